Background: an optimization exercise with open tools, aiming at small area. Do not read the settings as production practice. Where RTL was checked, it was by simulation tests only, not by an equivalence proof against the original. Runs are listed by start time; runs that overlapped did not see each other's results, and the first one shown may already differ from the original design. Some runs may be left out. An edit can pass the tests and still lose a function that they never use. For run 23, only the layout was checked, not whether the RTL still works. The clock cells of runs 13 to 23 come from the design's own scripts or RTL, not from TritonCTS. The clock port is modelled as an ideal driver, which makes a skipped or thinned clock tree look cheaper than it is; a real chip needs a root buffer or a tree. Power and IR drop assume default switching activity.

File: flow/design.v
`timescale 1ns/1ns
package wallace_mult_pkg;
  localparam logic [7:0] ADDR_OPERAND_A = 8'h00;
  localparam logic [7:0] ADDR_OPERAND_B = 8'h04;
  localparam logic [7:0] ADDR_CTRL      = 8'h08;
  localparam logic [7:0] ADDR_STATUS    = 8'h0C;
  localparam logic [7:0] ADDR_PRODUCT   = 8'h10;
endpackage
`timescale 1ns/1ns
`default_nettype none
module wallace_mult_apb (
  input  wire        clk,
  input  wire        rst_n,
  input  wire        psel,
  input  wire        penable,
  input  wire        pwrite,
  input  wire [7:0]  paddr,
  input  wire [31:0] pwdata,
  output wire [31:0] prdata,
  output wire        pready,
  output wire        pslverr
);
  logic [15:0] a_q, b_q;    
  logic        a_v, b_v;    
  logic [15:0] ac;          
  logic [31:0] p;           
  logic [3:0]  cnt;
  logic        busy, done;
  logic        zf;          
  wire base   = (paddr[7:5] == 3'b000) & (paddr[1:0] == 2'b00);
  wire sel_a  = base & (paddr[4:2] == 3'd0);
  wire sel_b  = base & (paddr[4:2] == 3'd1);
  wire sel_c  = base & (paddr[4:2] == 3'd2);
  wire sel_s  = base & (paddr[4:2] == 3'd3);
  wire sel_p  = base & (paddr[4:2] == 3'd4);
  wire mapped = base & (~paddr[4] | (paddr[3:2] == 2'b00));
  wire wr    = psel & penable & pwrite;
  wire start = wr & sel_c & pwdata[0] & ~busy;
  assign pready  = ~(busy & ~pwrite & sel_p);
  assign pslverr = ~mapped;
  wire rd_a = sel_a & a_v;
  wire rd_b = sel_b & b_v;
  wire rd_p = sel_p & done & ~zf;
  assign prdata[31:16] = {16{rd_p}} & p[31:16];
  assign prdata[15:2]  = ({14{rd_a}} & a_q[15:2]) | ({14{rd_b}} & b_q[15:2]) |
                         ({14{rd_p}} & p[15:2]);
  assign prdata[1:0]   = ({2{rd_a}} & a_q[1:0]) | ({2{rd_b}} & b_q[1:0]) |
                         ({2{rd_p}} & p[1:0]) | ({2{sel_s}} & {done, busy});
  wire [15:0] addend = ac & {16{p[0]}};
  wire [16:0] c;
  wire [15:0] s;
  assign c[0] = 1'b0;
  genvar i;
  generate
    for (i = 0; i < 16; i++) begin : g_add
      assign s[i]   = p[16+i] ^ addend[i] ^ c[i];
      assign c[i+1] = (p[16+i] & addend[i]) | (p[16+i] & c[i]) | (addend[i] & c[i]);
    end
  endgenerate
  always_ff @(posedge clk) begin
    if (wr & sel_a) a_q <= pwdata[15:0];
    if (wr & sel_b) b_q <= pwdata[15:0];
    if (start) ac <= a_q;
    if (start) p <= {16'h0000, b_q};
    else if (busy) p <= {c[16], s, p[15:1]};
    cnt <= start ? 4'd0 : cnt + 4'd1;
    if (start) zf <= ~(a_v & b_v);
  end
  always_ff @(posedge clk) begin
    if (!rst_n) begin
      a_v  <= 1'b0;
      b_v  <= 1'b0;
      busy <= 1'b0;
      done <= 1'b0;
    end else begin
      if (wr & sel_a) a_v <= 1'b1;
      if (wr & sel_b) b_v <= 1'b1;
      if (start) begin
        busy <= 1'b1;
        done <= 1'b0;
      end else if (busy & (cnt == 4'd15)) begin
        busy <= 1'b0;
        done <= 1'b1;
      end
    end
  end
endmodule
`default_nettype wire
File: flow/run.sh
#!/bin/bash
# synth_recipe.tcl (not shown) runs the flow's synth.tcl, then flattens the netlist and writes it again
# the make line also repeats each setting of config.mk as NAME=value (left out here)
make -C /OpenROAD-flow-scripts/flow DESIGN_CONFIG=/design/flow/config.mk WORK_HOME=/design/flow/orfs CLKGATE_MAP_FILE= SYNTH_SCRIPT=/design/flow/synth_recipe.tcl finish
File: flow/config.mk
export PLATFORM = sky130hd
export DESIGN_NAME = wallace_mult_apb
export DESIGN_NICKNAME = wallace_mult_apb
export VERILOG_FILES = /design/flow/design.v
export SDC_FILE = /design/flow/constraint.sdc
export NUM_CORES = 4
export LEC_CHECK = 0
export CAP_MARGIN = 20
export CORE_MARGIN = 2
export CORE_UTILIZATION = 40
export SLEW_MARGIN = 20
File: flow/constraint.sdc
create_clock -name core_clock -period 5.0 [get_ports {clk}]
set_input_delay 1.0000 -clock core_clock [delete_from_list [all_inputs] [get_ports {clk}]]
set_output_delay 1.0000 -clock core_clock [all_outputs]
set_load 0.01 [all_outputs]
==> results of run 1 <==
-- worst paths after layout --
check / startpoint / endpoint / slack (ns) / cells past startpoint
setup / recovery: p[0]$_DFFE_PP_ / p[30]$_SDFFE_PP0P_ / -1.12 / 21
hold reg to reg: cnt[0]$_SDFF_PP0_ / cnt[0]$_SDFF_PP0_ / 0.46 / 1
setup reg to reg: p[0]$_DFFE_PP_ / p[30]$_SDFFE_PP0P_ / -1.12 / 21
hold / removal: cnt[0]$_SDFF_PP0_ / cnt[0]$_SDFF_PP0_ / 0.46 / 1
-- layout make-up --
| type | instances | area (µm²) | area share [%] |
|---|---|---|---|
| clock inverters | 7 | 93.8 | 1.81 |
| clock buffers | 9 | 124 | 2.39 |
| repair buffers | 74 | 711 | 13.7 |
| inverters | 9 | 33.8 | 0.651 |
| multi-input cells | 199 | 1620 | 31.3 |
| well taps | 136 | 170 | 3.28 |
| flip-flops and latches | 89 | 2430 | 46.9 |
-- state kept, by name (all words and copies together) (netlist names) --
name,cells
p,32
a_q,16
ac,16
b_q,16
cnt,4
a_v,1
b_v,1
busy,1
done,1
zf,1
-- critical path: stages, from the launching register on --
cell and delay (ns):
edfxtp_1 0.40, and2_1 0.16, ha_2 0.17, fa_2 0.33
inv_2 0.06, fa_2 0.18, inv_2 0.04, fa_2 0.33
fa_2 0.35, fa_2 0.35, fa_2 0.35, fa_2 0.35
fa_2 0.35, fa_2 0.35, fa_2 0.34, fa_2 0.35
fa_2 0.35, fa_2 0.34, fa_2 0.34, inv_2 0.06
fa_1 0.40, o22ai_1 0.14
-- synth_stat cells (4+ instances only) --
cell      count  area share [%]
a22oi_1      14             2.5
o21ai_0      12             1.5
edfxtp_1     65              47
nand3_1      19             2.3
and2_1       15             2.3
nand2_1      33             3.0
and3_1       16             2.4
buf_2         5            0.61
inv_1         8            0.73
mux2_4       15             5.5
dfxtp_1      24              12
fa_1         15             7.3
a21oi_1      17             2.1
nor2_1        4            0.36
clkbuf_1     14             1.3
-- logic make-up (layout without fill, tap and decap cells) --
family                   after synthesis  after routing  synth area share, %
buffers and inverters                 31             99                 3.61
XOR/XNOR                               2              2                0.424
multiplexers                          16             16                 5.73
AO/OA/AOI/OAI                         55             55                 8.21
flip-flops                            89             89                 58.9
AND/OR/NAND/NOR                      109            109                 15.2
adder cells (fa/ha/maj)               17             17                 7.88
-- layer usage --
metal	GRT usage [%]	share of wire, %	vias to the layer above
met1	21.7	47	1304
met3	3.96	4.8	7
met2	25.4	47	77
met4	4.51	0.79	0
met5	0	0	-
li1	-	-	1292
-- power by group --
part	switching, W	internal (W)	leakage (nW)
clock network	0.000258	0.000282	0.109
logic	0.0000290	0.0000400	0.904
registers	0.0000124	0.000800	0.777
total	0.000299	0.00112	1.79
-- through the flow --
stage / setup WS [ns] / instances
floorplan: -1.04 / 319
global placement: -1.07 / 506
detailed placement: -1.12 / 506
CTS: -1.14 / 523
global route: -1.33 / 523
finish: -1.12 / 523
-- timing repair --
| item | CTS | global route |
|---|---|---|
| gates resized for setup | 1 | 0 |
| setup buffers | 1 | 0 |
| setup endpoints to repair | 5 | 5 |
| endpoints found under the hold margin | 0 | 0 |
==> out/qor.yml, run 1 <==
status: "finished with violations"
violations: "setup timing"
synth_edf_count: 65
routed_via_density: 5.12
io_buffers: 62
die_y_um: 106
grt-ovfl-total: 0
clk_latency_ns: 0.35
hold_buffers: 0
worst_slack_ns: -1.12
ioPinCount: 79
yosysWarnings: 1
cts_buffer_depth: 2
fmax_mhz: 163
yosysSeqAreaShare_pct: 58.9
rsz0062_at_grt: "true"
ys_ff_latch: 89
synth_cells: 319
rows: 37
p_leak_nw: 1.79
syn-num-nets: 381
drtAntennaViolNets: 0
first_iter_violations: 161
track_usage_pct: 15.9
slew_violations: 0
num-fill-cells: 912
utilization_pct: 50.9
cts_buffers: 9
syn_area_um2: 4130
antenna_found_initial: 0
dp.final_hpwl_um: 5820
wl_um: 8570
placed_area_um2: 4960
final_common_cell: "edfxtp_1"
async_flop_share_pct: 0
clk_pin_slew_ns: 0.09
maxSlewHeadroom_pct: 43.9
worstSetupEndpointType: "flop"
num_vias: 2680
grt_pass1_vias: 2738
hold_path.class: "flop to flop"
layout_common_cells: "edfxtp_1 (65), clkdlybuf4s50_1 (62), nand2_1 (33)"
n_antenna_cell: 0
min_period_over_period_pct: 122
cts.sinks: 89
firstDrtPassIters: 4
cts_tree: "built"
start_kind: "flop"
post-route-drc-count: 0
critPathRequiredTime_ns: 5.28
fin_crit_ns: 6.12
avgSynthCellArea_um2: 12.9
critPathArrivalTime_ns: 6.40
gp_congestion: 0.786
power.density_nw_per_um2: 274
ys.flop_type: "edfxtp_1"
coreArea_um2: 10200
finClkSkew_ns: 0.0119
die_x_um: 106
final_nets: 444
drive_gt1_share_pct: 18.6
synth_cell_types: 43
holdWs_ns: 0.456
fin_tns_setup_ns: -3.51
grt_max_degree: 22
ir_worst_vdd_uv: 141
worst_pin_slew_ns: 0.836
die-area_um2: 11200
stdcell_area_um2: 5190
area_growth_pct: 25.6
path_class: "flop to flop"
wl_per_cell_um: 16.4
root_buffer: "clkbuf_8"
worstPathMaxFanout: 3
total_power_w: 0.00142
ctsHtreeMaxLevel: 3
setup_viol: 5
grt_pass1_wl_um: 13900
finalHoldViolCount: 0
start_util_pct: 40.5
cap_violations: 0
==> run 2: changes to the inputs <==
--- a/flow/design.v
+++ b/flow/design.v
@@ -22,9 +22,11 @@
 );
   logic [15:0] a_q, b_q;    
   logic        a_v, b_v;    
-  logic [15:0] ac;          
-  logic [31:0] p;           
-  logic [3:0]  cnt;
+  logic [7:0]  ax, ay;      
+  logic [7:0]  x, y;        
+  logic [15:0] pl;          
+  logic        bq;          
+  logic [4:0]  cnt;         
   logic        busy, done;
   logic        zf;          
   wire base   = (paddr[7:5] == 3'b000) & (paddr[1:0] == 2'b00);
@@ -38,6 +40,7 @@
   wire start = wr & sel_c & pwdata[0] & ~busy;
   assign pready  = ~(busy & ~pwrite & sel_p);
   assign pslverr = ~mapped;
+  wire [31:0] p = {y, x, pl};
   wire rd_a = sel_a & a_v;
   wire rd_b = sel_b & b_v;
   wire rd_p = sel_p & done & ~zf;
@@ -46,24 +49,35 @@
                          ({14{rd_p}} & p[15:2]);
   assign prdata[1:0]   = ({2{rd_a}} & a_q[1:0]) | ({2{rd_b}} & b_q[1:0]) |
                          ({2{rd_p}} & p[1:0]) | ({2{sel_s}} & {done, busy});
-  wire [15:0] addend = ac & {16{p[0]}};
-  wire [16:0] c;
-  wire [15:0] s;
-  assign c[0] = 1'b0;
+  wire       ph  = cnt[0];
+  wire       b   = ph ? bq : pl[0];
+  wire [7:0] addend = ax & {8{b}};
+  wire [8:0] c;
+  wire [7:0] u;
+  assign c[0] = ph & y[7];
   genvar i;
   generate
-    for (i = 0; i < 16; i++) begin : g_add
-      assign s[i]   = p[16+i] ^ addend[i] ^ c[i];
-      assign c[i+1] = (p[16+i] & addend[i]) | (p[16+i] & c[i]) | (addend[i] & c[i]);
+    for (i = 0; i < 8; i++) begin : g_add
+      assign u[i]   = x[i] ^ addend[i] ^ c[i];
+      assign c[i+1] = (x[i] & addend[i]) | (x[i] & c[i]) | (addend[i] & c[i]);
     end
   endgenerate
   always_ff @(posedge clk) begin
     if (wr & sel_a) a_q <= pwdata[15:0];
     if (wr & sel_b) b_q <= pwdata[15:0];
-    if (start) ac <= a_q;
-    if (start) p <= {16'h0000, b_q};
-    else if (busy) p <= {c[16], s, p[15:1]};
-    cnt <= start ? 4'd0 : cnt + 4'd1;
+    ax <= start ? a_q[7:0]  : ay;
+    ay <= start ? a_q[15:8] : ax;
+    if (start) begin
+      x <= 8'h00;
+      y <= 8'h00;
+    end else if (busy) begin
+      x <= {ph ? u[0] : y[7], y[6:0]};
+      y <= {c[8], u[7:1]};
+    end
+    if (start) pl <= b_q;
+    else if (busy & ~ph) pl <= {u[0], pl[15:1]};
+    bq  <= pl[0];
+    cnt <= start ? 5'd0 : cnt + 5'd1;
     if (start) zf <= ~(a_v & b_v);
   end
   always_ff @(posedge clk) begin
@@ -78,7 +92,7 @@
       if (start) begin
         busy <= 1'b1;
         done <= 1'b0;
-      end else if (busy & (cnt == 4'd15)) begin
+      end else if (busy & (cnt == 5'd31)) begin
         busy <= 1'b0;
         done <= 1'b1;
       end
==> out/qor.yml, run 2 <==
fin_crit_ns: 4.37  # was 6.12 ns
cts_buffers: 9  # unchanged
wl_um: 9350  # was 8570 µm
finClkSkew_ns: 0.00966  # was 0.0119 ns
ys_ff_latch: 91  # was 89
final_common_cell: "clkdlybuf4s50_1"  # was edfxtp_1
dp.final_hpwl_um: 6250  # was 5820 µm
drive_gt1_share_pct: 13.2  # was 18.6%
multi_input_area_um2: 1770  # was 1620 µm²
post-route-drc-count: 0  # unchanged
cts-resized-gates: 0  # was 1
area_growth_pct: 23.3  # was 25.6%
synth_top_area_share_pct: 35.1  # was 47.3%
drtAntennaViolNets: 0  # unchanged
start_util_pct: 41.0  # was 40.5%
firstDrtPassIters: 4  # unchanged
avgSynthCellArea_um2: 12.5  # was 12.9 µm²
final_nets: 452  # was 444
grt_max_degree: 44  # was 22
synth.most_common_cell: "edfxtp_1"  # unchanged
max_stage_delay_ns: 0.47  # was 0.40 ns
yosysWarnings: 1  # unchanged
cap_violations: 0  # unchanged
num-fill-cells: 920  # was 912
first_iter_violations: 93  # was 161
critPathRequiredTime_ns: 5.27  # was 5.28 ns
regArea_um2: 2310  # was 2430 µm²
use_met2_pct: 27.2  # was 25.4%
fin_tns_setup_ns: 0  # was -3.51 ns
grt_pass1_vias: 2794  # was 2,738
routed_via_density: 5.09  # was 5.12
placed_area_um2: 4960  # unchanged
ioPinCount: 79  # unchanged
track_usage_pct: 17.1  # was 15.9%
slew_violations: 0  # unchanged
synth_cell_types: 42  # was 43
setup_viol: 0  # was 5
layout_common_cells: "clkdlybuf4s50_1 (62), edfxtp_1 (49), dfxtp_1 (41)"  # was edfxtp_1 (65), clkdlybuf4s50_1 (62), nand2_1 (33)
cts_buffer_depth: 2  # unchanged
n_antenna_cell: 0  # unchanged
stdcell_area_um2: 5170  # was 5190 µm²
coreArea_um2: 10200  # about the same
num_vias: 2736  # was 2,680
netlist_top_cells_area: "edfxtp_1 (35%), dfxtp_1 (20%), mux2_2 (4.6%), mux2_1 (4.0%), and4b_1 (3.8%)"  # was edfxtp_1 (47%), dfxtp_1 (12%), fa_1 (7.3%), mux2_4 (5.5%), nand2_1 (3.0%)
synth_edf_count: 49  # was 65
ir_worst_vdd_uv: 151  # was 141 µV
yosysSeqAreaShare_pct: 55.2  # was 58.9%
rsz0062_at_grt: "false"  # was true
reg_top3: "a_q x16, b_q x16, pl x16"
ys.flop_type: "edfxtp_1"  # unchanged
antenna_found_initial: 0  # unchanged
start_kind: "flop"  # unchanged
yosys.area.top_type: "edfxtp_1"  # unchanged
clk_pin_slew_ns: 0.09  # about the same
fmax_mhz: 229  # was 163 MHz
clk_latency_ns: 0.36  # was 0.35 ns
hp-start: "ay[4]$_DFF_P_"  # was cnt[0]$_SDFF_PP0_
reg2reg_depth: 12  # was 21
hold_depth: 1  # unchanged
async_flop_share_pct: 0  # unchanged
cts_tree: "built"  # unchanged
hold_buffers: 0  # unchanged
io_buffers: 62  # unchanged
rr_startpoint: "cnt[0]$_SDFF_PP0_"  # was p[0]$_DFFE_PP_
path_class: "flop to flop"  # unchanged
grt_pass1_wl_um: 14600  # was 13,900 µm
worstPathCellList: "mux2i_1 > nor2b_1 > fa_1 > fa_1 > fa_1 > fa_1 > fa_1 > fa_1 > fa_1 > inv_1 > fa_1 > a211oi_1"  # was and2_1 > ha_2 > fa_2 > inv_2 > fa_2 > inv_2 > fa_2 > fa_2 > fa_2 > fa_2 > fa_2 > fa_2 > fa_2 > fa_2 > fa_2 > fa_2 > fa_2 > fa_2 > inv_2 > fa_1 > o22ai_1
critPathArrivalTime_ns: 4.64  # was 6.40 ns
cpMostUsedCell: "fa_1"  # was fa_2
cts.sinks: 91  # was 89
post_cts_buffers: 0  # was 1
power.density_nw_per_um2: 267  # was 274 nW/µm²
rows: 37  # unchanged
gp_congestion: 0.722  # was 0.786
maxSlewHeadroom_pct: 49.9  # was 43.9%
worst_pin_slew_ns: 0.751  # was 0.836 ns
worstSetupEndpointType: "flop"  # unchanged
use_met1_pct: 22.5  # was 21.7%
crit_path_top_delay_cell: "dfxtp_1"  # was edfxtp_1
grt-ovfl-total: 0  # unchanged
met3_usage_pct: 3.43  # was 3.96%
die_x_um: 106  # about the same
min_period_over_period_pct: 87.4  # was 122%
status: "complete, no violations"  # was finished with violations
die-area_um2: 11300  # was 11,200 µm²
worstPathMaxFanout: 7  # was 3
worstSetupStartpoint: "cnt[0]$_SDFF_PP0_"  # was p[0]$_DFFE_PP_
yosys-top-cells-count: "edfxtp_1 (49), dfxtp_1 (42), nor2_1 (20)"  # was edfxtp_1 (65), nand2_1 (33), dfxtp_1 (24)
wl_per_cell_um: 17.4  # was 16.4 µm
synth_cells: 336  # was 319
finalHoldViolCount: 0  # unchanged
syn_area_um2: 4190  # was 4130 µm²
syn-num-nets: 391  # was 381
ctsHtreeMaxLevel: 3  # unchanged
die_y_um: 106  # about the same
p_leak_nw: 1.86  # was 1.79 nW
root_buffer: "clkbuf_8"  # unchanged
hold_path.class: "flop to flop"  # unchanged
busiest_layer: "met2"  # unchanged
==> run 2: changes by cell type after synthesis, sizes merged, moves of 16 or more <==
cell    change
nand3      -18
nor2       +16
dfxtp      +18
and4b      +16
and3b      +16
edfxtp     -16
mux2       +16
nand2      -16
==> run 2: cells by family (layout without fill, tap and decap cells) <==
kind of cell / after synthesis / count (layout) / synth area share, %
and+or+nand+nor: 117 / 117 / 19.0
DFF: 91 / 91 / 55.2
muxes: 47 / 47 / 12.2
AOI/OAI and AO/OA: 43 / 43 / 5.73
buffers and inverters: 26 / 92 / 3.10
adders and majority gates: 10 / 10 / 4.42
xor gates and xnor gates: 2 / 2 / 0.418
==> run 2: critical path: cells and delay by family, from the launching register on <==
kind,cells,cell delay [ns]
buffers and inverters,1,0.07
muxes,1,0.27
AOI/OAI and AO/OA,1,0.22
and+or+nand+nor,1,0.09
adders and majority gates,8,3.18
DFF,1,0.47
==> run 2: per-layer routing <==
metal,wire length [µm],vias to the layer above
li1,-,1336
met1,4380,1343
met2,4400,44
met3,321,13
met4,239,0
met5,0,-
==> run 2: power by group <==
part	leakage [nW]	switching, W	internal, W
sequential	0.780	0.0000107	0.000802
combinational	0.978	0.0000263	0.0000381
clock	0.104	0.000262	0.000240
total	1.86	0.000299	0.00108
==> run 2: final timing paths <==
| kind | end | slack (ns) |
|---|---|---|
| setup / recovery | y[6]$_SDFFE_PP0P_ | 0.63 |
| hold / removal | ax[4]$_DFF_P_ | 0.43 |
| setup reg to reg | y[6]$_SDFFE_PP0P_ | 0.63 |
| hold reg to reg | ax[4]$_DFF_P_ | 0.43 |
==> run 2: area by class of cell <==
cell class,count,share of cell area [%]
tap,136,3.29
clock inverter,4,0.581
multi-input combinational,219,34.2
inverter,4,0.290
sequential,91,44.8
timing repair buffer,72,13.5
clock buffer,12,3.41
==> run 2: through the flow <==
stage          std cells  utilization, %  total power (W)  setup slack, ns  hold slack (ns)
3_5_place_dp         522            48.5         0.000894            0.620            0.420
5_1_grt              538            50.5          0.00144            0.342            0.456
4_1_cts              538            50.5          0.00139            0.598            0.442
6_report             538            50.5          0.00138            0.629            0.433
3_3_place_gp         522            48.5         0.000892            0.625            0.410
2_1_floorplan        336               -         0.000858            0.503            0.362
==> run 3: changes to the inputs <==
--- a/flow/config.mk
+++ b/flow/config.mk
@@ -5,6 +5,7 @@
 export SDC_FILE = /design/flow/constraint.sdc
 export NUM_CORES = 4
 export LEC_CHECK = 0
+export ABC_AREA = 1
 export CAP_MARGIN = 20
 export CORE_MARGIN = 2
 export CORE_UTILIZATION = 40
==> out/qor.yml, run 3 <==
drive_gt1_share_pct: 7.92  # was 13.2%
cp.buffers_inverters: 2  # was 1
grt_max_degree: 54  # was 44
track_usage_pct: 17.2  # was 17.1%
n_antenna_cell: 0  # unchanged
fin_tns_setup_ns: 0  # unchanged
synth.most_common_cell: "nand2_1"  # was edfxtp_1
setup_viol: 0  # unchanged
layout_common_cells: "nand2_1 (139), nor2_1 (63), clkdlybuf4s50_1 (62)"  # was clkdlybuf4s50_1 (62), edfxtp_1 (49), dfxtp_1 (41)
ys.flop_type: "edfxtp_1"  # unchanged
firstDrtPassIters: 5  # was 4
hp-start: "pl[0]$_DFFE_PP_"  # was ay[4]$_DFF_P_
wl_per_cell_um: 13.8  # was 17.4 µm
wl_met1_um: 4140  # was 4380 µm
avgSynthCellArea_um2: 8.95  # was 12.5 µm²
rows: 36  # was 37
netlist_top_cells_area: "edfxtp_1 (36%), dfxtp_1 (21%), nand2_1 (13%), nor2_1 (5.8%), inv_1 (4.0%)"  # was edfxtp_1 (35%), dfxtp_1 (20%), mux2_2 (4.6%), mux2_1 (4.0%), and4b_1 (3.8%)
reg2reg_setup_slack_ns: 0.53  # was 0.63 ns
final_nets: 568  # was 452
io_buffers: 62  # unchanged
dp.final_hpwl_um: 5980  # was 6250 µm
post_cts_buffers: 0  # unchanged
worstSetupEndpointType: "flop"  # unchanged
crit_path_top_delay_cell: "dfxtp_1"  # unchanged
power.density_nw_per_um2: 279  # was 267 nW/µm²
drtAntennaViolNets: 0  # unchanged
ir_worst_vdd_uv: 174  # was 151 µV
yosysSeqAreaShare_pct: 56.7  # was 55.2%
stdcell_area_um2: 4960  # was 5170 µm²
grt_pass1_vias: 3109  # was 2,794
min_to: "bq$_DFF_P_"  # was ax[4]$_DFF_P_
worst_pin_slew_ns: 0.947  # was 0.751 ns
synth_cell_types: 30  # was 42
finalHoldViolCount: 0  # unchanged
syn_area_um2: 4080  # was 4190 µm²
yosys.area.top_type: "edfxtp_1"  # unchanged
fin_crit_ns: 4.47  # was 4.37 ns
cts_buffer_depth: 2  # unchanged
cts.sinks: 91  # unchanged
p_leak_nw: 2.07  # was 1.86 nW
cap_violations: 0  # unchanged
fmax_mhz: 224  # was 229 MHz
routed_via_density: 4.76  # was 5.09
cp_top_family: "adder cells"  # unchanged
num-fill-cells: 980  # was 920
grt_pass1_wl_um: 15000  # was 14,600 µm
rsz0062_at_grt: "false"  # unchanged
yosysWarnings: 1  # unchanged
met3WireLength_um: 403  # was 321 µm
worstPathCellList: "nand2_1 > o21ai_1 > buf_4 > nor2_1 > fa_1 > fa_1 > fa_1 > fa_1 > fa_1 > fa_1 > fa_1 > inv_1 > fa_1 > nor2_1 > o21a_1"  # was mux2i_1 > nor2b_1 > fa_1 > fa_1 > fa_1 > fa_1 > fa_1 > fa_1 > fa_1 > inv_1 > fa_1 > a211oi_1
async_flop_share_pct: 0  # unchanged
cts_tree: "built"  # unchanged
synth_cells: 456  # was 336
max_stage_delay_ns: 0.52  # was 0.47 ns
min_period_over_period_pct: 89.4  # was 87.4%
slew_violations: 0  # unchanged
finClkSkew_ns: 0.00914  # was 0.00966 ns
dp_slack_ns: 0.550  # was 0.620 ns
placed_area_um2: 4770  # was 4960 µm²
maxSlewHeadroom_pct: 36.8  # was 49.9%
syn-num-nets: 511  # was 391
maxUsedRoutingLayer: "met4"  # unchanged
worst_slack_ns: 0.529  # was 0.629 ns
clk_latency_ns: 0.36  # about the same
num_vias: 3099  # was 2,736
rr_startpoint: "cnt[0]$_SDFF_PP0_"  # unchanged
root_buffer: "clkbuf_8"  # unchanged
holdWs_ns: 0.407  # was 0.433 ns
grt-ovfl-total: 0  # unchanged
hold_depth: 0  # was 1
first_iter_violations: 117  # was 93
wl_um: 9000  # was 9350 µm
ctsHtreeMaxLevel: 3  # unchanged
start_kind: "flop"  # unchanged
ys_ff_latch: 91  # unchanged
hold_path.class: "flop to flop"  # unchanged
coreArea_um2: 9820  # was 10,200 µm²
final_common_cell: "nand2_1"  # was clkdlybuf4s50_1
total_power_w: 0.00138  # about the same
reg_top3: "a_q x16, b_q x16, pl x16"  # unchanged
critPathRequiredTime_ns: 5.31  # was 5.27 ns
synth_edf_count: 49  # unchanged
ioPinCount: 79  # unchanged
wl_met2_um: 4410  # was 4400 µm
start_util_pct: 41.6  # was 41.0%
die_y_um: 105  # was 106 µm
reg2reg_depth: 15  # was 12
antenna_found_initial: 0  # unchanged
status: "complete, no violations"  # unchanged
cts-resized-gates: 0  # unchanged
path_class: "flop to flop"  # unchanged
synth_top_area_share_pct: 36.1  # was 35.1%
worstSetupStartpoint: "cnt[0]$_SDFF_PP0_"  # unchanged
worstPathMaxFanout: 9  # was 7
rr_endpoint: "y[6]$_SDFFE_PP0P_"  # unchanged
post-route-drc-count: 0  # unchanged
die_x_um: 105  # was 106 µm
cpMostUsedCell: "fa_1"  # unchanged
yosys-top-cells-count: "nand2_1 (139), nor2_1 (63), edfxtp_1 (49)"  # was edfxtp_1 (49), dfxtp_1 (42), nor2_1 (20)
cts_buffers: 9  # unchanged
die-area_um2: 11000  # was 11,300 µm²
critPathArrivalTime_ns: 4.78  # was 4.64 ns
hold_buffers: 0  # unchanged
gp_congestion: 0.812  # was 0.722
clk_pin_slew_ns: 0.09  # about the same
area_growth_pct: 21.5  # was 23.3%
-- run 3: worst max path at each step --
stage                              endpoint  slack, ns  cells past startpoint
after CTS                 y[6]$_SDFFE_PP0P_       0.52                     15
after global routing      y[6]$_SDFFE_PP0P_       0.31                     15
after floorplan           y[6]$_SDFFE_PP0P_       0.67                     15
after detailed placement  y[6]$_SDFFE_PP0P_       0.55                     15
final                     y[6]$_SDFFE_PP0P_       0.53                     15
after global placement    y[6]$_SDFFE_PP0P_       0.63                     15
-- run 3: logic make-up after synthesis --
group | after synthesis | synth area share (%)
adders and majority gates | 10 | 4.54
buffers and inverters | 70 | 8.06
AOI/OAI and AO/OA | 24 | 3.10
DFF | 91 | 56.7
and+or+nand+nor | 259 | 27.2
xor gates and xnor gates | 2 | 0.429
-- run 3: layer usage --
metal  up-vias  global-route usage [%]
met4         0                    6.57
li1       1571                       -
met5         -                       0
met3         5                    3.12
met1      1455                    22.1
met2        68                    29.0
-- run 3: metrics by stage --
stage	std cells	util (%)
floorplan	456	-
global placement	635	48.5
CTS	651	50.5
global route	651	50.5
detailed placement	635	48.5
finish	651	50.5
-- run 3: cell type report --
cell class | instances | area (µm²) | area share [%]
clock buffers | 9 | 124 | 2.50
clock inverters | 7 | 68.8 | 1.39
inverters | 49 | 186 | 3.76
multi-input cells | 295 | 1440 | 29.1
flip-flops and latches | 91 | 2310 | 46.6
well taps | 133 | 166 | 3.36
repair buffers | 67 | 658 | 13.3
-- run 3: report_power, final --
part           internal, W  switching (W)  total (W)
Combinational    0.0000394      0.0000328  0.0000722
Clock             0.000229       0.000265   0.000494
Sequential        0.000805      0.0000127   0.000818
==> run 4: changes to the inputs <==
==> flow/flow/run.sh (new file) <==
#!/bin/bash
# Standard ORFS layout, with the port buffers as the smallest buffer cell.
set -euo pipefail
export BUFFER_PORTS_ARGS="-buffer_cell sky130_fd_sc_hd__buf_1"
bash standard.sh finish > make_finish.log 2>&1
==> flow/standard.sh (new file) <==
#!/bin/bash
# synth_recipe.tcl (not shown) runs the flow's synth.tcl, then flattens the netlist and writes it again
# the make line also repeats each setting of config.mk as NAME=value (left out here)
make -C /OpenROAD-flow-scripts/flow DESIGN_CONFIG=/design/flow/config.mk WORK_HOME=/design/flow/orfs CLKGATE_MAP_FILE= SYNTH_SCRIPT=/design/flow/synth_recipe.tcl "${@:-finish}"
removed: flow/run.sh
==> out/qor.yml, run 4 <==
cp.buffers_inverters: 2  # unchanged
track_usage_pct: 17.0  # was 17.2%
avgSynthCellArea_um2: 8.95  # unchanged
hold_buffers: 0  # unchanged
grt_pass1_vias: 3054  # was 3,109
layout_common_cells: "nand2_1 (139), nor2_1 (63), buf_1 (62)"  # was nand2_1 (139), nor2_1 (63), clkdlybuf4s50_1 (62)
yosysSeqAreaShare_pct: 56.7  # unchanged
yosysWarnings: 1  # unchanged
io_buffers: 62  # unchanged
fin_tns_setup_ns: 0  # unchanged
fmax_mhz: 225  # was 224 MHz
cts-resized-gates: 0  # unchanged
netlist_top_cells_area: "edfxtp_1 (36%), dfxtp_1 (21%), nand2_1 (13%), nor2_1 (5.8%), inv_1 (4.0%)"  # unchanged
syn-num-nets: 511  # unchanged
hp-start: "pl[0]$_DFFE_PP_"  # unchanged
synth_cells: 456  # unchanged
cap_violations: 0  # unchanged
worstPathCellList: "nand2_1 > o21ai_1 > buf_4 > nor2_1 > fa_1 > fa_1 > fa_1 > fa_1 > fa_1 > fa_1 > fa_1 > inv_1 > fa_1 > nor2_1 > o21a_1"  # unchanged
worstPathMaxFanout: 9  # unchanged
rows: 36  # unchanged
area_growth_pct: 11.2  # was 21.5%
reg2reg_depth: 15  # unchanged
wl_um: 8970  # was 9000 µm
power.density_nw_per_um2: 293  # was 279 nW/µm²
wl_per_cell_um: 13.8  # about the same
setup_viol: 0  # unchanged
drtAntennaViolNets: 0  # unchanged
num_vias: 3116  # was 3,099
final_common_cell: "nand2_1"  # unchanged
grt_pass1_wl_um: 14700  # was 15,000 µm
yosys-top-cells-count: "nand2_1 (139), nor2_1 (63), edfxtp_1 (49)"  # unchanged
async_flop_share_pct: 0  # unchanged
cts_buffer_depth: 2  # unchanged
synth_top_area_share_pct: 36.1  # unchanged
start_kind: "flop"  # unchanged
die-area_um2: 11000  # unchanged
utilization_pct: 46.2  # was 50.5%
min_period_over_period_pct: 88.8  # was 89.4%
num-fill-cells: 1018  # was 980
cpMostUsedCell: "fa_1"  # unchanged
die_y_um: 105  # unchanged
firstDrtPassIters: 4  # was 5
post_cts_buffers: 0  # unchanged
hold_path.class: "flop to flop"  # unchanged
stdcell_count: 649  # was 651
cts.sinks: 91  # unchanged
finClkSkew_ns: 0.0136  # was 0.00914 ns
post-route-drc-count: 0  # unchanged
cts_tree: "built"  # unchanged
grt_max_degree: 54  # unchanged
coreArea_um2: 9820  # unchanged
crit_path_top_delay_cell: "dfxtp_1"  # unchanged
path_class: "flop to flop"  # unchanged
slew_violations: 0  # unchanged
first_iter_violations: 142  # was 117
cp_top_family: "adder cells"  # unchanged
start_util_pct: 41.6  # unchanged
routed_via_density: 4.80  # was 4.76
drive_gt1_share_pct: 7.17  # was 7.92%
ys.flop_type: "edfxtp_1"  # unchanged
grt-ovfl-total: 0  # unchanged
placed_area_um2: 4360  # was 4770 µm²
clk_pin_slew_ns: 0.09  # about the same
ioPinCount: 79  # unchanged
hold_depth: 0  # unchanged
rsz0062_at_grt: "false"  # unchanged
status: "complete, no violations"  # unchanged
synth_cell_types: 30  # unchanged
gp_congestion: 0.800  # was 0.812
max_stage_delay_ns: 0.50  # was 0.52 ns
antenna_found_initial: 0  # unchanged
dpl.cell_count: 633  # was 635
ys_ff_latch: 91  # unchanged
final_nets: 566  # was 568
stdcell_area_um2: 4540  # was 4960 µm²
rr_endpoint: "y[6]$_SDFFE_PP0P_"  # unchanged
maxSlewHeadroom_pct: 33.6  # was 36.8%
critPathRequiredTime_ns: 5.31  # about the same
critPathArrivalTime_ns: 4.75  # was 4.78 ns
die_x_um: 105  # unchanged
p_leak_nw: 1.89  # was 2.07 nW
n_antenna_cell: 0  # unchanged
reg2reg_setup_slack_ns: 0.56  # was 0.53 ns
ctsHtreeMaxLevel: 3  # unchanged
synth.most_common_cell: "nand2_1"  # unchanged
dp.final_hpwl_um: 5940  # was 5980 µm
yosys.area.top_type: "edfxtp_1"  # unchanged
clk_latency_ns: 0.36  # about the same
worstSetupEndpointType: "flop"  # unchanged
ir_worst_vdd_uv: 173  # was 174 µV
rr_startpoint: "cnt[0]$_SDFF_PP0_"  # unchanged
reg_top3: "a_q x16, b_q x16, pl x16"  # unchanged
worst_pin_slew_ns: 0.995  # was 0.947 ns
total_power_w: 0.00133  # was 0.00138 W
min_to: "bq$_DFF_P_"  # unchanged
finalHoldViolCount: 0  # unchanged
synth_edf_count: 49  # unchanged
fin_crit_ns: 4.44  # was 4.47 ns
root_buffer: "clkbuf_8"  # unchanged
cts_buffers: 9  # unchanged
syn_area_um2: 4080  # unchanged
-- run 4: changes by cell type in the layout (fill, tap and decap cells not counted), sizes merged --
cell / delta
clkdlybuf4s50: -62
inv: +2
bufinv: -1
clkinv: -1
buf: +60
-- run 4: logic make-up (layout without fill, tap and decap cells) --
logic type / count (synthesis) / count (layout) / share of synthesized area (%)
DFF: 91 / 91 / 56.7
and+or+nand+nor: 259 / 259 / 27.2
adders and majority gates: 10 / 10 / 4.54
xor gates and xnor gates: 2 / 2 / 0.429
AOI/OAI and AO/OA: 24 / 24 / 3.10
buffers and inverters: 70 / 130 / 8.06
-- run 4: cell type report --
cell class	count	area [µm²]	area share, %
Clock buffer	9	124	2.73
Multi-Input combinational cell	295	1440	31.8
Sequential cell	91	2310	50.9
Clock inverter	7	51.3	1.13
Timing Repair Buffer	65	255	5.62
Inverter	49	186	4.11
Tap cell	133	166	3.67
-- run 4: power by group --
part           switching [W]  total (W)  internal [W]
combinational      0.0000334  0.0000583     0.0000249
clock               0.000270   0.000453      0.000183
sequential         0.0000137   0.000819      0.000805
-- run 4: worst max path at each step --
stage                      startpoint           endpoint  slack [ns]  cells past startpoint
global placement    cnt[0]$_SDFF_PP0_  y[6]$_SDFFE_PP0P_        0.66                     15
global route        cnt[0]$_SDFF_PP0_  y[6]$_SDFFE_PP0P_        0.31                     15
floorplan           cnt[0]$_SDFF_PP0_  y[6]$_SDFFE_PP0P_        0.67                     15
CTS                 cnt[0]$_SDFF_PP0_  y[6]$_SDFFE_PP0P_        0.55                     15
detailed placement  cnt[0]$_SDFF_PP0_  y[6]$_SDFFE_PP0P_        0.58                     15
finish              cnt[0]$_SDFF_PP0_  y[6]$_SDFFE_PP0P_        0.56                     15
-- run 4: metal layers --
metal	GRT usage [%]	wire, µm	vias up
li1	-	-	1569
met1	21.6	4210	1464
met2	29.3	4300	76
met3	4.24	399	7
met4	3.43	69	0
met5	0	0	-
-- run 4: through the flow --
| stage | setup WS (ns) | hold WS (ns) |
|---|---|---|
| floorplan | 0.672 | 0.371 |
| global placement | 0.663 | 0.382 |
| detailed placement | 0.576 | 0.386 |
| CTS | 0.555 | 0.414 |
| global route | 0.310 | 0.422 |
| finish | 0.559 | 0.412 |
==> run 5: changes to the inputs <==
==> flow/flow/run.sh (replaced) <==
#!/bin/bash
# Own flow: the standard layout (standard.sh) with two changes:
#  - synthesis is the standard synthesis script, except that ABC maps the
#    logic with flow/abc_area.script (area-oriented) instead of ORFS's script;
#    registers, their names and cells are untouched (mapped before ABC runs)
#  - the port buffers are the smallest buffer cell (buf_1)
# Each step's full output goes to a log of its own here; ORFS's logs stay
# under orfs/logs.
set -euo pipefail
W=$PWD
export BUFFER_PORTS_ARGS="-buffer_cell sky130_fd_sc_hd__buf_1"

{
  echo 'proc abc {args} {'
  echo '  set i [lsearch -exact $args -script]'
  echo "  if {\$i >= 0} { lset args [expr {\$i + 1}] {$W/flow/abc_area.script} }"
  echo '  yosys abc {*}$args'
  echo '}'
  echo "source {$W/synth_recipe.tcl}"
} > "$W/own_synth.tcl"
sed -e "s#SYNTH_SCRIPT=[^ ]*#SYNTH_SCRIPT=$W/own_synth.tcl#" standard.sh > own_synth.sh
grep -q "SYNTH_SCRIPT=$W/own_synth.tcl" own_synth.sh

bash own_synth.sh synth > synth.log 2>&1
bash standard.sh finish > layout.log 2>&1
==> flow/flow/abc_area.script (new file) <==
strash
&get -n
&deepsyn -J 20
&put
strash
&get -n
&dch -f
&nf -R 1000
&put
--- a/flow/config.mk
+++ b/flow/config.mk
@@ -5,7 +5,6 @@
 export SDC_FILE = /design/flow/constraint.sdc
 export NUM_CORES = 4
 export LEC_CHECK = 0
-export ABC_AREA = 1
 export CAP_MARGIN = 20
 export CORE_MARGIN = 2
 export CORE_UTILIZATION = 40
==> out/qor.yml, run 5 <==
status: "complete, no violations"  # unchanged
wl_um: 7430  # was 8970 µm
clk_pin_slew_ns: 0.09  # about the same
ys_ff_latch: 91  # unchanged
fmax_mhz: 231  # was 225 MHz
fin_crit_ns: 4.32  # was 4.44 ns
multi_input_area_um2: 1260  # was 1440 µm²
ctsHtreeMaxLevel: 3  # unchanged
synth_top_area_share_pct: 40.6  # was 36.1%
utilization_pct: 49.1  # was 46.2%
synth_edf_count: 49  # unchanged
drtAntennaViolNets: 0  # unchanged
die_y_um: 99.1  # was 105 µm
power.density_nw_per_um2: 332  # was 293 nW/µm²
coreArea_um2: 8760  # was 9820 µm²
worstPathCellList: "mux2i_1 > buf_4 > nor2b_1 > fa_1 > fa_1 > fa_1 > fa_1 > fa_1 > fa_1 > fa_1 > clkinv_1 > fa_1 > o21ai_0"  # was nand2_1 > o21ai_1 > buf_4 > nor2_1 > fa_1 > fa_1 > fa_1 > fa_1 > fa_1 > fa_1 > fa_1 > inv_1 > fa_1 > nor2_1 > o21a_1
netlist_top_cells_area: "edfxtp_1 (41%), dfxtp_1 (23%), nand2_1 (11%), a222oi_1 (4.4%), fa_1 (4.4%)"  # was edfxtp_1 (36%), dfxtp_1 (21%), nand2_1 (13%), nor2_1 (5.8%), inv_1 (4.0%)
area_growth_pct: 19.0  # was 11.2%
grt_pass1_wl_um: 12200  # was 14,700 µm
setup_viol: 0  # unchanged
rsz0062_at_grt: "false"  # unchanged
first_iter_violations: 213  # was 142
ir_worst_vdd_uv: 189  # was 173 µV
syn_area_um2: 3620  # was 4080 µm²
ys.flop_type: "edfxtp_1"  # unchanged
wl_per_cell_um: 14.4  # was 13.8 µm
hold_path.class: "flop to flop"  # unchanged
final_common_cell: "nand2_1"  # unchanged
firstDrtPassIters: 7  # was 4
holdWs_ns: 0.424  # was 0.412 ns
regArea_um2: 2310  # unchanged
ioPinCount: 79  # unchanged
critPathArrivalTime_ns: 4.60  # was 4.75 ns
layout_common_cells: "nand2_1 (110), buf_1 (62), edfxtp_1 (49)"  # was nand2_1 (139), nor2_1 (63), buf_1 (62)
io_buffers: 62  # unchanged
reg_top3: "a_q x16, b_q x16, pl x16"  # unchanged
die-area_um2: 9830  # was 11,000 µm²
crit_path_top_delay_cell: "dfxtp_1"  # unchanged
yosysWarnings: 1  # unchanged
cap_violations: 0  # unchanged
syn-num-nets: 376  # was 511
cts_buffers: 9  # unchanged
worstPathMaxFanout: 8  # was 9
worst_pin_slew_ns: 0.689  # was 0.995 ns
gp_congestion: 0.694  # was 0.800
maxSlewHeadroom_pct: 54.1  # was 33.6%
synth_cell_types: 24  # was 30
drive_gt1_share_pct: 6.63  # was 7.17%
fin_tns_setup_ns: 0  # unchanged
grt_max_degree: 36  # was 54
slew_violations: 0  # unchanged
cts_buffer_depth: 2  # unchanged
async_flop_share_pct: 0  # unchanged
synth_cells: 321  # was 456
finalHoldViolCount: 0  # unchanged
num-fill-cells: 813  # was 1,018
grt-ovfl-total: 0  # unchanged
routed_via_density: 5.07  # was 4.80
antenna_found_initial: 0  # unchanged
cts.sinks: 91  # unchanged
die_x_um: 99.1  # was 105 µm
hold_buffers: 0  # unchanged
yosysSeqAreaShare_pct: 63.9  # was 56.7%
track_usage_pct: 15.8  # was 17.0%
yosys-top-cells-count: "nand2_1 (110), edfxtp_1 (49), dfxtp_1 (42)"  # was nand2_1 (139), nor2_1 (63), edfxtp_1 (49)
yosys.area.top_type: "edfxtp_1"  # unchanged
max_stage_delay_ns: 0.46  # was 0.50 ns
start_util_pct: 41.3  # was 41.6%
p_leak_nw: 1.65  # was 1.89 nW
post-route-drc-count: 0  # unchanged
cpMostUsedCell: "fa_1"  # unchanged
cts_tree: "built"  # unchanged
root_buffer: "clkbuf_8"  # unchanged
post_cts_buffers: 0  # unchanged
start_kind: "flop"  # unchanged
finClkSkew_ns: 0.0113  # was 0.0136 ns
dp.final_hpwl_um: 4900  # was 5940 µm
min_period_over_period_pct: 86.5  # was 88.8%
n_antenna_cell: 0  # unchanged
dpl.cell_count: 499  # was 633
worstSetupEndpointType: "flop"  # unchanged
cts-resized-gates: 0  # unchanged
path_class: "flop to flop"  # unchanged
num_vias: 2609  # was 3,116
grt_pass1_vias: 2488  # was 3,054
synth.most_common_cell: "nand2_1"  # unchanged
avgSynthCellArea_um2: 11.3  # was 8.95 µm²
clk_latency_ns: 0.35  # was 0.36 ns
rows: 34  # was 36
final_nets: 457  # was 566
stdcell_count: 515  # was 649
critPathRequiredTime_ns: 5.27  # was 5.31 ns
-- run 5: cell types whose count changed after synthesis, sizes merged, moves of 5 or more --
cell and change:
nand4 -22, a21oi -17, inv -49, buf -16
nand3 -18, a22o +13, nor2b +8, nor2 -60
clkbuf -5, nand2 -32, and2 +20, clkinv +18
a222oi +16
-- run 5: area by class of cell --
| class | instances | area share (%) |
|---|---|---|
| sequential | 91 | 53.7 |
| inverter | 18 | 1.57 |
| clock inverter | 6 | 2.64 |
| timing repair buffer | 70 | 6.80 |
| clock buffer | 10 | 2.96 |
| multi-input combinational | 212 | 29.2 |
| tap | 108 | 3.14 |
-- run 5: worst paths after layout --
path,endpoint,cells after the start,slack [ns],from
max,y[6]$_SDFFE_PP0P_,13,0.68,cnt[0]$_SDFF_PP0_
max reg2reg,y[6]$_SDFFE_PP0P_,13,0.68,cnt[0]$_SDFF_PP0_
min reg2reg,ax[0]$_DFF_P_,2,0.42,ay[0]$_DFF_P_
min,ax[0]$_DFF_P_,2,0.42,ay[0]$_DFF_P_
-- run 5: worst max-delay path, delay by kind of cell, from the launching register on --
family	cells	cell delay, ns
adder cells (fa/ha/maj)	8	3.15
multiplexers	1	0.21
AND/OR/NAND/NOR	1	0.06
buffers and inverters	2	0.23
flip-flops	1	0.46
AO/OA/AOI/OAI	1	0.13
-- run 5: per-layer routing --
metal	wire [µm]	vias up	track usage, %
met2	3440	84	24.1
met5	0	-	0
met4	59	0	5.37
met3	433	5	3.09
li1	-	1284	-
met1	3490	1236	22.9
-- run 5: power breakdown --
| part | internal [W] | switching, W |
|---|---|---|
| sequential | 0.000800 | 0.0000115 |
| clock | 0.000334 | 0.000256 |
| combinational | 0.0000151 | 0.0000148 |
| total | 0.00115 | 0.000283 |
-- run 5: cell families (layout without fill, tap and decap cells) --
logic type	after synthesis	after routing	synth area share, %
simple gates	161	161	19.5
flops	91	91	63.9
compound gates	39	39	9.16
buf+inv	18	104	1.87
fa+ha+maj	10	10	5.12
xor+xnor	1	1	0.242
mux	1	1	0.277
-- run 5: stage by stage --
stage / total power, W / cell area [µm²] / setup slack (ns)
after CTS: 0.00144 / 4300 / 0.653
final: 0.00143 / 4310 / 0.675
after global routing: 0.00148 / 4310 / 0.412
after floorplan: 0.000840 / 3620 / 0.574
after detailed placement: 0.000857 / 4060 / 0.685
after global placement: 0.000854 / 4060 / 0.718
==> run 6: changes to the inputs <==
--- a/flow/flow/run.sh
+++ b/flow/flow/run.sh
@@ -9,6 +9,7 @@
 set -euo pipefail
 W=$PWD
 export BUFFER_PORTS_ARGS="-buffer_cell sky130_fd_sc_hd__buf_1"
+export CTS_ARGS="-sink_clustering_enable -repair_clock_nets -dont_use_dummy_load -buf_list {sky130_fd_sc_hd__clkbuf_4 sky130_fd_sc_hd__clkbuf_8}"
 
 {
   echo 'proc abc {args} {'
==> out/qor.yml, run 6 <==
synthSimpleGateAreaFrac_pct: 19.5  # unchanged
hold_buffers: 0  # unchanged
clk_latency_ns: 0.35  # about the same
rr_endpoint: "y[6]$_SDFFE_PP0P_"  # unchanged
ys_ff_latch: 91  # unchanged
stdcell_area_um2: 4190  # was 4310 µm²
worst_pin_slew_ns: 0.700  # was 0.689 ns
power_frac_seq_pct: 66.4  # was 56.7%
power.density_nw_per_um2: 291  # was 332 nW/µm²
holdWs_ns: 0.414  # was 0.424 ns
synth.most_common_cell: "nand2_1"  # unchanged
ir_worst_vdd_uv: 136  # was 189 µV
rr_startpoint: "cnt[0]$_SDFF_PP0_"  # unchanged
path_class: "flop to flop"  # unchanged
fmax_mhz: 231  # about the same
die_y_um: 99.1  # unchanged
synth_cell_types: 24  # unchanged
ctsHtreeMaxLevel: 3  # unchanged
crit_path_top_delay_cell: "dfxtp_1"  # unchanged
dp.final_hpwl_um: 4900  # unchanged
cts_buffer_depth: 2  # unchanged
die_x_um: 99.1  # unchanged
num-fill-cells: 833  # was 813
swShare_pct: 20.0  # was 19.7%
placed_area_um2: 4060  # unchanged
num_vias: 2574  # was 2,609
first_iter_violations: 215  # was 213
worstPathCellList: "mux2i_1 > buf_4 > nor2b_1 > fa_1 > fa_1 > fa_1 > fa_1 > fa_1 > fa_1 > fa_1 > clkinv_1 > fa_1 > o21ai_0"  # unchanged
grt_pass1_wl_um: 12100  # was 12,200 µm
intPower_w: 0.000977  # was 0.00115 W
routed_via_density: 5.07  # about the same
wl_um: 7340  # was 7430 µm
ys.flop_type: "edfxtp_1"  # unchanged
post-route-drc-count: 0  # unchanged
post_cts_buffers: 0  # unchanged
worstSetupStartpoint: "cnt[0]$_SDFF_PP0_"  # unchanged
synth_fa_ha_area_share_pct: 5.12  # unchanged
area_growth_pct: 15.7  # was 19.0%
cts_tree: "built"  # unchanged
start_kind: "flop"  # unchanged
syn_area_um2: 3620  # unchanged
hold_depth: 2  # unchanged
grt-ovfl-total: 0  # unchanged
synth_mux_area_share_pct: 0.277  # unchanged
reg_top3: "a_q x16, b_q x16, pl x16"  # unchanged
cap_violations: 0  # unchanged
clk_pin_slew_ns: 0.07  # was 0.09 ns
min_to: "ax[6]$_DFF_P_"  # was ax[0]$_DFF_P_
synth_compound_area_share_pct: 9.16  # unchanged
p_comb_share_pct: 2.5  # was 2.1%
hold_path.class: "flop to flop"  # unchanged
ioPinCount: 79  # unchanged
yosysWarnings: 1  # unchanged
coreArea_um2: 8760  # unchanged
rows: 34  # unchanged
grt_max_degree: 36  # unchanged
root_buffer: "clkbuf_8"  # unchanged
drive_gt1_share_pct: 5.25  # was 6.63%
maxSlewHeadroom_pct: 53.3  # was 54.1%
worstSetupEndpointType: "flop"  # unchanged
max_stage_delay_ns: 0.46  # about the same
cp.buffers_inverters: 2  # unchanged
syn-num-nets: 376  # unchanged
fin_tns_setup_ns: 0  # unchanged
synth_top_area_share_pct: 40.6  # unchanged
drtAntennaViolNets: 0  # unchanged
setup_viol: 0  # unchanged
async_flop_share_pct: 0  # unchanged
final_common_cell: "nand2_1"  # unchanged
critPathArrivalTime_ns: 4.59  # was 4.60 ns
track_usage_pct: 15.7  # was 15.8%
io_buffers: 62  # unchanged
n_antenna_cell: 0  # unchanged
cts-resized-gates: 0  # unchanged
cp_top_family: "adder cells"  # unchanged
cpMostUsedCell: "fa_1"  # unchanged
synth_edf_count: 49  # unchanged
synth_comb_area_leader: "simple AND/OR/NAND/NOR gates"  # unchanged
gp_congestion: 0.694  # unchanged
layout_common_cells: "nand2_1 (110), buf_1 (62), edfxtp_1 (49)"  # unchanged
worstPathMaxFanout: 8  # unchanged
avgSynthCellArea_um2: 11.3  # unchanged
finalHoldViolCount: 0  # unchanged
min_period_over_period_pct: 86.5  # about the same
yosysSeqAreaShare_pct: 63.9  # unchanged
reg2reg_setup_slack_ns: 0.67  # was 0.68 ns
netlist_top_cells_area: "edfxtp_1 (41%), dfxtp_1 (23%), nand2_1 (11%), a222oi_1 (4.4%), fa_1 (4.4%)"  # unchanged
yosys-top-cells-count: "nand2_1 (110), edfxtp_1 (49), dfxtp_1 (42)"  # unchanged
yosys.area.top_type: "edfxtp_1"  # unchanged
synth_cells: 321  # unchanged
fin_crit_ns: 4.33  # was 4.32 ns
clock_power_share_pct: 31.2  # was 41.2%
cts.sinks: 91  # unchanged
final_nets: 457  # unchanged
grt_pass1_vias: 2465  # was 2,488
firstDrtPassIters: 6  # was 7
status: "complete, no violations"  # unchanged
reg2reg_depth: 13  # unchanged
start_util_pct: 41.3  # unchanged
p_switching_w: 0.000244  # was 0.000283 W
antenna_found_initial: 0  # unchanged
slew_violations: 0  # unchanged
p_leak_nw: 1.60  # was 1.65 nW
wl_per_cell_um: 14.4  # about the same
finClkSkew_ns: 0.0229  # was 0.0113 ns
synth_xor_area_share_pct: 0.242  # unchanged
hp-start: "ay[6]$_DFF_P_"  # was ay[0]$_DFF_P_
path_depth: 13  # unchanged
cts_buffers: 9  # unchanged
rsz0062_at_grt: "false"  # unchanged
critPathRequiredTime_ns: 5.26  # was 5.27 ns
die-area_um2: 9830  # unchanged
-- run 6: cell counts after synthesis --
No cell type changed its count.
-- run 6: cells by family (layout without fill, tap and decap cells) --
| group | Yosys count | count (layout) |
|---|---|---|
| simple gates | 161 | 161 |
| flops | 91 | 91 |
| compound gates | 39 | 39 |
| buf+inv | 18 | 97 |
| fa+ha+maj | 10 | 10 |
| xor+xnor | 1 | 1 |
| mux | 1 | 1 |
-- run 6: through the flow --
stage	utilization, %	worst slack (ns)	power, W	instances
2_1_floorplan	-	0.574	0.000840	321
3_3_place_gp	46.4	0.718	0.000854	499
3_5_place_dp	46.4	0.685	0.000857	499
4_1_cts	47.8	0.653	0.00123	508
5_1_grt	47.8	0.405	0.00126	508
6_report	47.8	0.674	0.00122	508
-- run 6: how the worst max path moves through the flow --
stage | end | slack (ns)
floorplan | prdata[0] | 0.57
global placement | y[6]$_SDFFE_PP0P_ | 0.72
detailed placement | y[6]$_SDFFE_PP0P_ | 0.68
CTS | y[6]$_SDFFE_PP0P_ | 0.65
global route | y[6]$_SDFFE_PP0P_ | 0.41
finish | y[6]$_SDFFE_PP0P_ | 0.67
-- run 6: layer usage --
layer  vias up  global-route usage (%)  share of wire (%)
met5         -                       0                  0
met4         0                    5.37                1.2
met3         9                    3.23                5.3
met2        83                    24.1                 46
met1      1208                    22.5                 48
li1       1274                       -                  -
-- run 6: power by group through the flow --
stage,Combinational (W),Sequential (W),Clock (W)
6_report,0.0000300,0.000810,0.000380
3_5_place_dp,0.0000302,0.000827,0
4_1_cts,0.0000303,0.000810,0.000388
2_1_floorplan,0.0000160,0.000824,0
5_1_grt,0.0000341,0.000812,0.000418
3_3_place_gp,0.0000279,0.000826,0
-- run 6: layout make-up --
cell class	instances	area (µm²)	area share, %
Clock buffer	9	124	2.96
Inverter	18	67.6	1.61
Timing Repair Buffer	70	293	6.99
Tap cell	108	135	3.23
Sequential cell	91	2310	55.2
Multi-Input combinational cell	212	1260	30.0
-- run 6: worst register-to-register path, stage by stage (launching register included) --
cell and delay [ns]:
dfxtp_1 0.46, mux2i_1 0.22, buf_4 0.17, nor2b_1 0.07, fa_1 0.42, fa_1 0.39, fa_1 0.40, fa_1 0.40
fa_1 0.39, fa_1 0.39, fa_1 0.37, clkinv_1 0.06, fa_1 0.39, o21ai_0 0.13
==> run 7: changes to the inputs <==
--- a/flow/config.mk
+++ b/flow/config.mk
@@ -5,7 +5,7 @@
 export SDC_FILE = /design/flow/constraint.sdc
 export NUM_CORES = 4
 export LEC_CHECK = 0
-export CAP_MARGIN = 20
+export CAP_MARGIN = 0
 export CORE_MARGIN = 2
 export CORE_UTILIZATION = 40
-export SLEW_MARGIN = 20
+export SLEW_MARGIN = 0
==> out/qor.yml, run 7 <==
root_buffer: "clkbuf_8"  # unchanged
async_flop_share_pct: 0  # unchanged
power_frac_seq_pct: 66.4  # about the same
n_antenna_cell: 0  # unchanged
power.density_nw_per_um2: 291  # about the same
first_iter_violations: 213  # was 215
worstPathCellList: "mux2i_1 > buf_4 > nor2b_1 > fa_1 > fa_1 > fa_1 > fa_1 > fa_1 > fa_1 > fa_1 > clkinv_1 > fa_1 > o21ai_0"  # unchanged
area_growth_pct: 15.7  # about the same
synth_edf_count: 49  # unchanged
yosysWarnings: 1  # unchanged
grt_max_degree: 36  # unchanged
coreArea_um2: 8760  # unchanged
rr_startpoint: "cnt[0]$_SDFF_PP0_"  # unchanged
grt_pass1_wl_um: 12100  # unchanged
drive_gt1_share_pct: 5.00  # was 5.25%
rsz0062_at_grt: "false"  # unchanged
fin_crit_ns: 4.32  # was 4.33 ns
wl_um: 7290  # was 7340 µm
cpMostUsedCell: "fa_1"  # unchanged
synth_cell_types: 24  # unchanged
cap_violations: 0  # unchanged
layout_common_cells: "nand2_1 (110), buf_1 (62), edfxtp_1 (49)"  # unchanged
ys.flop_type: "edfxtp_1"  # unchanged
reg_top3: "a_q x16, b_q x16, pl x16"  # unchanged
worst_slack_ns: 0.675  # was 0.674 ns
crit_end: "y[6]$_SDFFE_PP0P_"  # unchanged
post_cts_buffers: 0  # unchanged
ctsHtreeMaxLevel: 3  # unchanged
dpl.cell_count: 499  # unchanged
clk_latency_ns: 0.34  # was 0.35 ns
dp_slack_ns: 0.685  # unchanged
synth_fa_ha_area_share_pct: 5.12  # unchanged
min_period_over_period_pct: 86.5  # about the same
cts-resized-gates: 0  # unchanged
stdcell_count: 508  # unchanged
synth_cells: 321  # unchanged
finClkSkew_ns: 0.0222  # was 0.0229 ns
routed_via_density: 5.04  # was 5.07
hold_path.class: "flop to flop"  # unchanged
die_y_um: 99.1  # unchanged
synth_comb_area_leader: "simple AND/OR/NAND/NOR gates"  # unchanged
post-route-drc-count: 0  # unchanged
crit_path_top_delay_cell: "dfxtp_1"  # unchanged
critPathRequiredTime_ns: 5.26  # about the same
firstDrtPassIters: 5  # was 6
fin_tns_setup_ns: 0  # unchanged
ir_worst_vdd_uv: 136  # about the same
rows: 34  # unchanged
synth_compound_area_share_pct: 9.16  # unchanged
track_usage_pct: 15.7  # unchanged
intPower_w: 0.000977  # about the same
cts_tree: "built"  # unchanged
grt_pass1_vias: 2465  # unchanged
cts.sinks: 91  # unchanged
io_buffers: 62  # unchanged
synth_xor_area_share_pct: 0.242  # unchanged
num_vias: 2562  # was 2,574
finalHoldViolCount: 0  # unchanged
cp_top_family: "adder cells"  # unchanged
worst_pin_slew_ns: 1.05  # was 0.700 ns
syn_area_um2: 3620  # unchanged
netlist_top_cells_area: "edfxtp_1 (41%), dfxtp_1 (23%), nand2_1 (11%), a222oi_1 (4.4%), fa_1 (4.4%)"  # unchanged
yosys-top-cells-count: "nand2_1 (110), edfxtp_1 (49), dfxtp_1 (42)"  # unchanged
holdWs_ns: 0.414  # about the same
utilization_pct: 47.8  # about the same
reg2reg_depth: 13  # unchanged
slew_violations: 0  # unchanged
dp.final_hpwl_um: 4900  # unchanged
wl_per_cell_um: 14.4  # about the same
start_kind: "flop"  # unchanged
start_util_pct: 41.3  # unchanged
synth.most_common_cell: "nand2_1"  # unchanged
setup_viol: 0  # unchanged
syn-num-nets: 376  # unchanged
rr_endpoint: "y[6]$_SDFFE_PP0P_"  # unchanged
path_class: "flop to flop"  # unchanged
avgSynthCellArea_um2: 11.3  # unchanged
drtAntennaViolNets: 0  # unchanged
synth_mux_area_share_pct: 0.277  # unchanged
hold_buffers: 0  # unchanged
cts_buffer_depth: 2  # unchanged
cp.buffers_inverters: 2  # unchanged
fmax_mhz: 231  # about the same
worstSetupStartpoint: "cnt[0]$_SDFF_PP0_"  # unchanged
ioPinCount: 79  # unchanged
ys_ff_latch: 91  # unchanged
path_depth: 13  # unchanged
grt-ovfl-total: 0  # unchanged
swShare_pct: 19.9  # was 20.0%
synthSimpleGateAreaFrac_pct: 19.5  # unchanged
maxSlewHeadroom_pct: 29.5  # was 53.3%
reg2reg_setup_slack_ns: 0.68  # was 0.67 ns
die_x_um: 99.1  # unchanged
clock_power_share_pct: 31.1  # was 31.2%
worstPathMaxFanout: 8  # unchanged
gp_congestion: 0.694  # unchanged
antenna_found_initial: 0  # unchanged
clk_pin_slew_ns: 0.07  # about the same
die-area_um2: 9830  # unchanged
max_stage_delay_ns: 0.46  # about the same
status: "complete, no violations"  # unchanged
worstSetupEndpointType: "flop"  # unchanged
critPathArrivalTime_ns: 4.59  # about the same
synth_top_area_share_pct: 40.6  # unchanged
p_switching_w: 0.000243  # was 0.000244 W
final_common_cell: "nand2_1"  # unchanged
yosysSeqAreaShare_pct: 63.9  # unchanged
final_nets: 457  # unchanged
p_leak_nw: 1.60  # about the same
cts_buffers: 9  # unchanged
yosys.area.top_type: "edfxtp_1"  # unchanged
p_comb_share_pct: 2.5  # about the same
## run 7: power groups by stage
| stage | Sequential, W | Combinational, W | Clock [W] |
|---|---|---|---|
| after global routing | 0.000812 | 0.0000341 | 0.000418 |
| after CTS | 0.000810 | 0.0000303 | 0.000388 |
| after detailed placement | 0.000827 | 0.0000302 | 0 |
| after global placement | 0.000826 | 0.0000279 | 0 |
| after floorplan | 0.000824 | 0.0000160 | 0 |
| final | 0.000810 | 0.0000299 | 0.000379 |
## run 7: worst min-delay path by stage
stage                          startpoint            end  depth (start not counted)
final                       ay[6]$_DFF_P_  ax[6]$_DFF_P_                          2
after global routing      pl[0]$_DFFE_PP_     bq$_DFF_P_                          0
after CTS                   ay[6]$_DFF_P_  ax[6]$_DFF_P_                          2
after detailed placement  pl[0]$_DFFE_PP_     bq$_DFF_P_                          0
after global placement    pl[0]$_DFFE_PP_     bq$_DFF_P_                          0
after floorplan           pl[0]$_DFFE_PP_     bq$_DFF_P_                          0
## run 7: area by class of cell
| type | count | area [µm²] |
|---|---|---|
| clock buffer | 9 | 124 |
| timing repair buffer | 70 | 293 |
| sequential | 91 | 2310 |
| fill | 832 | 4580 |
| tap | 108 | 135 |
| multi-input combinational | 212 | 1250 |
| inverter | 18 | 67.6 |
## run 7: routing by layer
| layer | part of all wire (%) | routed length [µm] | track usage, % |
|---|---|---|---|
| met4 | 1.2 | 91 | 5.37 |
| met5 | 0 | 0 | 0 |
| met3 | 5.3 | 385 | 3.23 |
| met2 | 45 | 3310 | 24.1 |
| met1 | 48 | 3510 | 22.5 |
## run 7: logic make-up (layout without fill, tap and decap cells)
| kind of cell | after synthesis | in the layout |
|---|---|---|
| compound gates | 39 | 39 |
| xor+xnor | 1 | 1 |
| fa+ha+maj | 10 | 10 |
| buf+inv | 18 | 97 |
| flops | 91 | 91 |
| mux | 1 | 1 |
| simple gates | 161 | 161 |
## run 7: through the flow
stage	total power, W	instance area (µm²)
2_1_floorplan	0.000840	3620
3_3_place_gp	0.000854	4060
3_5_place_dp	0.000857	4060
4_1_cts	0.00123	4190
5_1_grt	0.00126	4190
6_report	0.00122	4190
## run 7: worst register-to-register path: stages, from the launching register on
cell and delay [ns]:
dfxtp_1 0.46, mux2i_1 0.22, buf_4 0.17, nor2b_1 0.07, fa_1 0.42, fa_1 0.39, fa_1 0.40, fa_1 0.40
fa_1 0.39, fa_1 0.39, fa_1 0.37, clkinv_1 0.06, fa_1 0.39, o21ai_0 0.13
==> run 8: changes to the inputs <==
--- a/flow/flow/run.sh
+++ b/flow/flow/run.sh
@@ -9,7 +9,7 @@
 set -euo pipefail
 W=$PWD
 export BUFFER_PORTS_ARGS="-buffer_cell sky130_fd_sc_hd__buf_1"
-export CTS_ARGS="-sink_clustering_enable -repair_clock_nets -dont_use_dummy_load -buf_list {sky130_fd_sc_hd__clkbuf_4 sky130_fd_sc_hd__clkbuf_8}"
+export CTS_ARGS="-sink_clustering_enable -repair_clock_nets -dont_use_dummy_load -root_buf sky130_fd_sc_hd__clkbuf_8 -sink_clustering_size 12 -buf_list {sky130_fd_sc_hd__clkbuf_4}"
 
 {
   echo 'proc abc {args} {'
--- a/flow/config.mk
+++ b/flow/config.mk
@@ -5,7 +5,7 @@
 export SDC_FILE = /design/flow/constraint.sdc
 export NUM_CORES = 4
 export LEC_CHECK = 0
-export CAP_MARGIN = 0
+export CAP_MARGIN = 20
 export CORE_MARGIN = 2
 export CORE_UTILIZATION = 40
-export SLEW_MARGIN = 0
+export SLEW_MARGIN = 20
==> out/qor.yml, run 8 <==
worstPathMaxFanout: 8  # unchanged
worstPathCellList: "mux2i_1 > buf_4 > nor2b_1 > fa_1 > fa_1 > fa_1 > fa_1 > fa_1 > fa_1 > fa_1 > clkinv_1 > fa_1 > o21ai_0"  # unchanged
netlist_top_cells_area: "edfxtp_1 (41%), dfxtp_1 (23%), nand2_1 (11%), a222oi_1 (4.4%), fa_1 (4.4%)"  # unchanged
status: "complete, no violations"  # unchanged
met3WireLength_um: 391  # was 385 µm
hold_buffers: 0  # unchanged
firstDrtPassIters: 6  # was 5
min_to: "ax[6]$_DFF_P_"  # unchanged
start_util_pct: 41.3  # unchanged
worstSetupStartpoint: "cnt[0]$_SDFF_PP0_"  # unchanged
final_nets: 457  # unchanged
cts.sinks: 91  # unchanged
crit_path_top_delay_cell: "dfxtp_1"  # unchanged
gp_congestion: 0.694  # unchanged
grt-ovfl-total: 0  # unchanged
synth_cells: 321  # unchanged
slew_violations: 0  # unchanged
critPathRequiredTime_ns: 5.26  # about the same
yosys-top-cells-count: "nand2_1 (110), edfxtp_1 (49), dfxtp_1 (42)"  # unchanged
wl_per_cell_um: 14.4  # about the same
fin_tns_setup_ns: 0  # unchanged
grt_pass1_vias: 2465  # unchanged
first_iter_violations: 215  # was 213
start_kind: "flop"  # unchanged
yosysSeqAreaShare_pct: 63.9  # unchanged
maxSlewHeadroom_pct: 53.3  # was 29.5%
io_buffers: 62  # unchanged
die_x_um: 99.1  # unchanged
synth_mux_area_share_pct: 0.277  # unchanged
reg_top3: "a_q x16, b_q x16, pl x16"  # unchanged
synth_edf_count: 49  # unchanged
setup_viol: 0  # unchanged
min_period_over_period_pct: 86.5  # about the same
rr_endpoint: "y[6]$_SDFFE_PP0P_"  # unchanged
post-route-drc-count: 0  # unchanged
holdWs_ns: 0.414  # about the same
syn-num-nets: 376  # unchanged
num_vias: 2574  # was 2,562
final_common_cell: "nand2_1"  # unchanged
synth_comb_area_leader: "simple AND/OR/NAND/NOR gates"  # unchanged
fin_crit_ns: 4.33  # was 4.32 ns
cts-resized-gates: 0  # unchanged
fmax_mhz: 231  # about the same
synth.most_common_cell: "nand2_1"  # unchanged
post_cts_buffers: 0  # unchanged
synth_cell_types: 24  # unchanged
area_growth_pct: 15.7  # about the same
max_stage_delay_ns: 0.46  # about the same
wl_um: 7340  # was 7290 µm
synthSimpleGateAreaFrac_pct: 19.5  # unchanged
cts_buffers: 9  # unchanged
track_usage_pct: 15.7  # unchanged
utilization_pct: 47.8  # about the same
clk_pin_slew_ns: 0.07  # about the same
drive_gt1_share_pct: 5.25  # was 5.00%
avgSynthCellArea_um2: 11.3  # unchanged
grt_pass1_wl_um: 12100  # unchanged
worst_pin_slew_ns: 0.700  # was 1.05 ns
root_buffer: "clkbuf_8"  # unchanged
hold_depth: 2  # unchanged
p_leak_nw: 1.60  # about the same
rows: 34  # unchanged
routed_via_density: 5.07  # was 5.04
critPathArrivalTime_ns: 4.59  # about the same
die-area_um2: 9830  # unchanged
cp_top_family: "adder cells"  # unchanged
synth_fa_ha_area_share_pct: 5.12  # unchanged
synth_xor_area_share_pct: 0.242  # unchanged
ir_worst_vdd_uv: 136  # about the same
reg2reg_depth: 13  # unchanged
cts_tree: "built"  # unchanged
ys_ff_latch: 91  # unchanged
power.density_nw_per_um2: 291  # about the same
stdcell_count: 508  # unchanged
cts_buffer_depth: 2  # unchanged
syn_area_um2: 3620  # unchanged
ioPinCount: 79  # unchanged
finalHoldViolCount: 0  # unchanged
synth_compound_area_share_pct: 9.16  # unchanged
cp.buffers_inverters: 2  # unchanged
wl_met1_um: 3510  # about the same
synth_top_area_share_pct: 40.6  # unchanged
clk_latency_ns: 0.35  # was 0.34 ns
cap_violations: 0  # unchanged
hold_path.class: "flop to flop"  # unchanged
antenna_found_initial: 0  # unchanged
hp-start: "ay[6]$_DFF_P_"  # unchanged
async_flop_share_pct: 0  # unchanged
layout_common_cells: "nand2_1 (110), buf_1 (62), edfxtp_1 (49)"  # unchanged
rsz0062_at_grt: "false"  # unchanged
grt_max_degree: 36  # unchanged
wl_met2_um: 3350  # was 3310 µm
yosysWarnings: 1  # unchanged
reg2reg_setup_slack_ns: 0.67  # was 0.68 ns
ys.flop_type: "edfxtp_1"  # unchanged
die_y_um: 99.1  # unchanged
rr_startpoint: "cnt[0]$_SDFF_PP0_"  # unchanged
maxUsedRoutingLayer: "met4"  # unchanged
dpl.cell_count: 499  # unchanged
path_class: "flop to flop"  # unchanged
worstSetupEndpointType: "flop"  # unchanged
drtAntennaViolNets: 0  # unchanged
cpMostUsedCell: "fa_1"  # unchanged
dp.final_hpwl_um: 4900  # unchanged
yosys.area.top_type: "edfxtp_1"  # unchanged
finClkSkew_ns: 0.0229  # was 0.0222 ns
coreArea_um2: 8760  # unchanged
ctsHtreeMaxLevel: 3  # unchanged
n_antenna_cell: 0  # unchanged
## run 8: cell types whose count changed in the layout (fill, tap and decap cells not counted)
| cell | before | now |
|---|---|---|
| nor2_1 | 9 | 8 |
| nor2_2 | 0 | 1 |
## run 8: layout make-up
| cell class | count | area, µm² |
|---|---|---|
| clock buffer | 9 | 124 |
| fill | 833 | 4570 |
| inverter | 18 | 67.6 |
| multi-input combinational | 212 | 1260 |
| sequential | 91 | 2310 |
| tap | 108 | 135 |
| timing repair buffer | 70 | 293 |
## run 8: how the worst max path moves through the flow
| stage | slack, ns | cells after the start | endpoint |
|---|---|---|---|
| floorplan | 0.57 | 7 | prdata[0] |
| global placement | 0.72 | 13 | y[6]$_SDFFE_PP0P_ |
| detailed placement | 0.68 | 13 | y[6]$_SDFFE_PP0P_ |
| CTS | 0.65 | 13 | y[6]$_SDFFE_PP0P_ |
| global route | 0.41 | 13 | y[6]$_SDFFE_PP0P_ |
| finish | 0.67 | 13 | y[6]$_SDFFE_PP0P_ |
## run 8: report_power, final
part | switching, W | internal [W]
combinational | 0.0000148 | 0.0000152
clock | 0.000219 | 0.000162
sequential | 0.0000102 | 0.000800
total | 0.000244 | 0.000977
## run 8: cell families (layout without fill, tap and decap cells)
kind of cell	after synthesis	count (layout)
fa+ha+maj	10	10
mux	1	1
xor+xnor	1	1
flops	91	91
simple gates	161	161
buf+inv	18	97
compound gates	39	39
## run 8: worst min-delay path, cell delays in order, from the launching register on
cell and delay, ns:
dfxtp_1 0.30, nand2_1 0.05, nand2_1 0.04
## run 8: through the flow
step | instance area (µm²) | total power [W] | setup slack (ns)
floorplan | 3620 | 0.000840 | 0.574
global placement | 4060 | 0.000854 | 0.718
detailed placement | 4060 | 0.000857 | 0.685
CTS | 4190 | 0.00123 | 0.653
global route | 4190 | 0.00126 | 0.405
finish | 4190 | 0.00122 | 0.674
## run 8: routing by layer
metal  track usage [%]  vias to the layer above
met2              24.1                       83
li1                  -                     1274
met1              22.5                     1208
met4              5.37                        0
met3              3.23                        9
met5                 0                        -
==> run 9: changes to the inputs <==
--- a/flow/flow/run.sh
+++ b/flow/flow/run.sh
@@ -9,7 +9,7 @@
 set -euo pipefail
 W=$PWD
 export BUFFER_PORTS_ARGS="-buffer_cell sky130_fd_sc_hd__buf_1"
-export CTS_ARGS="-sink_clustering_enable -repair_clock_nets -dont_use_dummy_load -root_buf sky130_fd_sc_hd__clkbuf_8 -sink_clustering_size 12 -buf_list {sky130_fd_sc_hd__clkbuf_4}"
+export CTS_ARGS="-sink_clustering_enable -repair_clock_nets -dont_use_dummy_load -root_buf sky130_fd_sc_hd__clkbuf_8 -sink_clustering_size 8 -buf_list {sky130_fd_sc_hd__clkbuf_2}"
 
 {
   echo 'proc abc {args} {'
==> flow/flow/abc_area.script (replaced) <==
strash
&get -n
&deepsyn -J 20
&put
strash
dch -f
amap -m
topo
==> out/qor.yml, run 9 <==
status: "complete, no violations"  # unchanged
start_kind: "flop"  # unchanged
wl_per_cell_um: 15.6  # was 14.4 µm
maxSlewHeadroom_pct: 63.2  # was 53.3%
worstSetupEndpointType: "flop"  # unchanged
die_y_um: 98.3  # was 99.1 µm
cts_buffer_depth: 2  # unchanged
hold_depth: 0  # was 2
num-fill-cells: 841  # was 833
layout_common_cells: "buf_1 (62), edfxtp_1 (49), clkinv_1 (44)"  # was nand2_1 (110), buf_1 (62), edfxtp_1 (49)
ioPinCount: 79  # unchanged
dp.final_hpwl_um: 5070  # was 4900 µm
finClkSkew_ns: 0.0243  # was 0.0229 ns
rr_startpoint: "cnt[0]$_SDFF_PP0_"  # unchanged
ys_ff_latch: 91  # unchanged
first_iter_violations: 229  # was 215
cap_violations: 0  # unchanged
wl_um: 7480  # was 7340 µm
die_x_um: 98.3  # was 99.1 µm
worstPathMaxFanout: 8  # unchanged
min_period_over_period_pct: 89.7  # was 86.5%
antenna_found_initial: 0  # unchanged
syn_area_um2: 3560  # was 3620 µm²
cts_tree: "built"  # unchanged
reg2reg_depth: 14  # was 13
gp_congestion: 0.754  # was 0.694
yosys-top-cells-count: "edfxtp_1 (49), clkinv_1 (44), dfxtp_1 (42)"  # was nand2_1 (110), edfxtp_1 (49), dfxtp_1 (42)
yosysWarnings: 1  # unchanged
critPathArrivalTime_ns: 4.73  # was 4.59 ns
io_buffers: 62  # unchanged
syn-num-nets: 346  # was 376
grt_pass1_wl_um: 12000  # was 12,100 µm
avgSynthCellArea_um2: 12.2  # was 11.3 µm²
clk_latency_ns: 0.34  # was 0.35 ns
fmax_mhz: 223  # was 231 MHz
rows: 34  # unchanged
fin_tns_setup_ns: 0  # unchanged
reg_top3: "a_q x16, b_q x16, pl x16"  # unchanged
min_to: "bq$_DFF_P_"  # was ax[6]$_DFF_P_
hold_path.class: "flop to flop"  # unchanged
finalHoldViolCount: 0  # unchanged
rr_endpoint: "y[6]$_SDFFE_PP0P_"  # unchanged
cts-resized-gates: 0  # unchanged
drtAntennaViolNets: 0  # unchanged
start_util_pct: 41.0  # was 41.3%
max_stage_delay_ns: 0.44  # was 0.46 ns
coreArea_um2: 8680  # was 8760 µm²
synth_cells: 291  # was 321
n_antenna_cell: 0  # unchanged
utilization_pct: 47.6  # was 47.8%
clk_pin_slew_ns: 0.07  # about the same
cts.sinks: 91  # unchanged
ys.flop_type: "edfxtp_1"  # unchanged
synth_cell_types: 24  # unchanged
post-route-drc-count: 0  # unchanged
critPathRequiredTime_ns: 5.24  # was 5.26 ns
synth.most_common_cell: "edfxtp_1"  # was nand2_1
crit_path_top_delay_cell: "dfxtp_1"  # unchanged
die-area_um2: 9660  # was 9830 µm²
netlist_top_cells_area: "edfxtp_1 (41%), dfxtp_1 (24%), o22a_1 (4.9%), clkinv_1 (4.6%), a222oi_1 (4.5%)"  # was edfxtp_1 (41%), dfxtp_1 (23%), nand2_1 (11%), a222oi_1 (4.4%), fa_1 (4.4%)
cts_buffers: 9  # unchanged
grt_pass1_vias: 2398  # was 2,465
fin_crit_ns: 4.49  # was 4.33 ns
rsz0062_at_grt: "false"  # unchanged
grt_max_degree: 41  # was 36
hold_buffers: 0  # unchanged
slew_violations: 0  # unchanged
async_flop_share_pct: 0  # unchanged
p_leak_nw: 1.43  # was 1.60 nW
setup_viol: 0  # unchanged
power.density_nw_per_um2: 299  # was 291 nW/µm²
ir_worst_vdd_uv: 194  # was 136 µV
yosysSeqAreaShare_pct: 65.0  # was 63.9%
root_buffer: "clkbuf_8"  # unchanged
final_nets: 428  # was 457
firstDrtPassIters: 5  # was 6
ctsHtreeMaxLevel: 3  # unchanged
worst_pin_slew_ns: 0.551  # was 0.700 ns
grt-ovfl-total: 0  # unchanged
track_usage_pct: 15.9  # was 15.7%
holdWs_ns: 0.416  # was 0.414 ns
synth_top_area_share_pct: 41.4  # was 40.6%
cpMostUsedCell: "fa_1"  # unchanged
post_cts_buffers: 0  # unchanged
area_growth_pct: 16.1  # was 15.7%
hp-start: "pl[0]$_DFFE_PP_"  # was ay[6]$_DFF_P_
num_vias: 2473  # was 2,574
drive_gt1_share_pct: 5.66  # was 5.25%
final_common_cell: "buf_1"  # was nand2_1
yosys.area.top_type: "edfxtp_1"  # unchanged
worstPathCellList: "clkinv_1 > o22ai_1 > buf_4 > nor2_1 > fa_1 > fa_1 > fa_1 > fa_1 > fa_1 > fa_1 > fa_1 > clkinv_1 > fa_1 > o22ai_1"  # was mux2i_1 > buf_4 > nor2b_1 > fa_1 > fa_1 > fa_1 > fa_1 > fa_1 > fa_1 > fa_1 > clkinv_1 > fa_1 > o21ai_0
synth_edf_count: 49  # unchanged
reg2reg_setup_slack_ns: 0.51  # was 0.67 ns
routed_via_density: 5.16  # was 5.07
path_class: "flop to flop"  # unchanged
[run 9: worst max-delay path by stage]
stage / from / cells past startpoint / slack, ns / endpoint
after floorplan: paddr[1] / 8 / 0.29 / pl[0]$_DFFE_PP_
after global placement: cnt[0]$_SDFF_PP0_ / 14 / 0.62 / y[6]$_SDFFE_PP0P_
after detailed placement: cnt[0]$_SDFF_PP0_ / 14 / 0.50 / y[6]$_SDFFE_PP0P_
after CTS: cnt[0]$_SDFF_PP0_ / 14 / 0.48 / y[6]$_SDFFE_PP0P_
after global routing: cnt[0]$_SDFF_PP0_ / 14 / 0.28 / y[6]$_SDFFE_PP0P_
final: cnt[0]$_SDFF_PP0_ / 14 / 0.51 / y[6]$_SDFFE_PP0P_
[run 9: per-stage QoR]
step / setup slack (ns) / total power [W] / area [µm²] / std cells
5_1_grt: 0.282 / 0.00128 / 4130 / 479
2_1_floorplan: 0.287 / 0.000858 / 3560 / 291
4_1_cts: 0.480 / 0.00124 / 4130 / 479
3_5_place_dp: 0.499 / 0.000877 / 4010 / 470
6_report: 0.514 / 0.00123 / 4130 / 479
3_3_place_gp: 0.621 / 0.000874 / 4010 / 470
[run 9: worst max-delay path: cells and delay by family (launching register included)]
kind	cells	cell delay [ns]
flops	1	0.44
simple gates	1	0.07
compound gates	2	0.32
fa+ha+maj	8	3.19
buf+inv	3	0.39
[run 9: power breakdown]
part	switching [W]	internal, W	leakage (nW)	total [W]
Sequential	0.00000970	0.000804	0.782	0.000813
Combinational	0.0000238	0.0000224	0.582	0.0000462
Clock	0.000213	0.000162	0.0647	0.000375
Total	0.000247	0.000988	1.43	0.00123
[run 9: kinds of logic (layout without fill, tap and decap cells)]
logic type	count (synthesis)	after routing	synth area share, %
buffers and inverters	44	124	4.64
adder cells (fa/ha/maj)	10	10	5.21
AND/OR/NAND/NOR	75	75	9.36
AO/OA/AOI/OAI	71	71	15.8
flip-flops	91	91	65.0
[run 9: metal layers]
metal / vias to the layer above / GRT usage (%) / share of wire [%] / wire length, µm
li1: 1223 / - / - / -
met1: 1173 / 21.6 / 47 / 3510
met2: 75 / 25.1 / 48 / 3590
met3: 2 / 4.87 / 4.8 / 357
met4: 0 / 4.00 / 0.33 / 25
met5: - / 0 / 0 / 0
[run 9: layout make-up]
| type | instances | area (µm²) | area share, % |
|---|---|---|---|
| Clock buffer | 9 | 124 | 3.00 |
| Multi-Input combinational cell | 156 | 1090 | 26.5 |
| Tap cell | 108 | 135 | 3.27 |
| Sequential cell | 91 | 2310 | 56.0 |
| Inverter | 44 | 165 | 4.00 |
| Timing Repair Buffer | 71 | 300 | 7.27 |
==> run 10: changes to the inputs <==
--- a/flow/flow/run.sh
+++ b/flow/flow/run.sh
@@ -9,7 +9,7 @@
 set -euo pipefail
 W=$PWD
 export BUFFER_PORTS_ARGS="-buffer_cell sky130_fd_sc_hd__buf_1"
-export CTS_ARGS="-sink_clustering_enable -repair_clock_nets -dont_use_dummy_load -root_buf sky130_fd_sc_hd__clkbuf_8 -sink_clustering_size 8 -buf_list {sky130_fd_sc_hd__clkbuf_2}"
+export CTS_ARGS="-sink_clustering_enable -repair_clock_nets -dont_use_dummy_load -root_buf sky130_fd_sc_hd__clkbuf_8 -sink_clustering_size 30 -sink_clustering_max_diameter 100 -buf_list {sky130_fd_sc_hd__clkbuf_8}"
 
 {
   echo 'proc abc {args} {'
==> out/qor.yml, run 10 <==
cts_buffer_depth: 2  # unchanged
regArea_um2: 2310  # unchanged
routed_via_density: 5.16  # unchanged
io_buffers: 62  # unchanged
min_period_over_period_pct: 89.7  # unchanged
dp_slack_ns: 0.499  # unchanged
grt_max_degree: 41  # unchanged
grt_pass1_vias: 2398  # unchanged
worstSetupEndpointType: "flop"  # unchanged
critPathRequiredTime_ns: 5.24  # about the same
synth_cell_types: 24  # unchanged
synth_cells: 291  # unchanged
multi_input_area_um2: 1090  # unchanged
cpMostUsedCell: "fa_1"  # unchanged
drtAntennaViolNets: 0  # unchanged
rsz0062_at_grt: "false"  # unchanged
wl_per_cell_um: 15.6  # unchanged
n_antenna_cell: 0  # unchanged
critPathArrivalTime_ns: 4.73  # about the same
drive_gt1_share_pct: 5.66  # unchanged
cts_buffers: 9  # unchanged
die_x_um: 98.3  # unchanged
worstPathCellList: "clkinv_1 > o22ai_1 > buf_4 > nor2_1 > fa_1 > fa_1 > fa_1 > fa_1 > fa_1 > fa_1 > fa_1 > clkinv_1 > fa_1 > o22ai_1"  # unchanged
path_class: "flop to flop"  # unchanged
cts.sinks: 91  # unchanged
start_kind: "flop"  # unchanged
post_cts_buffers: 0  # unchanged
track_usage_pct: 15.9  # unchanged
finalHoldViolCount: 0  # unchanged
yosys.area.top_type: "edfxtp_1"  # unchanged
cap_violations: 0  # unchanged
syn_area_um2: 3560  # unchanged
avgSynthCellArea_um2: 12.2  # unchanged
yosysSeqAreaShare_pct: 65.0  # unchanged
reg2reg_depth: 14  # unchanged
root_buffer: "clkbuf_8"  # unchanged
synth_edf_count: 49  # unchanged
num-fill-cells: 841  # unchanged
netlist_top_cells_area: "edfxtp_1 (41%), dfxtp_1 (24%), o22a_1 (4.9%), clkinv_1 (4.6%), a222oi_1 (4.5%)"  # unchanged
gp_congestion: 0.754  # unchanged
firstDrtPassIters: 5  # unchanged
power.density_nw_per_um2: 299  # unchanged
post-route-drc-count: 0  # unchanged
setup_viol: 0  # unchanged
synth_top_area_share_pct: 41.4  # unchanged
worst_pin_slew_ns: 0.551  # unchanged
crit_end: "y[6]$_SDFFE_PP0P_"  # unchanged
antenna_found_initial: 0  # unchanged
grt-ovfl-total: 0  # unchanged
worstSetupStartpoint: "cnt[0]$_SDFF_PP0_"  # unchanged
first_iter_violations: 229  # unchanged
reg_top3: "a_q x16, b_q x16, pl x16"  # unchanged
crit_path_top_delay_cell: "dfxtp_1"  # unchanged
layout_common_cells: "buf_1 (62), edfxtp_1 (49), clkinv_1 (44)"  # unchanged
ys_ff_latch: 91  # unchanged
utilization_pct: 47.6  # unchanged
ctsHtreeMaxLevel: 3  # unchanged
hold_path.class: "flop to flop"  # unchanged
fin_tns_setup_ns: 0  # unchanged
reg2reg_setup_slack_ns: 0.51  # about the same
ys.flop_type: "edfxtp_1"  # unchanged
status: "complete, no violations"  # unchanged
coreArea_um2: 8680  # unchanged
ir_worst_vdd_uv: 194  # unchanged
stdcell_count: 479  # unchanged
rows: 34  # unchanged
path_depth: 14  # unchanged
hold_buffers: 0  # unchanged
num_vias: 2473  # unchanged
clk_latency_ns: 0.34  # about the same
final_nets: 428  # unchanged
grt_pass1_wl_um: 12000  # unchanged
die-area_um2: 9660  # unchanged
cp.buffers_inverters: 3  # unchanged
dpl.cell_count: 470  # unchanged
worstPathMaxFanout: 8  # unchanged
p_leak_nw: 1.43  # unchanged
cts_tree: "built"  # unchanged
yosysWarnings: 1  # unchanged
rr_startpoint: "cnt[0]$_SDFF_PP0_"  # unchanged
worst_slack_ns: 0.514  # unchanged
syn-num-nets: 346  # unchanged
fin_crit_ns: 4.49  # unchanged
yosys-top-cells-count: "edfxtp_1 (49), clkinv_1 (44), dfxtp_1 (42)"  # unchanged
finClkSkew_ns: 0.0243  # unchanged
max_stage_delay_ns: 0.44  # about the same
start_util_pct: 41.0  # unchanged
synth.most_common_cell: "edfxtp_1"  # unchanged
dp.final_hpwl_um: 5070  # unchanged
final_common_cell: "buf_1"  # unchanged
ioPinCount: 79  # unchanged
async_flop_share_pct: 0  # unchanged
wl_um: 7480  # unchanged
area_growth_pct: 16.1  # unchanged
cts-resized-gates: 0  # unchanged
clk_pin_slew_ns: 0.07  # about the same
slew_violations: 0  # unchanged
rr_endpoint: "y[6]$_SDFFE_PP0P_"  # unchanged
die_y_um: 98.3  # unchanged
fmax_mhz: 223  # unchanged
total_power_w: 0.00123  # unchanged
cp_top_family: "adder cells"  # unchanged
maxSlewHeadroom_pct: 63.2  # unchanged
## run 10: cell counts after synthesis
Identical to the previous run, type by type.
## run 10: worst reg2reg max path, stage by stage (launching register included)
cell and delay (ns):
dfxtp_1 0.44, clkinv_1 0.15, o22ai_1 0.18, buf_4 0.17
nor2_1 0.07, fa_1 0.43, fa_1 0.40, fa_1 0.39
fa_1 0.40, fa_1 0.41, fa_1 0.39, fa_1 0.38
clkinv_1 0.07, fa_1 0.40, o22ai_1 0.14
## run 10: layout make-up
type / instances / area share [%]
sequential: 91 / 56.0
multi-input combinational: 156 / 26.5
inverter: 44 / 4.00
timing repair buffer: 71 / 7.27
clock buffer: 9 / 3.00
tap: 108 / 3.27
## run 10: how the worst min path moves through the flow
| stage | from | endpoint | slack, ns | cells after the start |
|---|---|---|---|---|
| after floorplan | pl[0]$_DFFE_PP_ | bq$_DFF_P_ | 0.37 | 0 |
| after global placement | pl[0]$_DFFE_PP_ | bq$_DFF_P_ | 0.39 | 0 |
| after detailed placement | pl[0]$_DFFE_PP_ | bq$_DFF_P_ | 0.41 | 0 |
| after CTS | pl[0]$_DFFE_PP_ | bq$_DFF_P_ | 0.42 | 0 |
| after global routing | ay[5]$_DFF_P_ | ax[5]$_DFF_P_ | 0.45 | 1 |
| final | pl[0]$_DFFE_PP_ | bq$_DFF_P_ | 0.42 | 0 |
## run 10: kinds of logic after synthesis
logic type               Yosys count  synth area share, %
adder cells (fa/ha/maj)           10                 5.21
AND/OR/NAND/NOR                   75                 9.36
AO/OA/AOI/OAI                     71                 15.8
buffers and inverters             44                 4.64
flip-flops                        91                 65.0
## run 10: per-layer routing
metal / GRT usage, % / routed length (µm)
met1: 21.6 / 3510
met3: 4.87 / 357
met5: 0 / 0
met4: 4.00 / 25
met2: 25.1 / 3590
## run 10: metrics by stage
step                      hold slack [ns]  instance area, µm²
after floorplan                     0.370                3560
after global routing                0.448                4130
after detailed placement            0.408                4010
after CTS                           0.422                4130
final                               0.416                4130
after global placement              0.394                4010
## run 10: where the power goes
group          internal, W  switching, W
clock network     0.000162      0.000213
logic            0.0000224     0.0000238
registers         0.000804    0.00000970
total             0.000988      0.000247
==> run 11: changes to the inputs <==
--- a/flow/flow/run.sh
+++ b/flow/flow/run.sh
@@ -9,7 +9,7 @@
 set -euo pipefail
 W=$PWD
 export BUFFER_PORTS_ARGS="-buffer_cell sky130_fd_sc_hd__buf_1"
-export CTS_ARGS="-sink_clustering_enable -repair_clock_nets -dont_use_dummy_load -root_buf sky130_fd_sc_hd__clkbuf_8 -sink_clustering_size 30 -sink_clustering_max_diameter 100 -buf_list {sky130_fd_sc_hd__clkbuf_8}"
+export CTS_ARGS="-sink_clustering_enable -repair_clock_nets -dont_use_dummy_load -root_buf sky130_fd_sc_hd__clkbuf_16 -sink_clustering_size 100 -sink_clustering_max_diameter 500 -buf_list {sky130_fd_sc_hd__clkbuf_16}"
 
 {
   echo 'proc abc {args} {'
==> out/qor.yml, run 11 <==
cts_buffer_depth: 2  # unchanged
cts-resized-gates: 0  # unchanged
path_class: "flop to flop"  # unchanged
syn-num-nets: 346  # unchanged
total_power_w: 0.00141  # was 0.00123 W
fin_tns_setup_ns: 0  # unchanged
dp.final_hpwl_um: 5070  # unchanged
routed_via_density: 5.24  # was 5.16
ys.flop_type: "edfxtp_1"  # unchanged
final_common_cell: "buf_1"  # unchanged
fin_crit_ns: 4.48  # was 4.49 ns
worst_pin_slew_ns: 0.558  # was 0.551 ns
clock_power_share_pct: 39.1  # was 30.3%
worstPathMaxFanout: 8  # unchanged
post_cts_buffers: 0  # unchanged
cts.sinks: 91  # unchanged
drtAntennaViolNets: 0  # unchanged
layout_common_cells: "buf_1 (62), edfxtp_1 (49), clkinv_1 (44)"  # unchanged
syn_area_um2: 3560  # unchanged
drive_gt1_share_pct: 5.66  # unchanged
holdWs_ns: 0.415  # was 0.416 ns
grt_pass1_wl_um: 12100  # was 12,000 µm
final_nets: 428  # unchanged
start_kind: "flop"  # unchanged
antenna_found_initial: 0  # unchanged
firstDrtPassIters: 5  # unchanged
cts_tree: "built"  # unchanged
worstSetupEndpointType: "flop"  # unchanged
n_antenna_cell: 0  # unchanged
rows: 34  # unchanged
wl_met2_um: 3540  # was 3590 µm
synth_cells: 291  # unchanged
finClkSkew_ns: 0.0186  # was 0.0243 ns
ctsHtreeMaxLevel: 3  # unchanged
yosys-top-cells-count: "edfxtp_1 (49), clkinv_1 (44), dfxtp_1 (42)"  # unchanged
min_period_over_period_pct: 89.6  # was 89.7%
die_x_um: 98.3  # unchanged
ioPinCount: 79  # unchanged
power_frac_seq_pct: 57.6  # was 65.9%
p_switching_w: 0.000270  # was 0.000247 W
wl_met1_um: 3440  # was 3510 µm
synth_top_area_share_pct: 41.4  # unchanged
wl_per_cell_um: 15.6  # about the same
synth_edf_count: 49  # unchanged
die-area_um2: 9660  # unchanged
track_usage_pct: 16.3  # was 15.9%
grt_pass1_vias: 2409  # was 2,398
fmax_mhz: 223  # about the same
hold_path.class: "flop to flop"  # unchanged
critPathRequiredTime_ns: 5.24  # about the same
first_iter_violations: 207  # was 229
met3WireLength_um: 416  # was 357 µm
slew_violations: 0  # unchanged
critPathArrivalTime_ns: 4.72  # was 4.73 ns
grt_max_degree: 41  # unchanged
setup_viol: 0  # unchanged
clk_latency_ns: 0.33  # was 0.34 ns
yosys.area.top_type: "edfxtp_1"  # unchanged
die_y_um: 98.3  # unchanged
maxUsedRoutingLayer: "met4"  # unchanged
hold_buffers: 0  # unchanged
cap_violations: 0  # unchanged
intPower_w: 0.00114  # was 0.000988 W
async_flop_share_pct: 0  # unchanged
num-fill-cells: 833  # was 841
clk_pin_slew_ns: 0.05  # was 0.07 ns
area_growth_pct: 18.9  # was 16.1%
gp_congestion: 0.754  # unchanged
rsz0062_at_grt: "false"  # unchanged
p_comb_share_pct: 3.3  # was 3.7%
num_vias: 2509  # was 2,473
status: "complete, no violations"  # unchanged
io_buffers: 62  # unchanged
power.density_nw_per_um2: 334  # was 299 nW/µm²
avgSynthCellArea_um2: 12.2  # unchanged
ir_worst_vdd_uv: 214  # was 194 µV
root_buffer: "clkbuf_16"  # was clkbuf_8
finalHoldViolCount: 0  # unchanged
synth.most_common_cell: "edfxtp_1"  # unchanged
netlist_top_cells_area: "edfxtp_1 (41%), dfxtp_1 (24%), o22a_1 (4.9%), clkinv_1 (4.6%), a222oi_1 (4.5%)"  # unchanged
grt-ovfl-total: 0  # unchanged
p_leak_nw: 1.47  # was 1.43 nW
maxSlewHeadroom_pct: 62.7  # was 63.2%
coreArea_um2: 8680  # unchanged
ys_ff_latch: 91  # unchanged
swShare_pct: 19.1  # was 20.0%
reg_top3: "a_q x16, b_q x16, pl x16"  # unchanged
post-route-drc-count: 0  # unchanged
start_util_pct: 41.0  # unchanged
wl_um: 7500  # was 7480 µm
yosysWarnings: 1  # unchanged
cts_buffers: 9  # unchanged
yosysSeqAreaShare_pct: 65.0  # unchanged
synth_cell_types: 24  # unchanged
==> run 11: cell counts after synthesis <==
No cell type changed its count.
==> run 11: worst paths after layout <==
check,endpoint,depth (start not counted),start,slack (ns)
hold reg to reg,bq$_DFF_P_,0,pl[0]$_DFFE_PP_,0.41
setup / recovery,y[6]$_SDFFE_PP0P_,14,cnt[0]$_SDFF_PP0_,0.52
setup reg to reg,y[6]$_SDFFE_PP0P_,14,cnt[0]$_SDFF_PP0_,0.52
hold / removal,bq$_DFF_P_,0,pl[0]$_DFFE_PP_,0.41
==> run 11: power groups by stage <==
stage / logic (W) / clock network, W / registers (W)
finish: 0.0000465 / 0.000552 / 0.000815
CTS: 0.0000472 / 0.000563 / 0.000815
global route: 0.0000541 / 0.000593 / 0.000816
floorplan: 0.0000299 / 0 / 0.000828
detailed placement: 0.0000469 / 0 / 0.000830
global placement: 0.0000441 / 0 / 0.000830
==> run 11: cell families (layout without fill, tap and decap cells) <==
| group | after synthesis | after routing | synth area share [%] |
|---|---|---|---|
| flip-flops | 91 | 91 | 65.0 |
| AO/OA/AOI/OAI | 71 | 71 | 15.8 |
| buffers and inverters | 44 | 124 | 4.64 |
| adder cells (fa/ha/maj) | 10 | 10 | 5.21 |
| AND/OR/NAND/NOR | 75 | 75 | 9.36 |
==> run 11: final cells by class <==
| class | count | area, µm² | area share (%) |
|---|---|---|---|
| timing repair buffer | 71 | 300 | 7.10 |
| clock buffer | 9 | 225 | 5.32 |
| multi-input combinational | 156 | 1090 | 25.8 |
| tap | 108 | 135 | 3.19 |
| sequential | 91 | 2310 | 54.7 |
| inverter | 44 | 165 | 3.90 |
==> run 11: through the flow <==
step                area [µm²]  instances  worst slack (ns)  util, %
floorplan                 3560        291             0.287        -
global placement          4010        470             0.621     46.2
detailed placement        4010        470             0.499     46.2
CTS                       4230        479             0.486     48.7
global route              4230        479             0.271     48.7
finish                    4230        479             0.518     48.7
==> run 11: routing by layer <==
layer	up-vias	track usage, %
met3	11	5.15
li1	1228	-
met1	1186	21.6
met5	-	0
met2	84	25.2
met4	0	5.80
==> run 11: critical path: stages (launching register included) <==
cell,delay (ns)
dfxtp_1,0.44
clkinv_1,0.15
o22ai_1,0.18
buf_4,0.17
nor2_1,0.07
fa_1,0.41
fa_1,0.40
fa_1,0.40
fa_1,0.40
fa_1,0.41
fa_1,0.39
fa_1,0.38
clkinv_1,0.06
fa_1,0.40
o22ai_1,0.14
==> run 12: changes to the inputs <==
--- a/flow/flow/run.sh
+++ b/flow/flow/run.sh
@@ -4,12 +4,16 @@
 #    logic with flow/abc_area.script (area-oriented) instead of ORFS's script;
 #    registers, their names and cells are untouched (mapped before ABC runs)
 #  - the port buffers are the smallest buffer cell (buf_1)
+#  - clock tree: after CTS, flow/post_cts.tcl (POST_CTS hook) swaps the H-tree
+#    for one clock buffer driving all registers (no register gets its own delay)
 # Each step's full output goes to a log of its own here; ORFS's logs stay
 # under orfs/logs.
 set -euo pipefail
 W=$PWD
 export BUFFER_PORTS_ARGS="-buffer_cell sky130_fd_sc_hd__buf_1"
-export CTS_ARGS="-sink_clustering_enable -repair_clock_nets -dont_use_dummy_load -root_buf sky130_fd_sc_hd__clkbuf_16 -sink_clustering_size 100 -sink_clustering_max_diameter 500 -buf_list {sky130_fd_sc_hd__clkbuf_16}"
+export CTS_ARGS="-sink_clustering_enable -repair_clock_nets -dont_use_dummy_load"
+export POST_CTS_TCL="$W/flow/post_cts.tcl"
+export CLK_ROOT_CELL=sky130_fd_sc_hd__clkbuf_16
 
 {
   echo 'proc abc {args} {'
==> flow/flow/post_cts.tcl (new file) <==
# POST_CTS hook: replace the H-tree that clock_tree_synthesis built with a
# single clock buffer (CLK_ROOT_CELL) that drives every register's clock pin.
# The design is small (under 100 registers in one cluster), so one strong
# buffer meets the clock-pin slew limit with far less cell area than a tree.
set block [ord::get_db_block]
set db [ord::get_db]
set clk_net [$block findNet clk]
set root_master [$db findMaster $::env(CLK_ROOT_CELL)]

# Walk the tree from the clock port: buffers are the cells CTS inserted.
set sinks {}
set tree_insts {}
set tree_nets {}
proc walk { net } {
  global sinks tree_insts tree_nets
  foreach it [$net getITerms] {
    if { [$it getIoType] != "INPUT" } { continue }
    set inst [$it getInst]
    set mname [[$inst getMaster] getName]
    if { [string match "sky130_fd_sc_hd__clkbuf_*" $mname] || [string match "sky130_fd_sc_hd__clkinv*" $mname] } {
      if { [lsearch -exact $tree_insts $inst] < 0 } {
        lappend tree_insts $inst
        foreach ot [$inst getITerms] {
          if { [$ot getIoType] == "OUTPUT" && [$ot getNet] != "NULL" } {
            lappend tree_nets [$ot getNet]
            walk [$ot getNet]
          }
        }
      }
    } else {
      lappend sinks $it
    }
  }
}
walk $clk_net
puts "post_cts: [llength $sinks] clock sinks, [llength $tree_insts] tree cells removed"

# Centroid of the sinks
set sx 0
set sy 0
foreach it $sinks {
  set box [[$it getInst] getBBox]
  set sx [expr { $sx + ([$box xMin] + [$box xMax]) / 2 }]
  set sy [expr { $sy + ([$box yMin] + [$box yMax]) / 2 }]
}
set n [llength $sinks]
set cx [expr { $sx / $n }]
set cy [expr { $sy / $n }]

foreach it $sinks { $it disconnect }
foreach inst $tree_insts { odb::dbInst_destroy $inst }
foreach net $tree_nets { odb::dbNet_destroy $net }

set root_net [odb::dbNet_create $block clknet_root]
$root_net setSigType CLOCK
set root [odb::dbInst_create $block $root_master clkbuf_root]
foreach it [$root getITerms] {
  set mt [$it getMTerm]
  if { [$mt getSigType] == "POWER" || [$mt getSigType] == "GROUND" } { continue }
  if { [$it getIoType] == "OUTPUT" } {
    $it connect $root_net
  } elseif { [$it getIoType] == "INPUT" } {
    $it connect $clk_net
  }
}
foreach it $sinks { $it connect $root_net }
$root setLocation $cx $cy
$root setPlacementStatus PLACED

detailed_placement
check_placement -verbose
estimate_parasitics -placement
report_clock_skew
report_check_types -max_slew -max_capacitance -violators
==> out/qor.yml, run 12 <==
ys_ff_latch: 91  # unchanged
synth_edf_count: 49  # unchanged
syn_area_um2: 3560  # unchanged
rows: 34  # unchanged
die_x_um: 98.3  # unchanged
gp_congestion: 0.754  # unchanged
syn-num-nets: 346  # unchanged
synth_cells: 291  # unchanged
yosysSeqAreaShare_pct: 65.0  # unchanged
yosysWarnings: 1  # unchanged
yosys-top-cells-count: "edfxtp_1 (49), clkinv_1 (44), dfxtp_1 (42)"  # unchanged
cts.sinks: 91  # unchanged
dp.final_hpwl_um: 5070  # unchanged
dpl.cell_count: 470  # unchanged
synth_cell_types: 24  # unchanged
avgSynthCellArea_um2: 12.2  # unchanged
synth_top_area_share_pct: 41.4  # unchanged
ys.flop_type: "edfxtp_1"  # unchanged
status: "aborted with a tool error"  # was complete, no violations
ioPinCount: 79  # unchanged
io_buffers: 62  # unchanged
dp_slack_ns: 0.499  # unchanged
netlist_top_cells_area: "edfxtp_1 (41%), dfxtp_1 (24%), o22a_1 (4.9%), clkinv_1 (4.6%), a222oi_1 (4.5%)"  # unchanged
stop_stage: "clock tree synthesis"
yosys.area.top_type: "edfxtp_1"  # unchanged
tool.error: "Error: cts.tcl, 90 can't read \"tree_insts\": no such variable"
die_y_um: 98.3  # unchanged
start_util_pct: 41.0  # unchanged
async_flop_share_pct: 0  # unchanged
synth.most_common_cell: "edfxtp_1"  # unchanged
-- run 12: cell counts after synthesis --
No cell type changed its count.
-- run 12: how the worst max path moves through the flow --
stage	start	to	slack, ns	cells after the start
detailed placement	cnt[0]$_SDFF_PP0_	y[6]$_SDFFE_PP0P_	0.50	14
global placement	cnt[0]$_SDFF_PP0_	y[6]$_SDFFE_PP0P_	0.62	14
floorplan	paddr[1]	pl[0]$_DFFE_PP_	0.29	8
-- run 12: kinds of logic after synthesis --
logic type               share of synthesized area [%]
flip-flops                                        65.0
buffers and inverters                             4.64
AO/OA/AOI/OAI                                     15.8
adder cells (fa/ha/maj)                           5.21
AND/OR/NAND/NOR                                   9.36
-- run 12: per-stage QoR --
stage / util (%) / cell area, µm²
2_1_floorplan: - / 3560
3_3_place_gp: 46.2 / 4010
3_5_place_dp: 46.2 / 4010
-- run 12: power by group through the flow --
stage	clock, W	sequential, W	combinational, W
floorplan	0	0.000828	0.0000299
global placement	0	0.000830	0.0000441
detailed placement	0	0.000830	0.0000469
==> run 13: changes to the inputs <==
--- a/flow/flow/run.sh
+++ b/flow/flow/run.sh
@@ -14,6 +14,7 @@
 export CTS_ARGS="-sink_clustering_enable -repair_clock_nets -dont_use_dummy_load"
 export POST_CTS_TCL="$W/flow/post_cts.tcl"
 export CLK_ROOT_CELL=sky130_fd_sc_hd__clkbuf_16
+export CLK_GROUPS=3
 
 {
   echo 'proc abc {args} {'
==> flow/flow/post_cts.tcl (replaced) <==
# POST_CTS hook: replace the H-tree that clock_tree_synthesis built with a
# flat tree: CLK_GROUPS clock buffers (CLK_ROOT_CELL) on the clock port, each
# driving the registers of one placement cluster. The design has under 100
# registers, so a few buffers meet the clock-pin slew limit with less cell
# area than CTS's two-level tree.
set block [ord::get_db_block]
set db [ord::get_db]
set clk_net [$block findNet clk]
set root_master [$db findMaster $::env(CLK_ROOT_CELL)]

# Walk the tree from the clock port: buffers are the cells CTS inserted.
# (This file is sourced inside a proc, so the lists live in the global scope.)
set ::sinks {}
set ::tree_insts {}
set ::tree_nets {}
proc walk { net } {
  global sinks tree_insts tree_nets
  foreach it [$net getITerms] {
    if { [$it getIoType] != "INPUT" } { continue }
    set inst [$it getInst]
    set mname [[$inst getMaster] getName]
    if { [string match "sky130_fd_sc_hd__clkbuf_*" $mname] || [string match "sky130_fd_sc_hd__clkinv*" $mname] } {
      if { [lsearch -exact $tree_insts $inst] < 0 } {
        lappend tree_insts $inst
        foreach ot [$inst getITerms] {
          if { [$ot getIoType] == "OUTPUT" && [$ot getNet] != "NULL" } {
            lappend tree_nets [$ot getNet]
            walk [$ot getNet]
          }
        }
      }
    } else {
      lappend sinks $it
    }
  }
}
walk $clk_net
set sinks $::sinks
set tree_insts $::tree_insts
set tree_nets $::tree_nets
puts "post_cts: [llength $sinks] clock sinks, [llength $tree_insts] tree cells removed"

# Split the sinks into CLK_GROUPS groups of equal size by position (k-means
# with a size cap, from a deterministic start), one buffer per group at its
# centroid.
set k $::env(CLK_GROUPS)
set pts {}
foreach it $sinks {
  set box [[$it getInst] getBBox]
  lappend pts [list [expr { ([$box xMin] + [$box xMax]) / 2.0 }] [expr { ([$box yMin] + [$box yMax]) / 2.0 }]]
}
set n [llength $sinks]
# Start: sinks sorted by x+y, centers spread evenly along that order
set order [lsort -real -indices [lmap p $pts { expr { [lindex $p 0] + [lindex $p 1] } }]]
set centers {}
for { set g 0 } { $g < $k } { incr g } {
  lappend centers [lindex $pts [lindex $order [expr { int(($g + 0.5) * $n / $k) }]]]
}
# Capacitated k-means: each round assigns sinks to centers greedily by
# distance, at most ceil(n/k) per group, then moves each center to the mean.
set cap [expr { ($n + $k - 1) / $k }]
for { set round 0 } { $round < 30 } { incr round } {
  set pairs {}
  set i 0
  foreach p $pts {
    for { set g 0 } { $g < $k } { incr g } {
      set c [lindex $centers $g]
      lappend pairs [list [expr { abs([lindex $p 0] - [lindex $c 0]) + abs([lindex $p 1] - [lindex $c 1]) }] $i $g]
    }
    incr i
  }
  set pairs [lsort -real -index 0 $pairs]
  set assign [lrepeat $n -1]
  set fill [lrepeat $k 0]
  foreach pr $pairs {
    lassign $pr d i g
    if { [lindex $assign $i] >= 0 || [lindex $fill $g] >= $cap } { continue }
    lset assign $i $g
    lset fill $g [expr { [lindex $fill $g] + 1 }]
  }
  set newc {}
  for { set g 0 } { $g < $k } { incr g } {
    set sx 0.0; set sy 0.0; set m 0
    foreach p $pts a $assign {
      if { $a == $g } { set sx [expr { $sx + [lindex $p 0] }]; set sy [expr { $sy + [lindex $p 1] }]; incr m }
    }
    if { $m > 0 } { lappend newc [list [expr { $sx / $m }] [expr { $sy / $m }]] } else { lappend newc [lindex $centers $g] }
  }
  set centers $newc
}

foreach it $sinks { $it disconnect }
foreach inst $tree_insts { odb::dbInst_destroy $inst }
foreach net $tree_nets { odb::dbNet_destroy $net }

for { set g 0 } { $g < $k } { incr g } {
  set gnet [odb::dbNet_create $block clknet_g$g]
  $gnet setSigType CLOCK
  set buf [odb::dbInst_create $block $root_master clkbuf_g$g]
  foreach it [$buf getITerms] {
    set st [[$it getMTerm] getSigType]
    if { $st == "POWER" || $st == "GROUND" } { continue }
    if { [$it getIoType] == "OUTPUT" } { $it connect $gnet } elseif { [$it getIoType] == "INPUT" } { $it connect $clk_net }
  }
  set m 0
  foreach it $sinks a $assign {
    if { $a == $g } { $it connect $gnet; incr m }
  }
  set c [lindex $centers $g]
  $buf setLocation [expr { int([lindex $c 0]) }] [expr { int([lindex $c 1]) }]
  $buf setPlacementStatus PLACED
  puts "post_cts: group $g has $m sinks"
}

detailed_placement
check_placement -verbose
estimate_parasitics -placement
report_clock_skew
report_check_types -max_slew -max_capacitance -violators
--- a/flow/config.mk
+++ b/flow/config.mk
@@ -7,5 +7,6 @@
 export LEC_CHECK = 0
 export CAP_MARGIN = 20
 export CORE_MARGIN = 2
-export CORE_UTILIZATION = 40
+export CORE_UTILIZATION = 70
+export PLACE_DENSITY = 0.8
 export SLEW_MARGIN = 20
==> out/qor.yml, run 13 <==
post-route-drc-count: 0
grt_pass1_vias: 2453
critPathArrivalTime_ns: 4.54
cpMostUsedCell: "fa_1"
syn_area_um2: 3560  # unchanged
cap_violations: 0
worstSetupStartpoint: "cnt[0]$_SDFF_PP0_"
clk_pin_slew_ns: 0.11
path_depth: 14
worstSetupEndpointType: "flop"
ys.flop_type: "edfxtp_1"  # unchanged
dp_slack_ns: 0.646  # was 0.499 ns
grt_max_degree: 41
finalHoldViolCount: 0
worstPathMaxFanout: 8
final_common_cell: "buf_1"
firstDrtPassIters: 5
critPathRequiredTime_ns: 5.09
coreArea_um2: 4820
ys_ff_latch: 91  # unchanged
routed_via_density: 5.80
maxSlewHeadroom_pct: 36.4
min_period_over_period_pct: 89.0
status: "complete, no violations"  # was aborted with a tool error
synth_cell_types: 24  # unchanged
fin_tns_setup_ns: 0
avgSynthCellArea_um2: 12.2  # unchanged
n_antenna_cell: 0
drive_gt1_share_pct: 4.12
worst_slack_ns: 0.549
start_util_pct: 73.8  # was 41.0%
ir_worst_vdd_uv: 204
netlist_top_cells_area: "edfxtp_1 (41%), dfxtp_1 (24%), o22a_1 (4.9%), clkinv_1 (4.6%), a222oi_1 (4.5%)"  # unchanged
dpl.cell_count: 428  # was 470
finClkSkew_ns: 0.00737
max_stage_delay_ns: 0.42
rr_startpoint: "cnt[0]$_SDFF_PP0_"
p_leak_nw: 1.39
die-area_um2: 5670
cts.sinks: 91  # unchanged
yosysSeqAreaShare_pct: 65.0  # unchanged
reg_top3: "a_q x16, b_q x16, pl x16"
path_class: "flop to flop"
layout_common_cells: "buf_1 (62), edfxtp_1 (49), clkinv_1 (44)"
fmax_mhz: 225
dp.final_hpwl_um: 4980  # was 5070 µm
setup_viol: 0
fin_crit_ns: 4.45
num-fill-cells: 296
io_buffers: 62  # unchanged
grt-ovfl-total: 0
synth_cells: 291  # unchanged
antenna_found_initial: 0
slew_violations: 0
multi_input_area_um2: 1090
gp_congestion: 0.854  # was 0.754
ioPinCount: 79  # unchanged
first_iter_violations: 181
wl_um: 7480
die_y_um: 75.3  # was 98.3 µm
synth_top_area_share_pct: 41.4  # unchanged
stdcell_count: 431
cp_top_family: "adder cells"
total_power_w: 0.00115
crit_path_top_delay_cell: "fa_1"
async_flop_share_pct: 0  # unchanged
syn-num-nets: 346  # unchanged
rr_endpoint: "y[6]$_SDFFE_PP0P_"
clk_latency_ns: 0.17
wl_per_cell_um: 17.4
start_kind: "flop"
rows: 25  # was 34
power.density_nw_per_um2: 286
yosysWarnings: 1  # unchanged
track_usage_pct: 28.2
synth_edf_count: 49  # unchanged
grt_pass1_wl_um: 11600
area_growth_pct: 13.0
hold_path.class: "flop to flop"
reg2reg_setup_slack_ns: 0.55
num_vias: 2499
worst_pin_slew_ns: 0.953
cp.buffers_inverters: 3
yosys-top-cells-count: "edfxtp_1 (49), clkinv_1 (44), dfxtp_1 (42)"  # unchanged
reg2reg_depth: 14
die_x_um: 75.3  # was 98.3 µm
rsz0062_at_grt: "false"
synth.most_common_cell: "edfxtp_1"  # unchanged
worstPathCellList: "clkinv_1 > o22ai_1 > buf_4 > nor2_1 > fa_1 > fa_1 > fa_1 > fa_1 > fa_1 > fa_1 > fa_1 > clkinv_1 > fa_1 > o22ai_1"
regArea_um2: 2310
yosys.area.top_type: "edfxtp_1"  # unchanged
crit_end: "y[6]$_SDFFE_PP0P_"
drtAntennaViolNets: 0
final_nets: 421
## run 13: cell counts after synthesis
No cell type changed its count.
## run 13: layout make-up
type / instances / share of cell area, %
multi-input combinational: 156 / 27.2
tap: 67 / 2.08
timing repair buffer: 70 / 7.28
inverter: 44 / 4.11
buffer: 3 / 1.87
sequential: 91 / 57.5
## run 13: worst register-to-register path: stages, from the launching register on
cell      delay, ns
dfxtp_1        0.35
clkinv_1       0.11
o22ai_1        0.22
buf_4          0.19
nor2_1         0.07
fa_1           0.42
fa_1           0.40
fa_1           0.42
fa_1           0.40
fa_1           0.40
fa_1           0.39
fa_1           0.37
clkinv_1       0.06
fa_1           0.40
o22ai_1        0.17
## run 13: report_power, final
| part | internal, W | switching, W | total [W] |
|---|---|---|---|
| clock | 0.000112 | 0.000177 | 0.000289 |
| sequential | 0.000804 | 0.00000956 | 0.000813 |
| combinational | 0.0000225 | 0.0000254 | 0.0000479 |
| total | 0.000938 | 0.000212 | 0.00115 |
## run 13: worst min-delay path by stage
| stage | endpoint | slack, ns | start | cells after the start |
|---|---|---|---|---|
| global route | bq$_DFF_P_ | 0.43 | pl[0]$_DFFE_PP_ | 0 |
| global placement | bq$_DFF_P_ | 0.39 | pl[0]$_DFFE_PP_ | 0 |
| finish | bq$_DFF_P_ | 0.42 | pl[0]$_DFFE_PP_ | 0 |
| floorplan | bq$_DFF_P_ | 0.37 | pl[0]$_DFFE_PP_ | 0 |
| detailed placement | bq$_DFF_P_ | 0.40 | pl[0]$_DFFE_PP_ | 0 |
## run 13: cells by family after synthesis
logic type                 after synthesis  share of synthesized area, %
AOI/OAI and AO/OA                       71                          15.8
DFF                                     91                          65.0
adders and majority gates               10                          5.21
buffers and inverters                   44                          4.64
and+or+nand+nor                         75                          9.36
## run 13: through the flow
stage	hold WS (ns)	utilization [%]	instance area [µm²]
5_1_grt	0.433	83.5	4020
3_5_place_dp	0.402	81.9	3950
6_report	0.422	83.5	4020
2_1_floorplan	0.370	-	3560
3_3_place_gp	0.392	81.9	3950
## run 13: layer usage
metal / global-route usage, % / vias up / part of all wire [%]
li1: - / 1216 / -
met1: 35.3 / 1193 / 41
met2: 52.2 / 83 / 53
met3: 4.69 / 7 / 5.8
met4: 5.07 / 0 / 0.64
met5: 0 / - / 0
==> run 14: changes to the inputs <==
--- a/flow/config.mk
+++ b/flow/config.mk
@@ -8,5 +8,6 @@
 export CAP_MARGIN = 20
 export CORE_MARGIN = 2
 export CORE_UTILIZATION = 70
+export GPL_TIMING_DRIVEN = 0
 export PLACE_DENSITY = 0.8
 export SLEW_MARGIN = 20
==> out/qor.yml, run 14 <==
finalHoldViolCount: 0  # unchanged
reg_top3: "a_q x16, b_q x16, pl x16"  # unchanged
routed_via_density: 5.84  # was 5.80
ys_ff_latch: 91  # unchanged
setup_viol: 0  # unchanged
status: "complete, no violations"  # unchanged
met3WireLength_um: 349  # was 436 µm
worstPathMaxFanout: 8  # unchanged
coreArea_um2: 4820  # unchanged
yosys-top-cells-count: "edfxtp_1 (49), clkinv_1 (44), dfxtp_1 (42)"  # unchanged
worstSetupEndpointType: "flop"  # unchanged
max_stage_delay_ns: 0.52  # was 0.42 ns
synthSimpleGateAreaFrac_pct: 9.36  # unchanged
p_comb_share_pct: 4.1  # was 4.2%
firstDrtPassIters: 6  # was 5
area_growth_pct: 14.0  # was 13.0%
n_antenna_cell: 0  # unchanged
drtAntennaViolNets: 0  # unchanged
final_common_cell: "buf_1"  # unchanged
die_x_um: 75.3  # unchanged
syn_area_um2: 3560  # unchanged
placed_area_um2: 3980  # was 3950 µm²
synth_xor_area_share_pct: 0  # unchanged
min_period_over_period_pct: 94.4  # was 89.0%
cts.sinks: 91  # unchanged
num-fill-cells: 281  # was 296
grt_pass1_vias: 2292  # was 2,453
power_frac_seq_pct: 70.6  # was 70.7%
crit_path_top_delay_cell: "dfxtp_1"  # was fa_1
gp_congestion: 0.795  # was 0.854
dp.final_hpwl_um: 5140  # was 4980 µm
ir_worst_vdd_uv: 302  # was 204 µV
synth.most_common_cell: "edfxtp_1"  # unchanged
cpMostUsedCell: "fa_1"  # unchanged
clk_latency_ns: 0.17  # about the same
antenna_found_initial: 0  # unchanged
clock_power_share_pct: 25.4  # was 25.1%
fin_crit_ns: 4.72  # was 4.45 ns
cap_violations: 0  # unchanged
grt_max_degree: 35  # was 41
num_vias: 2504  # was 2,499
die-area_um2: 5670  # unchanged
worst_pin_slew_ns: 0.901  # was 0.953 ns
drive_gt1_share_pct: 4.70  # was 4.12%
yosysSeqAreaShare_pct: 65.0  # unchanged
synth_fa_ha_area_share_pct: 5.21  # unchanged
yosys.area.top_type: "edfxtp_1"  # unchanged
final_nets: 419  # was 421
worstPathCellList: "clkinv_1 > o22ai_2 > nor2_1 > fa_1 > fa_1 > fa_1 > fa_1 > fa_1 > fa_1 > fa_1 > clkinv_1 > fa_1 > o22ai_1"  # was clkinv_1 > o22ai_1 > buf_4 > nor2_1 > fa_1 > fa_1 > fa_1 > fa_1 > fa_1 > fa_1 > fa_1 > clkinv_1 > fa_1 > o22ai_1
critPathArrivalTime_ns: 4.81  # was 4.54 ns
synth_mux_area_share_pct: 0  # unchanged
holdWs_ns: 0.435  # was 0.422 ns
stdcell_area_um2: 4060  # was 4020 µm²
start_util_pct: 73.8  # unchanged
rsz0062_at_grt: "false"  # unchanged
wl_per_cell_um: 17.3  # was 17.4 µm
grt-ovfl-total: 0  # unchanged
async_flop_share_pct: 0  # unchanged
netlist_top_cells_area: "edfxtp_1 (41%), dfxtp_1 (24%), o22a_1 (4.9%), clkinv_1 (4.6%), a222oi_1 (4.5%)"  # unchanged
synth_comb_area_leader: "compound AO/OA/AOI/OAI gates"  # unchanged
grt_pass1_wl_um: 11200  # was 11,600 µm
die_y_um: 75.3  # unchanged
syn-num-nets: 346  # unchanged
layout_common_cells: "buf_1 (62), edfxtp_1 (49), clkinv_1 (44)"  # unchanged
power.density_nw_per_um2: 284  # was 286 nW/µm²
synth_cell_types: 24  # unchanged
yosysWarnings: 1  # unchanged
fin_tns_setup_ns: 0  # unchanged
dp_slack_ns: 0.170  # was 0.646 ns
clk_pin_slew_ns: 0.12  # was 0.11 ns
p_switching_w: 0.000215  # was 0.000212 W
post-route-drc-count: 0  # unchanged
wl_met1_um: 3080  # was 3040 µm
maxUsedRoutingLayer: "met4"  # unchanged
ioPinCount: 79  # unchanged
path_class: "flop to flop"  # unchanged
synth_cells: 291  # unchanged
synth_compound_area_share_pct: 15.8  # unchanged
track_usage_pct: 26.9  # was 28.2%
wl_met2_um: 3920  # was 3960 µm
io_buffers: 62  # unchanged
finClkSkew_ns: 0.0181  # was 0.00737 ns
start_kind: "flop"  # unchanged
synth_edf_count: 49  # unchanged
hold_path.class: "flop to flop"  # unchanged
p_leak_nw: 1.39  # about the same
critPathRequiredTime_ns: 5.09  # about the same
ys.flop_type: "edfxtp_1"  # unchanged
intPower_w: 0.000938  # about the same
maxSlewHeadroom_pct: 39.5  # was 36.4%
rows: 25  # unchanged
worst_slack_ns: 0.282  # was 0.549 ns
fmax_mhz: 212  # was 225 MHz
wl_um: 7440  # was 7480 µm
synth_top_area_share_pct: 41.4  # unchanged
swShare_pct: 18.6  # was 18.4%
avgSynthCellArea_um2: 12.2  # unchanged
slew_violations: 0  # unchanged
first_iter_violations: 213  # was 181
utilization_pct: 84.2  # was 83.5%
[run 14: changes by cell type in the layout (fill, tap and decap cells not counted), sizes merged]
| cell | before | now |
|---|---|---|
| buf | 70 | 68 |
[run 14: final cells by class]
| type | instances | area, µm² | area share (%) |
|---|---|---|---|
| Multi-Input combinational cell | 156 | 1110 | 27.5 |
| Inverter | 44 | 165 | 4.07 |
| Buffer | 3 | 75.1 | 1.85 |
| Sequential cell | 91 | 2310 | 57.0 |
| Tap cell | 67 | 83.8 | 2.07 |
| Timing Repair Buffer | 68 | 305 | 7.53 |
[run 14: power by group through the flow]
stage	Sequential [W]	Combinational, W	Clock (W)
final	0.000813	0.0000470	0.000292
after global routing	0.000816	0.0000554	0.000313
after detailed placement	0.000830	0.0000468	0
after global placement	0.000830	0.0000430	0
after floorplan	0.000828	0.0000299	0
[run 14: path summary, 6_finish.rpt]
check                                       start                 to  slack, ns  cells past startpoint
worst max-delay path            cnt[0]$_SDFF_PP0_  y[6]$_SDFFE_PP0P_       0.28                     13
worst min-delay path              pl[0]$_DFFE_PP_         bq$_DFF_P_       0.43                      0
worst max register to register  cnt[0]$_SDFF_PP0_  y[6]$_SDFFE_PP0P_       0.28                     13
worst min register to register    pl[0]$_DFFE_PP_         bq$_DFF_P_       0.43                      0
[run 14: cells by family after synthesis]
group	after synthesis
flip-flops	91
AND/OR/NAND/NOR	75
AO/OA/AOI/OAI	71
buffers and inverters	44
adder cells (fa/ha/maj)	10
[run 14: critical path: cells and delay by family (launching register included)]
family	cells	cell delay (ns)
buf+inv	2	0.26
simple gates	1	0.11
flops	1	0.52
compound gates	2	0.50
fa+ha+maj	8	3.26
[run 14: per-stage QoR]
| step | total power [W] | cells |
|---|---|---|
| global placement | 0.000872 | 420 |
| finish | 0.00115 | 429 |
| floorplan | 0.000858 | 291 |
| detailed placement | 0.000877 | 426 |
| global route | 0.00118 | 429 |
[run 14: layer usage]
metal	global-route usage, %	vias to the layer above
li1	-	1211
met1	34.1	1202
met3	4.55	9
met2	49.4	82
met4	4.29	0
met5	0	-
==> run 15: changes to the inputs <==
--- a/flow/design.v
+++ b/flow/design.v
@@ -21,14 +21,12 @@
   output wire        pslverr
 );
   logic [15:0] a_q, b_q;    
-  logic        a_v, b_v;    
   logic [7:0]  ax, ay;      
   logic [7:0]  x, y;        
   logic [15:0] pl;          
   logic        bq;          
   logic [4:0]  cnt;         
   logic        busy, done;
-  logic        zf;          
   wire base   = (paddr[7:5] == 3'b000) & (paddr[1:0] == 2'b00);
   wire sel_a  = base & (paddr[4:2] == 3'd0);
   wire sel_b  = base & (paddr[4:2] == 3'd1);
@@ -41,9 +39,9 @@
   assign pready  = ~(busy & ~pwrite & sel_p);
   assign pslverr = ~mapped;
   wire [31:0] p = {y, x, pl};
-  wire rd_a = sel_a & a_v;
-  wire rd_b = sel_b & b_v;
-  wire rd_p = sel_p & done & ~zf;
+  wire rd_a = sel_a;
+  wire rd_b = sel_b;
+  wire rd_p = sel_p & done;
   assign prdata[31:16] = {16{rd_p}} & p[31:16];
   assign prdata[15:2]  = ({14{rd_a}} & a_q[15:2]) | ({14{rd_b}} & b_q[15:2]) |
                          ({14{rd_p}} & p[15:2]);
@@ -62,9 +60,12 @@
       assign c[i+1] = (x[i] & addend[i]) | (x[i] & c[i]) | (addend[i] & c[i]);
     end
   endgenerate
+  wire        pl_ld = start;
+  wire        pl_sh = ~start & busy & ~ph;
+  wire        pl_hd = ~start & ~(busy & ~ph);
+  wire [15:0] pl_d  = ({16{pl_ld}} & b_q) | ({16{pl_sh}} & {u[0], pl[15:1]}) |
+                      ({16{pl_hd}} & pl);
   always_ff @(posedge clk) begin
-    if (wr & sel_a) a_q <= pwdata[15:0];
-    if (wr & sel_b) b_q <= pwdata[15:0];
     ax <= start ? a_q[7:0]  : ay;
     ay <= start ? a_q[15:8] : ax;
     if (start) begin
@@ -74,21 +75,19 @@
       x <= {ph ? u[0] : y[7], y[6:0]};
       y <= {c[8], u[7:1]};
     end
-    if (start) pl <= b_q;
-    else if (busy & ~ph) pl <= {u[0], pl[15:1]};
+    pl <= pl_d;
     bq  <= pl[0];
     cnt <= start ? 5'd0 : cnt + 5'd1;
-    if (start) zf <= ~(a_v & b_v);
   end
   always_ff @(posedge clk) begin
     if (!rst_n) begin
-      a_v  <= 1'b0;
-      b_v  <= 1'b0;
+      a_q  <= 16'h0000;
+      b_q  <= 16'h0000;
       busy <= 1'b0;
       done <= 1'b0;
     end else begin
-      if (wr & sel_a) a_v <= 1'b1;
-      if (wr & sel_b) b_v <= 1'b1;
+      if (wr & sel_a) a_q <= pwdata[15:0];
+      if (wr & sel_b) b_q <= pwdata[15:0];
       if (start) begin
         busy <= 1'b1;
         done <= 1'b0;
==> flow/flow/abc_area.script (replaced) <==
strash
&get -n
&deepsyn -J 20
&put
strash
&get -n
&dch -f
&nf -R 1000
&put
--- a/flow/config.mk
+++ b/flow/config.mk
@@ -8,6 +8,5 @@
 export CAP_MARGIN = 20
 export CORE_MARGIN = 2
 export CORE_UTILIZATION = 70
-export GPL_TIMING_DRIVEN = 0
 export PLACE_DENSITY = 0.8
 export SLEW_MARGIN = 20
==> out/qor.yml, run 15 <==
dp.final_hpwl_um: 5190  # was 5140 µm
die-area_um2: 5430  # was 5670 µm²
syn-num-nets: 369  # was 346
hold_path.class: "flop to flop"  # unchanged
rsz0062_at_grt: "false"  # unchanged
critPathRequiredTime_ns: 5.10  # was 5.09 ns
synth_cells: 314  # was 291
cp.buffers_inverters: 2  # unchanged
synth_edf_count: 0  # was 49
rows: 25  # unchanged
async_flop_share_pct: 0  # unchanged
reg_top3: "a_q x16, b_q x16, pl x16"  # unchanged
worstPathCellList: "mux2i_1 > buf_4 > nor2b_1 > fa_1 > fa_1 > fa_1 > fa_1 > fa_1 > fa_1 > fa_1 > clkinv_1 > fa_1 > o21ai_0"  # was clkinv_1 > o22ai_2 > nor2_1 > fa_1 > fa_1 > fa_1 > fa_1 > fa_1 > fa_1 > fa_1 > clkinv_1 > fa_1 > o22ai_1
wl_per_cell_um: 17.5  # was 17.3 µm
finalHoldViolCount: 0  # unchanged
crit_path_top_delay_cell: "dfxtp_1"  # unchanged
critPathArrivalTime_ns: 4.51  # was 4.81 ns
wl_um: 7800  # was 7440 µm
finClkSkew_ns: 0.0104  # was 0.0181 ns
cts.sinks: 88  # was 91
drive_gt1_share_pct: 4.60  # was 4.70%
ys_ff_latch: 88  # was 91
clk_latency_ns: 0.17  # about the same
track_usage_pct: 29.9  # was 26.9%
placed_area_um2: 3800  # was 3980 µm²
ys.flop_type: "dfxtp_1"  # was edfxtp_1
n_antenna_cell: 0  # unchanged
grt-ovfl-total: 0  # unchanged
setup_viol: 0  # unchanged
firstDrtPassIters: 6  # unchanged
die_x_um: 73.7  # was 75.3 µm
routed_via_density: 6.35  # was 5.84
io_buffers: 62  # unchanged
min_period_over_period_pct: 88.2  # was 94.4%
die_y_um: 73.7  # was 75.3 µm
slew_violations: 0  # unchanged
coreArea_um2: 4690  # was 4820 µm²
cpMostUsedCell: "fa_1"  # unchanged
final_nets: 448  # was 419
start_kind: "flop"  # unchanged
cp_top_family: "adder cells"  # unchanged
synth_cell_types: 27  # was 24
grt_max_degree: 31  # was 35
path_class: "flop to flop"  # unchanged
cap_violations: 0  # unchanged
area_growth_pct: 14.1  # was 14.0%
grt_pass1_vias: 2722  # was 2,292
utilization_pct: 82.7  # was 84.2%
synth.most_common_cell: "dfxtp_1"  # was edfxtp_1
final_common_cell: "dfxtp_1"  # was buf_1
grt_pass1_wl_um: 12600  # was 11,200 µm
power.density_nw_per_um2: 272  # was 284 nW/µm²
drtAntennaViolNets: 0  # unchanged
max_stage_delay_ns: 0.48  # was 0.52 ns
status: "complete, no violations"  # unchanged
layout_common_cells: "dfxtp_1 (88), buf_1 (62), a22o_1 (45)"  # was buf_1 (62), edfxtp_1 (49), clkinv_1 (44)
first_iter_violations: 228  # was 213
netlist_top_cells_area: "dfxtp_1 (52%), a22o_1 (12%), mux2_1 (5.3%), fa_1 (4.7%), a222oi_1 (4.4%)"  # was edfxtp_1 (41%), dfxtp_1 (24%), o22a_1 (4.9%), clkinv_1 (4.6%), a222oi_1 (4.5%)
ioPinCount: 79  # unchanged
p_leak_nw: 1.56  # was 1.39 nW
ir_worst_vdd_uv: 289  # was 302 µV
yosys.area.top_type: "dfxtp_1"  # was edfxtp_1
num_vias: 2827  # was 2,504
fin_crit_ns: 4.41  # was 4.72 ns
yosysWarnings: 1  # unchanged
worstSetupEndpointType: "flop"  # unchanged
avgSynthCellArea_um2: 10.8  # was 12.2 µm²
fmax_mhz: 227  # was 212 MHz
start_util_pct: 72.5  # was 73.8%
clk_pin_slew_ns: 0.11  # was 0.12 ns
syn_area_um2: 3400  # was 3560 µm²
fin_tns_setup_ns: 0  # unchanged
maxSlewHeadroom_pct: 33.9  # was 39.5%
yosys-top-cells-count: "dfxtp_1 (88), a22o_1 (45), nand2_1 (39)"  # was edfxtp_1 (49), clkinv_1 (44), dfxtp_1 (42)
gp_congestion: 0.895  # was 0.795
post-route-drc-count: 0  # unchanged
synth_top_area_share_pct: 51.8  # was 41.4%
worst_pin_slew_ns: 0.987  # was 0.901 ns
yosysSeqAreaShare_pct: 51.8  # was 65.0%
worstPathMaxFanout: 8  # unchanged
stdcell_area_um2: 3880  # was 4060 µm²
antenna_found_initial: 0  # unchanged
-- run 15: cell types whose count changed after synthesis, moves of 3 or more --
cell,previous run,this run
mux2_1,0,16
a22oi_1,0,16
o22ai_1,10,0
nor2_1,41,13
dfxtp_1,42,88
o22a_1,20,0
o21ai_0,10,5
clkinv_1,44,18
and2_0,0,17
edfxtp_1,49,0
a22o_1,8,45
or2_0,3,0
nand2_1,12,39
-- run 15: path summary, 6_finish.rpt --
kind                            slack, ns               from                end  cells past startpoint
worst min register to register       0.40      pl[0]$_DFF_P_         bq$_DFF_P_                      0
worst max-delay path                 0.59  cnt[0]$_SDFF_PP0_  y[6]$_SDFFE_PP0P_                     13
worst max register to register       0.59  cnt[0]$_SDFF_PP0_  y[6]$_SDFFE_PP0P_                     13
worst min-delay path                 0.40      pl[0]$_DFF_P_         bq$_DFF_P_                      0
-- run 15: final cells by class --
class / instances / area, µm²
plain buffers: 3 / 75.1
fillers: 298 / 812
inverters: 18 / 67.6
multi-input cells: 208 / 1590
flip-flops and latches: 88 / 1760
well taps: 54 / 67.6
repair buffers: 74 / 323
-- run 15: logic make-up (layout without fill, tap and decap cells) --
logic type | count (synthesis) | after routing | share of synthesized area [%]
and+or+nand+nor | 94 | 94 | 13.5
DFF | 88 | 88 | 51.8
xor gates and xnor gates | 2 | 2 | 0.515
AOI/OAI and AO/OA | 84 | 84 | 20.9
adders and majority gates | 10 | 10 | 5.44
muxes | 18 | 18 | 5.89
buffers and inverters | 18 | 95 | 1.99
-- run 15: stage by stage --
step	setup WS [ns]	std cells	hold WS, ns	power, W
2_1_floorplan	0.716	314	0.363	0.000760
3_3_place_gp	0.713	442	0.371	0.000778
3_5_place_dp	0.636	442	0.377	0.000782
5_1_grt	0.385	445	0.405	0.00108
6_report	0.588	445	0.399	0.00106
-- run 15: metal layers --
metal | vias to the layer above | track usage, % | part of all wire [%]
met2 | 128 | 52.1 | 51
met1 | 1364 | 37.0 | 41
met4 | 0 | 9.70 | 1.1
met5 | - | 0 | 0
li1 | 1324 | - | -
met3 | 11 | 5.90 | 7.2
-- run 15: power breakdown --
part	internal, W	switching, W	leakage [nW]
logic	0.0000185	0.0000213	0.817
clock network	0.000112	0.000179	0.0370
registers	0.000716	0.00000975	0.711
total	0.000847	0.000210	1.56
==> run 16: changes to the inputs <==
--- a/flow/config.mk
+++ b/flow/config.mk
@@ -5,8 +5,8 @@
 export SDC_FILE = /design/flow/constraint.sdc
 export NUM_CORES = 4
 export LEC_CHECK = 0
-export CAP_MARGIN = 20
+export CAP_MARGIN = 0
 export CORE_MARGIN = 2
 export CORE_UTILIZATION = 70
 export PLACE_DENSITY = 0.8
-export SLEW_MARGIN = 20
+export SLEW_MARGIN = 0
==> out/qor.yml, run 16 <==
rr_endpoint: "y[6]$_SDFFE_PP0P_"  # unchanged
critPathArrivalTime_ns: 4.51  # about the same
cts.sinks: 88  # unchanged
start_util_pct: 72.5  # unchanged
syn_area_um2: 3400  # unchanged
grt-ovfl-total: 0  # unchanged
rows: 25  # unchanged
grt_max_degree: 31  # unchanged
synth_fa_ha_area_share_pct: 5.45  # unchanged
reg_top3: "a_q x16, b_q x16, pl x16"  # unchanged
die_x_um: 73.7  # unchanged
drive_gt1_share_pct: 4.35  # was 4.60%
worstSetupEndpointType: "flop"  # unchanged
worst_slack_ns: 0.587  # was 0.588 ns
antenna_found_initial: 0  # unchanged
synth_mux_area_share_pct: 5.89  # unchanged
coreArea_um2: 4690  # unchanged
dp.final_hpwl_um: 5190  # unchanged
area_growth_pct: 14.0  # was 14.1%
ir_worst_vdd_uv: 287  # was 289 µV
p_leak_nw: 1.56  # about the same
synth_edf_count: 0  # unchanged
track_usage_pct: 29.9  # unchanged
gp_congestion: 0.895  # unchanged
grt_pass1_vias: 2722  # unchanged
grt_pass1_wl_um: 12600  # unchanged
ys_ff_latch: 88  # unchanged
layout_common_cells: "dfxtp_1 (88), buf_1 (62), a22o_1 (45)"  # unchanged
cap_violations: 0  # unchanged
min_to: "bq$_DFF_P_"  # unchanged
synth.most_common_cell: "dfxtp_1"  # unchanged
finClkSkew_ns: 0.0102  # was 0.0104 ns
wl_um: 7850  # was 7800 µm
yosys-top-cells-count: "dfxtp_1 (88), a22o_1 (45), nand2_1 (39)"  # unchanged
synth_cell_types: 27  # unchanged
firstDrtPassIters: 7  # was 6
fin_crit_ns: 4.41  # about the same
maxSlewHeadroom_pct: 24.9  # was 33.9%
hold_depth: 0  # unchanged
yosysSeqAreaShare_pct: 51.8  # unchanged
yosysWarnings: 1  # unchanged
dp_slack_ns: 0.636  # unchanged
reg2reg_setup_slack_ns: 0.59  # about the same
slew_violations: 0  # unchanged
power.density_nw_per_um2: 272  # about the same
worstPathMaxFanout: 8  # unchanged
ys.flop_type: "dfxtp_1"  # unchanged
regArea_um2: 1760  # unchanged
worstSetupStartpoint: "cnt[0]$_SDFF_PP0_"  # unchanged
die-area_um2: 5430  # unchanged
clk_latency_ns: 0.17  # about the same
first_iter_violations: 241  # was 228
path_class: "flop to flop"  # unchanged
routed_via_density: 6.42  # was 6.35
final_common_cell: "dfxtp_1"  # unchanged
synth_xor_area_share_pct: 0.515  # unchanged
synthSimpleGateAreaFrac_pct: 13.5  # unchanged
synth_compound_area_share_pct: 20.9  # unchanged
rsz0062_at_grt: "false"  # unchanged
ioPinCount: 79  # unchanged
critPathRequiredTime_ns: 5.10  # about the same
stdcell_area_um2: 3880  # about the same
reg2reg_depth: 13  # unchanged
utilization_pct: 82.6  # was 82.7%
avgSynthCellArea_um2: 10.8  # unchanged
num_vias: 2856  # was 2,827
synth_comb_area_leader: "compound AO/OA/AOI/OAI gates"  # unchanged
synth_cells: 314  # unchanged
fin_tns_setup_ns: 0  # unchanged
placed_area_um2: 3800  # unchanged
wl_per_cell_um: 17.6  # was 17.5 µm
rr_startpoint: "cnt[0]$_SDFF_PP0_"  # unchanged
finalHoldViolCount: 0  # unchanged
yosys.area.top_type: "dfxtp_1"  # unchanged
hp-start: "pl[0]$_DFF_P_"  # unchanged
die_y_um: 73.7  # unchanged
min_period_over_period_pct: 88.3  # was 88.2%
status: "complete, no violations"  # unchanged
io_buffers: 62  # unchanged
worst_pin_slew_ns: 1.12  # was 0.987 ns
async_flop_share_pct: 0  # unchanged
num-fill-cells: 300  # was 298
synth_top_area_share_pct: 51.8  # unchanged
fmax_mhz: 227  # about the same
final_nets: 448  # unchanged
start_kind: "flop"  # unchanged
setup_viol: 0  # unchanged
post-route-drc-count: 0  # unchanged
netlist_top_cells_area: "dfxtp_1 (52%), a22o_1 (12%), mux2_1 (5.3%), fa_1 (4.7%), a222oi_1 (4.4%)"  # unchanged
hold_path.class: "flop to flop"  # unchanged
syn-num-nets: 369  # unchanged
drtAntennaViolNets: 0  # unchanged
n_antenna_cell: 0  # unchanged
holdWs_ns: 0.399  # about the same
multi_input_area_um2: 1580  # was 1590 µm²
clk_pin_slew_ns: 0.11  # about the same
==> run 16: worst max-delay path, stage by stage (launching register included) <==
cell and delay (ns):
dfxtp_1 0.48, mux2i_1 0.22, buf_4 0.17, nor2b_1 0.07, fa_1 0.41, fa_1 0.40, fa_1 0.40, fa_1 0.39
fa_1 0.40, fa_1 0.41, fa_1 0.38, clkinv_1 0.07, fa_1 0.39, o21ai_0 0.16
==> run 16: cell families after synthesis <==
family	Yosys count
AOI/OAI and AO/OA	84
xor gates and xnor gates	2
adders and majority gates	10
buffers and inverters	18
DFF	88
muxes	18
and+or+nand+nor	94
==> run 16: worst max path at each step <==
| stage | cells past startpoint | slack (ns) | to |
|---|---|---|---|
| after floorplan | 12 | 0.72 | y[6]$_SDFFE_PP0P_ |
| after global placement | 13 | 0.71 | y[6]$_SDFFE_PP0P_ |
| after detailed placement | 13 | 0.64 | y[6]$_SDFFE_PP0P_ |
| after global routing | 13 | 0.38 | y[6]$_SDFFE_PP0P_ |
| final | 13 | 0.59 | y[6]$_SDFFE_PP0P_ |
==> run 16: cell type report <==
type                            instances  share of cell area (%)
Buffer                                  3                    1.94
Inverter                               18                    1.74
Sequential cell                        88                    45.4
Timing Repair Buffer                   74                    8.33
Multi-Input combinational cell        208                    40.8
Tap cell                               54                    1.74
==> run 16: power by group <==
group / leakage (nW) / switching (W) / internal, W
Clock: 0.0370 / 0.000177 / 0.000112
Combinational: 0.816 / 0.0000212 / 0.0000185
Sequential: 0.711 / 0.00000969 / 0.000716
Total: 1.56 / 0.000208 / 0.000846
==> run 16: through the flow <==
stage               power (W)  instances
floorplan            0.000760        314
global placement     0.000778        442
detailed placement   0.000782        442
global route          0.00108        445
finish                0.00105        445
==> run 16: layer usage <==
metal | vias up | track usage [%] | wire, µm
met3 | 15 | 5.90 | 636
met2 | 140 | 52.1 | 3950
li1 | 1324 | - | -
met4 | 0 | 9.70 | 121
met1 | 1377 | 37.0 | 3140
met5 | - | 0 | 0
==> run 17: changes to the inputs <==
--- a/flow/config.mk
+++ b/flow/config.mk
@@ -8,5 +8,6 @@
 export CAP_MARGIN = 0
 export CORE_MARGIN = 2
 export CORE_UTILIZATION = 70
+export GPL_TIMING_DRIVEN = 0
 export PLACE_DENSITY = 0.8
 export SLEW_MARGIN = 0
==> out/qor.yml, run 17 <==
status: "complete, no violations"  # unchanged
finClkSkew_ns: 0.00837  # was 0.0102 ns
cap_violations: 0  # unchanged
met3_usage_pct: 4.12  # was 5.90%
syn-num-nets: 369  # unchanged
final_common_cell: "dfxtp_1"  # unchanged
hold_path.class: "flop to flop"  # unchanged
use_met2_pct: 49.3  # was 52.1%
placed_area_um2: 3740  # was 3800 µm²
dp.final_hpwl_um: 5100  # was 5190 µm
yosys-top-cells-count: "dfxtp_1 (88), a22o_1 (45), nand2_1 (39)"  # unchanged
cts.sinks: 88  # unchanged
grt_pass1_wl_um: 12300  # was 12,600 µm
reg_top3: "a_q x16, b_q x16, pl x16"  # unchanged
synth_edf_count: 0  # unchanged
stdcell_count: 435  # was 445
io_buffers: 62  # unchanged
grt-ovfl-total: 0  # unchanged
finalHoldViolCount: 0  # unchanged
grt_max_degree: 42  # was 31
antenna_found_initial: 0  # unchanged
firstDrtPassIters: 9  # was 7
ioPinCount: 79  # unchanged
max_stage_delay_ns: 0.57  # was 0.48 ns
yosysWarnings: 1  # unchanged
synth.most_common_cell: "dfxtp_1"  # unchanged
ys.flop_type: "dfxtp_1"  # unchanged
routed_via_density: 6.23  # was 6.42
coreArea_um2: 4690  # unchanged
maxSlewHeadroom_pct: 9.55  # was 24.9%
post-route-drc-count: 0  # unchanged
p_leak_nw: 1.51  # was 1.56 nW
clk_latency_ns: 0.17  # about the same
die_x_um: 73.7  # unchanged
critPathArrivalTime_ns: 4.86  # was 4.51 ns
slew_violations: 0  # unchanged
wl_um: 7560  # was 7850 µm
die_y_um: 73.7  # unchanged
area_growth_pct: 12.1  # was 14.0%
critPathRequiredTime_ns: 5.09  # was 5.10 ns
layout_common_cells: "dfxtp_1 (88), buf_1 (62), a22o_1 (45)"  # unchanged
die-area_um2: 5430  # unchanged
busiest_layer: "met2"  # unchanged
worstPathMaxFanout: 8  # unchanged
start_util_pct: 72.5  # unchanged
num_vias: 2708  # was 2,856
n_antenna_cell: 0  # unchanged
fin_crit_ns: 4.77  # was 4.41 ns
ir_worst_vdd_uv: 259  # was 287 µV
dpl.cell_count: 432  # was 442
first_iter_violations: 252  # was 241
synth_top_area_share_pct: 51.8  # unchanged
grt_pass1_vias: 2563  # was 2,722
ys_ff_latch: 88  # unchanged
power.density_nw_per_um2: 274  # was 272 nW/µm²
gp_congestion: 0.890  # was 0.895
drtAntennaViolNets: 0  # unchanged
start_kind: "flop"  # unchanged
use_met1_pct: 38.9  # was 37.0%
clk_pin_slew_ns: 0.11  # about the same
yosysSeqAreaShare_pct: 51.8  # unchanged
wl_per_cell_um: 17.4  # was 17.6 µm
rows: 25  # unchanged
worst_pin_slew_ns: 1.35  # was 1.12 ns
fmax_mhz: 210  # was 227 MHz
stdcell_area_um2: 3810  # was 3880 µm²
worstPathCellList: "mux2i_1 > nor2b_1 > fa_1 > fa_1 > fa_1 > fa_1 > fa_1 > fa_1 > fa_1 > clkinv_1 > fa_1 > o21ai_0"  # was mux2i_1 > buf_4 > nor2b_1 > fa_1 > fa_1 > fa_1 > fa_1 > fa_1 > fa_1 > fa_1 > clkinv_1 > fa_1 > o21ai_0
avgSynthCellArea_um2: 10.8  # unchanged
track_usage_pct: 29.3  # was 29.9%
drive_gt1_share_pct: 2.10  # was 4.35%
yosys.area.top_type: "dfxtp_1"  # unchanged
path_class: "flop to flop"  # unchanged
worstSetupEndpointType: "flop"  # unchanged
netlist_top_cells_area: "dfxtp_1 (52%), a22o_1 (12%), mux2_1 (5.3%), fa_1 (4.7%), a222oi_1 (4.4%)"  # unchanged
min_period_over_period_pct: 95.4  # was 88.3%
rsz0062_at_grt: "false"  # unchanged
async_flop_share_pct: 0  # unchanged
syn_area_um2: 3400  # unchanged
reg2reg_depth: 12  # was 13
synth_cells: 314  # unchanged
crit_path_top_delay_cell: "mux2i_1"  # was dfxtp_1
hold_depth: 0  # unchanged
setup_viol: 0  # unchanged
cpMostUsedCell: "fa_1"  # unchanged
synth_cell_types: 27  # unchanged
final_nets: 438  # was 448
run 17: cell types whose count changed in the layout (fill, tap and decap cells not counted):
cell / change
and4b_1: -1
and4b_2: +1
buf_4: -12
buf_6: +2
run 17: stage by stage:
stage	total power, W	hold WS (ns)	setup WS (ns)	setup TNS, ns	utilization (%)
finish	0.00104	0.400	0.229	0	81.2
global route	0.00108	0.410	0.0142	0	81.2
detailed placement	0.000780	0.374	0.325	0	79.6
global placement	0.000776	0.373	-0.871	-15.86	78.9
floorplan	0.000760	0.363	0.716	0	-
run 17: critical path, delay by kind of cell, from the launching register on:
kind,cells,cell delay (ns)
adders and majority gates,8,3.24
and+or+nand+nor,1,0.14
buffers and inverters,1,0.07
AOI/OAI and AO/OA,1,0.17
DFF,1,0.49
muxes,1,0.57
run 17: final timing paths:
| kind | endpoint | startpoint | slack, ns |
|---|---|---|---|
| worst min register to register | bq$_DFF_P_ | pl[0]$_DFF_P_ | 0.40 |
| worst min-delay path | bq$_DFF_P_ | pl[0]$_DFF_P_ | 0.40 |
| worst max register to register | y[6]$_SDFFE_PP0P_ | cnt[0]$_SDFF_PP0_ | 0.23 |
| worst max-delay path | y[6]$_SDFFE_PP0P_ | cnt[0]$_SDFF_PP0_ | 0.23 |
run 17: kinds of logic after synthesis:
family / synth area share [%]
compound gates: 20.9
xor+xnor: 0.515
fa+ha+maj: 5.44
buf+inv: 1.99
flops: 51.8
mux: 5.89
simple gates: 13.5
run 17: area by class of cell:
cell class / count / area, µm²
tap: 54 / 67.6
buffer: 3 / 75.1
timing repair buffer: 64 / 255
fill: 320 / 881
inverter: 18 / 67.6
sequential: 88 / 1760
multi-input combinational: 208 / 1580
run 17: layer usage:
layer / routed length, µm / up-vias / part of all wire, %
li1: - / 1306 / -
met5: 0 / - / 0
met3: 507 / 8 / 6.7
met4: 86 / 0 / 1.1
met1: 3190 / 1274 / 42
met2: 3780 / 120 / 50
run 17: power breakdown:
group	switching [W]	leakage [nW]	internal, W	total (W)
logic	0.0000206	0.765	0.0000173	0.0000380
registers	0.00000915	0.711	0.000716	0.000725
clock network	0.000169	0.0370	0.000111	0.000280
==> run 18: changes to the inputs <==
--- a/flow/flow/post_cts.tcl
+++ b/flow/flow/post_cts.tcl
@@ -117,3 +117,8 @@
 estimate_parasitics -placement
 report_clock_skew
 report_check_types -max_slew -max_capacitance -violators
+
+# Area recovery: downsize cells that have timing slack to spare
+repair_timing -recover_power 100 -verbose
+detailed_placement
+check_placement -verbose
--- a/flow/config.mk
+++ b/flow/config.mk
@@ -8,6 +8,5 @@
 export CAP_MARGIN = 0
 export CORE_MARGIN = 2
 export CORE_UTILIZATION = 70
-export GPL_TIMING_DRIVEN = 0
 export PLACE_DENSITY = 0.8
 export SLEW_MARGIN = 0
==> out/qor.yml, run 18 <==
synth_top_area_share_pct: 51.8  # unchanged
clock_power_share_pct: 27.4  # was 26.8%
wl_per_cell_um: 17.5  # was 17.4 µm
yosys.area.top_type: "dfxtp_1"  # unchanged
rows: 25  # unchanged
rr_endpoint: "y[6]$_SDFFE_PP0P_"  # unchanged
setup_viol: 0  # unchanged
synth_mux_area_share_pct: 5.89  # unchanged
ys_ff_latch: 88  # unchanged
cp.buffers_inverters: 2  # was 1
crit_end: "y[6]$_SDFFE_PP0P_"  # unchanged
num_vias: 2812  # was 2,708
syn-num-nets: 369  # unchanged
die_y_um: 73.7  # unchanged
yosysSeqAreaShare_pct: 51.8  # unchanged
reg_top3: "a_q x16, b_q x16, pl x16"  # unchanged
final_common_cell: "dfxtp_1"  # unchanged
worst_slack_ns: 0.370  # was 0.229 ns
status: "complete, no violations"  # unchanged
holdWs_ns: 0.399  # was 0.400 ns
grt_max_degree: 31  # was 42
critPathArrivalTime_ns: 4.73  # was 4.86 ns
start_kind: "flop"  # unchanged
intPower_w: 0.000846  # was 0.000845 W
antenna_found_initial: 0  # unchanged
p_leak_nw: 1.53  # was 1.51 nW
n_antenna_cell: 0  # unchanged
area_growth_pct: 12.7  # was 12.1%
worstPathMaxFanout: 8  # unchanged
netlist_top_cells_area: "dfxtp_1 (52%), a22o_1 (12%), mux2_1 (5.3%), fa_1 (4.7%), a222oi_1 (4.4%)"  # unchanged
worstSetupEndpointType: "flop"  # unchanged
min_period_over_period_pct: 92.6  # was 95.4%
critPathRequiredTime_ns: 5.10  # was 5.09 ns
finClkSkew_ns: 0.00987  # was 0.00837 ns
rr_startpoint: "cnt[0]$_SDFF_PP0_"  # unchanged
grt_pass1_vias: 2736  # was 2,563
placed_area_um2: 3800  # was 3740 µm²
drive_gt1_share_pct: 1.53  # was 2.10%
path_depth: 13  # was 12
worstSetupStartpoint: "cnt[0]$_SDFF_PP0_"  # unchanged
reg2reg_setup_slack_ns: 0.37  # was 0.23 ns
track_usage_pct: 29.9  # was 29.3%
reg2reg_depth: 13  # was 12
fmax_mhz: 216  # was 210 MHz
ir_worst_vdd_uv: 289  # was 259 µV
path_class: "flop to flop"  # unchanged
drtAntennaViolNets: 0  # unchanged
fin_tns_setup_ns: 0  # unchanged
post-route-drc-count: 0  # unchanged
cap_violations: 0  # unchanged
die-area_um2: 5430  # unchanged
synth_edf_count: 0  # unchanged
layout_common_cells: "dfxtp_1 (88), buf_1 (61), a22o_1 (45)"  # was dfxtp_1 (88), buf_1 (62), a22o_1 (45)
cts.sinks: 88  # unchanged
synth_xor_area_share_pct: 0.515  # unchanged
synth_cell_types: 27  # unchanged
yosysWarnings: 1  # unchanged
syn_area_um2: 3400  # unchanged
firstDrtPassIters: 5  # was 9
die_x_um: 73.7  # unchanged
ioPinCount: 79  # unchanged
cp_top_family: "adder cells"  # unchanged
first_iter_violations: 230  # was 252
worst_pin_slew_ns: 1.11  # was 1.35 ns
avgSynthCellArea_um2: 10.8  # unchanged
clk_latency_ns: 0.17  # about the same
crit_path_top_delay_cell: "dfxtp_1"  # was mux2i_1
grt-ovfl-total: 0  # unchanged
clk_pin_slew_ns: 0.11  # about the same
hold_path.class: "flop to flop"  # unchanged
synth_comb_area_leader: "compound AO/OA/AOI/OAI gates"  # unchanged
worstPathCellList: "mux2i_1 > clkbuf_1 > nor2b_1 > fa_1 > fa_1 > fa_1 > fa_1 > fa_1 > fa_1 > fa_1 > clkinv_1 > fa_1 > o21ai_0"  # was mux2i_1 > nor2b_1 > fa_1 > fa_1 > fa_1 > fa_1 > fa_1 > fa_1 > fa_1 > clkinv_1 > fa_1 > o21ai_0
wl_um: 7780  # was 7560 µm
routed_via_density: 6.32  # was 6.23
cpMostUsedCell: "fa_1"  # unchanged
rsz0062_at_grt: "false"  # unchanged
stdcell_area_um2: 3830  # was 3810 µm²
slew_violations: 0  # unchanged
ys.flop_type: "dfxtp_1"  # unchanged
maxSlewHeadroom_pct: 25.6  # was 9.55%
start_util_pct: 72.5  # unchanged
p_switching_w: 0.000208  # was 0.000199 W
p_comb_share_pct: 3.7  # was 3.6%
total_power_w: 0.00105  # was 0.00104 W
max_stage_delay_ns: 0.48  # was 0.57 ns
async_flop_share_pct: 0  # unchanged
coreArea_um2: 4690  # unchanged
dp.final_hpwl_um: 5190  # was 5100 µm
gp_congestion: 0.895  # was 0.890
final_nets: 448  # was 438
power.density_nw_per_um2: 275  # was 274 nW/µm²
synth.most_common_cell: "dfxtp_1"  # unchanged
synth_cells: 314  # unchanged
finalHoldViolCount: 0  # unchanged
fin_crit_ns: 4.63  # was 4.77 ns
yosys-top-cells-count: "dfxtp_1 (88), a22o_1 (45), nand2_1 (39)"  # unchanged
swShare_pct: 19.7  # was 19.0%
power_frac_seq_pct: 68.9  # was 69.5%
synth_compound_area_share_pct: 20.9  # unchanged
synth_fa_ha_area_share_pct: 5.45  # unchanged
io_buffers: 62  # unchanged
dp_slack_ns: 0.636  # was 0.325 ns
grt_pass1_wl_um: 12600  # was 12,300 µm
synthSimpleGateAreaFrac_pct: 13.5  # unchanged
## run 18: power by group through the flow
| stage | combinational (W) | sequential [W] | clock, W |
|---|---|---|---|
| after detailed placement | 0.0000395 | 0.000742 | 0 |
| after floorplan | 0.0000206 | 0.000739 | 0 |
| after global placement | 0.0000369 | 0.000741 | 0 |
| final | 0.0000386 | 0.000726 | 0.000289 |
| after global routing | 0.0000439 | 0.000728 | 0.000310 |
## run 18: worst min path at each step
stage                 endpoint           from  cells after the start
finish              bq$_DFF_P_  pl[0]$_DFF_P_                      0
global route        bq$_DFF_P_  pl[0]$_DFF_P_                      0
floorplan           bq$_DFF_P_  pl[0]$_DFF_P_                      0
detailed placement  bq$_DFF_P_  pl[0]$_DFF_P_                      0
global placement    bq$_DFF_P_  pl[0]$_DFF_P_                      0
## run 18: cell type report
cell class / count / area, µm²
multi-input combinational: 208 / 1570
inverter: 18 / 67.6
tap: 54 / 67.6
sequential: 88 / 1760
timing repair buffer: 74 / 289
fill: 309 / 860
buffer: 3 / 75.1
## run 18: cell families after synthesis
family / after synthesis
AO/OA/AOI/OAI: 84
XOR/XNOR: 2
adder cells (fa/ha/maj): 10
buffers and inverters: 18
flip-flops: 88
multiplexers: 18
AND/OR/NAND/NOR: 94
## run 18: metrics by stage
step	instances	util, %
2_1_floorplan	314	-
3_3_place_gp	442	81.0
3_5_place_dp	442	81.0
5_1_grt	445	81.7
6_report	445	81.7
## run 18: per-layer routing
metal | share of wire [%] | routed length (µm) | vias up | global-route usage [%]
li1 | - | - | 1323 | -
met4 | 1.4 | 106 | 0 | 9.90
met5 | 0 | 0 | - | 0
met1 | 42 | 3280 | 1365 | 36.9
met2 | 50 | 3910 | 109 | 52.1
met3 | 6.2 | 479 | 15 | 5.90
## run 18: worst reg2reg max path: cells and delay by family (launching register included)
kind	cells	cell delay, ns
fa+ha+maj	8	3.20
compound gates	1	0.17
flops	1	0.48
simple gates	1	0.12
buf+inv	2	0.38
mux	1	0.23
==> run 19: changes to the inputs <==
--- a/flow/config.mk
+++ b/flow/config.mk
@@ -8,5 +8,6 @@
 export CAP_MARGIN = 0
 export CORE_MARGIN = 2
 export CORE_UTILIZATION = 70
+export GPL_TIMING_DRIVEN = 0
 export PLACE_DENSITY = 0.8
 export SLEW_MARGIN = 0
==> out/qor.yml, run 19 <==
async_flop_share_pct: 0  # unchanged
finalHoldViolCount: 0  # unchanged
critPathArrivalTime_ns: 4.86  # was 4.73 ns
ioPinCount: 79  # unchanged
final_common_cell: "dfxtp_1"  # unchanged
antenna_found_initial: 0  # unchanged
slew_violations: 0  # unchanged
drive_gt1_share_pct: 1.57  # was 1.53%
num_vias: 2750  # was 2,812
p_leak_nw: 1.51  # was 1.53 nW
rsz0062_at_grt: "false"  # unchanged
cap_violations: 0  # unchanged
grt_max_degree: 42  # was 31
min_period_over_period_pct: 95.3  # was 92.6%
critPathRequiredTime_ns: 5.09  # was 5.10 ns
yosys.area.top_type: "dfxtp_1"  # unchanged
worst_pin_slew_ns: 1.39  # was 1.11 ns
die-area_um2: 5430  # unchanged
stdcell_area_um2: 3800  # was 3830 µm²
post-route-drc-count: 0  # unchanged
rows: 25  # unchanged
power.density_nw_per_um2: 275  # about the same
netlist_top_cells_area: "dfxtp_1 (52%), a22o_1 (12%), mux2_1 (5.3%), fa_1 (4.7%), a222oi_1 (4.4%)"  # unchanged
io_buffers: 62  # unchanged
cts.sinks: 88  # unchanged
layout_common_cells: "dfxtp_1 (88), buf_1 (62), a22o_1 (45)"  # was dfxtp_1 (88), buf_1 (61), a22o_1 (45)
holdWs_ns: 0.400  # was 0.399 ns
synth_cells: 314  # unchanged
yosys-top-cells-count: "dfxtp_1 (88), a22o_1 (45), nand2_1 (39)"  # unchanged
wl_per_cell_um: 17.5  # about the same
final_nets: 438  # was 448
reg_top3: "a_q x16, b_q x16, pl x16"  # unchanged
synth_cell_types: 27  # unchanged
die_y_um: 73.7  # unchanged
n_antenna_cell: 0  # unchanged
firstDrtPassIters: 5  # unchanged
synth_top_area_share_pct: 51.8  # unchanged
finClkSkew_ns: 0.00640  # was 0.00987 ns
gp_congestion: 0.890  # was 0.895
coreArea_um2: 4690  # unchanged
yosysWarnings: 1  # unchanged
start_kind: "flop"  # unchanged
dp.final_hpwl_um: 5100  # was 5190 µm
die_x_um: 73.7  # unchanged
worstSetupEndpointType: "flop"  # unchanged
setup_viol: 0  # unchanged
drtAntennaViolNets: 0  # unchanged
synth.most_common_cell: "dfxtp_1"  # unchanged
syn_area_um2: 3400  # unchanged
fin_crit_ns: 4.77  # was 4.63 ns
grt_pass1_vias: 2571  # was 2,736
synth_edf_count: 0  # unchanged
worstPathMaxFanout: 8  # unchanged
maxSlewHeadroom_pct: 7.26  # was 25.6%
area_growth_pct: 11.7  # was 12.7%
placed_area_um2: 3740  # was 3800 µm²
track_usage_pct: 29.2  # was 29.9%
hold_path.class: "flop to flop"  # unchanged
clk_pin_slew_ns: 0.11  # about the same
first_iter_violations: 262  # was 230
routed_via_density: 6.32  # about the same
ys_ff_latch: 88  # unchanged
yosysSeqAreaShare_pct: 51.8  # unchanged
grt-ovfl-total: 0  # unchanged
wl_um: 7620  # was 7780 µm
fmax_mhz: 210  # was 216 MHz
ys.flop_type: "dfxtp_1"  # unchanged
syn-num-nets: 369  # unchanged
reg2reg_setup_slack_ns: 0.23  # was 0.37 ns
ir_worst_vdd_uv: 261  # was 289 µV
start_util_pct: 72.5  # unchanged
grt_pass1_wl_um: 12300  # was 12,600 µm
path_class: "flop to flop"  # unchanged
status: "complete, no violations"  # unchanged
avgSynthCellArea_um2: 10.8  # unchanged
clk_latency_ns: 0.17  # about the same
-- run 19: per-stage QoR --
stage	utilization (%)	TNS (ns)	setup WS (ns)	power, W	std cells
3_3_place_gp	78.9	-15.86	-0.871	0.000776	430
2_1_floorplan	-	0	0.716	0.000760	314
6_report	81.0	0	0.235	0.00104	435
5_1_grt	81.0	0	0.00311	0.00108	435
3_5_place_dp	79.6	0	0.325	0.000780	432
-- run 19: final timing paths --
check	start	to	cells after the start
max	cnt[0]$_SDFF_PP0_	y[6]$_SDFFE_PP0P_	12
min	pl[0]$_DFF_P_	bq$_DFF_P_	0
max reg2reg	cnt[0]$_SDFF_PP0_	y[6]$_SDFFE_PP0P_	12
min reg2reg	pl[0]$_DFF_P_	bq$_DFF_P_	0
-- run 19: cell families after synthesis --
kind of cell | share of synthesized area (%)
AO/OA/AOI/OAI | 20.9
XOR/XNOR | 0.515
adder cells (fa/ha/maj) | 5.44
buffers and inverters | 1.99
flip-flops | 51.8
multiplexers | 5.89
AND/OR/NAND/NOR | 13.5
-- run 19: critical path, cell delays in order (launching register included) --
cell	delay (ns)
dfxtp_1	0.49
mux2i_1	0.57
nor2b_1	0.14
fa_1	0.44
fa_1	0.41
fa_1	0.39
fa_1	0.42
fa_1	0.41
fa_1	0.40
fa_1	0.39
clkinv_1	0.07
fa_1	0.39
o21ai_0	0.17
-- run 19: layout make-up --
class,instances,area [µm²]
Sequential cell,88,1760
Inverter,18,67.6
Multi-Input combinational cell,208,1580
Buffer,3,75.1
Tap cell,54,67.6
Timing Repair Buffer,64,248
Fill cell,322,893
-- run 19: metal layers --
| layer | routed length (µm) | share of wire (%) | track usage, % |
|---|---|---|---|
| met2 | 3780 | 50 | 49.3 |
| met5 | 0 | 0 | 0 |
| met4 | 126 | 1.7 | 9.49 |
| met3 | 499 | 6.6 | 4.12 |
| met1 | 3210 | 42 | 38.7 |
-- run 19: where the power goes --
group	internal [W]	switching (W)
logic	0.0000173	0.0000209
registers	0.000716	0.00000912
clock network	0.000111	0.000170
==> run 20: changes to the inputs <==
--- a/flow/flow/run.sh
+++ b/flow/flow/run.sh
@@ -21,6 +21,9 @@
   echo '  set i [lsearch -exact $args -script]'
   echo "  if {\$i >= 0} { lset args [expr {\$i + 1}] {$W/flow/abc_area.script} }"
   echo '  yosys abc {*}$args'
+  echo "  yosys techmap -map {$W/flow/mux2map.v}"
+  echo '  yosys opt_merge -share_all t:sky130_fd_sc_hd__inv_1'
+  echo '  yosys opt_clean -purge'
   echo '}'
   echo "source {$W/synth_recipe.tcl}"
 } > "$W/own_synth.tcl"
==> flow/flow/mux2map.v (new file) <==
// mux2_1 (11.26 um2) as a22o_1 (8.76 um2) plus an inverter on the select,
// which opt_merge then shares among all muxes on the same select
module sky130_fd_sc_hd__mux2_1 (input A0, input A1, input S, output X);
  wire sn;
  sky130_fd_sc_hd__inv_1 inv (.A(S), .Y(sn));
  sky130_fd_sc_hd__a22o_1 ao (.A1(S), .A2(A1), .B1(sn), .B2(A0), .X(X));
endmodule
==> out/qor.yml, run 20 <==
status: "complete, no violations"  # unchanged
grt_pass1_vias: 2651  # was 2,571
slew_violations: 0  # unchanged
start_util_pct: 71.7  # was 72.5%
antenna_found_initial: 0  # unchanged
ioPinCount: 79  # unchanged
post-route-drc-count: 0  # unchanged
gp_congestion: 0.859  # was 0.890
power.density_nw_per_um2: 277  # was 275 nW/µm²
synth_edf_count: 0  # unchanged
finalHoldViolCount: 0  # unchanged
cts.sinks: 88  # unchanged
hold_path.class: "flop to flop"  # unchanged
worstPathCellList: "mux2i_2 > nor2b_1 > fa_1 > fa_1 > fa_1 > fa_1 > fa_1 > fa_1 > fa_1 > clkinv_1 > fa_1 > o21ai_0"  # was mux2i_1 > nor2b_1 > fa_1 > fa_1 > fa_1 > fa_1 > fa_1 > fa_1 > fa_1 > clkinv_1 > fa_1 > o21ai_0
io_buffers: 62  # unchanged
layout_common_cells: "dfxtp_1 (88), buf_1 (62), a22o_1 (61)"  # was dfxtp_1 (88), buf_1 (62), a22o_1 (45)
synth_cells: 315  # was 314
wl_um: 8060  # was 7620 µm
cpMostUsedCell: "fa_1"  # unchanged
grt_pass1_wl_um: 13000  # was 12,300 µm
num-fill-cells: 303  # was 322
p_comb_share_pct: 3.8  # was 3.7%
yosys-top-cells-count: "dfxtp_1 (88), a22o_1 (61), nand2_1 (39)"  # was dfxtp_1 (88), a22o_1 (45), nand2_1 (39)
drive_gt1_share_pct: 2.09  # was 1.57%
die_y_um: 73.3  # was 73.7 µm
avgSynthCellArea_um2: 10.7  # was 10.8 µm²
ys.flop_type: "dfxtp_1"  # unchanged
intPower_w: 0.000845  # about the same
fin_crit_ns: 4.66  # was 4.77 ns
netlist_top_cells_area: "dfxtp_1 (52%), a22o_1 (16%), fa_1 (4.8%), a222oi_1 (4.5%), nand2_1 (4.4%)"  # was dfxtp_1 (52%), a22o_1 (12%), mux2_1 (5.3%), fa_1 (4.7%), a222oi_1 (4.4%)
ir_worst_vdd_uv: 230  # was 261 µV
grt_max_degree: 43  # was 42
p_leak_nw: 1.46  # was 1.51 nW
fmax_mhz: 215  # was 210 MHz
first_iter_violations: 278  # was 262
num_vias: 2840  # was 2,750
maxSlewHeadroom_pct: 6.15  # was 7.26%
rsz0062_at_grt: "false"  # unchanged
synth_top_area_share_pct: 52.4  # was 51.8%
total_power_w: 0.00104  # about the same
dp.final_hpwl_um: 5390  # was 5100 µm
async_flop_share_pct: 0  # unchanged
final_common_cell: "dfxtp_1"  # unchanged
cap_violations: 0  # unchanged
syn-num-nets: 370  # was 369
swShare_pct: 19.1  # about the same
track_usage_pct: 31.4  # was 29.2%
placed_area_um2: 3700  # was 3740 µm²
yosys.area.top_type: "dfxtp_1"  # unchanged
crit_path_top_delay_cell: "dfxtp_1"  # was mux2i_1
firstDrtPassIters: 7  # was 5
path_class: "flop to flop"  # unchanged
critPathRequiredTime_ns: 5.10  # was 5.09 ns
clk_latency_ns: 0.16  # was 0.17 ns
clock_power_share_pct: 26.7  # was 26.9%
power_frac_seq_pct: 69.5  # was 69.4%
stdcell_area_um2: 3770  # was 3800 µm²
setup_viol: 0  # unchanged
syn_area_um2: 3360  # was 3400 µm²
min_period_over_period_pct: 93.2  # was 95.3%
rows: 25  # unchanged
max_stage_delay_ns: 0.50  # was 0.57 ns
final_nets: 439  # was 438
routed_via_density: 6.51  # was 6.32
p_switching_w: 0.000199  # was 0.000200 W
die_x_um: 73.3  # was 73.7 µm
worstPathMaxFanout: 8  # unchanged
coreArea_um2: 4690  # unchanged
clk_pin_slew_ns: 0.10  # was 0.11 ns
synth_cell_types: 27  # unchanged
yosysSeqAreaShare_pct: 52.4  # was 51.8%
die-area_um2: 5380  # was 5430 µm²
synth.most_common_cell: "dfxtp_1"  # unchanged
grt-ovfl-total: 0  # unchanged
area_growth_pct: 12.2  # was 11.7%
ys_ff_latch: 88  # unchanged
finClkSkew_ns: 0.00554  # was 0.00640 ns
reg_top3: "a_q x16, b_q x16, pl x16"  # unchanged
drtAntennaViolNets: 0  # unchanged
yosysWarnings: 1  # unchanged
start_kind: "flop"  # unchanged
n_antenna_cell: 0  # unchanged
wl_per_cell_um: 18.5  # was 17.5 µm
critPathArrivalTime_ns: 4.76  # was 4.86 ns
worst_pin_slew_ns: 1.40  # was 1.39 ns
worstSetupEndpointType: "flop"  # unchanged
-- run 20: cell types whose count changed in the layout (fill, tap and decap cells not counted), sizes merged --
cell / before / now
clkbuf: 4 / 3
mux2: 16 / 0
inv: 0 / 1
buf: 63 / 64
a22o: 45 / 61
-- run 20: path summary, 6_finish.rpt --
check	from	to	slack, ns	cells past startpoint
min reg2reg	pl[0]$_DFF_P_	bq$_DFF_P_	0.42	0
min	pl[0]$_DFF_P_	bq$_DFF_P_	0.42	0
max reg2reg	cnt[0]$_SDFF_PP0_	y[6]$_SDFFE_PP0P_	0.34	12
max	cnt[0]$_SDFF_PP0_	y[6]$_SDFFE_PP0P_	0.34	12
-- run 20: layout make-up --
type	instances	area [µm²]	area share, %
Timing Repair Buffer	64	255	6.76
Multi-Input combinational cell	208	1540	40.9
Tap cell	54	67.6	1.79
Buffer	3	75.1	1.99
Inverter	19	71.3	1.89
Sequential cell	88	1760	46.7
-- run 20: power by group through the flow --
stage               Combinational [W]  Clock [W]  Sequential, W
floorplan                   0.0000206          0       0.000739
global placement            0.0000354          0       0.000741
detailed placement          0.0000387          0       0.000742
global route                0.0000440   0.000300       0.000728
finish                      0.0000395   0.000279       0.000725
-- run 20: logic make-up (layout without fill, tap and decap cells) --
family | after synthesis | count (layout) | share of synthesized area [%]
xor+xnor | 2 | 2 | 0.521
mux | 2 | 2 | 0.595
compound gates | 100 | 100 | 25.3
flops | 88 | 88 | 52.4
simple gates | 94 | 94 | 13.6
buf+inv | 19 | 86 | 2.12
fa+ha+maj | 10 | 10 | 5.50
-- run 20: critical path: cells and delay by family (launching register included) --
kind | cells | cell delay (ns)
AO/OA/AOI/OAI | 1 | 0.14
adder cells (fa/ha/maj) | 8 | 3.26
multiplexers | 1 | 0.48
AND/OR/NAND/NOR | 1 | 0.13
flip-flops | 1 | 0.50
buffers and inverters | 1 | 0.07
-- run 20: per-stage QoR --
stage / cells / util (%) / TNS [ns] / setup WS (ns) / hold slack (ns)
5_1_grt: 436 / 80.4 / 0 / 0.149 / 0.424
3_5_place_dp: 433 / 78.9 / 0 / 0.278 / 0.385
6_report: 436 / 80.4 / 0 / 0.341 / 0.418
2_1_floorplan: 315 / - / 0 / 0.716 / 0.363
3_3_place_gp: 431 / 78.1 / -16.28 / -0.905 / 0.373
-- run 20: per-layer routing --
metal / share of wire, % / up-vias / global-route usage [%]
li1: - / 1319 / -
met1: 41 / 1356 / 41.1
met2: 49 / 152 / 54.0
met3: 7.9 / 13 / 4.66
met4: 1.6 / 0 / 9.49
met5: 0 / - / 0
==> run 21: changes to the inputs <==
--- a/flow/flow/run.sh
+++ b/flow/flow/run.sh
@@ -1,13 +1,15 @@
 #!/bin/bash
-# Own flow: the standard layout (standard.sh) with two changes:
-#  - synthesis is the standard synthesis script, except that ABC maps the
-#    logic with flow/abc_area.script (area-oriented) instead of ORFS's script;
-#    registers, their names and cells are untouched (mapped before ABC runs)
-#  - the port buffers are the smallest buffer cell (buf_1)
-#  - clock tree: after CTS, flow/post_cts.tcl (POST_CTS hook) swaps the H-tree
-#    for one clock buffer driving all registers (no register gets its own delay)
-# Each step's full output goes to a log of its own here; ORFS's logs stay
-# under orfs/logs.
+# Own flow: the standard layout (standard.sh), with these changes:
+#  - synthesis: the standard synthesis script, except that ABC maps the
+#    logic with flow/abc_area.script (area-oriented) instead of ORFS's script,
+#    and then each mux2_1 becomes an a22o_1 with one shared select inverter
+#    (flow/mux2map.v). Registers, their names and cells are untouched: they
+#    are mapped before ABC runs.
+#  - port buffers are the smallest buffer cell (buf_1).
+#  - clock: after CTS, flow/post_cts.tcl (POST_CTS hook) replaces the H-tree
+#    with CLK_GROUPS clock buffers on the clock port, one per equal-size
+#    placement cluster of registers (all registers see the same buffer depth),
+#    then downsizes cells that have slack (repair_timing -recover_power).
 set -euo pipefail
 W=$PWD
 export BUFFER_PORTS_ARGS="-buffer_cell sky130_fd_sc_hd__buf_1"
==> out/qor.yml, run 21 <==
cts.sinks: 88  # unchanged
routed_via_density: 6.51  # unchanged
worst_pin_slew_ns: 1.40  # unchanged
worstPathMaxFanout: 8  # unchanged
maxSlewHeadroom_pct: 6.15  # unchanged
reg_top3: "a_q x16, b_q x16, pl x16"  # unchanged
yosys.area.top_type: "dfxtp_1"  # unchanged
path_class: "flop to flop"  # unchanged
clk_latency_ns: 0.16  # about the same
drive_gt1_share_pct: 2.09  # unchanged
cap_violations: 0  # unchanged
rr_startpoint: "cnt[0]$_SDFF_PP0_"  # unchanged
final_nets: 439  # unchanged
hp-start: "pl[0]$_DFF_P_"  # unchanged
cpMostUsedCell: "fa_1"  # unchanged
ys_ff_latch: 88  # unchanged
avgSynthCellArea_um2: 10.7  # unchanged
finClkSkew_ns: 0.00554  # unchanged
yosys-top-cells-count: "dfxtp_1 (88), a22o_1 (61), nand2_1 (39)"  # unchanged
hold_depth: 0  # unchanged
hold_path.class: "flop to flop"  # unchanged
wl_per_cell_um: 18.5  # unchanged
status: "complete, no violations"  # unchanged
num-fill-cells: 303  # unchanged
final_common_cell: "dfxtp_1"  # unchanged
async_flop_share_pct: 0  # unchanged
first_iter_violations: 278  # unchanged
area_growth_pct: 12.2  # unchanged
grt_max_degree: 43  # unchanged
power.density_nw_per_um2: 277  # unchanged
p_switching_w: 0.000199  # unchanged
p_leak_nw: 1.46  # unchanged
num_vias: 2840  # unchanged
yosysSeqAreaShare_pct: 52.4  # unchanged
ys.flop_type: "dfxtp_1"  # unchanged
cp.buffers_inverters: 1  # unchanged
netlist_top_cells_area: "dfxtp_1 (52%), a22o_1 (16%), fa_1 (4.8%), a222oi_1 (4.5%), nand2_1 (4.4%)"  # unchanged
antenna_found_initial: 0  # unchanged
total_power_w: 0.00104  # unchanged
critPathArrivalTime_ns: 4.76  # about the same
worstPathCellList: "mux2i_2 > nor2b_1 > fa_1 > fa_1 > fa_1 > fa_1 > fa_1 > fa_1 > fa_1 > clkinv_1 > fa_1 > o21ai_0"  # unchanged
die_x_um: 73.3  # unchanged
critPathRequiredTime_ns: 5.10  # about the same
p_comb_share_pct: 3.8  # about the same
gp_congestion: 0.859  # unchanged
syn-num-nets: 370  # unchanged
power_frac_seq_pct: 69.5  # about the same
synth_cell_types: 27  # unchanged
utilization_pct: 80.4  # unchanged
intPower_w: 0.000845  # unchanged
n_antenna_cell: 0  # unchanged
min_to: "bq$_DFF_P_"  # unchanged
layout_common_cells: "dfxtp_1 (88), buf_1 (62), a22o_1 (61)"  # unchanged
fin_crit_ns: 4.66  # unchanged
coreArea_um2: 4690  # unchanged
crit_path_top_delay_cell: "dfxtp_1"  # unchanged
ioPinCount: 79  # unchanged
finalHoldViolCount: 0  # unchanged
grt_pass1_vias: 2651  # unchanged
start_util_pct: 71.7  # unchanged
clock_power_share_pct: 26.7  # about the same
swShare_pct: 19.1  # unchanged
reg2reg_depth: 12  # unchanged
rows: 25  # unchanged
synth_edf_count: 0  # unchanged
rsz0062_at_grt: "false"  # unchanged
clk_pin_slew_ns: 0.10  # about the same
track_usage_pct: 31.4  # unchanged
yosysWarnings: 1  # unchanged
wl_um: 8060  # unchanged
grt_pass1_wl_um: 13000  # unchanged
setup_viol: 0  # unchanged
rr_endpoint: "y[6]$_SDFFE_PP0P_"  # unchanged
fmax_mhz: 215  # unchanged
die_y_um: 73.3  # unchanged
firstDrtPassIters: 7  # unchanged
reg2reg_setup_slack_ns: 0.34  # about the same
dp.final_hpwl_um: 5390  # unchanged
slew_violations: 0  # unchanged
io_buffers: 62  # unchanged
grt-ovfl-total: 0  # unchanged
syn_area_um2: 3360  # unchanged
drtAntennaViolNets: 0  # unchanged
synth_top_area_share_pct: 52.4  # unchanged
synth_cells: 315  # unchanged
start_kind: "flop"  # unchanged
min_period_over_period_pct: 93.2  # unchanged
post-route-drc-count: 0  # unchanged
synth.most_common_cell: "dfxtp_1"  # unchanged
ir_worst_vdd_uv: 230  # unchanged
worstSetupEndpointType: "flop"  # unchanged
max_stage_delay_ns: 0.50  # about the same
die-area_um2: 5380  # unchanged
cp_top_family: "adder cells"  # unchanged
-- run 21: cell counts in the layout (fill, tap and decap cells not counted) --
No cell type changed its count.
-- run 21: worst reg2reg max path, delay by kind of cell (launching register included) --
family | cells | cell delay (ns)
buffers and inverters | 1 | 0.07
AO/OA/AOI/OAI | 1 | 0.14
adder cells (fa/ha/maj) | 8 | 3.26
flip-flops | 1 | 0.50
multiplexers | 1 | 0.48
AND/OR/NAND/NOR | 1 | 0.13
-- run 21: power groups by stage --
stage	sequential (W)	combinational, W	clock (W)
2_1_floorplan	0.000739	0.0000206	0
3_3_place_gp	0.000741	0.0000354	0
3_5_place_dp	0.000742	0.0000387	0
5_1_grt	0.000728	0.0000440	0.000300
6_report	0.000725	0.0000395	0.000279
-- run 21: how the worst max path moves through the flow --
| stage | from | endpoint | slack, ns | cells after the start |
|---|---|---|---|---|
| 2_1_floorplan | cnt[0]$_SDFF_PP0_ | y[6]$_SDFFE_PP0P_ | 0.72 | 12 |
| 3_5_place_dp | cnt[0]$_SDFF_PP0_ | y[6]$_SDFFE_PP0P_ | 0.28 | 12 |
| 5_1_grt | cnt[0]$_SDFF_PP0_ | y[6]$_SDFFE_PP0P_ | 0.15 | 12 |
| 3_3_place_gp | paddr[7] | a_q[13]$_SDFFE_PN0P_ | -0.90 | 8 |
| 6_report | cnt[0]$_SDFF_PP0_ | y[6]$_SDFFE_PP0P_ | 0.34 | 12 |
-- run 21: metrics by stage --
step | area, µm² | setup WS (ns) | cells | hold WS, ns | TNS, ns
2_1_floorplan | 3360 | 0.716 | 315 | 0.363 | 0
3_3_place_gp | 3660 | -0.905 | 431 | 0.373 | -16.28
3_5_place_dp | 3700 | 0.278 | 433 | 0.385 | 0
5_1_grt | 3770 | 0.149 | 436 | 0.424 | 0
6_report | 3770 | 0.341 | 436 | 0.418 | 0
-- run 21: cell families (layout without fill, tap and decap cells) --
logic type / count (synthesis) / count (layout) / share of synthesized area, %
xor gates and xnor gates: 2 / 2 / 0.521
and+or+nand+nor: 94 / 94 / 13.6
AOI/OAI and AO/OA: 100 / 100 / 25.3
buffers and inverters: 19 / 86 / 2.12
muxes: 2 / 2 / 0.595
adders and majority gates: 10 / 10 / 5.50
DFF: 88 / 88 / 52.4
-- run 21: area by class of cell --
type / instances / area, µm² / area share [%]
Timing Repair Buffer: 64 / 255 / 6.76
Multi-Input combinational cell: 208 / 1540 / 40.9
Sequential cell: 88 / 1760 / 46.7
Tap cell: 54 / 67.6 / 1.79
Buffer: 3 / 75.1 / 1.99
Inverter: 19 / 71.3 / 1.89
-- run 21: metal layers --
metal | GRT usage (%) | up-vias | share of wire [%]
li1 | - | 1319 | -
met1 | 41.1 | 1356 | 41
met2 | 54.0 | 152 | 49
met3 | 4.66 | 13 | 7.9
met4 | 9.49 | 0 | 1.6
met5 | 0 | - | 0
==> run 22: changes to the inputs <==
--- a/flow/design.v
+++ b/flow/design.v
@@ -24,7 +24,7 @@
   logic [7:0]  ax, ay;      
   logic [7:0]  x, y;        
   logic [15:0] pl;          
-  logic        bq;          
+  logic        s0;          
   logic [4:0]  cnt;         
   logic        busy, done;
   wire base   = (paddr[7:5] == 3'b000) & (paddr[1:0] == 2'b00);
@@ -48,7 +48,7 @@
   assign prdata[1:0]   = ({2{rd_a}} & a_q[1:0]) | ({2{rd_b}} & b_q[1:0]) |
                          ({2{rd_p}} & p[1:0]) | ({2{sel_s}} & {done, busy});
   wire       ph  = cnt[0];
-  wire       b   = ph ? bq : pl[0];
+  wire       b   = pl[0];
   wire [7:0] addend = ax & {8{b}};
   wire [8:0] c;
   wire [7:0] u;
@@ -61,9 +61,9 @@
     end
   endgenerate
   wire        pl_ld = start;
-  wire        pl_sh = ~start & busy & ~ph;
-  wire        pl_hd = ~start & ~(busy & ~ph);
-  wire [15:0] pl_d  = ({16{pl_ld}} & b_q) | ({16{pl_sh}} & {u[0], pl[15:1]}) |
+  wire        pl_sh = ~start & busy & ph;
+  wire        pl_hd = ~start & ~(busy & ph);
+  wire [15:0] pl_d  = ({16{pl_ld}} & b_q) | ({16{pl_sh}} & {s0, pl[15:1]}) |
                       ({16{pl_hd}} & pl);
   always_ff @(posedge clk) begin
     ax <= start ? a_q[7:0]  : ay;
@@ -76,7 +76,7 @@
       y <= {c[8], u[7:1]};
     end
     pl <= pl_d;
-    bq  <= pl[0];
+    s0  <= u[0];
     cnt <= start ? 5'd0 : cnt + 5'd1;
   end
   always_ff @(posedge clk) begin
==> out/qor.yml, run 22 <==
status: "complete, no violations"  # unchanged
die_x_um: 73.2  # was 73.3 µm
track_usage_pct: 29.7  # was 31.4%
grt_pass1_vias: 2568  # was 2,651
start_util_pct: 72.0  # was 71.7%
die-area_um2: 5360  # was 5380 µm²
hp-start: "ay[3]$_DFF_P_"  # was pl[0]$_DFF_P_
syn_area_um2: 3360  # about the same
wl_per_cell_um: 18.1  # was 18.5 µm
gp_congestion: 0.797  # was 0.859
drtAntennaViolNets: 0  # unchanged
p_comb_share_pct: 3.6  # was 3.8%
stdcell_area_um2: 3740  # was 3770 µm²
critPathArrivalTime_ns: 3.16  # was 4.76 ns
yosys-top-cells-count: "dfxtp_1 (88), a22o_1 (61), nand2_1 (38)"  # was dfxtp_1 (88), a22o_1 (61), nand2_1 (39)
swShare_pct: 19.6  # was 19.1%
yosysSeqAreaShare_pct: 52.5  # was 52.4%
clk_latency_ns: 0.17  # was 0.16 ns
power_frac_seq_pct: 69.0  # was 69.5%
routed_via_density: 6.37  # was 6.51
cap_violations: 0  # unchanged
intPower_w: 0.000846  # was 0.000845 W
worstPathCellList: "buf_1 > nor3_1 > nand2_1 > nor3_1 > and3_1 > a222oi_1 > clkinv_1 > buf_1"  # was mux2i_2 > nor2b_1 > fa_1 > fa_1 > fa_1 > fa_1 > fa_1 > fa_1 > fa_1 > clkinv_1 > fa_1 > o21ai_0
drive_gt1_share_pct: 1.32  # was 2.09%
cp.buffers_inverters: 3  # was 1
min_period_over_period_pct: 83.2  # was 93.2%
grt_max_degree: 43  # unchanged
setup_viol: 0  # unchanged
netlist_top_cells_area: "dfxtp_1 (52%), a22o_1 (16%), fa_1 (4.8%), and2_0 (4.7%), nand2_1 (4.3%)"  # was dfxtp_1 (52%), a22o_1 (16%), fa_1 (4.8%), a222oi_1 (4.5%), nand2_1 (4.4%)
total_power_w: 0.00105  # was 0.00104 W
cts.sinks: 88  # unchanged
worstSetupEndpointType: "output pin"  # was flop
p_leak_nw: 1.48  # was 1.46 nW
finalHoldViolCount: 0  # unchanged
grt_pass1_wl_um: 12200  # was 13,000 µm
power.density_nw_per_um2: 281  # was 277 nW/µm²
placed_area_um2: 3670  # was 3700 µm²
finClkSkew_ns: 0.00909  # was 0.00554 ns
num_vias: 2758  # was 2,840
rr_startpoint: "pl[0]$_DFF_P_"  # was cnt[0]$_SDFF_PP0_
avgSynthCellArea_um2: 10.8  # was 10.7 µm²
post-route-drc-count: 0  # unchanged
crit_path_top_delay_cell: "and3_1"  # was dfxtp_1
yosys.area.top_type: "dfxtp_1"  # unchanged
ys.flop_type: "dfxtp_1"  # unchanged
hold_path.class: "flop to flop"  # unchanged
start_kind: "input port"  # was flop
maxSlewHeadroom_pct: 11.1  # was 6.15%
final_nets: 436  # was 439
coreArea_um2: 4660  # was 4690 µm²
synth_cell_types: 26  # was 27
ir_worst_vdd_uv: 256  # was 230 µV
worstPathMaxFanout: 32  # was 8
clock_power_share_pct: 27.5  # was 26.7%
rows: 25  # unchanged
max_stage_delay_ns: 0.96  # was 0.50 ns
die_y_um: 73.2  # was 73.3 µm
final_common_cell: "dfxtp_1"  # unchanged
layout_common_cells: "dfxtp_1 (88), a22o_1 (61), buf_1 (61)"  # was dfxtp_1 (88), buf_1 (62), a22o_1 (61)
rsz0062_at_grt: "false"  # unchanged
path_class: "input port to output pin"  # was flop to flop
reg_top3: "a_q x16, b_q x16, pl x16"  # unchanged
synth.most_common_cell: "dfxtp_1"  # unchanged
antenna_found_initial: 0  # unchanged
multi_input_area_um2: 1530  # was 1540 µm²
fmax_mhz: 240  # was 215 MHz
io_buffers: 62  # unchanged
yosysWarnings: 1  # unchanged
synth_edf_count: 0  # unchanged
slew_violations: 0  # unchanged
worst_pin_slew_ns: 1.33  # was 1.40 ns
first_iter_violations: 222  # was 278
worstSetupStartpoint: "paddr[7]"  # was cnt[0]$_SDFF_PP0_
num-fill-cells: 324  # was 303
critPathRequiredTime_ns: 4.00  # was 5.10 ns
ioPinCount: 79  # unchanged
clk_pin_slew_ns: 0.11  # was 0.10 ns
p_switching_w: 0.000207  # was 0.000199 W
fin_crit_ns: 4.16  # was 4.66 ns
syn-num-nets: 367  # was 370
async_flop_share_pct: 0  # unchanged
synth_top_area_share_pct: 52.5  # was 52.4%
regArea_um2: 1760  # unchanged
cp_top_family: "simple AND/OR/NAND/NOR gates"  # was adder cells
ys_ff_latch: 88  # unchanged
synth_cells: 312  # was 315
grt-ovfl-total: 0  # unchanged
firstDrtPassIters: 5  # was 7
wl_um: 7820  # was 8060 µm
dp.final_hpwl_um: 5100  # was 5390 µm
area_growth_pct: 11.5  # was 12.2%
n_antenna_cell: 0  # unchanged
-- run 22: cell count changes after synthesis, moves of 2 or more --
cell | before | now
and2_0 | 17 | 25
and3_1 | 2 | 6
nand4_1 | 2 | 0
nor2_1 | 13 | 11
nor2b_1 | 11 | 5
-- run 22: cells by family (layout without fill, tap and decap cells) --
| family | after synthesis | after routing | share of synthesized area [%] |
|---|---|---|---|
| xor+xnor | 2 | 2 | 0.522 |
| mux | 1 | 1 | 0.298 |
| simple gates | 92 | 92 | 13.6 |
| flops | 88 | 88 | 52.5 |
| compound gates | 101 | 101 | 25.5 |
| fa+ha+maj | 10 | 10 | 5.52 |
| buf+inv | 18 | 85 | 2.01 |
-- run 22: path summary, 6_finish.rpt --
path / end / slack (ns) / depth (start not counted)
hold / removal: ax[3]$_DFF_P_ / 0.45 / 1
hold reg to reg: ax[3]$_DFF_P_ / 0.45 / 1
setup reg to reg: y[6]$_SDFFE_PP0P_ / 0.94 / 11
setup / recovery: prdata[15] / 0.84 / 8
-- run 22: power groups by stage --
stage | Combinational [W] | Clock, W | Sequential, W
global route | 0.0000426 | 0.000311 | 0.000727
floorplan | 0.0000206 | 0 | 0.000740
detailed placement | 0.0000370 | 0 | 0.000742
finish | 0.0000376 | 0.000289 | 0.000726
global placement | 0.0000352 | 0 | 0.000742
-- run 22: per-stage QoR --
| stage | std cells | setup slack [ns] | utilization (%) | hold slack (ns) | TNS [ns] |
|---|---|---|---|---|---|
| finish | 433 | 0.838 | 80.3 | 0.453 | 0 |
| global route | 433 | 0.652 | 80.3 | 0.466 | 0 |
| global placement | 428 | -0.197 | 78.4 | 0.422 | -3.91 |
| floorplan | 312 | 1.11 | - | 0.420 | 0 |
| detailed placement | 429 | 0.825 | 78.7 | 0.430 | 0 |
-- run 22: area by class of cell --
| class | count | share of cell area, % |
|---|---|---|
| tap | 54 | 1.81 |
| inverter | 18 | 1.81 |
| multi-input combinational | 206 | 40.8 |
| sequential | 88 | 47.1 |
| buffer | 3 | 2.01 |
| timing repair buffer | 64 | 6.45 |
-- run 22: worst reg2reg max path, delay by kind of cell, from the launching register on --
kind	cells	cell delay [ns]
AO/OA/AOI/OAI	1	0.13
AND/OR/NAND/NOR	1	0.20
buffers and inverters	1	0.07
adder cells (fa/ha/maj)	8	3.20
flip-flops	1	0.40
-- run 22: routing by layer --
layer	track usage, %	share of wire (%)	vias up
li1	-	-	1314
met1	40.1	43	1319
met2	49.3	50	122
met3	5.25	6.6	3
met4	8.02	0.51	0
met5	0	0	-
==> run 23: changes to the inputs <==
--- a/flow/design.v
+++ b/flow/design.v
@@ -21,11 +21,11 @@
   output wire        pslverr
 );
   logic [15:0] a_q, b_q;    
-  logic [7:0]  ax, ay;      
-  logic [7:0]  x, y;        
-  logic [15:0] pl;          
-  logic        s0;          
-  logic [4:0]  cnt;         
+  logic [3:0]  a0, a1, a2, a3;   
+  logic [3:0]  x, q1, q2, q3;   
+  logic [15:0] pl;              
+  logic        s0;              
+  logic [5:0]  cnt;             
   logic        busy, done;
   wire base   = (paddr[7:5] == 3'b000) & (paddr[1:0] == 2'b00);
   wire sel_a  = base & (paddr[4:2] == 3'd0);
@@ -38,7 +38,7 @@
   wire start = wr & sel_c & pwdata[0] & ~busy;
   assign pready  = ~(busy & ~pwrite & sel_p);
   assign pslverr = ~mapped;
-  wire [31:0] p = {y, x, pl};
+  wire [31:0] p = {q3, q2, q1, x, pl};
   wire rd_a = sel_a;
   wire rd_b = sel_b;
   wire rd_p = sel_p & done;
@@ -47,37 +47,45 @@
                          ({14{rd_p}} & p[15:2]);
   assign prdata[1:0]   = ({2{rd_a}} & a_q[1:0]) | ({2{rd_b}} & b_q[1:0]) |
                          ({2{rd_p}} & p[1:0]) | ({2{sel_s}} & {done, busy});
-  wire       ph  = cnt[0];
-  wire       b   = pl[0];
-  wire [7:0] addend = ax & {8{b}};
-  wire [8:0] c;
-  wire [7:0] u;
-  assign c[0] = ph & y[7];
+  wire [1:0] cyc   = cnt[1:0];
+  wire       first = (cyc == 2'd0);
+  wire       last  = (cyc == 2'd3);
+  wire       b     = pl[0];
+  wire [3:0] addend = a0 & {4{b}};
+  wire [4:0] c;
+  wire [3:0] u;
+  assign c[0] = ~first & q3[3];
   genvar i;
   generate
-    for (i = 0; i < 8; i++) begin : g_add
+    for (i = 0; i < 4; i++) begin : g_add
       assign u[i]   = x[i] ^ addend[i] ^ c[i];
       assign c[i+1] = (x[i] & addend[i]) | (x[i] & c[i]) | (addend[i] & c[i]);
     end
   endgenerate
   wire        pl_ld = start;
-  wire        pl_sh = ~start & busy & ph;
-  wire        pl_hd = ~start & ~(busy & ph);
+  wire        pl_sh = ~start & busy & last;
+  wire        pl_hd = ~start & ~(busy & last);
   wire [15:0] pl_d  = ({16{pl_ld}} & b_q) | ({16{pl_sh}} & {s0, pl[15:1]}) |
                       ({16{pl_hd}} & pl);
   always_ff @(posedge clk) begin
-    ax <= start ? a_q[7:0]  : ay;
-    ay <= start ? a_q[15:8] : ax;
+    a0 <= start ? a_q[3:0]   : a1;
+    a1 <= start ? a_q[7:4]   : a2;
+    a2 <= start ? a_q[11:8]  : a3;
+    a3 <= start ? a_q[15:12] : a0;
     if (start) begin
-      x <= 8'h00;
-      y <= 8'h00;
+      x  <= 4'h0;
+      q1 <= 4'h0;
+      q2 <= 4'h0;
+      q3 <= 4'h0;
     end else if (busy) begin
-      x <= {ph ? u[0] : y[7], y[6:0]};
-      y <= {c[8], u[7:1]};
+      x  <= q1;
+      q1 <= q2;
+      q2 <= {first ? q3[3] : u[0], q3[2:0]};
+      q3 <= {c[4], u[3:1]};
     end
     pl <= pl_d;
-    s0  <= u[0];
-    cnt <= start ? 5'd0 : cnt + 5'd1;
+    if (first) s0 <= u[0];
+    cnt <= start ? 6'd0 : cnt + 6'd1;
   end
   always_ff @(posedge clk) begin
     if (!rst_n) begin
@@ -91,7 +99,7 @@
       if (start) begin
         busy <= 1'b1;
         done <= 1'b0;
-      end else if (busy & (cnt == 5'd31)) begin
+      end else if (busy & (cnt == 6'd63)) begin
         busy <= 1'b0;
         done <= 1'b1;
       end
==> out/qor.yml, run 23 <==
ys_ff_latch: 89  # was 88
worstPathCellList: "buf_1 > nor3_1 > nand2_1 > nor2_1 > nand2_1 > nor2_1 > and3_1 > nor2b_1 > a22o_1"  # was buf_1 > nor3_1 > nand2_1 > nor3_1 > and3_1 > a222oi_1 > clkinv_1 > buf_1
setup_viol: 0  # unchanged
wl_um: 7770  # was 7820 µm
io_buffers: 62  # unchanged
final_common_cell: "dfxtp_1"  # unchanged
grt_max_degree: 43  # unchanged
cap_violations: 0  # unchanged
netlist_top_cells_area: "dfxtp_1 (53%), a22o_1 (16%), nand2_1 (4.7%), a222oi_1 (4.5%), a22oi_1 (3.6%)"  # was dfxtp_1 (52%), a22o_1 (16%), fa_1 (4.8%), and2_0 (4.7%), nand2_1 (4.3%)
worstSetupEndpointType: "flop"  # was output pin
path_class: "input port to flop"  # was input port to output pin
die_y_um: 72.9  # was 73.2 µm
synth.most_common_cell: "dfxtp_1"  # unchanged
synth_edf_count: 1  # was 0
synth_mux_area_share_pct: 0  # was 0.298%
grt_pass1_wl_um: 12400  # was 12,200 µm
gp_congestion: 0.834  # was 0.797
first_iter_violations: 333  # was 222
finClkSkew_ns: 0.00884  # was 0.00909 ns
rsz0062_at_grt: "false"  # unchanged
ir_worst_vdd_uv: 231  # was 256 µV
synth_fa_ha_area_share_pct: 3.17  # was 5.52%
met3_usage_pct: 6.35  # was 5.25%
drive_gt1_share_pct: 1.31  # was 1.32%
num_vias: 2776  # was 2,758
grt-ovfl-total: 0  # unchanged
ioPinCount: 79  # unchanged
worst_slack_ns: 0.755  # was 0.838 ns
die-area_um2: 5310  # was 5360 µm²
drtAntennaViolNets: 0  # unchanged
crit_path_top_delay_cell: "nor2_1"  # was and3_1
grt_pass1_vias: 2518  # was 2,568
dp_slack_ns: 0.758  # was 0.825 ns
critPathArrivalTime_ns: 4.31  # was 3.16 ns
rows: 25  # unchanged
max_stage_delay_ns: 1.00  # was 0.96 ns
cts.sinks: 89  # was 88
fin_tns_setup_ns: 0  # unchanged
post-route-drc-count: 0  # unchanged
critPathRequiredTime_ns: 5.06  # was 4.00 ns
async_flop_share_pct: 0  # unchanged
synth_compound_area_share_pct: 26.4  # was 25.5%
start_util_pct: 71.2  # was 72.0%
clk_pin_slew_ns: 0.11  # about the same
power.density_nw_per_um2: 293  # was 281 nW/µm²
start_kind: "input port"  # unchanged
reg_top3: "a_q x16, b_q x16, pl x16"  # unchanged
hold_path.class: "flop to flop"  # unchanged
area_growth_pct: 11.6  # was 11.5%
p_leak_nw: 1.41  # was 1.48 nW
antenna_found_initial: 0  # unchanged
fin_crit_ns: 4.24  # was 4.16 ns
fmax_mhz: 236  # was 240 MHz
use_met2_pct: 47.4  # was 49.3%
firstDrtPassIters: 5  # unchanged
final_nets: 434  # was 436
coreArea_um2: 4660  # unchanged
finalHoldViolCount: 0  # unchanged
dp.final_hpwl_um: 5060  # was 5100 µm
synth_xor_area_share_pct: 0.264  # was 0.522%
die_x_um: 72.9  # was 73.2 µm
busiest_layer: "met2"  # unchanged
yosysWarnings: 1  # unchanged
synth_comb_area_leader: "compound AO/OA/AOI/OAI gates"  # unchanged
num-fill-cells: 342  # was 324
maxSlewHeadroom_pct: 7.97  # was 11.1%
wl_per_cell_um: 17.9  # was 18.1 µm
ys.flop_type: "dfxtp_1"  # unchanged
syn_area_um2: 3320  # was 3360 µm²
routed_via_density: 6.38  # was 6.37
slew_violations: 0  # unchanged
clk_latency_ns: 0.17  # about the same
yosys.area.top_type: "dfxtp_1"  # unchanged
status: "complete, no violations"  # unchanged
yosysSeqAreaShare_pct: 54.0  # was 52.5%
use_met1_pct: 42.3  # was 40.1%
yosys-top-cells-count: "dfxtp_1 (88), a22o_1 (60), nand2_1 (42)"  # was dfxtp_1 (88), a22o_1 (61), nand2_1 (38)
track_usage_pct: 30.0  # was 29.7%
synth_top_area_share_pct: 53.1  # was 52.5%
worstPathMaxFanout: 17  # was 32
n_antenna_cell: 0  # unchanged
avgSynthCellArea_um2: 10.5  # was 10.8 µm²
synth_cell_types: 29  # was 26
worst_pin_slew_ns: 1.38  # was 1.33 ns
layout_common_cells: "dfxtp_1 (88), buf_1 (61), a22o_1 (60)"  # was dfxtp_1 (88), a22o_1 (61), buf_1 (61)
syn-num-nets: 366  # was 367
synthSimpleGateAreaFrac_pct: 13.6  # about the same
synth_cells: 315  # was 312
min_period_over_period_pct: 84.9  # was 83.2%
-- run 23: cell count changes in the layout (fill, tap and decap cells not counted), moves of 2 or more --
cell / previous run / this run
and2_0: 25 / 19
clkinv_1: 17 / 22
fa_1: 8 / 4
nand2_1: 38 / 42
a31oi_1: 0 / 2
and4_1: 0 / 2
nor3_1: 2 / 4
-- run 23: path summary, 6_finish.rpt --
check	from	to	slack, ns	cells after the start
setup / recovery	paddr[7]	b_q[10]$_SDFFE_PN0P_	0.76	9
hold / removal	a2[1]$_DFF_P_	a1[1]$_DFF_P_	0.44	1
setup reg to reg	busy$_SDFFE_PN0P_	pl[3]$_DFF_P_	2.22	5
hold reg to reg	a2[1]$_DFF_P_	a1[1]$_DFF_P_	0.44	1
-- run 23: layer usage --
metal,vias up,share of wire [%]
met3,6,8.8
met2,133,47
met4,0,0.79
met5,-,0
li1,1315,-
met1,1322,43
-- run 23: where the power goes --
part	switching (W)	internal [W]	total [W]	leakage, nW
clock	0.000173	0.000111	0.000284	0.0370
combinational	0.0000266	0.0000226	0.0000492	0.647
sequential	0.0000200	0.000731	0.000751	0.722
total	0.000219	0.000865	0.00108	1.41
-- run 23: critical path, delay by kind of cell --
kind / cells / cell delay (ns)
simple gates: 7 / 2.92
compound gates: 1 / 0.32
buf+inv: 1 / 0.07
-- run 23: layout make-up --
class / count / area, µm² / share of cell area, %
Sequential cell: 89 / 1790 / 48.3
Multi-Input combinational cell: 203 / 1450 / 39.1
Timing Repair Buffer: 63 / 236 / 6.38
Inverter: 23 / 86.3 / 2.33
Buffer: 3 / 75.1 / 2.03
Tap cell: 54 / 67.6 / 1.82
-- run 23: logic make-up (layout without fill, tap and decap cells) --
group,count (synthesis),in the layout
XOR/XNOR,1,1
AND/OR/NAND/NOR,92,92
flip-flops,89,89
AO/OA/AOI/OAI,104,104
buffers and inverters,23,89
adder cells (fa/ha/maj),6,6
-- run 23: per-stage QoR --
step / utilization [%] / hold WS, ns / power (W) / area (µm²) / instances
after floorplan: - / 0.420 / 0.000791 / 3320 / 315
after global placement: 77.7 / 0.423 / 0.000810 / 3620 / 431
after detailed placement: 78.1 / 0.423 / 0.000815 / 3640 / 432
after global routing: 79.5 / 0.463 / 0.00112 / 3710 / 435
final: 79.5 / 0.444 / 0.00108 / 3710 / 435

[afterwards: timing with drivers on the ports]
Ports are ideal in the flow. The routed layouts listed here were re-timed in OpenROAD.
Step 1: set_driving_cell puts a clkbuf_16 on clk and a buf_2 on each other input, an assumption about the parent block.
Step 2, shift: input delay + t, output delay - t, t = (earliest + latest rising clock arrival at the registers) / 2. This alone moves slack from input paths to output paths.
Slacks: ideal ports / drivers / drivers and shift; pairs: ideal ports / drivers.
| run | t (ns) | setup slack, ns | worst setup path after step 2 | cell pins on the clock port's net |
|---|---|---|---|---|
| run 1 | 0.378 | -1.124 / -1.124 / -1.124 | register to register | 1 |
| run 2 | 0.385 | 0.629 / 0.611 / 0.611 | input to output | 1 |
| run 3 | 0.386 | 0.529 / 0.529 / 0.529 | register to register | 1 |
| run 4 | 0.387 | 0.559 / 0.559 / 0.559 | register to register | 1 |
| run 5 | 0.374 | 0.675 / 0.675 / 0.675 | register to register | 1 |
| run 6 | 0.364 | 0.674 / 0.674 / 0.674 | register to register | 1 |
| run 7 | 0.364 | 0.675 / 0.675 / 0.675 | register to register | 1 |
| run 8 | 0.364 | 0.674 / 0.674 / 0.674 | register to register | 1 |
| run 9 | 0.361 | 0.514 / 0.514 / 0.514 | register to register | 1 |
| run 10 | 0.361 | 0.514 / 0.514 / 0.514 | register to register | 1 |
| run 11 | 0.363 | 0.518 / 0.518 / 0.518 | register to register | 1 |
| run 13 | 0.224 | 0.549 / 0.549 / 0.549 | register to register | 3 |
| run 14 | 0.227 | 0.282 / 0.282 / 0.282 | register to register | 3 |
| run 15 | 0.229 | 0.588 / 0.588 / 0.588 | register to register | 3 |
| run 16 | 0.230 | 0.587 / 0.587 / 0.587 | register to register | 3 |
| run 17 | 0.223 | 0.229 / 0.229 / 0.229 | register to register | 3 |
| run 18 | 0.228 | 0.370 / 0.370 / 0.370 | register to register | 3 |
| run 19 | 0.223 | 0.235 / 0.235 / 0.085 | input to register | 3 |
| run 20 | 0.223 | 0.341 / 0.341 / 0.341 | register to register | 3 |
| run 21 | 0.223 | 0.341 / 0.341 / 0.341 | register to register | 3 |
| run 22 | 0.227 | 0.838 / 0.819 / 0.738 | input to register | 3 |
| run 23 | 0.225 | 0.755 / 0.739 / 0.569 | input to register | 3 |
For run 23, which loses most, drivers alone change the setup slack by -0.016 ns; drivers and shift together by -0.186 ns.
